What follows belongs to an exercise in optimizing a design on an open flow for small area, a short achievable clock period and few clock cycles per item; a production flow would make more cautious choices. Where RTL was checked, it was by simulation tests only, not by an equivalence proof against the original. Runs are listed by start time; runs that overlapped did not see each other's results, and the first one shown may already differ from the original design. The series may have gaps, and a smaller design here may also do less where the tests do not look. For runs 11 and 12, only the layout was checked, not whether the RTL still works.

==> flow/design.v <==
`timescale 1ns / 1ps
package cpc_pkg;
  localparam int BYTE_W    = 8;
  localparam int WORD_W    = 32;
  localparam int RESP_W    = 3;
  localparam int ACT_W     = 4;
  localparam int CFG_IDX_W = 8;
  localparam int HDR_BYTES = 5;
  localparam int HDR_BITS  = HDR_BYTES * BYTE_W;
  localparam int MSG_BITS  = HDR_BITS + WORD_W;
  localparam int CNT_W     = $clog2(MSG_BITS);
  typedef logic [BYTE_W-1:0] byte_t;
  typedef logic [MSG_BITS*BYTE_W-1:0] crc_tbl_t;   
  localparam logic [CFG_IDX_W-1:0] REG_DEVICE_ID = CFG_IDX_W'(0);
  localparam logic [CFG_IDX_W-1:0] REG_CRC_POLY  = CFG_IDX_W'(1);
  localparam byte_t DEVICE_ID_RESET = 8'h00;
  localparam byte_t CRC_POLY_RESET  = 8'h89;
  localparam byte_t CLS_SET  = 8'h01;
  localparam byte_t CLS_LAMP = 8'h02;
  localparam byte_t CLS_READ = 8'h03;
  localparam byte_t CODE_A = 8'h0A;
  localparam byte_t CODE_B = 8'h0B;
  localparam byte_t CODE_C = 8'h0C;
  localparam byte_t CODE_D = 8'h0D;
  localparam byte_t CODE_E = 8'h0E;
  localparam byte_t LEN_NONE = 8'h00;
  localparam byte_t LEN_DATA = 8'h04;
  localparam byte_t LEN_TEMP = 8'h04;
  localparam byte_t LEN_AXES = 8'h0C;
  localparam byte_t LEN_ALL  = 8'h28;
  localparam logic [RESP_W-1:0] RESP_ACK       = 3'd0;
  localparam logic [RESP_W-1:0] RESP_CRC_ERR   = 3'd1;
  localparam logic [RESP_W-1:0] RESP_LEN_ERR   = 3'd2;
  localparam logic [RESP_W-1:0] RESP_CLASS_ERR = 3'd3;
  localparam logic [RESP_W-1:0] RESP_CODE_ERR  = 3'd4;
  localparam logic [ACT_W-1:0] ACT_NONE      = 4'd0;
  localparam logic [ACT_W-1:0] ACT_SET_POS   = 4'd1;
  localparam logic [ACT_W-1:0] ACT_SET_NEG   = 4'd2;
  localparam logic [ACT_W-1:0] ACT_SET_ANGLE = 4'd3;
  localparam logic [ACT_W-1:0] ACT_LAMP_ON   = 4'd4;
  localparam logic [ACT_W-1:0] ACT_LAMP_OFF  = 4'd5;
  localparam logic [ACT_W-1:0] ACT_SEND_GYRO = 4'd6;
  localparam logic [ACT_W-1:0] ACT_SEND_ACC  = 4'd7;
  localparam logic [ACT_W-1:0] ACT_SEND_TEMP = 4'd8;
  localparam logic [ACT_W-1:0] ACT_SEND_ANG  = 4'd9;
  localparam logic [ACT_W-1:0] ACT_SEND_ALL  = 4'd10;
  typedef struct packed {
    logic             class_ok;
    logic             code_ok;
    logic             carries_word;
    byte_t            need_high;
    byte_t            need_low;
    logic [ACT_W-1:0] act;
  } cmd_info_t;
  typedef struct packed {
    byte_t             cmd_class;
    byte_t             cmd_code;
    byte_t             len_high;
    byte_t             len_low;
    logic [WORD_W-1:0] data_word;
    byte_t             rx_crc;
  } pkt_t;
  typedef struct packed {
    logic [RESP_W-1:0] response_code;
    logic [ACT_W-1:0]  action;
    logic [WORD_W-1:0] payload_word;
  } result_t;
endpackage
`timescale 1ns / 1ps
module cpc_decode (
  input  cpc_pkg::byte_t    cmd_class_i,
  input  cpc_pkg::byte_t    cmd_code_i,
  output cpc_pkg::cmd_info_t info_o
);
  always_comb begin
    info_o           = '0;
    info_o.class_ok  = 1'b1;
    info_o.code_ok   = 1'b1;
    info_o.need_high = cpc_pkg::LEN_NONE;
    info_o.need_low  = cpc_pkg::LEN_NONE;
    info_o.act       = cpc_pkg::ACT_NONE;
    case (cmd_class_i)
      cpc_pkg::CLS_SET: begin
        info_o.need_low     = cpc_pkg::LEN_DATA;
        info_o.carries_word = 1'b1;
        case (cmd_code_i)
          cpc_pkg::CODE_A:  info_o.act = cpc_pkg::ACT_SET_POS;
          cpc_pkg::CODE_B:  info_o.act = cpc_pkg::ACT_SET_NEG;
          cpc_pkg::CODE_C:  info_o.act = cpc_pkg::ACT_SET_ANGLE;
          default: info_o.code_ok = 1'b0;
        endcase
      end
      cpc_pkg::CLS_LAMP: begin
        case (cmd_code_i)
          cpc_pkg::CODE_A:  info_o.act = cpc_pkg::ACT_LAMP_ON;
          cpc_pkg::CODE_B:  info_o.act = cpc_pkg::ACT_LAMP_OFF;
          default: info_o.code_ok = 1'b0;
        endcase
      end
      cpc_pkg::CLS_READ: begin
        case (cmd_code_i)
          cpc_pkg::CODE_A: begin
            info_o.act       = cpc_pkg::ACT_SEND_GYRO;
            info_o.need_high = cpc_pkg::LEN_AXES;
          end
          cpc_pkg::CODE_B: begin
            info_o.act       = cpc_pkg::ACT_SEND_ACC;
            info_o.need_high = cpc_pkg::LEN_AXES;
          end
          cpc_pkg::CODE_C: begin
            info_o.act       = cpc_pkg::ACT_SEND_TEMP;
            info_o.need_high = cpc_pkg::LEN_TEMP;
          end
          cpc_pkg::CODE_D: begin
            info_o.act       = cpc_pkg::ACT_SEND_ANG;
            info_o.need_high = cpc_pkg::LEN_AXES;
          end
          cpc_pkg::CODE_E: begin
            info_o.act       = cpc_pkg::ACT_SEND_ALL;
            info_o.need_high = cpc_pkg::LEN_ALL;
          end
          default: info_o.code_ok = 1'b0;
        endcase
      end
      default: info_o.class_ok = 1'b0;
    endcase
  end
endmodule
`timescale 1ns / 1ps
module cpc_crc_table (
  input  logic             clk,
  input  logic             rst_n,
  input  logic             start_i,
  input  cpc_pkg::byte_t   seed_i,
  output logic             busy_o,
  output cpc_pkg::crc_tbl_t tbl_o
);
  localparam logic [cpc_pkg::CNT_W-1:0] LAST = cpc_pkg::CNT_W'(cpc_pkg::MSG_BITS - 1);
  logic             busy_r, busy_nxt;
  logic [cpc_pkg::CNT_W-1:0] cnt_r, cnt_nxt;
  cpc_pkg::byte_t            cur_r, cur_nxt;
  cpc_pkg::byte_t            poly_r, poly_nxt;
  cpc_pkg::crc_tbl_t         tbl_r, tbl_nxt;
  always_comb begin
    busy_nxt = busy_r;
    cnt_nxt  = cnt_r;
    cur_nxt  = cur_r;
    poly_nxt = poly_r;
    tbl_nxt  = tbl_r;
    if (start_i) begin
      busy_nxt = 1'b1;
      cnt_nxt  = '0;
      cur_nxt  = seed_i;
      poly_nxt = seed_i;
    end else if (busy_r) begin
      tbl_nxt = {cur_r, tbl_r[cpc_pkg::MSG_BITS*cpc_pkg::BYTE_W-1:cpc_pkg::BYTE_W]};
      cur_nxt = {cur_r[cpc_pkg::BYTE_W-2:0], 1'b0} ^ (cur_r[cpc_pkg::BYTE_W-1] ? poly_r : '0);
      if (cnt_r == LAST) begin
        busy_nxt = 1'b0;
      end else begin
        cnt_nxt = cnt_r + cpc_pkg::CNT_W'(1);
      end
    end
  end
  always_ff @(posedge clk) begin
    if (!rst_n) begin
      busy_r <= 1'b1;
      cnt_r  <= '0;
      cur_r  <= cpc_pkg::CRC_POLY_RESET;
      poly_r <= cpc_pkg::CRC_POLY_RESET;
    end else begin
      busy_r <= busy_nxt;
      cnt_r  <= cnt_nxt;
      cur_r  <= cur_nxt;
      poly_r <= poly_nxt;
    end
  end
  always_ff @(posedge clk) begin
    tbl_r <= tbl_nxt;
  end
  assign busy_o = busy_r;
  assign tbl_o  = tbl_r;
endmodule
`timescale 1ns / 1ps
module cpc_crc_fold (
  input  cpc_pkg::crc_tbl_t        tbl_i,
  input  logic [cpc_pkg::MSG_BITS-1:0] msg_i,
  output cpc_pkg::byte_t           crc_o
);
  logic [cpc_pkg::MSG_BITS-1:0] col;
  always_comb begin
    for (int b = 0; b < cpc_pkg::BYTE_W; b++) begin
      for (int j = 0; j < cpc_pkg::MSG_BITS; j++) begin
        col[j] = tbl_i[j*cpc_pkg::BYTE_W + b];
      end
      crc_o[b] = ^(col & msg_i);
    end
  end
endmodule
`timescale 1ns / 1ps
module command_packet_checker_top (
  input  logic                             clk,
  input  logic                             rst_n,
  input  logic                             in_valid,
  output logic                             in_ready,
  input  cpc_pkg::byte_t                   in_cmd_class,
  input  cpc_pkg::byte_t                   in_cmd_code,
  input  cpc_pkg::byte_t                   in_len_high,
  input  cpc_pkg::byte_t                   in_len_low,
  input  logic [cpc_pkg::WORD_W-1:0]       in_data_word,
  input  cpc_pkg::byte_t                   in_rx_crc,
  output logic                             out_valid,
  input  logic                             out_ready,
  output logic [cpc_pkg::RESP_W-1:0]       out_response_code,
  output logic [cpc_pkg::ACT_W-1:0]        out_action,
  output logic [cpc_pkg::WORD_W-1:0]       out_payload_word,
  input  logic                             cfg_valid,
  output logic                             cfg_ready,
  input  logic [cpc_pkg::CFG_IDX_W-1:0]    cfg_index,
  input  cpc_pkg::byte_t                   cfg_data
);
  logic      s1_v_r, s1_v_nxt;
  logic      out_v_r, out_v_nxt;
  cpc_pkg::pkt_t      s1_r, s1_nxt;
  cpc_pkg::result_t   res_r, res_nxt;
  cpc_pkg::byte_t     device_id_r, device_id_nxt;
  logic      in_acc, cfg_acc, out_go, s1_go;
  logic      tbl_start, tbl_busy;
  cpc_pkg::crc_tbl_t  tbl;
  cpc_pkg::cmd_info_t info;
  logic [cpc_pkg::MSG_BITS-1:0] msg;
  cpc_pkg::byte_t     crc;
  cpc_pkg::result_t   res_calc;
  assign cfg_ready = 1'b1;
  assign cfg_acc   = cfg_valid && cfg_ready;
  assign tbl_start = cfg_acc && (cfg_index == cpc_pkg::REG_CRC_POLY);
  assign device_id_nxt = (cfg_acc && cfg_index == cpc_pkg::REG_DEVICE_ID) ? cfg_data : device_id_r;
  cpc_crc_table u_table (
    .clk     (clk),
    .rst_n   (rst_n),
    .start_i (tbl_start),
    .seed_i  (cfg_data),
    .busy_o  (tbl_busy),
    .tbl_o   (tbl)
  );
  assign out_go   = !out_v_r || out_ready;
  assign s1_go    = s1_v_r && out_go;
  assign in_ready = !tbl_busy && (!s1_v_r || out_go);
  assign in_acc   = in_valid && in_ready;
  assign s1_v_nxt  = in_acc || (s1_v_r && !out_go);
  assign out_v_nxt = s1_go || (out_v_r && !out_ready);
  always_comb begin
    s1_nxt = s1_r;
    if (in_acc) begin
      s1_nxt.cmd_class = in_cmd_class;
      s1_nxt.cmd_code  = in_cmd_code;
      s1_nxt.len_high  = in_len_high;
      s1_nxt.len_low   = in_len_low;
      s1_nxt.data_word = in_data_word;
      s1_nxt.rx_crc    = in_rx_crc;
    end
  end
  cpc_decode u_decode (
    .cmd_class_i (s1_r.cmd_class),
    .cmd_code_i  (s1_r.cmd_code),
    .info_o      (info)
  );
  always_comb begin
    if (s1_r.len_low == cpc_pkg::LEN_DATA) begin
      msg = {device_id_r, s1_r.cmd_class, s1_r.cmd_code, s1_r.len_high, s1_r.len_low,
             s1_r.data_word};
    end else begin
      msg = {{cpc_pkg::WORD_W{1'b0}}, device_id_r, s1_r.cmd_class, s1_r.cmd_code, s1_r.len_high,
             s1_r.len_low};
    end
  end
  cpc_crc_fold u_fold (
    .tbl_i (tbl),
    .msg_i (msg),
    .crc_o (crc)
  );
  always_comb begin
    res_calc.response_code = cpc_pkg::RESP_ACK;
    res_calc.action        = cpc_pkg::ACT_NONE;
    res_calc.payload_word  = '0;
    if (!info.class_ok) begin
      res_calc.response_code = cpc_pkg::RESP_CLASS_ERR;
    end else if (!info.code_ok) begin
      res_calc.response_code = cpc_pkg::RESP_CODE_ERR;
    end else if (s1_r.len_high != info.need_high || s1_r.len_low != info.need_low) begin
      res_calc.response_code = cpc_pkg::RESP_LEN_ERR;
    end else if (crc != s1_r.rx_crc) begin
      res_calc.response_code = cpc_pkg::RESP_CRC_ERR;
    end else begin
      res_calc.action = info.act;
      if (info.carries_word) begin
        res_calc.payload_word = s1_r.data_word;
      end
    end
  end
  assign res_nxt = s1_go ? res_calc : res_r;
  always_ff @(posedge clk) begin
    if (!rst_n) begin
      s1_v_r      <= 1'b0;
      out_v_r     <= 1'b0;
      device_id_r <= cpc_pkg::DEVICE_ID_RESET;
    end else begin
      s1_v_r      <= s1_v_nxt;
      out_v_r     <= out_v_nxt;
      device_id_r <= device_id_nxt;
    end
  end
  always_ff @(posedge clk) begin
    s1_r  <= s1_nxt;
    res_r <= res_nxt;
  end
  assign out_valid         = out_v_r;
  assign out_response_code = res_r.response_code;
  assign out_action        = res_r.action;
  assign out_payload_word  = res_r.payload_word;
endmodule
==> flow/run.sh <==
#!/bin/bash
# synth_recipe.tcl (not shown) runs the flow's synth.tcl, then flattens the netlist and writes it again
# the make line also repeats each setting of config.mk as NAME=value (left out here)
make -C /OpenROAD-flow-scripts/flow DESIGN_CONFIG=/design/flow/config.mk WORK_HOME=/design/flow/orfs CLKGATE_MAP_FILE= SYNTH_SCRIPT=/design/flow/synth_recipe.tcl finish
==> flow/config.mk <==
export PLATFORM = sky130hd
export DESIGN_NAME = command_packet_checker_top
export DESIGN_NICKNAME = command_packet_checker_top
export VERILOG_FILES = /design/flow/design.v
export SDC_FILE = /design/flow/constraint.sdc
export NUM_CORES = 4
export LEC_CHECK = 0
export CAP_MARGIN = 20
export CORE_MARGIN = 2
export CORE_UTILIZATION = 40
export SLEW_MARGIN = 20
==> flow/constraint.sdc <==
create_clock -name core_clock -period 5.2 [get_ports {clk}]
set_input_delay 1.0400 -clock core_clock [delete_from_list [all_inputs] [get_ports {clk}]]
set_output_delay 1.0400 -clock core_clock [all_outputs]
set_load 0.01 [all_outputs]
==> results of run 1 <==
-- worst paths after layout --
check / from / to / slack [ns] / depth (start not counted)
max: s1_r[45] / res_r[22] / 0.24 / 12
min reg2reg: u_table.tbl_r[52] / u_table.tbl_r[44] / 0.44 / 0
max reg2reg: s1_r[45] / res_r[22] / 0.24 / 12
min: u_table.tbl_r[52] / u_table.tbl_r[44] / 0.44 / 0
-- metal layers --
metal / up-vias / track usage
met5: - / 0
met4: 2 / 0.0684
met3: 159 / 0.0471
met2: 1037 / 0.371
met1: 10300 / 0.356
li1: 8814 / -
-- cell usage after synthesis, drive strengths merged, types with 27 or more instances --
cell    instances
a21boi         36
a21oi          27
and4           36
clkbuf         67
dfxtp          34
edfxtp        687
nand2         660
nor2           32
o21ai          33
xnor2         291
xnor3          72
xor2          139
-- layout by cell type (no fill, tap or decap), types with 5 or more instances in the layout --
cell type	instances
dfxtp_1	34
clkinv_2	12
nand3_1	20
and4_1	36
clkbuf_16	80
nand4_1	25
mux2_2	10
nand2_1	659
nor3_1	9
clkbuf_1	11
and3_1	13
nor2b_1	18
a211oi_1	13
xnor3_1	72
a21boi_1	11
clkdlybuf4s50_1	133
buf_4	72
o21ai_0	32
bufinv_16	9
nor2_1	32
a21o_1	5
clkinvlp_4	6
mux2i_1	25
buf_12	6
a21oi_1	27
a21boi_0	25
xnor2_1	291
a31o_2	7
clkinv_1	15
xor2_1	139
o211ai_1	8
edfxtp_1	687
o31ai_1	6
-- kinds of logic (layout without fill, tap and decap cells) --
family | Yosys count | count (layout) | synth area share
buf+inv | 95 | 354 | 0.0136
compound gates | 170 | 170 | 0.0384
simple gates | 845 | 845 | 0.113
xor+xnor | 504 | 504 | 0.167
fa+ha+maj | 1 | 1 | 0.000384
mux | 38 | 38 | 0.0124
flops | 721 | 721 | 0.655
other cells | 1 | 1 | 0.000115
-- critical path, cell delays in order (launching register included) --
cell       delay, ns
edfxtp_1        0.50
or3_1           0.77
o31ai_1         0.46
nand2_1         0.40
nand2_1         0.20
xor2_1          0.29
xnor3_1         0.46
xnor2_1         0.18
xnor3_1         0.38
nand4_1         0.15
a2111oi_4       0.35
buf_4           0.38
and4_1          0.27
-- sequential cells by signal (all words and copies together) (netlist names) --
| register | flops |
|---|---|
| u_table.tbl_r | 576 |
| s1_r | 72 |
| res_r | 39 |
| device_id_r | 8 |
| u_table.cur_r | 8 |
| u_table.poly_r | 8 |
| u_table.cnt_r | 7 |
| out_v_r | 1 |
| s1_v_r | 1 |
| u_table.busy_r | 1 |
-- layout make-up --
type | instances | share of cell area
timing repair buffer | 213 | 0.0535
clock buffer | 92 | 0.0541
tap | 1060 | 0.0349
multi-input combinational | 1559 | 0.285
inverter | 3 | 0.000296
sequential | 721 | 0.560
clock inverter | 46 | 0.0125
-- through the flow --
stage,setup WS (ns),hold WS [ns],instances
after detailed placement,0.306,0.432,3556
final,0.243,0.439,3694
after floorplan,-0.689,0.406,2375
after global routing,0.00675,0.438,3694
after global placement,0.366,0.426,3554
after CTS,0.252,0.430,3694
==> metrics.log, run 1 <==
INFO  metric ctsRootBufferMaster = clkbuf_16
INFO  metric setup_repair_after_global_routing_missed_its_margin = no
INFO  metric tritoncts = done
INFO  metric clkSlewWorstSetupHoldPaths = 0.06 ns
INFO  metric syn2layout_area_growth = 16.9%
INFO  metric vias_cell = 5.51
INFO  metric finalNetCount = 2,671
INFO  metric global_route_wire_length_before_repair = 143,000 um
INFO  metric dp_hpwl = 72,900 um
INFO  metric drcViolationCount = 0
INFO  metric drv_cap = 0
INFO  metric share_of_flip_flops_with_an_asynchronous_set_or_reset_after_synthesis = 0
INFO  metric detail_route.wirelength.met1 = 43,600 um
INFO  metric placement.io_buffers = 133
INFO  metric total_routed_length = 102,000 um
INFO  metric critical_path_class = flop to flop
INFO  metric overflow = 0
INFO  metric grt_max_degree = 165
INFO  metric finish.utilization = 0.472
INFO  metric clock-sinks = 721
INFO  metric yosys_most_used_dff = edfxtp_1
INFO  metric fp_rows = 104
INFO  metric route.detailed.wl_per_inst = 27.6 um
INFO  metric first_iter_violations = 2,616
INFO  metric crit_end_category = flop
INFO  metric iteration_count_of_the_initial_detailed_routing_pass = 5
INFO  metric placeableCoreArea = 80,500 um2
INFO  metric initial_util = 0.404
INFO  metric multiInputGateArea = 10,800 um2
INFO  metric clock_insertion_delay_worst_skew = 0.62 ns
INFO  metric synth_fp_nets = 2,469
INFO  metric die_w = 289 um
INFO  metric synth_edf_count = 687
INFO  metric place_area = 35,500 um2
INFO  metric syn-mean-instance-area = 13.7 um2
INFO  metric worst_ep_required_time = 5.67 ns
INFO  metric h-tree-depth = 3
INFO  metric syn_area = 32,500 um2
INFO  metric cts_setup_buffers = 0
INFO  metric filler_cell_count = 7,013
INFO  metric drive_above_1_share = 0.0888
INFO  metric fp.dieH = 289 um
INFO  metric post_synth_inst_count = 2,375
INFO  metric antenna_violating_nets_post_route = 0
INFO  metric detailroute.via_count = 20,300
INFO  metric startpoint_type = flop
INFO  metric number_of_buffers_created_by_cts = 79
INFO  metric yosysUniqueCellTypes = 71
INFO  metric timing.fmax = 202 MHz
INFO  metric final.period_utilization = 0.953
INFO  metric finalSetupViolCount = 0
INFO  metric ys_ff_latch = 721
INFO  metric tns = 0 ns
INFO  metric design_area = 38,000 um2
INFO  metric critical_path_peak_fanout = 37
INFO  metric post_cts_resized = 0
INFO  metric worst-endpoint-arrival = 5.43 ns
INFO  metric boundaryPins = 135
INFO  metric min-delay-path-class = flop to flop
INFO  metric synth.area.top_cells = edfxtp_1 (63%), xnor2_1 (7.8%), nand2_1 (7.6%), xnor3_1 (5.0%), xor2_1 (3.7%)
INFO  metric register_area = 21,300 um2
INFO  metric route.met2.wl = 45,900 um
INFO  metric yosysTopAreaCellShare = 0.634
INFO  metric synth.yosys.seq_area_share = 0.655
INFO  metric die-area = 83,700 um2
INFO  metric final_hold_viol_count = 0
INFO  metric max_slew.worst_pin.slew = 1.14 ns
INFO  metric cts_max_path_buffers = 3
INFO  metric insertedDiodeCount = 0
INFO  metric ys_warn_count = 4
INFO  metric timing.final.max_slew_violations = 0
INFO  metric ctsHoldBuffers = 0
INFO  metric route.top_layer_used = met5
INFO  metric final.setup_skew = 0.0275 ns
INFO  metric max-slew-margin-rel = 0.237
INFO  metric min_period = 4.96 ns
INFO  metric number_of_global_route_vias_before_repair = 19,800
INFO  metric grt_antenna_before_repair = 7
INFO  metric met3_wl_post_dr = 9800 um
INFO  metric globalRouteTotalUtil = 0.244
INFO  metric synth_largest_area_cell = edfxtp_1
INFO  metric gpl.final_weighted_congestion = 0.963
INFO  metric result_of_the_run = complete, no violations
Testbench counts, summed over its fixed seeds: cycles 16,224, items 14,400.
Power of run 1 is not shown: the default activity estimate is doubtful for this run.
==> inputs of run 2 (changes only) <==
==> flow/design.v (replaced) <==
`timescale 1ns / 1ps
package cpc_pkg;
  localparam int BYTE_W    = 8;
  localparam int WORD_W    = 32;
  localparam int RESP_W    = 3;
  localparam int ACT_W     = 4;
  localparam int CFG_IDX_W = 8;
  localparam logic [7:0] DEVICE_ID_RESET = 8'h00;
  localparam logic [7:0] CRC_POLY_RESET  = 8'h89;
  localparam logic [1:0] HDR_OK        = 2'd0;
  localparam logic [1:0] HDR_CLASS_ERR = 2'd1;
  localparam logic [1:0] HDR_CODE_ERR  = 2'd2;
  localparam logic [1:0] HDR_LEN_ERR   = 2'd3;
endpackage
`timescale 1ns / 1ps
module cpc_decode (
  input  logic [7:0] cmd_class_i,
  input  logic [7:0] cmd_code_i,
  input  logic [7:0] len_high_i,
  input  logic [7:0] len_low_i,
  output logic [1:0] err_o,    
  output logic [3:0] act_o     
);
  logic       class_ok, code_ok;
  logic [7:0] need_high, need_low;
  logic [3:0] act;
  always_comb begin
    class_ok  = 1'b1;
    code_ok   = 1'b1;
    need_high = 8'h00;
    need_low  = 8'h00;
    act       = 4'd0;
    case (cmd_class_i)
      8'h01: begin
        need_low = 8'h04;
        case (cmd_code_i)
          8'h0A:   act = 4'd1;
          8'h0B:   act = 4'd2;
          8'h0C:   act = 4'd3;
          default: code_ok = 1'b0;
        endcase
      end
      8'h02: begin
        case (cmd_code_i)
          8'h0A:   act = 4'd4;
          8'h0B:   act = 4'd5;
          default: code_ok = 1'b0;
        endcase
      end
      8'h03: begin
        case (cmd_code_i)
          8'h0A:   begin act = 4'd6;  need_high = 8'h0C; end
          8'h0B:   begin act = 4'd7;  need_high = 8'h0C; end
          8'h0C:   begin act = 4'd8;  need_high = 8'h04; end
          8'h0D:   begin act = 4'd9;  need_high = 8'h0C; end
          8'h0E:   begin act = 4'd10; need_high = 8'h28; end
          default: code_ok = 1'b0;
        endcase
      end
      default: class_ok = 1'b0;
    endcase
    err_o = cpc_pkg::HDR_OK;
    act_o = act;
    if (!class_ok) begin
      err_o = cpc_pkg::HDR_CLASS_ERR;
      act_o = 4'd0;
    end else if (!code_ok) begin
      err_o = cpc_pkg::HDR_CODE_ERR;
      act_o = 4'd0;
    end else if (len_high_i != need_high || len_low_i != need_low) begin
      err_o = cpc_pkg::HDR_LEN_ERR;
      act_o = 4'd0;
    end
  end
endmodule
`timescale 1ns / 1ps
module cpc_crc_table (
  input  logic        clk,
  input  logic [7:0]  poly_i,
  output logic [63:0] tbl_o     
);
  function automatic logic [7:0] xstep(input logic [7:0] r, input logic [7:0] p);
    xstep = {r[6:0], 1'b0} ^ (r[7] ? p : 8'h00);
  endfunction
  logic [7:0] r1, r3, r5, r7;
  logic [7:0] r2_r, r4_r, r6_r;
  assign r1 = xstep(poly_i, poly_i);
  assign r3 = xstep(r2_r, poly_i);
  assign r5 = xstep(r4_r, poly_i);
  assign r7 = xstep(r6_r, poly_i);
  always_ff @(posedge clk) begin
    r2_r <= xstep(r1, poly_i);
    r4_r <= xstep(r3, poly_i);
    r6_r <= xstep(r5, poly_i);
  end
  assign tbl_o = {r7, r6_r, r5, r4_r, r3, r2_r, r1, poly_i};
endmodule
`timescale 1ns / 1ps
module cpc_crc_fold (
  input  logic [63:0] tbl_i,
  input  logic [7:0]  v_i,
  output logic [7:0]  crc_o
);
  always_comb begin
    crc_o = 8'h00;
    for (int i = 0; i < 8; i++) begin
      crc_o = crc_o ^ (tbl_i[i*8 +: 8] & {8{v_i[i]}});
    end
  end
endmodule
`timescale 1ns / 1ps
module command_packet_checker_top (
  input  logic                             clk,
  input  logic                             rst_n,
  input  logic                             in_valid,
  output logic                             in_ready,
  input  logic [7:0]                       in_cmd_class,
  input  logic [7:0]                       in_cmd_code,
  input  logic [7:0]                       in_len_high,
  input  logic [7:0]                       in_len_low,
  input  logic [cpc_pkg::WORD_W-1:0]       in_data_word,
  input  logic [7:0]                       in_rx_crc,
  output logic                             out_valid,
  input  logic                             out_ready,
  output logic [cpc_pkg::RESP_W-1:0]       out_response_code,
  output logic [cpc_pkg::ACT_W-1:0]        out_action,
  output logic [cpc_pkg::WORD_W-1:0]       out_payload_word,
  input  logic                             cfg_valid,
  output logic                             cfg_ready,
  input  logic [cpc_pkg::CFG_IDX_W-1:0]    cfg_index,
  input  logic [7:0]                       cfg_data
);
  localparam logic [4:0] SEQ_LAST = 5'd17;
  logic [7:0]  poly_r, dev_r;
  logic        busy_r;
  logic [4:0]  cnt_r;
  logic [7:0]  f_r, ea_r, eb_r, ec_r;
  logic        out_v_r;
  logic [31:0] w_r;      
  logic [7:0]  u_r;      
  logic [7:0]  e_r;      
  logic [3:0]  act_r;
  logic [1:0]  err_r;
  logic [63:0] tbl;
  logic        cfg_acc, cfg_hit, in_acc;
  assign cfg_ready = 1'b1;
  assign cfg_acc   = cfg_valid;
  assign cfg_hit   = cfg_acc && (cfg_index == 8'd0 || cfg_index == 8'd1);
  assign in_ready  = !busy_r && (!out_v_r || out_ready);
  assign in_acc    = in_valid && in_ready;
  cpc_crc_table u_table (
    .clk    (clk),
    .poly_i (poly_r),
    .tbl_o  (tbl)
  );
  logic        sel1;
  logic [31:0] x;
  logic [7:0]  t0, t1, u_in, e_in, e_hdr;
  logic [3:0]  act_in;
  logic [1:0]  err_in;
  assign sel1 = !in_cmd_class[1];    
  assign x    = sel1 ? in_data_word : {in_cmd_class, in_cmd_code, in_len_high, in_len_low};
  cpc_crc_fold u_f0 (.tbl_i(tbl), .v_i(x[31:24]),      .crc_o(t0));
  cpc_crc_fold u_f1 (.tbl_i(tbl), .v_i(t0 ^ x[23:16]), .crc_o(t1));
  assign u_in = t1;
  always_comb begin
    if (!sel1)              e_hdr = f_r;
    else if (in_cmd_code[2]) e_hdr = ec_r;
    else if (in_cmd_code[0]) e_hdr = eb_r;
    else                     e_hdr = ea_r;
  end
  assign e_in = in_rx_crc ^ e_hdr;
  cpc_decode u_decode (
    .cmd_class_i (in_cmd_class),
    .cmd_code_i  (in_cmd_code),
    .len_high_i  (in_len_high),
    .len_low_i   (in_len_low),
    .err_o       (err_in),
    .act_o       (act_in)
  );
  logic [7:0] t2, t3;
  logic       crc_ok, pay_ok;
  cpc_crc_fold u_f2 (.tbl_i(tbl), .v_i(u_r ^ w_r[15:8]), .crc_o(t2));
  cpc_crc_fold u_f3 (.tbl_i(tbl), .v_i(t2 ^ w_r[7:0]),   .crc_o(t3));
  assign crc_ok = (t3 == e_r);
  assign pay_ok = (act_r == 4'd1 || act_r == 4'd2 || act_r == 4'd3) && crc_ok;
  always_comb begin
    case (err_r)
      cpc_pkg::HDR_CLASS_ERR: out_response_code = 3'd3;
      cpc_pkg::HDR_CODE_ERR:  out_response_code = 3'd4;
      cpc_pkg::HDR_LEN_ERR:   out_response_code = 3'd2;
      default:                out_response_code = crc_ok ? 3'd0 : 3'd1;
    endcase
  end
  assign out_action       = crc_ok ? act_r : 4'd0;
  assign out_payload_word = pay_ok ? w_r : 32'd0;
  assign out_valid        = out_v_r;
  logic [4:0]  ld_s, do_s;
  logic [15:0] seq_bytes;
  logic        u_clr;
  assign ld_s = cnt_r - 5'd2;
  assign do_s = cnt_r - 5'd3;
  always_comb begin
    case (ld_s)
      5'd0:    seq_bytes = {8'h00, dev_r};
      5'd1:    seq_bytes = {8'h01, 8'h0A};
      5'd2,
      5'd6,
      5'd10:   seq_bytes = {8'h00, 8'h04};
      5'd5:    seq_bytes = {f_r ^ 8'h01, 8'h0B};
      5'd9:    seq_bytes = {f_r ^ 8'h01, 8'h0C};
      5'd13:   seq_bytes = {f_r, 8'h00};
      default: seq_bytes = 16'h0000;
    endcase
  end
  assign u_clr = (cnt_r < 5'd3) || do_s == 5'd4 || do_s == 5'd8 || do_s == 5'd12;
  always_ff @(posedge clk) begin
    if (!rst_n) begin
      poly_r  <= cpc_pkg::CRC_POLY_RESET;
      dev_r   <= cpc_pkg::DEVICE_ID_RESET;
      busy_r  <= 1'b1;
      cnt_r   <= 5'd0;
      out_v_r <= 1'b0;
    end else begin
      if (cfg_acc && cfg_index == 8'd0) dev_r  <= cfg_data;
      if (cfg_acc && cfg_index == 8'd1) poly_r <= cfg_data;
      if (cfg_hit) begin
        busy_r <= 1'b1;
        cnt_r  <= 5'd0;
      end else if (busy_r) begin
        cnt_r <= cnt_r + 5'd1;
        if (cnt_r == SEQ_LAST) busy_r <= 1'b0;
      end
      if (in_acc) out_v_r <= 1'b1;
      else if (out_ready) out_v_r <= 1'b0;
    end
  end
  always_ff @(posedge clk) begin
    if (busy_r) begin
      w_r[15:0] <= seq_bytes;
      u_r       <= u_clr ? 8'h00 : t3;
      if (do_s == 5'd0 || do_s == 5'd14) f_r <= t3;
      if (do_s == 5'd4)  ea_r <= t3;
      if (do_s == 5'd8)  eb_r <= t3;
      if (do_s == 5'd12) ec_r <= t3;
    end else if (in_acc) begin
      w_r   <= x;
      u_r   <= u_in;
      e_r   <= e_in;
      act_r <= act_in;
      err_r <= err_in;
    end
  end
endmodule
==> run 2 against run 1 <==
Compared with the run above: critical path type is now flop to output pin; sequential share of layout area fell by 32 points; largest cell class is now multi-input gates; clock skew fell by 0.015 ns; first-iteration DRC count fell by 73%; the layout now fails its checks (setup timing).
==> metrics.log, run 2 <==
INFO  metric result_of_the_run = failed layout checks
INFO  metric so.violations = setup timing
INFO  metric first_iter_violations = 697
INFO  metric layout_commonest_cell = nand2_1
INFO  metric post_synth_inst_count = 1,176
INFO  metric max-slew-margin-rel = 0.258
INFO  metric min-delay-path-class = flop to flop
INFO  metric ctsRootBufferMaster = clkbuf_16
INFO  metric overflow = 0
INFO  metric number_of_buffers_created_by_cts = 17
INFO  metric top_register = w_r
INFO  metric placeableCoreArea = 26,200 um2
INFO  metric gpl.final_weighted_congestion = 0.939
INFO  metric crit_end_category = output pin
INFO  metric global_route_wire_length_before_repair = 53,600 um
INFO  metric vias_cell = 5.25
INFO  metric route.detailed.wl_per_inst = 20.8 um
INFO  metric critical_path_peak_fanout = 6
INFO  metric worst_ep_required_time = 4.16 ns
INFO  metric pre_cts_ws = -0.139 ns
INFO  metric number_of_global_route_vias_before_repair = 8,986
INFO  metric post-synth-top-count-cell = nand2_1
INFO  metric yosysTopAreaCellShare = 0.241
INFO  metric critical_path_class = flop to output pin
INFO  metric cts_max_path_buffers = 2
INFO  metric fp_rows = 59
INFO  metric syn-mean-instance-area = 9.11 um2
INFO  metric max_slew.worst_pin.slew = 1.10 ns
INFO  metric startpoint_type = flop
INFO  metric ys_warn_count = 4
INFO  metric timing.final.max_slew_violations = 0
INFO  metric synth_fp_nets = 1,280
INFO  metric placement.io_buffers = 133
INFO  metric insertedDiodeCount = 0
INFO  metric timing.fmax = 190 MHz
INFO  metric min_period = 5.25 ns
INFO  metric synth.yosys.seq_area_share = 0.329
INFO  metric detailroute.via_count = 9,316
INFO  metric grt_max_degree = 41
INFO  metric share_of_flip_flops_with_an_asynchronous_set_or_reset_after_synthesis = 0
INFO  metric boundaryPins = 135
INFO  metric finalSetupViolCount = 9
INFO  metric synth.top_cells.by_count = nand2_1 (246), xnor2_1 (155), nor2_1 (110), xor2_1 (97), edfxtp_1 (86)
INFO  metric h-tree-depth = 4
INFO  metric syn_area = 10,700 um2
INFO  metric post-place-cells = 1,680
INFO  metric ys_ff_latch = 133
INFO  metric fp.dieH = 168 um
INFO  metric iteration_count_of_the_initial_detailed_routing_pass = 5
INFO  metric drcViolationCount = 0
INFO  metric final_cell_mix = nand2_1 (227), xnor2_1 (129), buf_4 (127)
INFO  metric clkSlewWorstSetupHoldPaths = 0.07 ns
INFO  metric die_w = 168 um
INFO  metric ctsHoldBuffers = 0
INFO  metric dp_hpwl = 26,700 um
INFO  metric initial_util = 0.409
INFO  metric final_hold_viol_count = 0
INFO  metric fin_hold_ws = 0.510 ns
INFO  metric drive_above_1_share = 0.270
INFO  metric postLayoutSetupSlackWorst = -0.0504 ns
INFO  metric grt_antenna_before_repair = 0
INFO  metric clock_insertion_delay_worst_skew = 0.44 ns
INFO  metric final_cells = 1,776
INFO  metric final.setup_skew = 0.0122 ns
INFO  metric synth_edf_count = 86
INFO  metric final.period_utilization = 1.01
INFO  metric max_ffs_per_register = 32
INFO  metric yosys_most_used_dff = edfxtp_1
INFO  metric antenna_violating_nets_post_route = 0
INFO  metric die-area = 28,100 um2
INFO  metric finalNetCount = 1,532
INFO  metric synth.area.top_cells = edfxtp_1 (24%), xnor2_1 (13%), dfxtp_1 (8.8%), nand2_1 (8.6%), xor2_1 (7.9%)
INFO  metric total_routed_length = 37,000 um
INFO  metric tns = -0.159 ns
INFO  metric tritoncts = done
INFO  metric setup_repair_after_global_routing_missed_its_margin = yes
INFO  metric worst-endpoint-arrival = 4.21 ns
INFO  metric synth_largest_area_cell = edfxtp_1
INFO  metric clock-sinks = 133
INFO  metric drv_cap = 0
INFO  metric globalRouteTotalUtil = 0.255
INFO  metric yosysUniqueCellTypes = 58
INFO  metric syn2layout_area_growth = 37.4%
## run 2: what timing repair did
action                     CTS  global route
cloned                       1             4
pin swaps                   40            66
gates resized for setup    184           136
setup buffers               31            35
setup endpoints to repair   37            37
## run 2: cell families (layout without fill, tap and decap cells)
logic type	count (synthesis)	count (layout)	synth area share
compound gates	91	91	0.0501
xor+xnor	295	295	0.292
fa+ha+maj	11	11	0.0129
buf+inv	104	369	0.0440
flops	133	133	0.329
mux	55	55	0.0529
other cells	1	1	0.000350
simple gates	486	486	0.218
## run 2: metrics by stage
stage          utilization  area [um2]
6_report             0.562       14700
5_1_grt              0.562       14700
4_1_cts              0.531       13900
3_5_place_dp         0.492       12900
3_3_place_gp         0.492       12900
2_1_floorplan            -       10700
## run 2: critical path, stage by stage, from the launching register on
cell and delay [ns]:
edfxtp_1 0.44, xor2_2 0.22, buf_4 0.18, buf_6 0.10, nand2_4 0.05, xnor2_4 0.14
xnor2_1 0.17, xnor3_2 0.55, buf_6 0.17, nor3_4 0.12, o21ai_2 0.10, xnor2_2 0.14
buf_4 0.15, xnor3_2 0.24, nand4_4 0.23, clkbuf_16 0.28, nor4_4 0.29, buf_2 0.17
## run 2: layer usage
metal,vias to the layer above,track usage,part of all wire
li1,4369,-,-
met2,392,0.419,0.47
met5,-,0,0
met4,0,0.0983,0.034
met1,4485,0.332,0.42
met3,70,0.0534,0.072
## run 2: final cells by class
cell class / instances / area, um2
flip-flops and latches: 133 / 3540
fillers: 2311 / 11500
inverters: 48 / 183
well taps: 335 / 419
clock buffers: 17 / 425
clock inverters: 15 / 181
multi-input cells: 939 / 7470
repair buffers: 289 / 2500
## run 2: final timing paths
kind / from / to / slack (ns) / depth (start not counted)
worst min-delay path: out_v_r / out_v_r / 0.51 / 2
worst max register to register: poly_r[7] / u_r[7] / 1.55 / 12
worst min register to register: out_v_r / out_v_r / 0.51 / 2
worst max-delay path: w_r[10] / out_payload_word[4] / -0.05 / 17
Testbench counts for the RTL of run 2, summed over its fixed seeds: cycles 14,904, items 14,400.
Power of run 2 is not shown: the default activity estimate is doubtful for this run.
==> inputs of run 3 (changes only) <==
--- a/flow/design.v
+++ b/flow/design.v
@@ -135,18 +135,24 @@
   logic        busy_r;
   logic [4:0]  cnt_r;
   logic [7:0]  f_r, ea_r, eb_r, ec_r;
-  logic        out_v_r;
+  logic        a_v_r;
   logic [31:0] w_r;      
   logic [7:0]  u_r;      
   logic [7:0]  e_r;      
   logic [3:0]  act_r;
   logic [1:0]  err_r;
+  logic        out_v_r;
+  logic [31:0] c_w_r;
+  logic [3:0]  c_act_r;
+  logic [1:0]  c_err_r;
+  logic        c_ok_r, c_pay_r;
   logic [63:0] tbl;
-  logic        cfg_acc, cfg_hit, in_acc;
+  logic        cfg_acc, cfg_hit, in_acc, adv;
   assign cfg_ready = 1'b1;
   assign cfg_acc   = cfg_valid;
   assign cfg_hit   = cfg_acc && (cfg_index == 8'd0 || cfg_index == 8'd1);
-  assign in_ready  = !busy_r && (!out_v_r || out_ready);
+  assign adv       = !out_v_r || out_ready;
+  assign in_ready  = !busy_r && adv;
   assign in_acc    = in_valid && in_ready;
   cpc_crc_table u_table (
     .clk    (clk),
@@ -159,7 +165,9 @@
   logic [3:0]  act_in;
   logic [1:0]  err_in;
   assign sel1 = !in_cmd_class[1];    
-  assign x    = sel1 ? in_data_word : {in_cmd_class, in_cmd_code, in_len_high, in_len_low};
+  assign x    = sel1 ? in_data_word
+                     : {6'b000000, 1'b1, in_cmd_class[0], 4'b0000, 1'b1, in_cmd_code[2:0],
+                        2'b00, in_len_high[5], 1'b0, in_len_high[3:2], 2'b00, 8'h00};
   cpc_crc_fold u_f0 (.tbl_i(tbl), .v_i(x[31:24]),      .crc_o(t0));
   cpc_crc_fold u_f1 (.tbl_i(tbl), .v_i(t0 ^ x[23:16]), .crc_o(t1));
   assign u_in = t1;
@@ -179,47 +187,44 @@
     .act_o       (act_in)
   );
   logic [7:0] t2, t3;
-  logic       crc_ok, pay_ok;
+  logic       crc_ok;
   cpc_crc_fold u_f2 (.tbl_i(tbl), .v_i(u_r ^ w_r[15:8]), .crc_o(t2));
   cpc_crc_fold u_f3 (.tbl_i(tbl), .v_i(t2 ^ w_r[7:0]),   .crc_o(t3));
   assign crc_ok = (t3 == e_r);
-  assign pay_ok = (act_r == 4'd1 || act_r == 4'd2 || act_r == 4'd3) && crc_ok;
-  always_comb begin
-    case (err_r)
+  always_comb begin
+    case (c_err_r)
       cpc_pkg::HDR_CLASS_ERR: out_response_code = 3'd3;
       cpc_pkg::HDR_CODE_ERR:  out_response_code = 3'd4;
       cpc_pkg::HDR_LEN_ERR:   out_response_code = 3'd2;
-      default:                out_response_code = crc_ok ? 3'd0 : 3'd1;
+      default:                out_response_code = c_ok_r ? 3'd0 : 3'd1;
     endcase
   end
-  assign out_action       = crc_ok ? act_r : 4'd0;
-  assign out_payload_word = pay_ok ? w_r : 32'd0;
+  assign out_action       = c_ok_r ? c_act_r : 4'd0;
+  assign out_payload_word = c_pay_r ? c_w_r : 32'd0;
   assign out_valid        = out_v_r;
-  logic [4:0]  ld_s, do_s;
   logic [15:0] seq_bytes;
   logic        u_clr;
-  assign ld_s = cnt_r - 5'd2;
-  assign do_s = cnt_r - 5'd3;
-  always_comb begin
-    case (ld_s)
-      5'd0:    seq_bytes = {8'h00, dev_r};
-      5'd1:    seq_bytes = {8'h01, 8'h0A};
-      5'd2,
-      5'd6,
-      5'd10:   seq_bytes = {8'h00, 8'h04};
-      5'd5:    seq_bytes = {f_r ^ 8'h01, 8'h0B};
-      5'd9:    seq_bytes = {f_r ^ 8'h01, 8'h0C};
-      5'd13:   seq_bytes = {f_r, 8'h00};
+  always_comb begin
+    case (cnt_r)
+      5'd2:    seq_bytes = {8'h00, dev_r};
+      5'd3:    seq_bytes = {8'h01, 8'h0A};
+      5'd4,
+      5'd8,
+      5'd12:   seq_bytes = {8'h00, 8'h04};
+      5'd7:    seq_bytes = {f_r ^ 8'h01, 8'h0B};
+      5'd11:   seq_bytes = {f_r ^ 8'h01, 8'h0C};
+      5'd15:   seq_bytes = {f_r, 8'h00};
       default: seq_bytes = 16'h0000;
     endcase
   end
-  assign u_clr = (cnt_r < 5'd3) || do_s == 5'd4 || do_s == 5'd8 || do_s == 5'd12;
+  assign u_clr = (cnt_r < 5'd3) || cnt_r == 5'd7 || cnt_r == 5'd11 || cnt_r == 5'd15;
   always_ff @(posedge clk) begin
     if (!rst_n) begin
       poly_r  <= cpc_pkg::CRC_POLY_RESET;
       dev_r   <= cpc_pkg::DEVICE_ID_RESET;
       busy_r  <= 1'b1;
       cnt_r   <= 5'd0;
+      a_v_r   <= 1'b0;
       out_v_r <= 1'b0;
     end else begin
       if (cfg_acc && cfg_index == 8'd0) dev_r  <= cfg_data;
@@ -231,24 +236,33 @@
         cnt_r <= cnt_r + 5'd1;
         if (cnt_r == SEQ_LAST) busy_r <= 1'b0;
       end
-      if (in_acc) out_v_r <= 1'b1;
-      else if (out_ready) out_v_r <= 1'b0;
+      if (adv) begin
+        a_v_r   <= in_acc;
+        out_v_r <= a_v_r;
+      end
     end
   end
   always_ff @(posedge clk) begin
     if (busy_r) begin
       w_r[15:0] <= seq_bytes;
       u_r       <= u_clr ? 8'h00 : t3;
-      if (do_s == 5'd0 || do_s == 5'd14) f_r <= t3;
-      if (do_s == 5'd4)  ea_r <= t3;
-      if (do_s == 5'd8)  eb_r <= t3;
-      if (do_s == 5'd12) ec_r <= t3;
-    end else if (in_acc) begin
-      w_r   <= x;
+      if (cnt_r == 5'd3 || cnt_r == 5'd17) f_r <= t3;
+      if (cnt_r == 5'd7)  ea_r <= t3;
+      if (cnt_r == 5'd11) eb_r <= t3;
+      if (cnt_r == 5'd15) ec_r <= t3;
+    end else if (adv) begin
+      w_r   <= {in_data_word[31:16], x[15:0]};
       u_r   <= u_in;
       e_r   <= e_in;
       act_r <= act_in;
       err_r <= err_in;
     end
-  end
-endmodule
+    if (adv) begin
+      c_w_r   <= w_r;
+      c_act_r <= act_r;
+      c_err_r <= err_r;
+      c_ok_r  <= crc_ok;
+      c_pay_r <= crc_ok && (act_r == 4'd1 || act_r == 4'd2 || act_r == 4'd3);
+    end
+  end
+endmodule
==> run 3 against run 2 <==
Compared with the run above: now clean on timing, DRC and antenna; critical path depth shrank 5; die area grew 8.4%; wire length shrank 5.0%; non-clock buffer count shrank 105; setup slack gained 1.1 ns; cell area shrank 3.3%; critical path type is now flop to flop; highest routed layer unchanged.
==> metrics.log, run 3 <==
INFO  metric clkSlewWorstSetupHoldPaths = 0.08 ns
INFO  metric worst-endpoint-arrival = 4.47 ns
INFO  metric clock_insertion_delay_worst_skew = 0.44 ns
INFO  metric synth_fp_nets = 1,274
INFO  metric min_period = 4.20 ns
INFO  metric synth.area.top_cells = edfxtp_1 (33%), xnor2_1 (9.6%), dfxtp_1 (8.3%), xor2_1 (7.2%), nand2_1 (6.2%)
INFO  metric dp_hpwl = 26,100 um
INFO  metric placeableCoreArea = 28,700 um2
INFO  metric placement.io_buffers = 133
INFO  metric cts_max_path_buffers = 2
INFO  metric vias_cell = 5.25
INFO  metric finalSetupViolCount = 0
INFO  metric fp_rows = 62
INFO  metric ys_ff_latch = 174
INFO  metric gpl.final_weighted_congestion = 0.931
INFO  metric synth.top_cells.by_count = nand2_1 (191), xnor2_1 (128), edfxtp_1 (126), nor2_1 (97), xor2_1 (96)
INFO  metric die_w = 175 um
INFO  metric h-tree-depth = 4
INFO  metric tns = 0 ns
INFO  metric global_route_wire_length_before_repair = 53,000 um
INFO  metric synth.yosys.seq_area_share = 0.408
INFO  metric setup_repair_after_global_routing_missed_its_margin = no
INFO  metric post_cts_resized = 0
INFO  metric ctsRootBufferMaster = clkbuf_16
INFO  metric die-area = 30,500 um2
INFO  metric initial_util = 0.405
INFO  metric syn-mean-instance-area = 9.92 um2
INFO  metric result_of_the_run = complete, no violations
INFO  metric critical_path_peak_fanout = 7
INFO  metric layout_commonest_cell = nand2_1
INFO  metric final.period_utilization = 0.808
INFO  metric yosys_most_used_dff = edfxtp_1
INFO  metric globalRouteTotalUtil = 0.234
INFO  metric route.detailed.wl_per_inst = 20.4 um
INFO  metric critical_path_class = flop to flop
INFO  metric postLayoutSetupSlackWorst = 1.00 ns
INFO  metric post_synth_inst_count = 1,173
INFO  metric first_iter_violations = 739
INFO  metric grt_antenna_before_repair = 0
INFO  metric max-slew-margin-rel = 0.352
INFO  metric startpoint_type = flop
INFO  metric share_of_flip_flops_with_an_asynchronous_set_or_reset_after_synthesis = 0
INFO  metric drive_above_1_share = 0.0867
INFO  metric worst_ep_required_time = 5.47 ns
INFO  metric final_hold_viol_count = 0
INFO  metric number_of_global_route_vias_before_repair = 8,735
INFO  metric ctsHoldBuffers = 0
INFO  metric insertedDiodeCount = 0
INFO  metric grt_max_degree = 41
INFO  metric largest_registers_in_the_final_layout = c_w_r: 32 flops, w_r: 32 flops
INFO  metric drcViolationCount = 0
INFO  metric ys_warn_count = 4
INFO  metric timing.fmax = 238 MHz
INFO  metric timing.final.max_slew_violations = 0
INFO  metric finalNetCount = 1,426
INFO  metric final.setup_skew = 0.0143 ns
INFO  metric pre_cts_ws = 0.861 ns
INFO  metric number_of_buffers_created_by_cts = 17
INFO  metric syn_area = 11,600 um2
INFO  metric fin_hold_ws = 0.421 ns
INFO  metric yosysUniqueCellTypes = 68
INFO  metric post-synth-top-count-cell = nand2_1
INFO  metric synth_largest_area_cell = edfxtp_1
INFO  metric final_cell_mix = nand2_1 (191), clkdlybuf4s50_1 (132), xnor2_1 (128)
INFO  metric fp.dieH = 175 um
INFO  metric cts_setup_buffers = 0
INFO  metric synth_edf_count = 126
INFO  metric boundaryPins = 135
INFO  metric iteration_count_of_the_initial_detailed_routing_pass = 5
INFO  metric filler_cell_count = 2,684
INFO  metric tritoncts = done
INFO  metric yosysTopAreaCellShare = 0.325
INFO  metric antenna_violating_nets_post_route = 0
INFO  metric min-delay-path-class = flop to flop
INFO  metric detailroute.via_count = 9,046
INFO  metric syn2layout_area_growth = 22.4%
INFO  metric max_slew.worst_pin.slew = 0.973 ns
INFO  metric clock-sinks = 174
INFO  metric total_routed_length = 35,100 um
INFO  metric drv_cap = 0
INFO  metric crit_end_category = flop
INFO  metric overflow = 0
-- run 3: changes by cell type after synthesis, sizes merged, moves of 12 or more --
cell,previous run,this run
edfxtp,86,126
o21ai,45,69
a21oi,12,27
and3b,3,19
inv,48,19
nand2,248,192
and2,2,44
nor2,110,98
nor4,37,7
a21boi,6,21
xnor2,159,138
-- run 3: cell type report --
| class | instances | area [um2] | area share |
|---|---|---|---|
| Multi-Input combinational cell | 928 | 6590 | 0.463 |
| Sequential cell | 174 | 4740 | 0.333 |
| Timing Repair Buffer | 184 | 1720 | 0.121 |
| Tap cell | 384 | 480 | 0.0338 |
| Clock buffer | 17 | 425 | 0.0299 |
| Clock inverter | 15 | 200 | 0.0141 |
| Inverter | 20 | 75.1 | 0.00527 |
-- run 3: worst max-delay path: stages, from the launching register on --
cell and delay, ns:
edfxtp_1 0.51, xor2_2 0.63, nand2_1 0.14, xor2_1 0.29, xnor3_1 0.42, xnor2_2 0.52, buf_4 0.24, nor2_1 0.06
xor2_1 0.18, xnor2_1 0.29, xor3_1 0.23, nand4_1 0.21, nor4_2 0.31
-- run 3: path summary, 6_finish.rpt --
kind / start / slack [ns] / end / cells after the start
worst max-delay path: w_r[10] / 1.00 / c_pay_r / 12
worst max register to register: w_r[10] / 1.00 / c_pay_r / 12
worst min-delay path: w_r[30] / 0.42 / c_w_r[30] / 0
worst min register to register: w_r[30] / 0.42 / c_w_r[30] / 0
-- run 3: through the flow --
stage          utilization  std cells  instance area [um2]
6_report             0.496       1722                14200
5_1_grt              0.496       1722                14200
4_1_cts              0.495       1721                14200
3_5_place_dp         0.474       1689                13600
3_3_place_gp         0.474       1689                13600
2_1_floorplan            -       1173                11600
-- run 3: layer usage --
layer	GRT usage	vias to the layer above	wire length, um
li1	-	4294	-
met1	0.319	4287	15200
met2	0.369	381	15900
met3	0.0396	84	2710
met4	0.0972	0	1280
met5	0	-	0
-- run 3: kinds of logic after synthesis --
group | after synthesis | share of synthesized area
and+or+nand+nor | 443 | 0.181
xor gates and xnor gates | 270 | 0.251
DFF | 174 | 0.408
AOI/OAI and AO/OA | 168 | 0.0922
buffers and inverters | 71 | 0.0260
muxes | 37 | 0.0321
adders and majority gates | 9 | 0.00947
other | 1 | 0.000322
Testbench counts for the RTL of run 3, summed over its fixed seeds: cycles 14,928, items 14,400.
Power of run 3 is not shown: the default activity estimate is doubtful for this run.
==> inputs of run 4 (changes only) <==
--- a/flow/config.mk
+++ b/flow/config.mk
@@ -7,5 +7,5 @@
 export LEC_CHECK = 0
 export CAP_MARGIN = 20
 export CORE_MARGIN = 2
-export CORE_UTILIZATION = 40
+export CORE_UTILIZATION = 65
 export SLEW_MARGIN = 20
==> run 4 against run 3 <==
Compared with the run above: core utilization rose by 30 points; wire length fell by 0.79%; clock skew fell by 0.0035 ns; non-clock buffer count fell by 17; critical path depth did not move; register-to-register slack got worse by 0.16 ns; worst hold slack got worse by 0.00058 ns; setup slack got worse by 0.16 ns; still clean; critical path type unchanged; synthesized cell count did not move; die area fell by 38%; via count rose by 5.9%.
==> metrics.log, run 4 <==
INFO  metric result_of_the_run = complete, no violations
INFO  metric iteration_count_of_the_initial_detailed_routing_pass = 7
INFO  metric min-delay-path-class = flop to flop
INFO  metric hold_path.startpoint = w_r[21]
INFO  metric boundaryPins = 135
INFO  metric route.detailed.wl_per_inst = 22.5 um
INFO  metric r2r-end = c_ok_r
INFO  metric setup_repair_after_global_routing_missed_its_margin = no
INFO  metric critical_path_peak_fanout = 19
INFO  metric post_synth_inst_count = 1,173
INFO  metric largest_registers_in_the_final_layout = c_w_r: 32 flops, w_r: 32 flops
INFO  metric hold-path-endpoint = c_w_r[21]
INFO  metric min_period = 4.36 ns
INFO  metric crit_end_category = flop
INFO  metric synth.yosys.seq_area_share = 0.408
INFO  metric max_slew.worst_pin.slew = 1.16 ns
INFO  metric initial_util = 0.668
INFO  metric final.setup_skew = 0.0108 ns
INFO  metric h-tree-depth = 4
INFO  metric reg2regPathDepth = 12
INFO  metric yosysTopAreaCellShare = 0.325
INFO  metric first_iter_violations = 1,297
INFO  metric number_of_global_route_vias_before_repair = 9,136
INFO  metric grt_max_degree = 41
INFO  metric globalRouteTotalUtil = 0.374
INFO  metric syn-mean-instance-area = 9.92 um2
INFO  metric number_of_buffers_created_by_cts = 17
INFO  metric cts_setup_buffers = 0
INFO  metric fp_rows = 48
INFO  metric syn_area = 11,600 um2
INFO  metric final_cell_mix = nand2_1 (191), clkdlybuf4s50_1 (131), xnor2_1 (128)
INFO  metric die-area = 19,000 um2
INFO  metric startpoint_type = flop
INFO  metric worst_path_bufs_invs = 1
INFO  metric drv_cap = 0
INFO  metric fp.dieH = 138 um
INFO  metric yosysUniqueCellTypes = 68
INFO  metric final_cells = 1,546
INFO  metric grt_antenna_before_repair = 0
INFO  metric ys_ff_latch = 174
INFO  metric whs_path_depth = 0
INFO  metric cts_max_path_buffers = 2
INFO  metric synth_fp_nets = 1,274
INFO  metric timing.reg2reg.setup_slack = 0.84 ns
INFO  metric critical-path-slowest-cell = dfxtp_1
INFO  metric timing.critical_path.max_delay_family = XOR/XNOR gates
INFO  metric final_hold_viol_count = 0
INFO  metric ctsHoldBuffers = 0
INFO  metric die_w = 138 um
INFO  metric timing.fmax = 229 MHz
INFO  metric tns = 0 ns
INFO  metric critical_path.cell_chain = buf_4, and3b_1, o21ai_0, xor2_1, xnor2_1, xnor3_2, nor2_1, xor2_1, xnor3_1, xnor2_1, nand4_1, nor3_1
INFO  metric crit_path_max_incr_delay = 0.97 ns
INFO  metric syn2layout_area_growth = 19.7%
INFO  metric drcViolationCount = 0
INFO  metric post-synth-top-count-cell = nand2_1
INFO  metric max-slew-margin-rel = 0.226
INFO  metric yosys_most_used_dff = edfxtp_1
INFO  metric post_cts_resized = 0
INFO  metric dp_hpwl = 24,200 um
INFO  metric ctsRootBufferMaster = clkbuf_16
INFO  metric global_route_wire_length_before_repair = 51,400 um
INFO  metric detailroute.via_count = 9,576
INFO  metric placeableCoreArea = 17,400 um2
INFO  metric synth_largest_area_cell = edfxtp_1
INFO  metric clock_insertion_delay_worst_skew = 0.44 ns
INFO  metric total_routed_length = 34,800 um
INFO  metric fin_hold_ws = 0.420 ns
INFO  metric vias_cell = 6.19
INFO  metric synth_edf_count = 126
INFO  metric tritoncts = done
INFO  metric ys_warn_count = 4
INFO  metric gpl.final_weighted_congestion = 1.04
INFO  metric clock-sinks = 174
INFO  metric critical_path_class = flop to flop
INFO  metric finalNetCount = 1,409
INFO  metric placement.io_buffers = 133
INFO  metric synth.top_cells.by_count = nand2_1 (191), xnor2_1 (128), edfxtp_1 (126), nor2_1 (97), xor2_1 (96)
INFO  metric post-place-cells = 1,514
INFO  metric clkSlewWorstSetupHoldPaths = 0.07 ns
INFO  metric overflow = 0
INFO  metric share_of_flip_flops_with_an_asynchronous_set_or_reset_after_synthesis = 0
INFO  metric final.period_utilization = 0.838
INFO  metric rr_startpoint = u_table.r6_r[7]
INFO  metric worst_ep_required_time = 5.45 ns
INFO  metric worst-endpoint-arrival = 4.61 ns
INFO  metric layout_commonest_cell = nand2_1
INFO  metric insertedDiodeCount = 0
INFO  metric timing.final.max_slew_violations = 0
INFO  metric synth.area.top_cells = edfxtp_1 (33%), xnor2_1 (9.6%), dfxtp_1 (8.3%), xor2_1 (7.2%), nand2_1 (6.2%)
INFO  metric finalSetupViolCount = 0
INFO  metric drive_above_1_share = 0.0757
INFO  metric finish.utilization = 0.800
INFO  metric antenna_violating_nets_post_route = 0
-- run 4: cell counts after synthesis --
Identical to the previous run, type by type.
-- run 4: final cells by class --
type                            count  area [um2]
Clock buffer                       17         425
Clock inverter                     15         214
Fill cell                        1178        3490
Inverter                           20        75.1
Multi-Input combinational cell    928        6600
Sequential cell                   174        4740
Tap cell                          225         282
Timing Repair Buffer              167        1590
-- run 4: per-stage QoR --
| step | worst slack, ns | area (um2) |
|---|---|---|
| 3_5_place_dp | 0.826 | 13300 |
| 5_1_grt | 0.650 | 13900 |
| 4_1_cts | 1.01 | 13900 |
| 3_3_place_gp | 1.00 | 13300 |
| 6_report | 0.841 | 13900 |
| 2_1_floorplan | 1.64 | 11600 |
-- run 4: kinds of logic after synthesis --
family                     share of synthesized area
buffers and inverters                         0.0260
adders and majority gates                    0.00947
DFF                                            0.408
muxes                                         0.0321
other                                       0.000322
and+or+nand+nor                                0.181
xor gates and xnor gates                       0.251
AOI/OAI and AO/OA                             0.0922
-- run 4: routing by layer --
| metal | part of all wire | track usage |
|---|---|---|
| met5 | 0 | 0 |
| met4 | 0.050 | 0.191 |
| met3 | 0.12 | 0.0769 |
| met2 | 0.46 | 0.603 |
| met1 | 0.37 | 0.481 |
-- run 4: worst max-delay path by stage --
stage	startpoint	endpoint	slack [ns]	depth (start not counted)
6_report	u_table.r6_r[7]	c_ok_r	0.84	12
5_1_grt	u_table.r2_r[7]	c_pay_r	0.65	12
4_1_cts	u_table.r6_r[7]	c_ok_r	1.01	12
3_5_place_dp	in_cmd_class[2]	act_r[2]	0.83	12
3_3_place_gp	in_cmd_class[3]	act_r[2]	1.00	12
2_1_floorplan	out_ready	in_ready	1.64	2
Power of run 4 is not shown: the default activity estimate is doubtful for this run.
==> inputs of run 5 (changes only) <==
--- a/flow/config.mk
+++ b/flow/config.mk
@@ -8,4 +8,5 @@
 export CAP_MARGIN = 20
 export CORE_MARGIN = 2
 export CORE_UTILIZATION = 65
+export CTS_BUF_LIST = sky130_fd_sc_hd__clkbuf_4 sky130_fd_sc_hd__clkbuf_8
 export SLEW_MARGIN = 20
==> run 5 against run 4 <==
Compared with the run above: wire length shrank 2.2%; maximum frequency rose by 0.54%; register-to-register slack improved by 0.02 ns; still clean on timing, DRC and antenna; non-clock buffer count stayed put; cell area decreased by 1.3%; synthesized area did not move; final cell count about the same; die area unchanged; worst hold slack improved by 0.0084 ns.
==> metrics.log, run 5 <==
INFO  metric clkSlewWorstSetupHoldPaths = 0.11 ns
INFO  metric synth.yosys.seq_area_share = 0.408
INFO  metric number_of_global_route_vias_before_repair = 8,986
INFO  metric grt_max_degree = 41
INFO  metric min_period = 4.34 ns
INFO  metric share_of_flip_flops_with_an_asynchronous_set_or_reset_after_synthesis = 0
INFO  metric critical_path_peak_fanout = 6
INFO  metric first_iter_violations = 1,261
INFO  metric min-delay-path-class = flop to flop
INFO  metric ctsRootBufferMaster = clkbuf_8
INFO  metric r2r-end = c_ok_r
INFO  metric iteration_count_of_the_initial_detailed_routing_pass = 5
INFO  metric drv_cap = 0
INFO  metric global_route_wire_length_before_repair = 50,300 um
INFO  metric antenna_violating_nets_post_route = 0
INFO  metric gpl.final_weighted_congestion = 1.04
INFO  metric synth.area.top_cells = edfxtp_1 (33%), xnor2_1 (9.6%), dfxtp_1 (8.3%), xor2_1 (7.2%), nand2_1 (6.2%)
INFO  metric layout_commonest_cell = nand2_1
INFO  metric worst_ep_required_time = 5.44 ns
INFO  metric yosys_most_used_dff = edfxtp_1
INFO  metric grt_antenna_before_repair = 0
INFO  metric vias_cell = 6.13
INFO  metric route.detailed.wl_per_inst = 22.0 um
INFO  metric syn-mean-instance-area = 9.92 um2
INFO  metric rr_startpoint = w_r[15]
INFO  metric fp.dieH = 138 um
INFO  metric drcViolationCount = 0
INFO  metric post-synth-top-count-cell = nand2_1
INFO  metric final_hold_viol_count = 0
INFO  metric critical_path_class = flop to flop
INFO  metric register_area = 4740 um2
INFO  metric dp_hpwl = 24,200 um
INFO  metric final.setup_skew = 0.0141 ns
INFO  metric final.period_utilization = 0.834
INFO  metric largest_registers_in_the_final_layout = c_w_r: 32 flops, w_r: 32 flops
INFO  metric fp_rows = 48
INFO  metric drive_above_1_share = 0.0749
INFO  metric timing.final.max_slew_violations = 0
INFO  metric hold-path-endpoint = c_w_r[20]
INFO  metric finalSetupViolCount = 0
INFO  metric hold_path.startpoint = w_r[20]
INFO  metric clock_insertion_delay_worst_skew = 0.49 ns
INFO  metric overflow = 0
INFO  metric startpoint_type = flop
INFO  metric cts_max_path_buffers = 2
INFO  metric number_of_buffers_created_by_cts = 17
INFO  metric globalRouteTotalUtil = 0.367
INFO  metric filler_cell_count = 1,214
INFO  metric whs_path_depth = 0
INFO  metric synth.top_cells.by_count = nand2_1 (191), xnor2_1 (128), edfxtp_1 (126), nor2_1 (97), xor2_1 (96)
INFO  metric synth_edf_count = 126
INFO  metric ys_warn_count = 4
INFO  metric placeableCoreArea = 17,400 um2
INFO  metric yosysUniqueCellTypes = 68
INFO  metric reg2regPathDepth = 11
INFO  metric crit_end_category = flop
INFO  metric cts_setup_buffers = 0
INFO  metric yosysTopAreaCellShare = 0.325
INFO  metric timing.reg2reg.setup_slack = 0.86 ns
INFO  metric synth_largest_area_cell = edfxtp_1
INFO  metric clock-sinks = 174
INFO  metric syn_area = 11,600 um2
INFO  metric result_of_the_run = complete, no violations
INFO  metric multiInputGateArea = 6600 um2
INFO  metric synth-simple-area-share = 0.181
INFO  metric syn2layout_area_growth = 18.2%
INFO  metric die-area = 19,000 um2
INFO  metric post_synth_xor_area_fraction = 0.251
INFO  metric die_w = 138 um
INFO  metric boundaryPins = 135
INFO  metric synth_fp_nets = 1,274
INFO  metric finalNetCount = 1,409
INFO  metric initial_util = 0.668
INFO  metric placement.io_buffers = 133
INFO  metric max-slew-margin-rel = 0.227
INFO  metric setup_repair_after_global_routing_missed_its_margin = no
INFO  metric max_slew.worst_pin.slew = 1.15 ns
INFO  metric h-tree-depth = 4
INFO  metric synth.area.mux_share = 0.0321
INFO  metric synth_compound_area_frac = 0.0922
INFO  metric worst-endpoint-arrival = 4.57 ns
INFO  metric tns = 0 ns
INFO  metric post_synth_inst_count = 1,173
INFO  metric total_routed_length = 34,100 um
INFO  metric post_cts_resized = 0
INFO  metric adder_cell_share_of_the_synthesized_area = 0.00947
INFO  metric detailroute.via_count = 9,485
INFO  metric timing.fmax = 231 MHz
INFO  metric ctsHoldBuffers = 0
INFO  metric ys_ff_latch = 174
INFO  metric combinational_family_with_the_most_area_after_synthesis = XOR/XNOR gates
INFO  metric tritoncts = done
INFO  metric final_cell_mix = nand2_1 (191), clkdlybuf4s50_1 (132), xnor2_1 (128)
## run 5: how the worst max path moves through the flow
stage | from | to | slack (ns) | depth (start not counted)
after global routing | u_table.r2_r[7] | c_pay_r | 0.75 | 12
after detailed placement | in_cmd_class[2] | act_r[2] | 0.83 | 12
final | w_r[15] | c_ok_r | 0.86 | 11
after global placement | in_cmd_class[3] | act_r[2] | 1.00 | 12
after CTS | u_table.r6_r[7] | c_pay_r | 1.00 | 12
after floorplan | out_ready | in_ready | 1.64 | 2
## run 5: kinds of logic after synthesis
group,count (synthesis)
DFF,174
AOI/OAI and AO/OA,168
muxes,37
other,1
xor gates and xnor gates,270
buffers and inverters,71
and+or+nand+nor,443
adders and majority gates,9
## run 5: routing by layer
metal / vias to the layer above / wire length, um / GRT usage
li1: 4244 / - / -
met1: 4409 / 13000 / 0.483
met2: 708 / 15700 / 0.587
met3: 124 / 3910 / 0.0681
met4: 0 / 1510 / 0.180
met5: - / 0 / 0
## run 5: critical path, stage by stage, from the launching register on
cell	delay, ns
edfxtp_1	0.56
xor2_1	0.68
o21ai_1	0.18
xor2_1	0.27
xnor3_2	0.52
xnor2_2	0.55
nand2_1	0.15
xnor3_1	0.37
xnor2_1	0.25
xnor3_1	0.28
nand2_1	0.18
nor3_1	0.08
## run 5: layout make-up
type / count / area share
clock inverter: 15 / 0.0156
multi-input combinational: 928 / 0.480
tap: 225 / 0.0205
antenna: 1 / 0.000182
inverter: 20 / 0.00546
timing repair buffer: 167 / 0.116
sequential: 174 / 0.345
clock buffer: 17 / 0.0170
## run 5: through the flow
stage	area [um2]	std cells	setup slack, ns	hold WS, ns	utilization
after floorplan	11600	1173	1.64	0.400	-
after global placement	13300	1514	1.00	0.401	0.763
after detailed placement	13300	1514	0.826	0.405	0.763
after CTS	13700	1546	1.00	0.429	0.789
after global routing	13700	1546	0.746	0.439	0.789
final	13700	1547	0.864	0.429	0.789
Power of run 5 is not shown: the default activity estimate is doubtful for this run.
==> inputs of run 6 (changes only) <==
==> flow/flow/run.sh (new file) <==
#!/bin/bash
# standard layout, with the port buffers made of the smallest plain buffer
set -o pipefail
export BUFFER_PORTS_ARGS="-buffer_cell sky130_fd_sc_hd__buf_1"
bash standard.sh > standard.log 2>&1
==> flow/standard.sh (new file) <==
#!/bin/bash
# synth_recipe.tcl (not shown) runs the flow's synth.tcl, then flattens the netlist and writes it again
# the make line also repeats each setting of config.mk as NAME=value (left out here)
make -C /OpenROAD-flow-scripts/flow DESIGN_CONFIG=/design/flow/config.mk WORK_HOME=/design/flow/orfs CLKGATE_MAP_FILE= SYNTH_SCRIPT=/design/flow/synth_recipe.tcl "${@:-finish}"
--- a/flow/config.mk
+++ b/flow/config.mk
@@ -7,6 +7,5 @@
 export LEC_CHECK = 0
 export CAP_MARGIN = 20
 export CORE_MARGIN = 2
-export CORE_UTILIZATION = 65
-export CTS_BUF_LIST = sky130_fd_sc_hd__clkbuf_4 sky130_fd_sc_hd__clkbuf_8
+export CORE_UTILIZATION = 40
 export SLEW_MARGIN = 20
removed: flow/run.sh
==> run 6 against run 5 <==
Compared with the run above: maximum frequency increased by 4.7%; synthesized cell count unchanged; highest routed layer unchanged; clock skew decreased by 0.00089 ns; worst hold slack got worse by 0.0078 ns; sequential cell count unchanged; critical path type unchanged; largest cell class unchanged.
==> metrics.log, run 6 <==
INFO  metric syn-mean-instance-area = 9.92 um2
INFO  metric first_iter_violations = 619
INFO  metric hold_path.startpoint = w_r[22]
INFO  metric min_period = 4.14 ns
INFO  metric synth_fp_nets = 1,274
INFO  metric final_cells = 1,718
INFO  metric globalRouteTotalUtil = 0.239
INFO  metric insertedDiodeCount = 0
INFO  metric boundaryPins = 135
INFO  metric setup_repair_after_global_routing_missed_its_margin = no
INFO  metric cts_max_path_buffers = 2
INFO  metric drv_cap = 0
INFO  metric number_of_buffers_created_by_cts = 17
INFO  metric crit_end_category = flop
INFO  metric worst-endpoint-arrival = 4.41 ns
INFO  metric share_of_flip_flops_with_an_asynchronous_set_or_reset_after_synthesis = 0
INFO  metric fp_rows = 62
INFO  metric ctsRootBufferMaster = clkbuf_16
INFO  metric max-slew-margin-rel = 0.339
INFO  metric total_routed_length = 35,800 um
INFO  metric drive_above_1_share = 0.0832
INFO  metric synth.yosys.seq_area_share = 0.408
INFO  metric placeableCoreArea = 28,700 um2
INFO  metric register_area = 4740 um2
INFO  metric global_route_wire_length_before_repair = 54,100 um
INFO  metric yosys_most_used_dff = edfxtp_1
INFO  metric multiInputGateArea = 6590 um2
INFO  metric die-area = 30,500 um2
INFO  metric timing.fmax = 241 MHz
INFO  metric tns = 0 ns
INFO  metric clkSlewWorstSetupHoldPaths = 0.08 ns
INFO  metric worst_path_most_repeated_cell = xnor3_1
INFO  metric worst_ep_required_time = 5.47 ns
INFO  metric critical-path-slowest-cell = dfxtp_1
INFO  metric placement.io_buffers = 133
INFO  metric ys_warn_count = 4
INFO  metric result_of_the_run = complete, no violations
INFO  metric vias_cell = 5.27
INFO  metric post_cts_resized = 0
INFO  metric drcViolationCount = 0
INFO  metric final_cell_mix = nand2_1 (191), buf_1 (132), xnor2_1 (128)
INFO  metric final_hold_viol_count = 0
INFO  metric max_slew.worst_pin.slew = 0.991 ns
INFO  metric route.detailed.wl_per_inst = 20.8 um
INFO  metric cts_setup_buffers = 0
INFO  metric ctsHoldBuffers = 0
INFO  metric overflow = 0
INFO  metric antenna_violating_nets_post_route = 0
INFO  metric clock_insertion_delay_worst_skew = 0.44 ns
INFO  metric synth.area.top_cells = edfxtp_1 (33%), xnor2_1 (9.6%), dfxtp_1 (8.3%), xor2_1 (7.2%), nand2_1 (6.2%)
INFO  metric iteration_count_of_the_initial_detailed_routing_pass = 5
INFO  metric gpl.final_weighted_congestion = 0.994
INFO  metric initial_util = 0.405
INFO  metric grt_antenna_before_repair = 0
INFO  metric post-place-cells = 1,685
INFO  metric filler_cell_count = 2,775
INFO  metric synth.top_cells.by_count = nand2_1 (191), xnor2_1 (128), edfxtp_1 (126), nor2_1 (97), xor2_1 (96)
INFO  metric critical_path_peak_fanout = 12
INFO  metric grt_max_degree = 41
INFO  metric crit_path_max_incr_delay = 0.69 ns
INFO  metric dp_hpwl = 26,100 um
INFO  metric design_area = 13,400 um2
INFO  metric syn_area = 11,600 um2
INFO  metric place_area = 12,700 um2
INFO  metric final.period_utilization = 0.796
INFO  metric yosysTopAreaCellShare = 0.325
INFO  metric post_synth_inst_count = 1,173
INFO  metric synth_edf_count = 126
INFO  metric tritoncts = done
INFO  metric finalSetupViolCount = 0
INFO  metric number_of_global_route_vias_before_repair = 8,726
INFO  metric critical_path_class = flop to flop
INFO  metric clock-sinks = 174
INFO  metric ys_ff_latch = 174
INFO  metric timing.critical_path.max_delay_family = XOR/XNOR gates
INFO  metric worst_path_bufs_invs = 1
INFO  metric final.setup_skew = 0.0132 ns
INFO  metric detailroute.via_count = 9,052
INFO  metric synth_largest_area_cell = edfxtp_1
INFO  metric largest_registers_in_the_final_layout = c_w_r: 32 flops, w_r: 32 flops
INFO  metric rr_startpoint = u_table.r4_r[7]
INFO  metric post-synth-top-count-cell = nand2_1
INFO  metric fp.dieH = 175 um
INFO  metric min-delay-path-class = flop to flop
INFO  metric timing.final.max_slew_violations = 0
INFO  metric die_w = 175 um
INFO  metric layout_commonest_cell = nand2_1
INFO  metric critical_path.cell_chain = buf_4, a21boi_0, o21ai_1, xor2_1, xnor3_1, mux2i_1, xnor2_1, xnor3_1, xnor3_1, xor2_1, nand4_1, nor4_2
INFO  metric yosysUniqueCellTypes = 68
INFO  metric syn2layout_area_growth = 15.1%
INFO  metric crit_start = u_table.r4_r[7]
INFO  metric finalNetCount = 1,422
INFO  metric startpoint_type = flop
INFO  metric h-tree-depth = 4
[run 6: changes by cell type in the layout (fill, tap and decap cells not counted), moves of 2 or more]
| cell | previous run | this run |
|---|---|---|
| buf_1 | 0 | 132 |
| clkdlybuf4s50_1 | 132 | 0 |
| clkbuf_16 | 0 | 17 |
| clkbuf_8 | 17 | 1 |
| buf_4 | 33 | 46 |
| clkinv_8 | 6 | 1 |
| bufinv_16 | 1 | 3 |
[run 6: logic make-up after synthesis]
group,Yosys count,synth area share
flops,174,0.408
other cells,1,0.000322
xor+xnor,270,0.251
simple gates,443,0.181
buf+inv,71,0.0260
fa+ha+maj,9,0.00947
mux,37,0.0321
compound gates,168,0.0922
[run 6: worst reg2reg max path, cell delays in order (launching register included)]
cell	delay [ns]
dfxtp_1	0.69
buf_4	0.30
a21boi_0	0.13
o21ai_1	0.17
xor2_1	0.25
xnor3_1	0.48
mux2i_1	0.15
xnor2_1	0.34
xnor3_1	0.41
xnor3_1	0.37
xor2_1	0.17
nand4_1	0.21
nor4_2	0.32
[run 6: path summary, 6_finish.rpt]
kind | end | slack (ns) | depth (start not counted)
worst min register to register | c_w_r[22] | 0.42 | 0
worst max-delay path | c_pay_r | 1.06 | 12
worst max register to register | c_pay_r | 1.06 | 12
worst min-delay path | c_w_r[22] | 0.42 | 0
[run 6: layout make-up]
| type | count | area share |
|---|---|---|
| sequential | 174 | 0.354 |
| multi-input combinational | 928 | 0.492 |
| inverter | 20 | 0.00561 |
| timing repair buffer | 180 | 0.0643 |
| tap | 384 | 0.0359 |
| clock inverter | 13 | 0.0144 |
| clock buffer | 19 | 0.0331 |
[run 6: per-stage QoR]
step	util	hold slack (ns)	worst slack, ns
after global routing	0.466	0.429	0.827
final	0.466	0.421	1.06
after detailed placement	0.444	0.405	0.786
after global placement	0.444	0.402	0.812
after floorplan	-	0.400	1.64
after CTS	0.466	0.422	1.12
[run 6: layer usage]
layer | part of all wire | up-vias | global-route usage
met5 | 0 | - | 0
li1 | - | 4275 | -
met2 | 0.45 | 384 | 0.376
met1 | 0.44 | 4319 | 0.329
met4 | 0.035 | 0 | 0.0878
met3 | 0.071 | 74 | 0.0422
Power of run 6 is not shown: the default activity estimate is doubtful for this run.
==> inputs of run 7 (changes only) <==
--- a/flow/design.v
+++ b/flow/design.v
@@ -75,36 +75,39 @@
 endmodule
 `timescale 1ns / 1ps
 module cpc_crc_table (
-  input  logic        clk,
-  input  logic [7:0]  poly_i,
-  output logic [63:0] tbl_o     
+  input  logic         clk,
+  input  logic [7:0]   poly_i,
+  output logic [127:0] tbl_o     
 );
   function automatic logic [7:0] xstep(input logic [7:0] r, input logic [7:0] p);
     xstep = {r[6:0], 1'b0} ^ (r[7] ? p : 8'h00);
   endfunction
-  logic [7:0] r1, r3, r5, r7;
-  logic [7:0] r2_r, r4_r, r6_r;
-  assign r1 = xstep(poly_i, poly_i);
-  assign r3 = xstep(r2_r, poly_i);
-  assign r5 = xstep(r4_r, poly_i);
-  assign r7 = xstep(r6_r, poly_i);
-  always_ff @(posedge clk) begin
-    r2_r <= xstep(r1, poly_i);
-    r4_r <= xstep(r3, poly_i);
-    r6_r <= xstep(r5, poly_i);
-  end
-  assign tbl_o = {r7, r6_r, r5, r4_r, r3, r2_r, r1, poly_i};
+  logic [63:8] ev_r;    
+  logic [63:0] od;      
+  assign od[7:0] = xstep(poly_i, poly_i);
+  for (genvar k = 1; k < 8; k++) begin : g_ent
+    assign od[k*8 +: 8] = xstep(ev_r[k*8 +: 8], poly_i);
+    always_ff @(posedge clk) ev_r[k*8 +: 8] <= xstep(od[(k-1)*8 +: 8], poly_i);
+  end
+  assign tbl_o[7:0] = poly_i;
+  for (genvar k = 1; k < 8; k++) begin : g_out
+    assign tbl_o[k*16 +: 8] = ev_r[k*8 +: 8];
+  end
+  for (genvar k = 0; k < 8; k++) begin : g_out_od
+    assign tbl_o[k*16+8 +: 8] = od[k*8 +: 8];
+  end
 endmodule
 `timescale 1ns / 1ps
 module cpc_crc_fold (
-  input  logic [63:0] tbl_i,
-  input  logic [7:0]  v_i,
-  output logic [7:0]  crc_o
+  input  logic [127:0] tbl_i,
+  input  logic [7:0]   a_i,
+  input  logic [7:0]   b_i,
+  output logic [7:0]   crc_o
 );
   always_comb begin
     crc_o = 8'h00;
     for (int i = 0; i < 8; i++) begin
-      crc_o = crc_o ^ (tbl_i[i*8 +: 8] & {8{v_i[i]}});
+      crc_o = crc_o ^ (tbl_i[(i+8)*8 +: 8] & {8{a_i[i]}}) ^ (tbl_i[i*8 +: 8] & {8{b_i[i]}});
     end
   end
 endmodule
@@ -130,7 +133,7 @@
   input  logic [cpc_pkg::CFG_IDX_W-1:0]    cfg_index,
   input  logic [7:0]                       cfg_data
 );
-  localparam logic [4:0] SEQ_LAST = 5'd17;
+  localparam logic [4:0] SEQ_LAST = 5'd21;
   logic [7:0]  poly_r, dev_r;
   logic        busy_r;
   logic [4:0]  cnt_r;
@@ -146,7 +149,7 @@
   logic [3:0]  c_act_r;
   logic [1:0]  c_err_r;
   logic        c_ok_r, c_pay_r;
-  logic [63:0] tbl;
+  logic [127:0] tbl;
   logic        cfg_acc, cfg_hit, in_acc, adv;
   assign cfg_ready = 1'b1;
   assign cfg_acc   = cfg_valid;
@@ -161,16 +164,14 @@
   );
   logic        sel1;
   logic [31:0] x;
-  logic [7:0]  t0, t1, u_in, e_in, e_hdr;
+  logic [7:0]  u_in, e_in, e_hdr;
   logic [3:0]  act_in;
   logic [1:0]  err_in;
   assign sel1 = !in_cmd_class[1];    
   assign x    = sel1 ? in_data_word
                      : {6'b000000, 1'b1, in_cmd_class[0], 4'b0000, 1'b1, in_cmd_code[2:0],
                         2'b00, in_len_high[5], 1'b0, in_len_high[3:2], 2'b00, 8'h00};
-  cpc_crc_fold u_f0 (.tbl_i(tbl), .v_i(x[31:24]),      .crc_o(t0));
-  cpc_crc_fold u_f1 (.tbl_i(tbl), .v_i(t0 ^ x[23:16]), .crc_o(t1));
-  assign u_in = t1;
+  cpc_crc_fold u_f0 (.tbl_i(tbl), .a_i(x[31:24]), .b_i(x[23:16]), .crc_o(u_in));
   always_comb begin
     if (!sel1)              e_hdr = f_r;
     else if (in_cmd_code[2]) e_hdr = ec_r;
@@ -186,10 +187,9 @@
     .err_o       (err_in),
     .act_o       (act_in)
   );
-  logic [7:0] t2, t3;
+  logic [7:0] t3;
   logic       crc_ok;
-  cpc_crc_fold u_f2 (.tbl_i(tbl), .v_i(u_r ^ w_r[15:8]), .crc_o(t2));
-  cpc_crc_fold u_f3 (.tbl_i(tbl), .v_i(t2 ^ w_r[7:0]),   .crc_o(t3));
+  cpc_crc_fold u_f1 (.tbl_i(tbl), .a_i(u_r ^ w_r[15:8]), .b_i(w_r[7:0]), .crc_o(t3));
   assign crc_ok = (t3 == e_r);
   always_comb begin
     case (c_err_r)
@@ -206,18 +206,18 @@
   logic        u_clr;
   always_comb begin
     case (cnt_r)
-      5'd2:    seq_bytes = {8'h00, dev_r};
-      5'd3:    seq_bytes = {8'h01, 8'h0A};
-      5'd4,
+      5'd6:    seq_bytes = {8'h00, dev_r};
+      5'd7:    seq_bytes = {8'h01, 8'h0A};
       5'd8,
-      5'd12:   seq_bytes = {8'h00, 8'h04};
-      5'd7:    seq_bytes = {f_r ^ 8'h01, 8'h0B};
-      5'd11:   seq_bytes = {f_r ^ 8'h01, 8'h0C};
-      5'd15:   seq_bytes = {f_r, 8'h00};
+      5'd12,
+      5'd16:   seq_bytes = {8'h00, 8'h04};
+      5'd11:   seq_bytes = {f_r ^ 8'h01, 8'h0B};
+      5'd15:   seq_bytes = {f_r ^ 8'h01, 8'h0C};
+      5'd19:   seq_bytes = {f_r, 8'h00};
       default: seq_bytes = 16'h0000;
     endcase
   end
-  assign u_clr = (cnt_r < 5'd3) || cnt_r == 5'd7 || cnt_r == 5'd11 || cnt_r == 5'd15;
+  assign u_clr = (cnt_r < 5'd7) || cnt_r == 5'd11 || cnt_r == 5'd15 || cnt_r == 5'd19;
   always_ff @(posedge clk) begin
     if (!rst_n) begin
       poly_r  <= cpc_pkg::CRC_POLY_RESET;
@@ -246,10 +246,10 @@
     if (busy_r) begin
       w_r[15:0] <= seq_bytes;
       u_r       <= u_clr ? 8'h00 : t3;
-      if (cnt_r == 5'd3 || cnt_r == 5'd17) f_r <= t3;
-      if (cnt_r == 5'd7)  ea_r <= t3;
-      if (cnt_r == 5'd11) eb_r <= t3;
-      if (cnt_r == 5'd15) ec_r <= t3;
+      if (cnt_r == 5'd7 || cnt_r == 5'd21) f_r <= t3;
+      if (cnt_r == 5'd11) ea_r <= t3;
+      if (cnt_r == 5'd15) eb_r <= t3;
+      if (cnt_r == 5'd19) ec_r <= t3;
     end else if (adv) begin
       w_r   <= {in_data_word[31:16], x[15:0]};
       u_r   <= u_in;
==> flow/run.sh (new file) <==
#!/bin/bash
# synth_recipe.tcl (not shown) runs the flow's synth.tcl, then flattens the netlist and writes it again
# the make line also repeats each setting of config.mk as NAME=value (left out here)
make -C /OpenROAD-flow-scripts/flow DESIGN_CONFIG=/design/flow/config.mk WORK_HOME=/design/flow/orfs CLKGATE_MAP_FILE= SYNTH_SCRIPT=/design/flow/synth_recipe.tcl finish
removed: flow/flow/run.sh
removed: flow/standard.sh
==> run 7 against run 6 <==
Compared with the run above: core utilization rose by 1.3 points; clock skew grew 0.0021 ns; via count rose by 18%; cell area increased by 19%; critical path type unchanged; highest routed layer unchanged.
==> metrics.log, run 7 <==
INFO  metric min-delay-path-class = flop to flop
INFO  metric final_hold_viol_count = 0
INFO  metric synth_fp_nets = 1,513
INFO  metric hold_path.startpoint = w_r[26]
INFO  metric rr_startpoint = poly_r[3]
INFO  metric setup_repair_after_global_routing_missed_its_margin = no
INFO  metric vias_cell = 5.40
INFO  metric boundaryPins = 135
INFO  metric largest_registers_in_the_final_layout = u_table.ev_r: 56 flops, c_w_r: 32 flops, w_r: 32 flops
INFO  metric max_slew.worst_pin.slew = 1.16 ns
INFO  metric drcViolationCount = 0
INFO  metric top_register = u_table.ev_r
INFO  metric ys_ff_latch = 206
INFO  metric crit_end_category = flop
INFO  metric fp.dieH = 187 um
INFO  metric drv_cap = 0
INFO  metric synth.yosys.seq_area_share = 0.400
INFO  metric share_of_flip_flops_with_an_asynchronous_set_or_reset_after_synthesis = 0
INFO  metric die_w = 187 um
INFO  metric max_ffs_per_register = 56
INFO  metric crit_cells = 8
INFO  metric synth.top_cells.by_count = nand2_1 (261), xnor2_1 (172), edfxtp_1 (126), o21ai_0 (87), dfxtp_1 (80)
INFO  metric tritoncts = done
INFO  metric post-synth-top-count-cell = nand2_1
INFO  metric worst_ep_required_time = 5.56 ns
INFO  metric placement.io_buffers = 133
INFO  metric worst-endpoint-arrival = 4.17 ns
INFO  metric yosysUniqueCellTypes = 67
INFO  metric drive_above_1_share = 0.0654
INFO  metric tns = 0 ns
INFO  metric cts_setup_buffers = 0
INFO  metric finalNetCount = 1,613
INFO  metric number_of_buffers_created_by_cts = 25
INFO  metric synth_largest_area_cell = edfxtp_1
INFO  metric final.period_utilization = 0.732
INFO  metric iteration_count_of_the_initial_detailed_routing_pass = 5
INFO  metric syn_area = 13,400 um2
INFO  metric synth.area.top_cells = edfxtp_1 (28%), dfxtp_1 (12%), xnor2_1 (11%), nand2_1 (7.3%), xor2_1 (4.8%)
INFO  metric h-tree-depth = 1
INFO  metric synth_edf_count = 126
INFO  metric gpl.final_weighted_congestion = 0.955
INFO  metric number_of_global_route_vias_before_repair = 10,300
INFO  metric total_routed_length = 42,900 um
INFO  metric min_period = 3.81 ns
INFO  metric cts_max_path_buffers = 3
INFO  metric grt_max_degree = 42
INFO  metric fp_rows = 67
INFO  metric reg2regPathDepth = 8
INFO  metric globalRouteTotalUtil = 0.241
INFO  metric timing.fmax = 263 MHz
INFO  metric post_cts_resized = 0
INFO  metric worst_path_most_repeated_cell = xnor3_1
INFO  metric max-slew-margin-rel = 0.225
INFO  metric startpoint_type = flop
INFO  metric crit_start = poly_r[3]
INFO  metric grt_antenna_before_repair = 0
INFO  metric die-area = 35,100 um2
INFO  metric overflow = 0
INFO  metric layout_commonest_cell = nand2_1
INFO  metric timing.critical_path.max_delay_family = XOR/XNOR gates
INFO  metric initial_util = 0.404
INFO  metric dp_hpwl = 31,900 um
INFO  metric global_route_wire_length_before_repair = 63,800 um
INFO  metric clkSlewWorstSetupHoldPaths = 0.06 ns
INFO  metric filler_cell_count = 3,124
INFO  metric timing.final.max_slew_violations = 0
INFO  metric crit_path_max_incr_delay = 1.08 ns
INFO  metric final.setup_skew = 0.0153 ns
INFO  metric critical_path.cell_chain = nand2_1, xor2_1, nor2b_1, xnor3_1, xnor3_1, xnor2_1, or4_4, nor4_2
INFO  metric syn2layout_area_growth = 18.6%
INFO  metric ctsRootBufferMaster = clkbuf_16
INFO  metric detailroute.via_count = 10,700
INFO  metric critical_path_peak_fanout = 27
INFO  metric worst_path_bufs_invs = 0
INFO  metric insertedDiodeCount = 0
INFO  metric syn-mean-instance-area = 9.52 um2
INFO  metric post_synth_inst_count = 1,412
INFO  metric yosys_most_used_dff = edfxtp_1
INFO  metric placeableCoreArea = 33,300 um2
INFO  metric finalSetupViolCount = 0
INFO  metric ctsHoldBuffers = 0
INFO  metric yosysTopAreaCellShare = 0.281
INFO  metric route.detailed.wl_per_inst = 21.7 um
INFO  metric critical-path-slowest-cell = dfxtp_1
INFO  metric ys_warn_count = 4
INFO  metric result_of_the_run = complete, no violations
INFO  metric critical_path_class = flop to flop
INFO  metric first_iter_violations = 1,017
INFO  metric whs_path_depth = 0
INFO  metric clock-sinks = 206
INFO  metric clock_insertion_delay_worst_skew = 0.55 ns
INFO  metric antenna_violating_nets_post_route = 0
INFO  metric final_cell_mix = nand2_1 (261), xnor2_1 (172), clkdlybuf4s50_1 (132)
==> run 7: cell count changes after synthesis, moves of 27 or more <==
cell / before / now
nand2_1: 191 / 261
nor2_1: 97 / 62
a21boi_0: 13 / 45
xnor2_1: 128 / 172
dfxtp_1: 48 / 80
o21ai_0: 58 / 87
and3b_1: 19 / 46
==> run 7: per-stage QoR <==
step	hold slack (ns)	utilization	cells	area, um2	setup slack [ns]
after floorplan	0.400	-	1412	13400	1.65
after detailed placement	0.405	0.455	1933	15200	1.35
final	0.415	0.479	1978	15900	1.39
after CTS	0.417	0.479	1978	15900	1.55
after global placement	0.401	0.455	1933	15200	1.33
after global routing	0.425	0.479	1978	15900	1.30
==> run 7: layout make-up <==
cell class / instances / area, um2 / share of cell area
clock buffer: 27 / 633 / 0.0397
multi-input combinational: 1107 / 7660 / 0.480
timing repair buffer: 154 / 1480 / 0.0931
sequential: 206 / 5390 / 0.338
clock inverter: 18 / 159 / 0.00997
inverter: 18 / 67.6 / 0.00424
tap: 448 / 561 / 0.0352
==> run 7: path summary, 6_finish.rpt <==
check	slack (ns)	endpoint
worst min register to register	0.42	c_w_r[26]
worst max register to register	1.39	c_pay_r
worst max-delay path	1.39	c_pay_r
worst min-delay path	0.42	c_w_r[26]
==> run 7: layer usage <==
layer  global-route usage  up-vias  wire, um
li1                     -     5014         -
met1                0.341     5059     18700
met2                0.367      529     18500
met3               0.0430       80      4060
met4               0.0928        0      1610
met5                    0        -         0
==> run 7: worst register-to-register path, delay by kind of cell (launching register included) <==
family           cells  cell delay, ns
flip-flops           1            1.08
AND/OR/NAND/NOR      4            0.93
XOR/XNOR             4            1.63
==> run 7: kinds of logic (layout without fill, tap and decap cells) <==
logic type / after synthesis / count (layout) / share of synthesized area
simple gates: 527 / 527 / 0.195
compound gates: 244 / 244 / 0.115
other cells: 1 / 1 / 0.000279
buf+inv: 99 / 217 / 0.0310
flops: 206 / 206 / 0.400
xor+xnor: 281 / 281 / 0.217
mux: 46 / 46 / 0.0347
fa+ha+maj: 8 / 8 / 0.00744
Testbench counts for the RTL of run 7, summed over its fixed seeds: cycles 15,024, items 14,400.
Power of run 7 is not shown: the default activity estimate is doubtful for this run.
==> inputs of run 8 (changes only) <==
==> flow/flow/run.sh (new file) <==
#!/bin/bash
# standard layout, with the port buffers made of the smallest plain buffer
set -o pipefail
export BUFFER_PORTS_ARGS="-buffer_cell sky130_fd_sc_hd__buf_1"
bash standard.sh > standard.log 2>&1
==> flow/standard.sh (new file) <==
#!/bin/bash
# synth_recipe.tcl (not shown) runs the flow's synth.tcl, then flattens the netlist and writes it again
# the make line also repeats each setting of config.mk as NAME=value (left out here)
make -C /OpenROAD-flow-scripts/flow DESIGN_CONFIG=/design/flow/config.mk WORK_HOME=/design/flow/orfs CLKGATE_MAP_FILE= SYNTH_SCRIPT=/design/flow/synth_recipe.tcl "${@:-finish}"
--- a/flow/config.mk
+++ b/flow/config.mk
@@ -8,4 +8,5 @@
 export CAP_MARGIN = 20
 export CORE_MARGIN = 2
 export CORE_UTILIZATION = 40
+export SETUP_SLACK_MARGIN = 1.5
 export SLEW_MARGIN = 20
removed: flow/run.sh
==> run 8 against run 7 <==
Compared with the run above: still clean on timing, DRC and antenna; wire length up 3.2%; first-iteration DRC count up 11%; sequential cell count unchanged; synthesized cell count unchanged; register-to-register slack better by 0.30 ns; maximum frequency up 8.7%; setup slack better by 0.30 ns; critical path depth up 1; clock skew down 0.0047 ns; global-route usage up 0.71 points; critical endpoint unchanged; largest cell class unchanged.
==> metrics.log, run 8 <==
INFO  metric result_of_the_run = complete, no violations
INFO  metric total_routed_length = 44,300 um
INFO  metric h-tree-depth = 1
INFO  metric synth.area.top_cells = edfxtp_1 (28%), dfxtp_1 (12%), xnor2_1 (11%), nand2_1 (7.3%), xor2_1 (4.8%)
INFO  metric tritoncts = done
INFO  metric layout_commonest_cell = nand2_1
INFO  metric post-place-cells = 1,951
INFO  metric whs_path_depth = 0
INFO  metric synth_fp_nets = 1,513
INFO  metric final_cell_mix = nand2_1 (261), xnor2_1 (172), buf_1 (132)
INFO  metric final_hold_viol_count = 0
INFO  metric dp_hpwl = 32,900 um
INFO  metric share_of_flip_flops_with_an_asynchronous_set_or_reset_after_synthesis = 0
INFO  metric ys_ff_latch = 206
INFO  metric placeableCoreArea = 33,300 um2
INFO  metric initial_util = 0.404
INFO  metric fp_rows = 67
INFO  metric drive_above_1_share = 0.0775
INFO  metric crit_path_max_incr_delay = 0.88 ns
INFO  metric final.setup_skew = 0.0106 ns
INFO  metric antenna_violating_nets_post_route = 0
INFO  metric syn_area = 13,400 um2
INFO  metric syn-mean-instance-area = 9.52 um2
INFO  metric max_ffs_per_register = 56
INFO  metric clkSlewWorstSetupHoldPaths = 0.06 ns
INFO  metric cts_max_path_buffers = 3
INFO  metric syn2layout_area_growth = 13.9%
INFO  metric overflow = 0
INFO  metric max-slew-margin-rel = 0.357
INFO  metric yosysUniqueCellTypes = 67
INFO  metric synth_largest_area_cell = edfxtp_1
INFO  metric first_iter_violations = 1,133
INFO  metric max_slew.worst_pin.slew = 0.963 ns
INFO  metric tns = 0 ns
INFO  metric post_cts_resized = 0
INFO  metric drv_cap = 0
INFO  metric setup_repair_after_global_routing_missed_its_margin = no
INFO  metric placement.io_buffers = 133
INFO  metric synth_edf_count = 126
INFO  metric cts_setup_buffers = 0
INFO  metric vias_cell = 5.43
INFO  metric ctsRootBufferMaster = clkbuf_16
INFO  metric startpoint_type = flop
INFO  metric worst_ep_required_time = 5.57 ns
INFO  metric design_area = 15,300 um2
INFO  metric clock-sinks = 206
INFO  metric ctsHoldBuffers = 0
INFO  metric critical-path-slowest-cell = dfxtp_1
INFO  metric number_of_global_route_vias_before_repair = 10,100
INFO  metric synth.yosys.seq_area_share = 0.400
INFO  metric yosys_most_used_dff = edfxtp_1
INFO  metric number_of_buffers_created_by_cts = 25
INFO  metric largest_registers_in_the_final_layout = u_table.ev_r: 56 flops, c_w_r: 32 flops, w_r: 32 flops
INFO  metric critical_path.cell_chain = buf_4, and3b_1, o21ai_0, xnor2_1, xnor3_1, xnor3_2, xnor2_1, or4_4, nor4_2
INFO  metric finalSetupViolCount = 0
INFO  metric worst_path_most_repeated_cell = xnor2_1
INFO  metric final_cells = 1,998
INFO  metric place_area = 14,500 um2
INFO  metric grt_max_degree = 42
INFO  metric min-delay-path-class = flop to flop
INFO  metric finalNetCount = 1,632
INFO  metric worst-endpoint-arrival = 3.87 ns
INFO  metric crit_end_category = flop
INFO  metric final.period_utilization = 0.674
INFO  metric post_synth_inst_count = 1,412
INFO  metric die-area = 35,100 um2
INFO  metric post-synth-top-count-cell = nand2_1
INFO  metric iteration_count_of_the_initial_detailed_routing_pass = 5
INFO  metric top_register = u_table.ev_r
INFO  metric critical_path_class = flop to flop
INFO  metric min_period = 3.50 ns
INFO  metric detailroute.via_count = 10,900
INFO  metric route.detailed.wl_per_inst = 22.2 um
INFO  metric boundaryPins = 135
INFO  metric critical_path_peak_fanout = 18
INFO  metric global_route_wire_length_before_repair = 65,100 um
INFO  metric yosysTopAreaCellShare = 0.281
INFO  metric clock_insertion_delay_worst_skew = 0.53 ns
INFO  metric timing.final.max_slew_violations = 0
INFO  metric die_w = 187 um
INFO  metric drcViolationCount = 0
INFO  metric globalRouteTotalUtil = 0.248
INFO  metric synth.top_cells.by_count = nand2_1 (261), xnor2_1 (172), edfxtp_1 (126), o21ai_0 (87), dfxtp_1 (80)
INFO  metric grt_antenna_before_repair = 1
INFO  metric timing.fmax = 286 MHz
INFO  metric ys_warn_count = 4
INFO  metric fp.dieH = 187 um
INFO  metric reg2regPathDepth = 9
INFO  metric gpl.final_weighted_congestion = 0.945
[run 8: path summary, 6_finish.rpt]
| kind | from | endpoint | slack (ns) |
|---|---|---|---|
| worst max-delay path | poly_r[2] | c_pay_r | 1.70 |
| worst min-delay path | w_r[26] | c_w_r[26] | 0.41 |
| worst max register to register | poly_r[2] | c_pay_r | 1.70 |
| worst min register to register | w_r[26] | c_w_r[26] | 0.41 |
[run 8: routing by layer]
layer / global-route usage / share of wire / vias up
li1: - / - / 5050
met1: 0.350 / 0.44 / 5244
met2: 0.398 / 0.45 / 482
met3: 0.0328 / 0.083 / 82
met4: 0.0733 / 0.031 / 0
met5: 0 / 0 / -
[run 8: final cells by class]
type | instances | area [um2]
Tap cell | 448 | 561
Antenna cell | 1 | 2.50
Timing Repair Buffer | 173 | 808
Clock buffer | 28 | 637
Sequential cell | 206 | 5390
Multi-Input combinational cell | 1107 | 7660
Clock inverter | 17 | 196
Inverter | 18 | 67.6
Fill cell | 3214 | 18000
[run 8: cells by family after synthesis]
family,after synthesis,share of synthesized area
adder cells (fa/ha/maj),8,0.00744
buffers and inverters,99,0.0310
AO/OA/AOI/OAI,244,0.115
flip-flops,206,0.400
multiplexers,46,0.0347
XOR/XNOR,281,0.217
other,1,0.000279
AND/OR/NAND/NOR,527,0.195
[run 8: stage by stage]
| step | hold WS (ns) | worst slack [ns] | util |
|---|---|---|---|
| after global routing | 0.423 | 1.59 | 0.460 |
| after CTS | 0.414 | 1.78 | 0.460 |
| final | 0.414 | 1.70 | 0.460 |
| after detailed placement | 0.405 | 1.39 | 0.435 |
| after floorplan | 0.400 | 1.65 | - |
| after global placement | 0.400 | 1.38 | 0.434 |
[run 8: critical path, delay by kind of cell, from the launching register on]
kind	cells	cell delay [ns]
xor+xnor	4	1.12
simple gates	3	0.94
flops	1	0.88
buf+inv	1	0.31
compound gates	1	0.10
Power of run 8 is not shown: the default activity estimate is doubtful for this run.
==> inputs of run 9 (changes only) <==
--- a/flow/config.mk
+++ b/flow/config.mk
@@ -8,5 +8,5 @@
 export CAP_MARGIN = 20
 export CORE_MARGIN = 2
 export CORE_UTILIZATION = 40
-export SETUP_SLACK_MARGIN = 1.5
+export SETUP_SLACK_MARGIN = 2.2
 export SLEW_MARGIN = 20
==> run 9 against run 8 <==
Compared with the run above: still clean; cell area rose by 5.5%; worst hold slack better by 0.0027 ns; die area is the same; register-to-register slack better by 0.51 ns; wire length is 4.6% higher; largest cell class unchanged; highest routed layer unchanged.
==> metrics.log, run 9 <==
INFO  metric iteration_count_of_the_initial_detailed_routing_pass = 5
INFO  metric synth_largest_area_cell = edfxtp_1
INFO  metric cts_max_path_buffers = 3
INFO  metric timing.fmax = 335 MHz
INFO  metric post_synth_inst_count = 1,412
INFO  metric final.period_utilization = 0.575
INFO  metric grt_antenna_before_repair = 0
INFO  metric placeableCoreArea = 33,300 um2
INFO  metric top_register = u_table.ev_r
INFO  metric syn-mean-instance-area = 9.52 um2
INFO  metric synth_edf_count = 126
INFO  metric setup_repair_after_global_routing_missed_its_margin = yes
INFO  metric max_ffs_per_register = 56
INFO  metric multiInputGateArea = 7980 um2
INFO  metric share_of_flip_flops_with_an_asynchronous_set_or_reset_after_synthesis = 0
INFO  metric timing.reg2reg.setup_slack = 2.21 ns
INFO  metric dp_hpwl = 32,400 um
INFO  metric boundaryPins = 135
INFO  metric detailroute.via_count = 11,200
INFO  metric worst_ep_required_time = 5.57 ns
INFO  metric ctsHoldBuffers = 0
INFO  metric largest_registers_in_the_final_layout = u_table.ev_r: 56 flops, c_w_r: 32 flops, w_r: 32 flops
INFO  metric crit_end_category = flop
INFO  metric min-delay-path-class = flop to flop
INFO  metric r2r-end = c_pay_r
INFO  metric ys_ff_latch = 206
INFO  metric worst-endpoint-arrival = 3.36 ns
INFO  metric syn2layout_area_growth = 20.1%
INFO  metric yosysUniqueCellTypes = 67
INFO  metric tritoncts = done
INFO  metric critical-path-slowest-cell = or4_4
INFO  metric vias_cell = 5.48
INFO  metric tns = 0 ns
INFO  metric layout_commonest_cell = nand2_1
INFO  metric worst_path_bufs_invs = 0
INFO  metric result_of_the_run = complete, no violations
INFO  metric critical_path_peak_fanout = 18
INFO  metric post-synth-top-count-cell = nand2_1
INFO  metric clock_insertion_delay_worst_skew = 0.53 ns
INFO  metric critical_path.cell_chain = nand2_1, xor2_2, nand2b_1, xnor3_1, xnor3_2, xnor2_2, or4_4, nor4_4
INFO  metric placement.io_buffers = 133
INFO  metric grt_max_degree = 41
INFO  metric final.setup_skew = 0.0146 ns
INFO  metric fp.dieH = 187 um
INFO  metric timing.critical_path.max_delay_family = XOR/XNOR gates
INFO  metric synth.top_cells.by_count = nand2_1 (261), xnor2_1 (172), edfxtp_1 (126), o21ai_0 (87), dfxtp_1 (80)
INFO  metric startpoint_type = flop
INFO  metric h-tree-depth = 1
INFO  metric initial_util = 0.404
INFO  metric die-area = 35,100 um2
INFO  metric number_of_buffers_created_by_cts = 24
INFO  metric register_area = 5430 um2
INFO  metric global_route_wire_length_before_repair = 67,200 um
INFO  metric max-slew-margin-rel = 0.403
INFO  metric gpl.final_weighted_congestion = 0.974
INFO  metric timing.final.max_slew_violations = 0
INFO  metric drcViolationCount = 0
INFO  metric final_hold_viol_count = 0
INFO  metric max_slew.worst_pin.slew = 0.892 ns
INFO  metric antenna_violating_nets_post_route = 0
INFO  metric hold_path.startpoint = w_r[31]
INFO  metric yosysTopAreaCellShare = 0.281
INFO  metric clkSlewWorstSetupHoldPaths = 0.07 ns
INFO  metric route.detailed.wl_per_inst = 22.7 um
INFO  metric synth.yosys.seq_area_share = 0.400
INFO  metric yosys_most_used_dff = edfxtp_1
INFO  metric drive_above_1_share = 0.138
INFO  metric clock-sinks = 206
INFO  metric rr_startpoint = u_table.ev_r[15]
INFO  metric ctsRootBufferMaster = clkbuf_16
INFO  metric die_w = 187 um
INFO  metric first_iter_violations = 1,150
INFO  metric drv_cap = 0
INFO  metric overflow = 0
INFO  metric syn_area = 13,400 um2
INFO  metric critical_path_class = flop to flop
INFO  metric filler_cell_count = 3,129
INFO  metric final_cell_mix = nand2_1 (260), xnor2_1 (155), buf_1 (129)
INFO  metric min_period = 2.99 ns
INFO  metric hold-path-endpoint = c_w_r[31]
INFO  metric total_routed_length = 46,300 um
INFO  metric crit_start = u_table.ev_r[15]
INFO  metric whs_path_depth = 0
INFO  metric synth_fp_nets = 1,513
INFO  metric reg2regPathDepth = 8
INFO  metric finalSetupViolCount = 0
INFO  metric synth.area.top_cells = edfxtp_1 (28%), dfxtp_1 (12%), xnor2_1 (11%), nand2_1 (7.3%), xor2_1 (4.8%)
INFO  metric ys_warn_count = 4
INFO  metric globalRouteTotalUtil = 0.256
INFO  metric crit_path_max_incr_delay = 0.57 ns
INFO  metric finalNetCount = 1,674
INFO  metric number_of_global_route_vias_before_repair = 10,400
INFO  metric fp_rows = 67
[run 9: cell count changes in the layout (fill, tap and decap cells not counted), moves of 7 or more]
cell      change
a21boi_0     -10
a21boi_1      +7
buf_12        +8
buf_4        +20
buf_6        +11
dfxtp_1      -14
dfxtp_4       +9
o21ai_0       -8
xnor2_1      -17
xnor2_2      +17
xor2_4        +7
[run 9: worst register-to-register path, stage by stage (launching register included)]
cell	delay, ns
dfxtp_4	0.48
nand2_1	0.13
xor2_2	0.32
nand2b_1	0.16
xnor3_1	0.42
xnor3_2	0.45
xnor2_2	0.18
or4_4	0.57
nor4_4	0.13
[run 9: through the flow]
stage | util | setup slack (ns) | cell area (um2) | std cells | hold slack [ns]
floorplan | - | 2.17 | 13500 | 1412 | 0.400
global placement | 0.431 | 1.52 | 14400 | 1936 | 0.402
detailed placement | 0.432 | 1.52 | 14400 | 1937 | 0.405
CTS | 0.466 | 2.10 | 15500 | 2000 | 0.419
global route | 0.485 | 2.13 | 16100 | 2039 | 0.426
finish | 0.485 | 2.21 | 16100 | 2040 | 0.417
[run 9: cells by family after synthesis]
family | after synthesis | synth area share
XOR/XNOR | 281 | 0.217
flip-flops | 206 | 0.400
AO/OA/AOI/OAI | 244 | 0.115
buffers and inverters | 99 | 0.0310
adder cells (fa/ha/maj) | 8 | 0.00744
multiplexers | 46 | 0.0347
AND/OR/NAND/NOR | 527 | 0.195
other | 1 | 0.000279
[run 9: cell type report]
cell class              instances  share of cell area
clock inverters                10             0.00511
clock buffers                  34              0.0421
repair buffers                216              0.0837
inverters                      18             0.00442
multi-input cells            1107               0.494
well taps                     448              0.0347
flip-flops and latches        206               0.336
diodes                          1            0.000155
[run 9: per-layer routing]
metal,global-route usage,vias up,routed length [um]
li1,-,5151,-
met1,0.357,5322,19500
met2,0.403,577,20300
met3,0.0439,124,4540
met4,0.0861,0,1990
met5,0,-,0
[run 9: how the worst max path moves through the flow]
stage | slack (ns) | cells after the start | end
after floorplan | 2.17 | 2 | in_ready
after global placement | 1.52 | 9 | u_r[3]
after detailed placement | 1.52 | 9 | act_r[3]
after CTS | 2.10 | 8 | c_pay_r
after global routing | 2.13 | 8 | c_pay_r
final | 2.21 | 8 | c_pay_r
[run 9: what timing repair did]
action / in CTS / in global routing
resized for setup: 40 / 72
setup buffers: 18 / 36
setup endpoints to repair: 43 / 13
pin swaps: 7 / 32
gates cloned: 1 / 3
Power of run 9 is not shown: the default activity estimate is doubtful for this run.
==> inputs of run 10 (changes only) <==
--- a/flow/design.v
+++ b/flow/design.v
@@ -84,17 +84,23 @@
   endfunction
   logic [63:8] ev_r;    
   logic [63:0] od;      
+  logic [63:0] od_r;
+  logic [7:0]  p_r;
+  always_ff @(posedge clk) begin
+    p_r  <= poly_i;
+    od_r <= od;
+  end
   assign od[7:0] = xstep(poly_i, poly_i);
   for (genvar k = 1; k < 8; k++) begin : g_ent
     assign od[k*8 +: 8] = xstep(ev_r[k*8 +: 8], poly_i);
     always_ff @(posedge clk) ev_r[k*8 +: 8] <= xstep(od[(k-1)*8 +: 8], poly_i);
   end
-  assign tbl_o[7:0] = poly_i;
+  assign tbl_o[7:0] = p_r;
   for (genvar k = 1; k < 8; k++) begin : g_out
     assign tbl_o[k*16 +: 8] = ev_r[k*8 +: 8];
   end
   for (genvar k = 0; k < 8; k++) begin : g_out_od
-    assign tbl_o[k*16+8 +: 8] = od[k*8 +: 8];
+    assign tbl_o[k*16+8 +: 8] = od_r[k*8 +: 8];
   end
 endmodule
 `timescale 1ns / 1ps
@@ -133,7 +139,7 @@
   input  logic [cpc_pkg::CFG_IDX_W-1:0]    cfg_index,
   input  logic [7:0]                       cfg_data
 );
-  localparam logic [4:0] SEQ_LAST = 5'd21;
+  localparam logic [4:0] SEQ_LAST = 5'd22;
   logic [7:0]  poly_r, dev_r;
   logic        busy_r;
   logic [4:0]  cnt_r;
@@ -206,18 +212,18 @@
   logic        u_clr;
   always_comb begin
     case (cnt_r)
-      5'd6:    seq_bytes = {8'h00, dev_r};
-      5'd7:    seq_bytes = {8'h01, 8'h0A};
-      5'd8,
-      5'd12,
-      5'd16:   seq_bytes = {8'h00, 8'h04};
-      5'd11:   seq_bytes = {f_r ^ 8'h01, 8'h0B};
-      5'd15:   seq_bytes = {f_r ^ 8'h01, 8'h0C};
-      5'd19:   seq_bytes = {f_r, 8'h00};
+      5'd7:    seq_bytes = {8'h00, dev_r};
+      5'd8:    seq_bytes = {8'h01, 8'h0A};
+      5'd9,
+      5'd13,
+      5'd17:   seq_bytes = {8'h00, 8'h04};
+      5'd12:   seq_bytes = {f_r ^ 8'h01, 8'h0B};
+      5'd16:   seq_bytes = {f_r ^ 8'h01, 8'h0C};
+      5'd20:   seq_bytes = {f_r, 8'h00};
       default: seq_bytes = 16'h0000;
     endcase
   end
-  assign u_clr = (cnt_r < 5'd7) || cnt_r == 5'd11 || cnt_r == 5'd15 || cnt_r == 5'd19;
+  assign u_clr = (cnt_r < 5'd8) || cnt_r == 5'd12 || cnt_r == 5'd16 || cnt_r == 5'd20;
   always_ff @(posedge clk) begin
     if (!rst_n) begin
       poly_r  <= cpc_pkg::CRC_POLY_RESET;
@@ -246,10 +252,10 @@
     if (busy_r) begin
       w_r[15:0] <= seq_bytes;
       u_r       <= u_clr ? 8'h00 : t3;
-      if (cnt_r == 5'd7 || cnt_r == 5'd21) f_r <= t3;
-      if (cnt_r == 5'd11) ea_r <= t3;
-      if (cnt_r == 5'd15) eb_r <= t3;
-      if (cnt_r == 5'd19) ec_r <= t3;
+      if (cnt_r == 5'd8 || cnt_r == 5'd22) f_r <= t3;
+      if (cnt_r == 5'd12) ea_r <= t3;
+      if (cnt_r == 5'd16) eb_r <= t3;
+      if (cnt_r == 5'd20) ec_r <= t3;
     end else if (adv) begin
       w_r   <= {in_data_word[31:16], x[15:0]};
       u_r   <= u_in;
--- a/flow/config.mk
+++ b/flow/config.mk
@@ -8,5 +8,4 @@
 export CAP_MARGIN = 20
 export CORE_MARGIN = 2
 export CORE_UTILIZATION = 40
-export SETUP_SLACK_MARGIN = 2.2
 export SLEW_MARGIN = 20
==> run 10 against run 9 <==
Compared with the run above: synthesized cell count is 2.0% higher; via count shrank 9.0%; sequential cell count is 72 higher; critical path depth unchanged; highest routed layer unchanged; non-clock buffer count decreased by 69; wire length down 15%; first-iteration DRC count is 31% lower; maximum frequency fell by 6.2%; die area is 4.3% higher; sequential share of layout area increased by 9.4 points.
==> metrics.log, run 10 <==
INFO  metric syn_area = 14,000 um2
INFO  metric number_of_global_route_vias_before_repair = 9,783
INFO  metric die_w = 191 um
INFO  metric syn-mean-instance-area = 9.75 um2
INFO  metric worst_ep_required_time = 5.57 ns
INFO  metric synth_edf_count = 126
INFO  metric max_slew.worst_pin.slew = 0.990 ns
INFO  metric grt_max_degree = 41
INFO  metric min_period = 3.19 ns
INFO  metric first_iter_violations = 795
INFO  metric synth_fp_nets = 1,540
INFO  metric ys_ff_latch = 278
INFO  metric globalRouteTotalUtil = 0.216
INFO  metric worst-endpoint-arrival = 3.56 ns
INFO  metric synth.area.top_cells = edfxtp_1 (27%), dfxtp_1 (22%), xnor2_1 (17%), nand2_1 (11%), xor2_1 (4.7%)
INFO  metric critical_path.cell_chain = xor2_1, nand2_1, xnor2_1, xnor2_1, xnor3_1, xnor2_1, nand4_1, nor4_1
INFO  metric initial_util = 0.407
INFO  metric max_ffs_per_register = 64
INFO  metric final_hold_viol_count = 0
INFO  metric syn2layout_area_growth = 13.0%
INFO  metric fp.dieH = 191 um
INFO  metric cts_setup_buffers = 0
INFO  metric boundaryPins = 135
INFO  metric tns = 0 ns
INFO  metric drcViolationCount = 0
INFO  metric layout_commonest_cell = nand2_1
INFO  metric cts_max_path_buffers = 3
INFO  metric drv_cap = 0
INFO  metric clkSlewWorstSetupHoldPaths = 0.06 ns
INFO  metric max-slew-margin-rel = 0.335
INFO  metric timing.fmax = 314 MHz
INFO  metric h-tree-depth = 1
INFO  metric gpl.final_weighted_congestion = 0.911
INFO  metric startpoint_type = flop
INFO  metric worst_path_bufs_invs = 0
INFO  metric post-synth-top-count-cell = nand2_1
INFO  metric filler_cell_count = 3,346
INFO  metric die-area = 36,600 um2
INFO  metric drive_above_1_share = 0.0540
INFO  metric vias_cell = 5.01
INFO  metric post_synth_inst_count = 1,440
INFO  metric min-delay-path-class = flop to flop
INFO  metric critical_path_class = flop to flop
INFO  metric yosys_most_used_dff = dfxtp_1
INFO  metric worst_path_most_repeated_cell = xnor2_1
INFO  metric number_of_buffers_created_by_cts = 30
INFO  metric post_cts_resized = 0
INFO  metric setup_repair_after_global_routing_missed_its_margin = no
INFO  metric antenna_violating_nets_post_route = 0
INFO  metric iteration_count_of_the_initial_detailed_routing_pass = 5
INFO  metric top_register = u_table.od_r
INFO  metric synth.yosys.seq_area_share = 0.486
INFO  metric clock_insertion_delay_worst_skew = 0.56 ns
INFO  metric final_cell_mix = nand2_1 (404), xnor2_1 (266), dfxtp_1 (152)
INFO  metric multiInputGateArea = 6880 um2
INFO  metric crit_path_max_incr_delay = 0.68 ns
INFO  metric critical_path_peak_fanout = 8
INFO  metric timing.critical_path.max_delay_family = XOR/XNOR gates
INFO  metric ctsRootBufferMaster = clkbuf_16
INFO  metric route.detailed.wl_per_inst = 19.5 um
INFO  metric ctsHoldBuffers = 0
INFO  metric result_of_the_run = complete, no violations
INFO  metric ys_warn_count = 4
INFO  metric placement.io_buffers = 133
INFO  metric finalSetupViolCount = 0
INFO  metric synth_largest_area_cell = edfxtp_1
INFO  metric fp_rows = 68
INFO  metric overflow = 0
INFO  metric total_routed_length = 39,500 um
INFO  metric yosysUniqueCellTypes = 52
INFO  metric yosysTopAreaCellShare = 0.269
INFO  metric final.period_utilization = 0.613
INFO  metric largest_registers_in_the_final_layout = u_table.od_r: 64 flops, u_table.ev_r: 56 flops
INFO  metric timing.final.max_slew_violations = 0
INFO  metric synth.top_cells.by_count = nand2_1 (404), xnor2_1 (266), dfxtp_1 (152), edfxtp_1 (126), xor2_1 (75)
INFO  metric dp_hpwl = 29,900 um
INFO  metric critical-path-slowest-cell = xor2_1
INFO  metric share_of_flip_flops_with_an_asynchronous_set_or_reset_after_synthesis = 0
INFO  metric crit_end_category = flop
INFO  metric placeableCoreArea = 34,500 um2
INFO  metric finalNetCount = 1,650
INFO  metric detailroute.via_count = 10,200
INFO  metric clock-sinks = 278
INFO  metric final.setup_skew = 0.0145 ns
INFO  metric tritoncts = done
INFO  metric grt_antenna_before_repair = 1
INFO  metric global_route_wire_length_before_repair = 58,900 um
INFO  metric register_area = 6830 um2
## run 10: area by class of cell
| type | count | share of cell area |
|---|---|---|
| Inverter | 17 | 0.00402 |
| Multi-Input combinational cell | 1076 | 0.434 |
| Sequential cell | 278 | 0.430 |
| Clock buffer | 49 | 0.0553 |
| Timing Repair Buffer | 147 | 0.0382 |
| Antenna cell | 1 | 0.000158 |
| Tap cell | 455 | 0.0359 |
| Clock inverter | 7 | 0.00252 |
## run 10: stage by stage
stage          setup WS, ns  instance area (um2)  cells   util  hold WS [ns]
6_report               2.01                15900   2030  0.459         0.417
3_3_place_gp           1.59                14900   1973  0.433         0.401
5_1_grt                1.81                15900   2029  0.459         0.424
2_1_floorplan          1.64                14000   1440      -         0.329
3_5_place_dp           1.57                14900   1973  0.433         0.405
4_1_cts                2.02                15900   2029  0.459         0.419
## run 10: logic make-up (layout without fill, tap and decap cells)
kind of cell	count (synthesis)	after routing	share of synthesized area
and+or+nand+nor	567	567	0.175
xor gates and xnor gates	354	354	0.230
DFF	278	278	0.486
AOI/OAI and AO/OA	106	106	0.0471
buffers and inverters	86	220	0.0242
muxes	41	41	0.0301
adders and majority gates	7	7	0.00624
other	1	2	0.000267
## run 10: final timing paths
kind	startpoint	end	slack (ns)	depth (start not counted)
worst max register to register	w_r[9]	c_pay_r	2.01	8
worst min register to register	w_r[27]	c_w_r[27]	0.42	0
worst min-delay path	w_r[27]	c_w_r[27]	0.42	0
worst max-delay path	w_r[9]	c_pay_r	2.01	8
## run 10: worst register-to-register path: cells and delay by family, from the launching register on
kind	cells	cell delay, ns
AND/OR/NAND/NOR	3	0.68
XOR/XNOR	5	1.87
flip-flops	1	0.44
## run 10: layer usage
| metal | wire length, um | part of all wire | track usage |
|---|---|---|---|
| met1 | 17300 | 0.44 | 0.291 |
| met2 | 18100 | 0.46 | 0.353 |
| met3 | 2770 | 0.070 | 0.0378 |
| met4 | 1310 | 0.033 | 0.0692 |
| met5 | 0 | 0 | 0 |
Testbench counts for the RTL of run 10, summed over its fixed seeds: cycles 15,048, items 14,400.
Power of run 10 is not shown: the default activity estimate is doubtful for this run.
==> inputs of run 11 (changes only) <==
--- a/flow/design.v
+++ b/flow/design.v
@@ -145,21 +145,25 @@
   logic [4:0]  cnt_r;
   logic [7:0]  f_r, ea_r, eb_r, ec_r;
   logic        a_v_r;
-  logic [31:0] w_r;      
-  logic [7:0]  u_r;      
-  logic [7:0]  e_r;      
-  logic [3:0]  act_r;
-  logic [1:0]  err_r;
+  logic [31:0] a_x_r;    
+  logic [7:0]  a_e_r;    
+  logic [3:0]  a_act_r;
+  logic [1:0]  a_err_r;
+  logic        b_v_r;
+  logic [7:0]  b_s_r;    
+  logic [31:0] b_w_r;
+  logic [7:0]  b_e_r;
+  logic [3:0]  b_act_r;
+  logic [1:0]  b_err_r;
   logic        out_v_r;
   logic [31:0] c_w_r;
   logic [3:0]  c_act_r;
   logic [1:0]  c_err_r;
   logic        c_ok_r, c_pay_r;
   logic [127:0] tbl;
-  logic        cfg_acc, cfg_hit, in_acc, adv;
+  logic         cfg_hit, in_acc, adv;
   assign cfg_ready = 1'b1;
-  assign cfg_acc   = cfg_valid;
-  assign cfg_hit   = cfg_acc && (cfg_index == 8'd0 || cfg_index == 8'd1);
+  assign cfg_hit   = cfg_valid && (cfg_index == 8'd0 || cfg_index == 8'd1);
   assign adv       = !out_v_r || out_ready;
   assign in_ready  = !busy_r && adv;
   assign in_acc    = in_valid && in_ready;
@@ -170,16 +174,15 @@
   );
   logic        sel1;
   logic [31:0] x;
-  logic [7:0]  u_in, e_in, e_hdr;
+  logic [7:0]  e_in, e_hdr;
   logic [3:0]  act_in;
   logic [1:0]  err_in;
   assign sel1 = !in_cmd_class[1];    
   assign x    = sel1 ? in_data_word
                      : {6'b000000, 1'b1, in_cmd_class[0], 4'b0000, 1'b1, in_cmd_code[2:0],
                         2'b00, in_len_high[5], 1'b0, in_len_high[3:2], 2'b00, 8'h00};
-  cpc_crc_fold u_f0 (.tbl_i(tbl), .a_i(x[31:24]), .b_i(x[23:16]), .crc_o(u_in));
-  always_comb begin
-    if (!sel1)              e_hdr = f_r;
+  always_comb begin
+    if (!sel1)               e_hdr = f_r;
     else if (in_cmd_code[2]) e_hdr = ec_r;
     else if (in_cmd_code[0]) e_hdr = eb_r;
     else                     e_hdr = ea_r;
@@ -193,10 +196,12 @@
     .err_o       (err_in),
     .act_o       (act_in)
   );
-  logic [7:0] t3;
+  logic [7:0] u_ab;
+  cpc_crc_fold u_f0 (.tbl_i(tbl), .a_i(a_x_r[31:24]), .b_i(a_x_r[23:16]), .crc_o(u_ab));
+  logic [7:0] v_bc;
   logic       crc_ok;
-  cpc_crc_fold u_f1 (.tbl_i(tbl), .a_i(u_r ^ w_r[15:8]), .b_i(w_r[7:0]), .crc_o(t3));
-  assign crc_ok = (t3 == e_r);
+  cpc_crc_fold u_f1 (.tbl_i(tbl), .a_i(b_s_r), .b_i(b_w_r[7:0]), .crc_o(v_bc));
+  assign crc_ok = (v_bc == b_e_r);
   always_comb begin
     case (c_err_r)
       cpc_pkg::HDR_CLASS_ERR: out_response_code = 3'd3;
@@ -208,22 +213,25 @@
   assign out_action       = c_ok_r ? c_act_r : 4'd0;
   assign out_payload_word = c_pay_r ? c_w_r : 32'd0;
   assign out_valid        = out_v_r;
-  logic [15:0] seq_bytes;
-  logic        u_clr;
+  logic [7:0] seq_s, seq_x3;
   always_comb begin
     case (cnt_r)
-      5'd7:    seq_bytes = {8'h00, dev_r};
-      5'd8:    seq_bytes = {8'h01, 8'h0A};
-      5'd9,
-      5'd13,
-      5'd17:   seq_bytes = {8'h00, 8'h04};
-      5'd12:   seq_bytes = {f_r ^ 8'h01, 8'h0B};
-      5'd16:   seq_bytes = {f_r ^ 8'h01, 8'h0C};
-      5'd20:   seq_bytes = {f_r, 8'h00};
-      default: seq_bytes = 16'h0000;
-    endcase
-  end
-  assign u_clr = (cnt_r < 5'd8) || cnt_r == 5'd12 || cnt_r == 5'd16 || cnt_r == 5'd20;
+      5'd8:           seq_s = v_bc ^ 8'h01;
+      5'd12, 5'd16:   seq_s = f_r ^ 8'h01;
+      5'd20:          seq_s = f_r;
+      5'd9, 5'd10, 5'd11, 5'd13, 5'd14, 5'd15, 5'd17, 5'd18, 5'd19, 5'd21:
+                      seq_s = v_bc;
+      default:        seq_s = 8'h00;
+    endcase
+    case (cnt_r)
+      5'd7:               seq_x3 = dev_r;
+      5'd8:               seq_x3 = 8'h0A;
+      5'd9, 5'd13, 5'd17: seq_x3 = 8'h04;
+      5'd12:              seq_x3 = 8'h0B;
+      5'd16:              seq_x3 = 8'h0C;
+      default:            seq_x3 = 8'h00;
+    endcase
+  end
   always_ff @(posedge clk) begin
     if (!rst_n) begin
       poly_r  <= cpc_pkg::CRC_POLY_RESET;
@@ -231,10 +239,11 @@
       busy_r  <= 1'b1;
       cnt_r   <= 5'd0;
       a_v_r   <= 1'b0;
+      b_v_r   <= 1'b0;
       out_v_r <= 1'b0;
     end else begin
-      if (cfg_acc && cfg_index == 8'd0) dev_r  <= cfg_data;
-      if (cfg_acc && cfg_index == 8'd1) poly_r <= cfg_data;
+      if (cfg_valid && cfg_index == 8'd0) dev_r  <= cfg_data;
+      if (cfg_valid && cfg_index == 8'd1) poly_r <= cfg_data;
       if (cfg_hit) begin
         busy_r <= 1'b1;
         cnt_r  <= 5'd0;
@@ -244,31 +253,37 @@
       end
       if (adv) begin
         a_v_r   <= in_acc;
-        out_v_r <= a_v_r;
+        b_v_r   <= a_v_r;
+        out_v_r <= b_v_r;
       end
     end
   end
   always_ff @(posedge clk) begin
     if (busy_r) begin
-      w_r[15:0] <= seq_bytes;
-      u_r       <= u_clr ? 8'h00 : t3;
-      if (cnt_r == 5'd8 || cnt_r == 5'd22) f_r <= t3;
-      if (cnt_r == 5'd12) ea_r <= t3;
-      if (cnt_r == 5'd16) eb_r <= t3;
-      if (cnt_r == 5'd20) ec_r <= t3;
+      b_s_r      <= seq_s;
+      b_w_r[7:0] <= seq_x3;
+      if (cnt_r == 5'd8 || cnt_r == 5'd22) f_r <= v_bc;
+      if (cnt_r == 5'd12) ea_r <= v_bc;
+      if (cnt_r == 5'd16) eb_r <= v_bc;
+      if (cnt_r == 5'd20) ec_r <= v_bc;
     end else if (adv) begin
-      w_r   <= {in_data_word[31:16], x[15:0]};
-      u_r   <= u_in;
-      e_r   <= e_in;
-      act_r <= act_in;
-      err_r <= err_in;
+      b_s_r      <= u_ab ^ a_x_r[15:8];
+      b_w_r[7:0] <= a_x_r[7:0];
     end
     if (adv) begin
-      c_w_r   <= w_r;
-      c_act_r <= act_r;
-      c_err_r <= err_r;
-      c_ok_r  <= crc_ok;
-      c_pay_r <= crc_ok && (act_r == 4'd1 || act_r == 4'd2 || act_r == 4'd3);
-    end
-  end
-endmodule
+      a_x_r        <= x;
+      a_e_r        <= e_in;
+      a_act_r      <= act_in;
+      a_err_r      <= err_in;
+      b_w_r[31:8]  <= a_x_r[31:8];
+      b_e_r        <= a_e_r;
+      b_act_r      <= a_act_r;
+      b_err_r      <= a_err_r;
+      c_w_r        <= b_w_r;
+      c_act_r      <= b_act_r;
+      c_err_r      <= b_err_r;
+      c_ok_r       <= crc_ok;
+      c_pay_r      <= crc_ok && (b_act_r == 4'd1 || b_act_r == 4'd2 || b_act_r == 4'd3);
+    end
+  end
+endmodule
--- a/flow/config.mk
+++ b/flow/config.mk
@@ -8,4 +8,5 @@
 export CAP_MARGIN = 20
 export CORE_MARGIN = 2
 export CORE_UTILIZATION = 40
+export SETUP_SLACK_MARGIN = 2.6
 export SLEW_MARGIN = 20
==> run 11 against run 10 <==
Compared with the run above: synthesized area up 9.2%; critical path type is now primary input to flop; die area up 9.0%; critical endpoint is now a_err_r[1]; non-clock buffer count up 37; via count up 4.8%; final cell count up 6.5%; critical path depth up 1; maximum frequency up 19%; cell area up 15%; sequential share of layout area up 2.3 points; setup slack better by 0.52 ns.
==> metrics.log, run 11 <==
INFO  metric insertedDiodeCount = 0
INFO  metric ctsRootBufferMaster = clkbuf_16
INFO  metric layout_commonest_cell = nand2_1
INFO  metric syn_area = 15,300 um2
INFO  metric placement.io_buffers = 133
INFO  metric critical-path-slowest-cell = or4_4
INFO  metric gpl.final_weighted_congestion = 0.965
INFO  metric worst-endpoint-arrival = 2.95 ns
INFO  metric yosysTopAreaCellShare = 0.337
INFO  metric die-area = 39,900 um2
INFO  metric synth.yosys.seq_area_share = 0.536
INFO  metric clock-sinks = 325
INFO  metric first_iter_violations = 865
INFO  metric synth_edf_count = 172
INFO  metric yosysUniqueCellTypes = 46
INFO  metric critical_path.cell_chain = buf_1, or4_4, nor3_4, nand2_2, nor2_1, a31oi_1, o32a_1, or3_4, o21ba_4
INFO  metric synth_fp_nets = 1,580
INFO  metric syn-mean-instance-area = 10.4 um2
INFO  metric setup_repair_after_global_routing_missed_its_margin = yes
INFO  metric finalSetupViolCount = 0
INFO  metric final_hold_viol_count = 0
INFO  metric min_period = 2.67 ns
INFO  metric finalNetCount = 1,722
INFO  metric clock_insertion_delay_worst_skew = 0.53 ns
INFO  metric number_of_global_route_vias_before_repair = 10,200
INFO  metric number_of_buffers_created_by_cts = 37
INFO  metric vias_cell = 4.93
INFO  metric synth.top_cells.by_count = nand2_1 (389), xnor2_1 (276), edfxtp_1 (172), dfxtp_1 (153), xor2_1 (92)
INFO  metric ys_ff_latch = 325
INFO  metric cts_max_path_buffers = 3
INFO  metric critical_path_peak_fanout = 5
INFO  metric rr_startpoint = b_w_r[5]
INFO  metric boundaryPins = 135
INFO  metric tritoncts = done
INFO  metric global_route_wire_length_before_repair = 63,100 um
INFO  metric grt_max_degree = 67
INFO  metric synth.area.top_cells = edfxtp_1 (34%), dfxtp_1 (20%), xnor2_1 (16%), nand2_1 (9.5%), xor2_1 (5.3%)
INFO  metric post-synth-top-count-cell = nand2_1
INFO  metric final.period_utilization = 0.513
INFO  metric top_register = u_table.od_r
INFO  metric hold_path.startpoint = a_e_r[0]
INFO  metric yosys_most_used_dff = edfxtp_1
INFO  metric placeableCoreArea = 37,800 um2
INFO  metric total_routed_length = 43,300 um
INFO  metric worst_ep_required_time = 5.49 ns
INFO  metric result_of_the_run = complete, no violations
INFO  metric die_w = 200 um
INFO  metric final_cell_mix = nand2_1 (388), xnor2_1 (262), edfxtp_1 (172)
INFO  metric max_slew.worst_pin.slew = 1.15 ns
INFO  metric globalRouteTotalUtil = 0.218
INFO  metric timing.final.max_slew_violations = 0
INFO  metric filler_cell_count = 3,519
INFO  metric timing.critical_path.max_delay_family = simple AND/OR/NAND/NOR gates
INFO  metric min-delay-path-class = flop to flop
INFO  metric worst_path_bufs_invs = 1
INFO  metric drive_above_1_share = 0.0927
INFO  metric max-slew-margin-rel = 0.229
INFO  metric max_ffs_per_register = 64
INFO  metric antenna_violating_nets_post_route = 0
INFO  metric iteration_count_of_the_initial_detailed_routing_pass = 5
INFO  metric fp_rows = 71
INFO  metric drv_cap = 0
INFO  metric final.setup_skew = 0.0122 ns
INFO  metric overflow = 0
INFO  metric post_synth_inst_count = 1,480
INFO  metric crit_path_max_incr_delay = 0.54 ns
INFO  metric grt_antenna_before_repair = 0
INFO  metric fp.dieH = 200 um
INFO  metric timing.fmax = 375 MHz
INFO  metric dp_hpwl = 30,300 um
INFO  metric h-tree-depth = 2
INFO  metric clkSlewWorstSetupHoldPaths = 0.06 ns
INFO  metric startpoint_type = primary input
INFO  metric route.detailed.wl_per_inst = 20.0 um
INFO  metric ys_warn_count = 4
INFO  metric crit_start = in_cmd_class[6]
INFO  metric largest_registers_in_the_final_layout = u_table.od_r: 64 flops, u_table.ev_r: 56 flops
INFO  metric share_of_flip_flops_with_an_asynchronous_set_or_reset_after_synthesis = 0
INFO  metric synth_largest_area_cell = edfxtp_1
INFO  metric tns = 0 ns
INFO  metric initial_util = 0.406
INFO  metric drcViolationCount = 0
INFO  metric critical_path_class = primary input to flop
INFO  metric syn2layout_area_growth = 18.6%
INFO  metric detailroute.via_count = 10,700
INFO  metric crit_end_category = flop
-- run 11: cell count changes after synthesis, moves of 6 or more --
cell	delta
a211oi_1	-10
a22o_1	-11
clkbuf_1	+11
edfxtp_1	+46
nand2_1	-15
nor2_1	-10
nor2b_1	+28
o21a_1	+6
o21ai_0	-15
xnor2_1	+10
xor2_1	+17
-- run 11: timing repair --
action | 4_1_cts | 5_1_grt
pin swaps | 1 | 9
hold buffers | 0 | 0
resized for setup | 19 | 20
endpoints found under the setup margin | 142 | 23
setup buffers | 33 | 10
-- run 11: per-stage QoR --
stage	area, um2	utilization	cells	hold WS, ns	setup WS [ns]
6_report	18200	0.482	2162	0.411	2.53
2_1_floorplan	15400	-	1480	0.329	1.68
4_1_cts	17900	0.475	2152	0.414	2.33
3_3_place_gp	16300	0.430	2050	0.401	1.52
5_1_grt	18200	0.482	2162	0.422	2.45
3_5_place_dp	16300	0.431	2051	0.405	1.47
-- run 11: area by class of cell --
type                       instances  area [um2]  area share
timing repair buffer             184        1080      0.0592
multi-input combinational       1056        6920       0.381
tap                              511         639      0.0352
clock buffer                      53        1080      0.0594
clock inverter                    15         165     0.00908
inverter                          18        71.3     0.00392
sequential                       325        8230       0.453
-- run 11: cells by family after synthesis --
family	count (synthesis)	synth area share
other	1	0.000244
xor gates and xnor gates	374	0.219
adders and majority gates	7	0.00571
muxes	32	0.0216
and+or+nand+nor	567	0.163
AOI/OAI and AO/OA	75	0.0290
DFF	325	0.536
buffers and inverters	99	0.0254
-- run 11: path summary, 6_finish.rpt --
| check | slack (ns) | cells after the start | endpoint |
|---|---|---|---|
| worst max-delay path | 2.53 | 9 | a_err_r[1] |
| worst min-delay path | 0.41 | 0 | b_e_r[0] |
| worst max register to register | 2.58 | 11 | c_pay_r |
| worst min register to register | 0.41 | 0 | b_e_r[0] |
-- run 11: metal layers --
layer | up-vias | track usage | part of all wire
met2 | 440 | 0.353 | 0.46
li1 | 5049 | - | -
met3 | 78 | 0.0417 | 0.078
met4 | 0 | 0.0705 | 0.029
met1 | 5087 | 0.293 | 0.43
met5 | - | 0 | 0
Power of run 11 is not shown: the default activity estimate is doubtful for this run.
==> inputs of run 12 (changes only) <==
--- a/flow/design.v
+++ b/flow/design.v
@@ -7,10 +7,9 @@
   localparam int CFG_IDX_W = 8;
   localparam logic [7:0] DEVICE_ID_RESET = 8'h00;
   localparam logic [7:0] CRC_POLY_RESET  = 8'h89;
-  localparam logic [1:0] HDR_OK        = 2'd0;
-  localparam logic [1:0] HDR_CLASS_ERR = 2'd1;
-  localparam logic [1:0] HDR_CODE_ERR  = 2'd2;
-  localparam logic [1:0] HDR_LEN_ERR   = 2'd3;
+  localparam logic [3:0] HDR_LEN_ERR   = 4'd11;
+  localparam logic [3:0] HDR_CLASS_ERR = 4'd12;
+  localparam logic [3:0] HDR_CODE_ERR  = 4'd13;
 endpackage
 `timescale 1ns / 1ps
 module cpc_decode (
@@ -18,8 +17,7 @@
   input  logic [7:0] cmd_code_i,
   input  logic [7:0] len_high_i,
   input  logic [7:0] len_low_i,
-  output logic [1:0] err_o,    
-  output logic [3:0] act_o     
+  output logic [3:0] hdr_o
 );
   logic       class_ok, code_ok;
   logic [7:0] need_high, need_low;
@@ -59,17 +57,13 @@
       end
       default: class_ok = 1'b0;
     endcase
-    err_o = cpc_pkg::HDR_OK;
-    act_o = act;
+    hdr_o = act;
     if (!class_ok) begin
-      err_o = cpc_pkg::HDR_CLASS_ERR;
-      act_o = 4'd0;
+      hdr_o = cpc_pkg::HDR_CLASS_ERR;
     end else if (!code_ok) begin
-      err_o = cpc_pkg::HDR_CODE_ERR;
-      act_o = 4'd0;
+      hdr_o = cpc_pkg::HDR_CODE_ERR;
     end else if (len_high_i != need_high || len_low_i != need_low) begin
-      err_o = cpc_pkg::HDR_LEN_ERR;
-      act_o = 4'd0;
+      hdr_o = cpc_pkg::HDR_LEN_ERR;
     end
   end
 endmodule
@@ -147,18 +141,15 @@
   logic        a_v_r;
   logic [31:0] a_x_r;    
   logic [7:0]  a_e_r;    
-  logic [3:0]  a_act_r;
-  logic [1:0]  a_err_r;
+  logic [3:0]  a_hdr_r;   
   logic        b_v_r;
   logic [7:0]  b_s_r;    
   logic [31:0] b_w_r;
   logic [7:0]  b_e_r;
-  logic [3:0]  b_act_r;
-  logic [1:0]  b_err_r;
+  logic [3:0]  b_hdr_r;
   logic        out_v_r;
   logic [31:0] c_w_r;
-  logic [3:0]  c_act_r;
-  logic [1:0]  c_err_r;
+  logic [3:0]  c_hdr_r;
   logic        c_ok_r, c_pay_r;
   logic [127:0] tbl;
   logic         cfg_hit, in_acc, adv;
@@ -175,8 +166,7 @@
   logic        sel1;
   logic [31:0] x;
   logic [7:0]  e_in, e_hdr;
-  logic [3:0]  act_in;
-  logic [1:0]  err_in;
+  logic [3:0]  hdr_in;
   assign sel1 = !in_cmd_class[1];    
   assign x    = sel1 ? in_data_word
                      : {6'b000000, 1'b1, in_cmd_class[0], 4'b0000, 1'b1, in_cmd_code[2:0],
@@ -193,8 +183,7 @@
     .cmd_code_i  (in_cmd_code),
     .len_high_i  (in_len_high),
     .len_low_i   (in_len_low),
-    .err_o       (err_in),
-    .act_o       (act_in)
+    .hdr_o       (hdr_in)
   );
   logic [7:0] u_ab;
   cpc_crc_fold u_f0 (.tbl_i(tbl), .a_i(a_x_r[31:24]), .b_i(a_x_r[23:16]), .crc_o(u_ab));
@@ -203,14 +192,18 @@
   cpc_crc_fold u_f1 (.tbl_i(tbl), .a_i(b_s_r), .b_i(b_w_r[7:0]), .crc_o(v_bc));
   assign crc_ok = (v_bc == b_e_r);
   always_comb begin
-    case (c_err_r)
+    case (c_hdr_r)
       cpc_pkg::HDR_CLASS_ERR: out_response_code = 3'd3;
       cpc_pkg::HDR_CODE_ERR:  out_response_code = 3'd4;
       cpc_pkg::HDR_LEN_ERR:   out_response_code = 3'd2;
       default:                out_response_code = c_ok_r ? 3'd0 : 3'd1;
     endcase
-  end
-  assign out_action       = c_ok_r ? c_act_r : 4'd0;
+    case (c_hdr_r)
+      cpc_pkg::HDR_CLASS_ERR, cpc_pkg::HDR_CODE_ERR, cpc_pkg::HDR_LEN_ERR:
+               out_action = 4'd0;
+      default: out_action = c_ok_r ? c_hdr_r : 4'd0;
+    endcase
+  end
   assign out_payload_word = c_pay_r ? c_w_r : 32'd0;
   assign out_valid        = out_v_r;
   logic [7:0] seq_s, seq_x3;
@@ -273,17 +266,14 @@
     if (adv) begin
       a_x_r        <= x;
       a_e_r        <= e_in;
-      a_act_r      <= act_in;
-      a_err_r      <= err_in;
+      a_hdr_r      <= hdr_in;
       b_w_r[31:8]  <= a_x_r[31:8];
       b_e_r        <= a_e_r;
-      b_act_r      <= a_act_r;
-      b_err_r      <= a_err_r;
+      b_hdr_r      <= a_hdr_r;
       c_w_r        <= b_w_r;
-      c_act_r      <= b_act_r;
-      c_err_r      <= b_err_r;
+      c_hdr_r      <= b_hdr_r;
       c_ok_r       <= crc_ok;
-      c_pay_r      <= crc_ok && (b_act_r == 4'd1 || b_act_r == 4'd2 || b_act_r == 4'd3);
-    end
-  end
-endmodule
+      c_pay_r      <= crc_ok && (b_hdr_r == 4'd1 || b_hdr_r == 4'd2 || b_hdr_r == 4'd3);
+    end
+  end
+endmodule
--- a/flow/config.mk
+++ b/flow/config.mk
@@ -8,5 +8,6 @@
 export CAP_MARGIN = 20
 export CORE_MARGIN = 2
 export CORE_UTILIZATION = 40
-export SETUP_SLACK_MARGIN = 2.6
+export CTS_BUF_LIST = sky130_fd_sc_hd__clkbuf_4 sky130_fd_sc_hd__clkbuf_8
+export SETUP_SLACK_MARGIN = 2.3
 export SLEW_MARGIN = 20
==> run 12 against run 11 <==
Compared with the run above: register-to-register slack worse by 0.28 ns; global-route usage is 0.11 points lower; synthesized cell count is 0.47% lower; setup slack worse by 0.23 ns; via count is 2.7% lower; first-iteration DRC count is 6.5% higher; wire length is 2.0% lower; clock skew is 0.015 ns higher; critical path type is now flop to flop; largest cell class unchanged.
==> metrics.log, run 12 <==
INFO  metric result_of_the_run = complete, no violations
INFO  metric worst_path_bufs_invs = 0
INFO  metric cts_max_path_buffers = 3
INFO  metric grt_antenna_before_repair = 0
INFO  metric overflow = 0
INFO  metric final.setup_skew = 0.0268 ns
INFO  metric antenna_violating_nets_post_route = 0
INFO  metric r2r-end = c_pay_r
INFO  metric fp.dieH = 199 um
INFO  metric ys_warn_count = 4
INFO  metric number_of_buffers_created_by_cts = 53
INFO  metric synth_largest_area_cell = edfxtp_1
INFO  metric timing.critical_path.max_delay_family = XOR/XNOR gates
INFO  metric crit_end_category = flop
INFO  metric design_area = 17,400 um2
INFO  metric die-area = 39,700 um2
INFO  metric max_ffs_per_register = 64
INFO  metric iteration_count_of_the_initial_detailed_routing_pass = 5
INFO  metric critical-path-slowest-cell = edfxtp_1
INFO  metric final_hold_viol_count = 0
INFO  metric placement.io_buffers = 133
INFO  metric worst_path_most_repeated_cell = xnor2_1
INFO  metric global_route_wire_length_before_repair = 62,600 um
INFO  metric synth.top_cells.by_count = nand2_1 (386), xnor2_1 (275), edfxtp_1 (166), dfxtp_1 (153), xor2_1 (96)
INFO  metric ctsHoldBuffers = 0
INFO  metric clock_insertion_delay_worst_skew = 0.60 ns
INFO  metric final_cell_mix = nand2_1 (386), xnor2_1 (275), edfxtp_1 (166)
INFO  metric critical_path_peak_fanout = 8
INFO  metric synth.area.top_cells = edfxtp_1 (33%), dfxtp_1 (20%), xnor2_1 (16%), nand2_1 (9.5%), xor2_1 (5.5%)
INFO  metric boundaryPins = 135
INFO  metric syn2layout_area_growth = 13.9%
INFO  metric clkSlewWorstSetupHoldPaths = 0.06 ns
INFO  metric place_area = 16,100 um2
INFO  metric ys_ff_latch = 319
INFO  metric share_of_flip_flops_with_an_asynchronous_set_or_reset_after_synthesis = 0
INFO  metric synth.yosys.seq_area_share = 0.528
INFO  metric hold_path.startpoint = a_e_r[4]
INFO  metric critical_path_class = flop to flop
INFO  metric placeableCoreArea = 37,600 um2
INFO  metric drive_above_1_share = 0.0844
INFO  metric min-delay-path-class = flop to flop
INFO  metric dp_hpwl = 31,200 um
INFO  metric number_of_global_route_vias_before_repair = 9,994
INFO  metric drv_cap = 0
INFO  metric yosysTopAreaCellShare = 0.327
INFO  metric finalSetupViolCount = 0
INFO  metric drcViolationCount = 0
INFO  metric finish.utilization = 0.462
INFO  metric syn-mean-instance-area = 10.4 um2
INFO  metric crit_path_max_incr_delay = 0.56 ns
INFO  metric fin_hold_ws = 0.410 ns
INFO  metric setup_repair_after_global_routing_missed_its_margin = yes
INFO  metric h-tree-depth = 2
INFO  metric layout_commonest_cell = nand2_1
INFO  metric tns = 0 ns
INFO  metric max-slew-margin-rel = 0.290
INFO  metric top_register = u_table.od_r
INFO  metric yosysUniqueCellTypes = 50
INFO  metric total_routed_length = 42,400 um
INFO  metric gpl.final_weighted_congestion = 0.969
INFO  metric min_period = 2.90 ns
INFO  metric final.period_utilization = 0.557
INFO  metric timing.fmax = 345 MHz
INFO  metric syn_area = 15,300 um2
INFO  metric globalRouteTotalUtil = 0.216
INFO  metric clock-sinks = 319
INFO  metric critical_path.cell_chain = nand2_1, xor2_1, xnor2_1, xnor2_1, xnor3_1, nand4_1, nor4_2, nor4b_2
INFO  metric first_iter_violations = 921
INFO  metric grt_max_degree = 87
INFO  metric tritoncts = done
INFO  metric synth_edf_count = 166
INFO  metric hold-path-endpoint = b_e_r[4]
INFO  metric fp_rows = 71
INFO  metric startpoint_type = flop
INFO  metric ctsRootBufferMaster = clkbuf_8
INFO  metric rr_startpoint = b_s_r[5]
INFO  metric reg2regPathDepth = 8
INFO  metric timing.reg2reg.setup_slack = 2.30 ns
INFO  metric whs_path_depth = 0
INFO  metric die_w = 199 um
INFO  metric route.detailed.wl_per_inst = 19.6 um
INFO  metric worst-endpoint-arrival = 3.30 ns
INFO  metric initial_util = 0.406
INFO  metric post-synth-top-count-cell = nand2_1
INFO  metric finalNetCount = 1,704
INFO  metric vias_cell = 4.80
INFO  metric worst_ep_required_time = 5.60 ns
INFO  metric yosys_most_used_dff = edfxtp_1
INFO  metric post_synth_inst_count = 1,473
INFO  metric largest_registers_in_the_final_layout = u_table.od_r: 64 flops, u_table.ev_r: 56 flops
INFO  metric timing.final.max_slew_violations = 0
INFO  metric detailroute.via_count = 10,400
INFO  metric max_slew.worst_pin.slew = 1.06 ns
INFO  metric synth_fp_nets = 1,573
==> run 12: changes by cell type in the layout (fill, tap and decap cells not counted), sizes merged, moves of 4 or more <==
cell,delta
buf,-29
nand3b,-4
edfxtp,-6
nor2b,-6
xor2,+4
clkbuf,+35
==> run 12: final cells by class <==
type / instances / area, um2
Multi-Input combinational cell: 1059 / 6780
Clock buffer: 88 / 1070
Tap cell: 511 / 639
Inverter: 17 / 67.6
Fill cell: 3573 / 20200
Sequential cell: 319 / 8050
Clock inverter: 10 / 80.1
Antenna cell: 1 / 2.50
Timing Repair Buffer: 154 / 683
==> run 12: logic make-up (layout without fill, tap and decap cells) <==
family                     Yosys count  in the layout  synth area share
adders and majority gates            7              7           0.00574
DFF                                319            319             0.528
and+or+nand+nor                    557            557             0.161
buffers and inverters               95            269            0.0280
xor gates and xnor gates           379            379             0.224
AOI/OAI and AO/OA                   83             83            0.0322
muxes                               32             32            0.0214
other                                1              2          0.000246
==> run 12: what timing repair did <==
| item | in CTS | in global routing |
|---|---|---|
| setup buffers | 5 | 11 |
| cloned | 0 | 0 |
| endpoints found under the setup margin | 33 | 2 |
| resized for setup | 0 | 1 |
==> run 12: metal layers <==
layer  wire length [um]  global-route usage
met1              19300               0.299
met2              19200               0.347
met3               2780              0.0368
met4               1060              0.0655
met5                  0                   0
==> run 12: metrics by stage <==
step | setup slack, ns | std cells
finish | 2.30 | 2159
global route | 2.26 | 2158
CTS | 2.31 | 2147
detailed placement | 1.90 | 2044
global placement | 1.98 | 2044
floorplan | 1.77 | 1473
==> run 12: how the worst max path moves through the flow <==
stage | startpoint | endpoint | slack (ns) | cells past startpoint
finish | b_s_r[5] | c_pay_r | 2.30 | 8
detailed placement | in_cmd_class[1] | a_hdr_r[1] | 1.90 | 6
global placement | in_cmd_class[1] | a_hdr_r[1] | 1.98 | 6
floorplan | out_ready | a_e_r[0] | 1.77 | 3
CTS | b_w_r[7] | c_pay_r | 2.31 | 8
global route | b_s_r[5] | c_pay_r | 2.26 | 8
Power of run 12 is not shown: the default activity estimate is doubtful for this run.
==> inputs of run 13 (changes only) <==
==> flow/design.v: back to that of run 10 <==
--- a/flow/config.mk
+++ b/flow/config.mk
@@ -8,6 +8,5 @@
 export CAP_MARGIN = 20
 export CORE_MARGIN = 2
 export CORE_UTILIZATION = 40
-export CTS_BUF_LIST = sky130_fd_sc_hd__clkbuf_4 sky130_fd_sc_hd__clkbuf_8
-export SETUP_SLACK_MARGIN = 2.3
+export SETUP_SLACK_MARGIN = 2.4
 export SLEW_MARGIN = 20
==> run 13 against run 12 <==
Compared with the run above: wire length decreased by 3.2%; register-to-register slack improved by 0.13 ns; maximum frequency increased by 1.7%; non-clock buffer count increased by 29; largest cell class is now multi-input gates.
==> metrics.log, run 13 <==
INFO  metric final.period_utilization = 0.548
INFO  metric first_iter_violations = 750
INFO  metric max-slew-margin-rel = 0.293
INFO  metric yosysTopAreaCellShare = 0.269
INFO  metric startpoint_type = primary input
INFO  metric worst_path_bufs_invs = 1
INFO  metric crit_path_max_incr_delay = 0.54 ns
INFO  metric setup_repair_after_global_routing_missed_its_margin = yes
INFO  metric yosysUniqueCellTypes = 52
INFO  metric global_route_wire_length_before_repair = 60,100 um
INFO  metric ys_warn_count = 4
INFO  metric worst_ep_required_time = 5.52 ns
INFO  metric gpl.final_weighted_congestion = 0.943
INFO  metric post_synth_inst_count = 1,440
INFO  metric critical_path_class = primary input to flop
INFO  metric synth_largest_area_cell = edfxtp_1
INFO  metric number_of_buffers_created_by_cts = 30
INFO  metric finalNetCount = 1,686
INFO  metric layout_commonest_cell = nand2_1
INFO  metric drcViolationCount = 0
INFO  metric largest_registers_in_the_final_layout = u_table.od_r: 64 flops, u_table.ev_r: 56 flops
INFO  metric die-area = 36,600 um2
INFO  metric final_hold_viol_count = 0
INFO  metric syn-mean-instance-area = 9.75 um2
INFO  metric synth_fp_nets = 1,540
INFO  metric critical_path_peak_fanout = 4
INFO  metric max_ffs_per_register = 64
INFO  metric critical-path-slowest-cell = or4_4
INFO  metric detailroute.via_count = 10,400
INFO  metric placeableCoreArea = 34,500 um2
INFO  metric synth.top_cells.by_count = nand2_1 (404), xnor2_1 (266), dfxtp_1 (152), edfxtp_1 (126), xor2_1 (75)
INFO  metric number_of_global_route_vias_before_repair = 9,980
INFO  metric ctsRootBufferMaster = clkbuf_16
INFO  metric clock-sinks = 278
INFO  metric h-tree-depth = 1
INFO  metric drive_above_1_share = 0.0944
INFO  metric syn2layout_area_growth = 18.5%
INFO  metric tns = 0 ns
INFO  metric share_of_flip_flops_with_an_asynchronous_set_or_reset_after_synthesis = 0
INFO  metric timing.critical_path.max_delay_family = simple AND/OR/NAND/NOR gates
INFO  metric clkSlewWorstSetupHoldPaths = 0.06 ns
INFO  metric top_register = u_table.od_r
INFO  metric timing.fmax = 351 MHz
INFO  metric dp_hpwl = 29,800 um
INFO  metric cts_max_path_buffers = 3
INFO  metric result_of_the_run = complete, no violations
INFO  metric antenna_violating_nets_post_route = 0
INFO  metric fp.dieH = 191 um
INFO  metric timing.final.max_slew_violations = 0
INFO  metric overflow = 0
INFO  metric die_w = 191 um
INFO  metric synth.yosys.seq_area_share = 0.486
INFO  metric syn_area = 14,000 um2
INFO  metric route.detailed.wl_per_inst = 19.9 um
INFO  metric yosys_most_used_dff = dfxtp_1
INFO  metric fp_rows = 68
INFO  metric min_period = 2.85 ns
INFO  metric initial_util = 0.407
INFO  metric ys_ff_latch = 278
INFO  metric synth.area.top_cells = edfxtp_1 (27%), dfxtp_1 (22%), xnor2_1 (17%), nand2_1 (11%), xor2_1 (4.7%)
INFO  metric final_cell_mix = nand2_1 (404), xnor2_1 (264), dfxtp_1 (151)
INFO  metric tritoncts = done
INFO  metric grt_max_degree = 37
INFO  metric placement.io_buffers = 133
INFO  metric globalRouteTotalUtil = 0.221
INFO  metric ctsHoldBuffers = 0
INFO  metric drv_cap = 0
INFO  metric total_routed_length = 41,000 um
INFO  metric crit_end_category = flop
INFO  metric grt_antenna_before_repair = 1
INFO  metric worst_path_most_repeated_cell = or4_4
INFO  metric vias_cell = 5.02
INFO  metric clock_insertion_delay_worst_skew = 0.56 ns
INFO  metric finalSetupViolCount = 0
INFO  metric iteration_count_of_the_initial_detailed_routing_pass = 5
INFO  metric synth_edf_count = 126
INFO  metric insertedDiodeCount = 0
INFO  metric worst-endpoint-arrival = 3.17 ns
INFO  metric max_slew.worst_pin.slew = 1.05 ns
INFO  metric critical_path.cell_chain = buf_1, or4_4, nor3_4, and2_4, o21ai_2, xnor2_1, or4_4, or2_4, o211a_1
INFO  metric post-synth-top-count-cell = nand2_1
INFO  metric min-delay-path-class = flop to flop
INFO  metric boundaryPins = 135
INFO  metric final.setup_skew = 0.0216 ns
[run 13: cell types whose count changed in the layout (fill, tap and decap cells not counted), moves of 18 or more]
cell,change
clkbuf_8,-61
edfxtp_1,-40
clkbuf_16,+34
buf_4,+23
xor2_1,-23
clkbuf_4,-22
nor2b_1,-22
nand2_1,+18
[run 13: cell type report]
type	count	area, um2
Clock buffer	39	910
Clock inverter	17	255
Fill cell	3264	17900
Inverter	17	63.8
Multi-Input combinational cell	1076	7050
Sequential cell	278	6830
Tap cell	455	569
Timing Repair Buffer	183	961
[run 13: cells by family after synthesis]
family / after synthesis / synth area share
other: 1 / 0.000267
adders and majority gates: 7 / 0.00624
AOI/OAI and AO/OA: 106 / 0.0471
DFF: 278 / 0.486
buffers and inverters: 86 / 0.0242
muxes: 41 / 0.0301
and+or+nand+nor: 567 / 0.175
xor gates and xnor gates: 354 / 0.230
[run 13: path summary, 6_finish.rpt]
path	slack (ns)	endpoint	cells past startpoint	from
max	2.35	err_r[1]	9	in_cmd_class[6]
min	0.42	c_w_r[21]	0	w_r[21]
max reg2reg	2.43	c_pay_r	9	w_r[2]
min reg2reg	0.42	c_w_r[21]	0	w_r[21]
[run 13: worst register-to-register path, cell delays in order, from the launching register on]
cell	delay (ns)
edfxtp_1	0.52
buf_4	0.18
nand2_1	0.05
xor2_1	0.18
xnor2_1	0.24
xnor2_1	0.18
xnor3_2	0.57
xnor2_1	0.18
nand4_1	0.21
nor4_1	0.31
[run 13: metrics by stage]
stage	setup slack (ns)	util	std cells	hold WS, ns	cell area [um2]
final	2.35	0.482	2065	0.421	16600
after global routing	2.25	0.482	2065	0.427	16600
after CTS	2.27	0.477	2053	0.422	16500
after detailed placement	1.28	0.432	1970	0.406	14900
after global placement	1.38	0.432	1970	0.401	14900
after floorplan	1.89	-	1440	0.329	14100
[run 13: timing repair]
| item | CTS | global route |
|---|---|---|
| pin swaps | 11 | 8 |
| setup buffers | 26 | 12 |
| gates resized for setup | 25 | 12 |
| setup endpoints to repair | 57 | 10 |
| cloned | 1 | 0 |
[run 13: layer usage]
metal  vias to the layer above  track usage  wire (um)
met1                      4962        0.295      17900
met4                         0       0.0781       1400
met5                         -            0          0
li1                       4955            -          -
met2                       371        0.369      19000
met3                        79       0.0281       2740
Testbench counts for the RTL of run 13, summed over its fixed seeds: cycles 15,048, items 14,400.
Power of run 13 is not shown: the default activity estimate is doubtful for this run.
==> inputs of run 14 (changes only) <==
--- a/flow/config.mk
+++ b/flow/config.mk
@@ -8,5 +8,7 @@
 export CAP_MARGIN = 20
 export CORE_MARGIN = 2
 export CORE_UTILIZATION = 40
+export CTS_CLUSTER_DIAMETER = 60
+export CTS_CLUSTER_SIZE = 30
 export SETUP_SLACK_MARGIN = 2.4
 export SLEW_MARGIN = 20
==> run 14 against run 13 <==
Compared with the run above: final cell count decreased by 0.77%; via count about the same; register-to-register slack about the same; setup slack got worse by 0.012 ns; die area unchanged; core utilization decreased by 0.79 points; wire length decreased by 0.89%; clock-buffer cell count decreased by 14; critical endpoint unchanged; largest cell class unchanged.
==> metrics.log, run 14 <==
INFO  metric result_of_the_run = complete, no violations
INFO  metric r2r-end = c_pay_r
INFO  metric drive_above_1_share = 0.0891
INFO  metric syn-mean-instance-area = 9.75 um2
INFO  metric setup_repair_after_global_routing_missed_its_margin = yes
INFO  metric syn2layout_area_growth = 16.5%
INFO  metric yosysUniqueCellTypes = 52
INFO  metric crit_end_category = flop
INFO  metric overflow = 0
INFO  metric reg2regPathDepth = 9
INFO  metric top_register = u_table.od_r
INFO  metric ys_warn_count = 4
INFO  metric hold_path.startpoint = w_r[25]
INFO  metric drv_cap = 0
INFO  metric finalSetupViolCount = 0
INFO  metric fp_rows = 68
INFO  metric placement.io_buffers = 133
INFO  metric yosysTopAreaCellShare = 0.269
INFO  metric startpoint_type = primary input
INFO  metric timing.reg2reg.setup_slack = 2.42 ns
INFO  metric critical_path_peak_fanout = 4
INFO  metric post_synth_inst_count = 1,440
INFO  metric worst_ep_required_time = 5.51 ns
INFO  metric cts_max_path_buffers = 3
INFO  metric global_route_wire_length_before_repair = 59,700 um
INFO  metric die_w = 191 um
INFO  metric clkSlewWorstSetupHoldPaths = 0.08 ns
INFO  metric number_of_global_route_vias_before_repair = 9,827
INFO  metric multiInputGateArea = 7070 um2
INFO  metric clock-sinks = 278
INFO  metric worst-endpoint-arrival = 3.17 ns
INFO  metric final.setup_skew = 0.0289 ns
INFO  metric placeableCoreArea = 34,500 um2
INFO  metric fp.dieH = 191 um
INFO  metric synth.yosys.seq_area_share = 0.486
INFO  metric first_iter_violations = 892
INFO  metric synth_edf_count = 126
INFO  metric vias_cell = 5.06
INFO  metric max_ffs_per_register = 64
INFO  metric synth_fp_nets = 1,540
INFO  metric max_slew.worst_pin.slew = 1.04 ns
INFO  metric timing.fmax = 350 MHz
INFO  metric drcViolationCount = 0
INFO  metric dp_hpwl = 29,800 um
INFO  metric h-tree-depth = 1
INFO  metric whs_path_depth = 0
INFO  metric grt_antenna_before_repair = 1
INFO  metric globalRouteTotalUtil = 0.220
INFO  metric rr_startpoint = w_r[13]
INFO  metric ctsRootBufferMaster = clkbuf_16
INFO  metric die-area = 36,600 um2
INFO  metric final.period_utilization = 0.550
INFO  metric synth.area.top_cells = edfxtp_1 (27%), dfxtp_1 (22%), xnor2_1 (17%), nand2_1 (11%), xor2_1 (4.7%)
INFO  metric ys_ff_latch = 278
INFO  metric iteration_count_of_the_initial_detailed_routing_pass = 5
INFO  metric yosys_most_used_dff = dfxtp_1
INFO  metric antenna_violating_nets_post_route = 0
INFO  metric detailroute.via_count = 10,400
INFO  metric final_cell_mix = nand2_1 (404), xnor2_1 (261), dfxtp_1 (150)
INFO  metric hold-path-endpoint = c_w_r[25]
INFO  metric tns = 0 ns
INFO  metric tritoncts = done
INFO  metric synth_largest_area_cell = edfxtp_1
INFO  metric syn_area = 14,000 um2
INFO  metric timing.final.max_slew_violations = 0
INFO  metric layout_commonest_cell = nand2_1
INFO  metric filler_cell_count = 3,297
INFO  metric route.detailed.wl_per_inst = 19.9 um
INFO  metric post-synth-top-count-cell = nand2_1
INFO  metric register_area = 6830 um2
INFO  metric number_of_buffers_created_by_cts = 25
INFO  metric clock_insertion_delay_worst_skew = 0.55 ns
INFO  metric grt_max_degree = 37
INFO  metric insertedDiodeCount = 0
INFO  metric gpl.final_weighted_congestion = 0.943
INFO  metric boundaryPins = 135
INFO  metric share_of_flip_flops_with_an_asynchronous_set_or_reset_after_synthesis = 0
INFO  metric min_period = 2.86 ns
INFO  metric critical_path_class = primary input to flop
INFO  metric largest_registers_in_the_final_layout = u_table.od_r: 64 flops, u_table.ev_r: 56 flops
INFO  metric max-slew-margin-rel = 0.300
INFO  metric final_hold_viol_count = 0
INFO  metric synth.top_cells.by_count = nand2_1 (404), xnor2_1 (266), dfxtp_1 (152), edfxtp_1 (126), xor2_1 (75)
INFO  metric min-delay-path-class = flop to flop
INFO  metric total_routed_length = 40,700 um
INFO  metric initial_util = 0.407
INFO  metric finalNetCount = 1,675
## run 14: cell count changes in the layout (fill, tap and decap cells not counted), moves of 2 or more
cell,change
bufinv_16,-4
clkinv_8,+5
clkbuf_16,-9
inv_12,+2
inv_4,-2
clkbuf_8,-4
inv_6,+2
buf_4,-7
xnor2_1,-3
xnor2_2,+3
## run 14: critical path, cell delays in order
cell and delay, ns:
buf_1 0.07, or4_4 0.54, nor3_4 0.22, and2_4 0.21, o21ai_2 0.05, xnor2_1 0.13, or4_4 0.53, or2_4 0.26
o211a_1 0.11
## run 14: cells by family after synthesis
group                    after synthesis  share of synthesized area
adder cells (fa/ha/maj)                7                    0.00624
multiplexers                          41                     0.0301
flip-flops                           278                      0.486
XOR/XNOR                             354                      0.230
buffers and inverters                 86                     0.0242
AND/OR/NAND/NOR                      567                      0.175
AO/OA/AOI/OAI                        106                     0.0471
other                                  1                   0.000267
## run 14: cell type report
| class | count | area share |
|---|---|---|
| clock buffer | 25 | 0.0382 |
| timing repair buffer | 177 | 0.0568 |
| tap | 455 | 0.0348 |
| clock inverter | 21 | 0.0169 |
| multi-input combinational | 1076 | 0.432 |
| inverter | 17 | 0.00390 |
| sequential | 278 | 0.417 |
## run 14: stage by stage
step | area, um2 | std cells | util | worst slack [ns] | hold slack (ns)
global route | 16400 | 2049 | 0.474 | 2.23 | 0.431
CTS | 16200 | 2037 | 0.469 | 2.26 | 0.424
detailed placement | 14900 | 1970 | 0.432 | 1.28 | 0.406
floorplan | 14100 | 1440 | - | 1.89 | 0.329
global placement | 14900 | 1970 | 0.432 | 1.38 | 0.401
finish | 16400 | 2049 | 0.474 | 2.34 | 0.425
## run 14: timing repair
item                                    4_1_cts  5_1_grt
setup buffers                                20       12
gates cloned                                  1        0
endpoints found under the setup margin       57       10
pin swaps                                    12       14
hold buffers                                  0        0
resized for setup                            26       15
## run 14: worst max-delay path by stage
stage	to	from	cells after the start	slack, ns
floorplan	err_r[1]	in_cmd_class[5]	8	1.89
global placement	err_r[1]	in_cmd_class[1]	8	1.38
detailed placement	err_r[1]	in_cmd_class[1]	8	1.28
CTS	err_r[1]	in_cmd_class[6]	9	2.26
global route	err_r[1]	in_cmd_class[6]	9	2.23
finish	err_r[1]	in_cmd_class[6]	9	2.34
## run 14: per-layer routing
layer  wire length [um]  GRT usage
met5                  0          0
met4               1290     0.0618
met3               2740     0.0252
met2              18900      0.371
met1              17700      0.297
Power of run 14 is not shown: the default activity estimate is doubtful for this run.
==> inputs of run 15 (changes only) <==
--- a/flow/design.v
+++ b/flow/design.v
@@ -7,10 +7,9 @@
   localparam int CFG_IDX_W = 8;
   localparam logic [7:0] DEVICE_ID_RESET = 8'h00;
   localparam logic [7:0] CRC_POLY_RESET  = 8'h89;
-  localparam logic [1:0] HDR_OK        = 2'd0;
-  localparam logic [1:0] HDR_CLASS_ERR = 2'd1;
-  localparam logic [1:0] HDR_CODE_ERR  = 2'd2;
-  localparam logic [1:0] HDR_LEN_ERR   = 2'd3;
+  localparam logic [3:0] HDR_LEN_ERR   = 4'd11;
+  localparam logic [3:0] HDR_CLASS_ERR = 4'd12;
+  localparam logic [3:0] HDR_CODE_ERR  = 4'd13;
 endpackage
 `timescale 1ns / 1ps
 module cpc_decode (
@@ -18,8 +17,7 @@
   input  logic [7:0] cmd_code_i,
   input  logic [7:0] len_high_i,
   input  logic [7:0] len_low_i,
-  output logic [1:0] err_o,    
-  output logic [3:0] act_o     
+  output logic [3:0] hdr_o
 );
   logic       class_ok, code_ok;
   logic [7:0] need_high, need_low;
@@ -59,17 +57,13 @@
       end
       default: class_ok = 1'b0;
     endcase
-    err_o = cpc_pkg::HDR_OK;
-    act_o = act;
+    hdr_o = act;
     if (!class_ok) begin
-      err_o = cpc_pkg::HDR_CLASS_ERR;
-      act_o = 4'd0;
+      hdr_o = cpc_pkg::HDR_CLASS_ERR;
     end else if (!code_ok) begin
-      err_o = cpc_pkg::HDR_CODE_ERR;
-      act_o = 4'd0;
+      hdr_o = cpc_pkg::HDR_CODE_ERR;
     end else if (len_high_i != need_high || len_low_i != need_low) begin
-      err_o = cpc_pkg::HDR_LEN_ERR;
-      act_o = 4'd0;
+      hdr_o = cpc_pkg::HDR_LEN_ERR;
     end
   end
 endmodule
@@ -148,12 +142,10 @@
   logic [31:0] w_r;      
   logic [7:0]  u_r;      
   logic [7:0]  e_r;      
-  logic [3:0]  act_r;
-  logic [1:0]  err_r;
+  logic [3:0]  hdr_r;    
   logic        out_v_r;
   logic [31:0] c_w_r;
-  logic [3:0]  c_act_r;
-  logic [1:0]  c_err_r;
+  logic [3:0]  c_hdr_r;
   logic        c_ok_r, c_pay_r;
   logic [127:0] tbl;
   logic        cfg_acc, cfg_hit, in_acc, adv;
@@ -171,8 +163,7 @@
   logic        sel1;
   logic [31:0] x;
   logic [7:0]  u_in, e_in, e_hdr;
-  logic [3:0]  act_in;
-  logic [1:0]  err_in;
+  logic [3:0]  hdr_in;
   assign sel1 = !in_cmd_class[1];    
   assign x    = sel1 ? in_data_word
                      : {6'b000000, 1'b1, in_cmd_class[0], 4'b0000, 1'b1, in_cmd_code[2:0],
@@ -190,22 +181,25 @@
     .cmd_code_i  (in_cmd_code),
     .len_high_i  (in_len_high),
     .len_low_i   (in_len_low),
-    .err_o       (err_in),
-    .act_o       (act_in)
+    .hdr_o       (hdr_in)
   );
   logic [7:0] t3;
   logic       crc_ok;
   cpc_crc_fold u_f1 (.tbl_i(tbl), .a_i(u_r ^ w_r[15:8]), .b_i(w_r[7:0]), .crc_o(t3));
   assign crc_ok = (t3 == e_r);
   always_comb begin
-    case (c_err_r)
+    case (c_hdr_r)
       cpc_pkg::HDR_CLASS_ERR: out_response_code = 3'd3;
       cpc_pkg::HDR_CODE_ERR:  out_response_code = 3'd4;
       cpc_pkg::HDR_LEN_ERR:   out_response_code = 3'd2;
       default:                out_response_code = c_ok_r ? 3'd0 : 3'd1;
     endcase
-  end
-  assign out_action       = c_ok_r ? c_act_r : 4'd0;
+    case (c_hdr_r)
+      cpc_pkg::HDR_CLASS_ERR, cpc_pkg::HDR_CODE_ERR, cpc_pkg::HDR_LEN_ERR:
+               out_action = 4'd0;
+      default: out_action = c_ok_r ? c_hdr_r : 4'd0;
+    endcase
+  end
   assign out_payload_word = c_pay_r ? c_w_r : 32'd0;
   assign out_valid        = out_v_r;
   logic [15:0] seq_bytes;
@@ -260,15 +254,13 @@
       w_r   <= {in_data_word[31:16], x[15:0]};
       u_r   <= u_in;
       e_r   <= e_in;
-      act_r <= act_in;
-      err_r <= err_in;
+      hdr_r <= hdr_in;
     end
     if (adv) begin
       c_w_r   <= w_r;
-      c_act_r <= act_r;
-      c_err_r <= err_r;
+      c_hdr_r <= hdr_r;
       c_ok_r  <= crc_ok;
-      c_pay_r <= crc_ok && (act_r == 4'd1 || act_r == 4'd2 || act_r == 4'd3);
-    end
-  end
-endmodule
+      c_pay_r <= crc_ok && (hdr_r == 4'd1 || hdr_r == 4'd2 || hdr_r == 4'd3);
+    end
+  end
+endmodule
==> run 15 against run 14 <==
Compared with the run above: final cell count rose by 0.83%; sequential cell count down 4; maximum frequency fell by 2.4%; wire length grew 0.94%; die area shrank 0.79%; worst hold slack lost 0.018 ns; critical path type is now flop to flop; clock skew down 0.0063 ns; non-clock buffer count grew 27.
==> metrics.log, run 15 <==
INFO  metric setup_repair_after_global_routing_missed_its_margin = yes
INFO  metric layout_commonest_cell = nand2_1
INFO  metric worst_ep_required_time = 5.58 ns
INFO  metric r2r-end = c_pay_r
INFO  metric whs_path_depth = 0
INFO  metric register_area = 6710 um2
INFO  metric filler_cell_count = 3,201
INFO  metric critical-path-slowest-cell = edfxtp_1
INFO  metric gpl.final_weighted_congestion = 0.925
INFO  metric yosys_most_used_dff = dfxtp_1
INFO  metric hold-path-endpoint = u_table.p_r[6]
INFO  metric h-tree-depth = 1
INFO  metric crit_end_category = flop
INFO  metric number_of_buffers_created_by_cts = 25
INFO  metric grt_antenna_before_repair = 0
INFO  metric cts_max_path_buffers = 3
INFO  metric first_iter_violations = 801
INFO  metric route.detailed.wl_per_inst = 19.9 um
INFO  metric finalSetupViolCount = 0
INFO  metric antenna_violating_nets_post_route = 0
INFO  metric crit_path_max_incr_delay = 0.54 ns
INFO  metric boundaryPins = 135
INFO  metric max_slew.worst_pin.slew = 1.08 ns
INFO  metric detailroute.via_count = 10,400
INFO  metric placement.io_buffers = 133
INFO  metric die-area = 36,300 um2
INFO  metric fp_rows = 68
INFO  metric post-place-cells = 1,963
INFO  metric dp_hpwl = 30,200 um
INFO  metric syn2layout_area_growth = 18.3%
INFO  metric worst_path_most_repeated_cell = xnor2_1
INFO  metric iteration_count_of_the_initial_detailed_routing_pass = 5
INFO  metric ctsRootBufferMaster = clkbuf_16
INFO  metric result_of_the_run = complete, no violations
INFO  metric clock-sinks = 274
INFO  metric total_routed_length = 41,100 um
INFO  metric insertedDiodeCount = 0
INFO  metric synth_edf_count = 122
INFO  metric reg2regPathDepth = 9
INFO  metric drcViolationCount = 0
INFO  metric placeableCoreArea = 34,500 um2
INFO  metric startpoint_type = flop
INFO  metric share_of_flip_flops_with_an_asynchronous_set_or_reset_after_synthesis = 0
INFO  metric vias_cell = 5.05
INFO  metric final_cell_mix = nand2_1 (387), xnor2_1 (245), dfxtp_1 (151)
INFO  metric synth.area.top_cells = edfxtp_1 (26%), dfxtp_1 (22%), xnor2_1 (17%), nand2_1 (10%), xor2_1 (5.0%)
INFO  metric critical_path.cell_chain = buf_4, nand2_1, xnor2_1, xnor2_1, xnor2_2, xnor3_2, xor2_1, or4_4, nor4_2
INFO  metric synth.top_cells.by_count = nand2_1 (388), xnor2_1 (264), dfxtp_1 (152), edfxtp_1 (122), xor2_1 (80)
INFO  metric grt_max_degree = 47
INFO  metric finalNetCount = 1,693
INFO  metric hold_path.startpoint = poly_r[6]
INFO  metric post-synth-top-count-cell = nand2_1
INFO  metric ys_ff_latch = 274
INFO  metric timing.fmax = 341 MHz
INFO  metric timing.final.max_slew_violations = 0
INFO  metric overflow = 0
INFO  metric design_area = 16,500 um2
INFO  metric drv_cap = 0
INFO  metric initial_util = 0.404
INFO  metric critical_path_class = flop to flop
INFO  metric synth_fp_nets = 1,531
INFO  metric tns = 0 ns
INFO  metric post_synth_inst_count = 1,431
INFO  metric place_area = 14,800 um2
INFO  metric fp.dieH = 191 um
INFO  metric number_of_global_route_vias_before_repair = 10,000
INFO  metric syn-mean-instance-area = 9.73 um2
INFO  metric globalRouteTotalUtil = 0.223
INFO  metric multiInputGateArea = 7200 um2
INFO  metric min-delay-path-class = flop to flop
INFO  metric tritoncts = done
INFO  metric worst-endpoint-arrival = 3.31 ns
INFO  metric yosysUniqueCellTypes = 54
INFO  metric clock_insertion_delay_worst_skew = 0.55 ns
INFO  metric syn_area = 13,900 um2
INFO  metric final.period_utilization = 0.563
INFO  metric timing.reg2reg.setup_slack = 2.27 ns
INFO  metric global_route_wire_length_before_repair = 60,800 um
INFO  metric clkSlewWorstSetupHoldPaths = 0.08 ns
INFO  metric drive_above_1_share = 0.109
INFO  metric min_period = 2.93 ns
INFO  metric max_ffs_per_register = 64
INFO  metric synth.yosys.seq_area_share = 0.481
INFO  metric finish.utilization = 0.478
INFO  metric ctsHoldBuffers = 0
INFO  metric critical_path_peak_fanout = 6
INFO  metric ys_warn_count = 4
INFO  metric largest_registers_in_the_final_layout = u_table.od_r: 64 flops, u_table.ev_r: 56 flops
INFO  metric final_cells = 2,066
INFO  metric yosysTopAreaCellShare = 0.263
INFO  metric die_w = 191 um
INFO  metric final.setup_skew = 0.0226 ns
INFO  metric rr_startpoint = w_r[4]
INFO  metric synth_largest_area_cell = edfxtp_1
INFO  metric final_hold_viol_count = 0
INFO  metric max-slew-margin-rel = 0.276
INFO  metric top_register = u_table.od_r
[run 15: cell types whose count changed in the layout (fill, tap and decap cells not counted), moves of 5 or more]
cell,before,now
buf_4,35,68
nand2_1,404,387
xnor2_1,261,245
xnor2_2,7,19
nor2_1,41,51
o21ai_0,34,25
a211oi_1,10,16
and3_1,2,8
and2_1,52,47
[run 15: logic make-up (layout without fill, tap and decap cells)]
| family | Yosys count | after routing | share of synthesized area |
|---|---|---|---|
| simple gates | 562 | 562 | 0.174 |
| xor+xnor | 357 | 357 | 0.235 |
| flops | 274 | 274 | 0.481 |
| compound gates | 108 | 108 | 0.0500 |
| buf+inv | 82 | 262 | 0.0231 |
| mux | 40 | 40 | 0.0297 |
| fa+ha+maj | 7 | 7 | 0.00629 |
| other cells | 1 | 1 | 0.000269 |
[run 15: repair_timing]
item | CTS | global route
setup endpoints to repair | 44 | 15
pin swaps | 7 | 12
gates resized for setup | 24 | 27
cloned | 0 | 1
setup buffers | 32 | 24
[run 15: how the worst max path moves through the flow]
| stage | from | to | slack, ns |
|---|---|---|---|
| floorplan | in_cmd_class[3] | hdr_r[2] | 2.41 |
| global placement | in_cmd_class[1] | u_r[3] | 1.85 |
| detailed placement | in_cmd_class[1] | u_r[4] | 1.78 |
| CTS | w_r[7] | c_pay_r | 2.28 |
| global route | w_r[7] | c_pay_r | 2.18 |
| finish | w_r[4] | c_pay_r | 2.27 |
[run 15: metal layers]
| metal | vias up | global-route usage | routed length [um] |
|---|---|---|---|
| li1 | 4974 | - | - |
| met1 | 4985 | 0.305 | 17900 |
| met2 | 407 | 0.372 | 19100 |
| met3 | 67 | 0.0258 | 2800 |
| met4 | 0 | 0.0665 | 1270 |
| met5 | - | 0 | 0 |
[run 15: worst max-delay path: cells and delay by family, from the launching register on]
| kind | cells | cell delay [ns] |
|---|---|---|
| xor+xnor | 5 | 1.26 |
| buf+inv | 1 | 0.18 |
| flops | 1 | 0.54 |
| simple gates | 3 | 0.79 |
[run 15: layout make-up]
type | instances | share of cell area
Clock buffer | 28 | 0.0405
Clock inverter | 17 | 0.0127
Inverter | 13 | 0.00296
Multi-Input combinational cell | 1075 | 0.437
Sequential cell | 274 | 0.407
Tap cell | 455 | 0.0345
Timing Repair Buffer | 204 | 0.0652
[run 15: metrics by stage]
step / worst slack, ns / hold slack, ns
3_3_place_gp: 1.85 / 0.400
5_1_grt: 2.18 / 0.420
6_report: 2.27 / 0.406
4_1_cts: 2.28 / 0.410
3_5_place_dp: 1.78 / 0.399
2_1_floorplan: 2.41 / 0.329
Testbench counts for the RTL of run 15, summed over its fixed seeds: cycles 15,048, items 14,400.
Power of run 15 is not shown: the default activity estimate is doubtful for this run.
==> inputs of run 16 (changes only) <==
==> flow/design.v: back to that of run 10 <==
--- a/flow/config.mk
+++ b/flow/config.mk
@@ -10,5 +10,5 @@
 export CORE_UTILIZATION = 40
 export CTS_CLUSTER_DIAMETER = 60
 export CTS_CLUSTER_SIZE = 30
-export SETUP_SLACK_MARGIN = 2.4
+export SETUP_SLACK_MARGIN = 2.2
 export SLEW_MARGIN = 20
==> run 16 against run 15 <==
Compared with the run above: sequential share of layout area grew 2.0 points; cell area fell by 3.0%; via count shrank 3.2%; maximum frequency fell by 1.3%.
==> metrics.log, run 16 <==
INFO  metric result_of_the_run = complete, no violations
INFO  metric yosys_most_used_dff = dfxtp_1
INFO  metric h-tree-depth = 1
INFO  metric clock-sinks = 278
INFO  metric iteration_count_of_the_initial_detailed_routing_pass = 5
INFO  metric worst_ep_required_time = 5.50 ns
INFO  metric gpl.final_weighted_congestion = 0.922
INFO  metric max_ffs_per_register = 64
INFO  metric antenna_violating_nets_post_route = 0
INFO  metric drcViolationCount = 0
INFO  metric overflow = 0
INFO  metric worstSetupEndpoint = err_r[1]
INFO  metric placeableCoreArea = 34,500 um2
INFO  metric critical_path_peak_fanout = 6
INFO  metric crit_start = in_cmd_class[7]
INFO  metric first_iter_violations = 828
INFO  metric number_of_global_route_vias_before_repair = 9,813
INFO  metric grt_antenna_before_repair = 1
INFO  metric max-slew-margin-rel = 0.274
INFO  metric total_routed_length = 39,500 um
INFO  metric clock_insertion_delay_worst_skew = 0.55 ns
INFO  metric route.detailed.wl_per_inst = 19.5 um
INFO  metric min_period = 2.97 ns
INFO  metric fp.dieH = 191 um
INFO  metric min-delay-path-class = flop to flop
INFO  metric final_cells = 2,025
INFO  metric drive_above_1_share = 0.0631
INFO  metric largest_registers_in_the_final_layout = u_table.od_r: 64 flops, u_table.ev_r: 56 flops
INFO  metric final_cell_mix = nand2_1 (404), xnor2_1 (266), dfxtp_1 (152)
INFO  metric rr_startpoint = w_r[3]
INFO  metric syn2layout_area_growth = 13.9%
INFO  metric detailroute.via_count = 10,100
INFO  metric register_area = 6830 um2
INFO  metric syn_area = 14,000 um2
INFO  metric synth_fp_nets = 1,540
INFO  metric post-place-cells = 1,973
INFO  metric design_area = 16,000 um2
INFO  metric yosysUniqueCellTypes = 52
INFO  metric filler_cell_count = 3,314
INFO  metric insertedDiodeCount = 0
INFO  metric worst-endpoint-arrival = 3.27 ns
INFO  metric r2r-end = c_pay_r
INFO  metric finalNetCount = 1,650
INFO  metric number_of_buffers_created_by_cts = 26
INFO  metric reg2regPathDepth = 8
INFO  metric postLayoutSetupSlackWorst = 2.23 ns
INFO  metric final.setup_skew = 0.0167 ns
INFO  metric critical_path_class = primary input to flop
INFO  metric die_w = 191 um
INFO  metric timing.reg2reg.setup_slack = 2.23 ns
INFO  metric multiInputGateArea = 6950 um2
INFO  metric syn-mean-instance-area = 9.75 um2
INFO  metric ys_ff_latch = 278
INFO  metric grt_max_degree = 41
INFO  metric max_slew.worst_pin.slew = 1.09 ns
INFO  metric fp_rows = 68
INFO  metric dp_hpwl = 29,600 um
INFO  metric post-synth-top-count-cell = nand2_1
INFO  metric place_area = 15,000 um2
INFO  metric globalRouteTotalUtil = 0.216
INFO  metric startpoint_type = primary input
INFO  metric placement.io_buffers = 133
INFO  metric share_of_flip_flops_with_an_asynchronous_set_or_reset_after_synthesis = 0
INFO  metric die-area = 36,600 um2
INFO  metric cts_max_path_buffers = 3
INFO  metric final_hold_viol_count = 0
INFO  metric top_register = u_table.od_r
INFO  metric ys_warn_count = 4
INFO  metric tritoncts = done
INFO  metric crit_end_category = flop
INFO  metric synth_edf_count = 126
INFO  metric ctsRootBufferMaster = clkbuf_16
INFO  metric synth.area.top_cells = edfxtp_1 (27%), dfxtp_1 (22%), xnor2_1 (17%), nand2_1 (11%), xor2_1 (4.7%)
INFO  metric initial_util = 0.407
INFO  metric clkSlewWorstSetupHoldPaths = 0.08 ns
INFO  metric post_synth_inst_count = 1,440
INFO  metric whs_path_depth = 0
INFO  metric boundaryPins = 135
INFO  metric synth.top_cells.by_count = nand2_1 (404), xnor2_1 (266), dfxtp_1 (152), edfxtp_1 (126), xor2_1 (75)
INFO  metric timing.fmax = 337 MHz
INFO  metric vias_cell = 4.99
INFO  metric global_route_wire_length_before_repair = 58,900 um
INFO  metric tns = 0 ns
INFO  metric synth.yosys.seq_area_share = 0.486
INFO  metric timing.final.max_slew_violations = 0
INFO  metric final.period_utilization = 0.571
INFO  metric drv_cap = 0
INFO  metric synth_largest_area_cell = edfxtp_1
INFO  metric finalSetupViolCount = 0
INFO  metric setup_repair_after_global_routing_missed_its_margin = yes
INFO  metric layout_commonest_cell = nand2_1
INFO  metric yosysTopAreaCellShare = 0.269
INFO  metric pre_cts_ws = 1.66 ns
-- run 16: cell types whose count changed after synthesis, moves of 3 or more --
cell | previous run | this run
edfxtp_1 | 122 | 126
buf_2 | 8 | 11
a211oi_1 | 16 | 10
a32oi_1 | 0 | 3
o21ai_0 | 25 | 35
and3_1 | 8 | 2
and2_1 | 47 | 52
nand2_1 | 388 | 404
inv_1 | 13 | 17
nand2b_1 | 10 | 7
nor2_1 | 52 | 43
xor2_1 | 80 | 75
-- run 16: final cells by class --
cell class	instances	area share
multi-input cells	1076	0.435
flip-flops and latches	278	0.427
clock buffers	27	0.0423
repair buffers	151	0.0410
well taps	455	0.0356
clock inverters	21	0.0157
inverters	17	0.00399
-- run 16: routing by layer --
layer	vias up	GRT usage	wire length, um
met5	-	0	0
met4	0	0.0577	952
met3	61	0.0411	3140
met2	393	0.360	18400
met1	4765	0.287	17100
li1	4885	-	-
-- run 16: how the worst min path moves through the flow --
stage | start | end
finish | w_r[31] | c_w_r[31]
floorplan | poly_r[1] | u_table.p_r[1]
CTS | w_r[18] | c_w_r[18]
global placement | w_r[18] | c_w_r[18]
global route | w_r[27] | c_w_r[27]
detailed placement | w_r[18] | c_w_r[18]
-- run 16: critical path, stage by stage --
cell and delay, ns:
buf_1 0.07, or4_4 0.54, nor3_4 0.29, and2_4 0.24
o21ai_2 0.06, xnor2_1 0.13, or4_4 0.54, or2_4 0.26
o211a_1 0.11
-- run 16: timing repair --
action / in CTS / in global routing
hold buffers: 0 / 0
pin swaps: 0 / 5
resized for setup: 2 / 6
endpoints found under the setup margin: 35 / 5
setup buffers: 3 / 1
-- run 16: kinds of logic after synthesis --
| logic type | after synthesis | synth area share |
|---|---|---|
| AND/OR/NAND/NOR | 567 | 0.175 |
| XOR/XNOR | 354 | 0.230 |
| flip-flops | 278 | 0.486 |
| AO/OA/AOI/OAI | 106 | 0.0471 |
| buffers and inverters | 86 | 0.0242 |
| multiplexers | 41 | 0.0301 |
| adder cells (fa/ha/maj) | 7 | 0.00624 |
| other | 1 | 0.000267 |
-- run 16: stage by stage --
stage	utilization	hold WS, ns
3_3_place_gp	0.433	0.401
3_5_place_dp	0.433	0.405
4_1_cts	0.461	0.423
2_1_floorplan	-	0.329
5_1_grt	0.463	0.439
6_report	0.463	0.422
Testbench counts for the RTL of run 16, summed over its fixed seeds: cycles 15,048, items 14,400.
Power of run 16 is not shown: the default activity estimate is doubtful for this run.
==> inputs of run 17 (changes only) <==
--- a/flow/config.mk
+++ b/flow/config.mk
@@ -10,5 +10,5 @@
 export CORE_UTILIZATION = 40
 export CTS_CLUSTER_DIAMETER = 60
 export CTS_CLUSTER_SIZE = 30
-export SETUP_SLACK_MARGIN = 2.2
+export SETUP_SLACK_MARGIN = 2.6
 export SLEW_MARGIN = 20
==> run 17 against run 16 <==
Compared with the run above: sequential cell count did not move; still clean; die area did not move; wire length rose by 1.9%; worst hold slack improved by 0.0011 ns; sequential share of layout area fell by 1.3 points; synthesized cell count did not move; clock skew rose by 0.015 ns; global-route usage rose by 0.41 points; maximum frequency rose by 3.6%; final cell count rose by 1.4%; cell area rose by 3.3%; first-iteration DRC count rose by 6.8%.
==> metrics.log, run 17 <==
INFO  metric synth_edf_count = 126
INFO  metric ys_ff_latch = 278
INFO  metric grt_max_degree = 37
INFO  metric final.setup_skew = 0.0322 ns
INFO  metric synth.top_cells.by_count = nand2_1 (404), xnor2_1 (266), dfxtp_1 (152), edfxtp_1 (126), xor2_1 (75)
INFO  metric fp.dieH = 191 um
INFO  metric yosys_most_used_dff = dfxtp_1
INFO  metric syn-mean-instance-area = 9.75 um2
INFO  metric synth_fp_nets = 1,540
INFO  metric critical_path_peak_fanout = 3
INFO  metric drcViolationCount = 0
INFO  metric yosysTopAreaCellShare = 0.269
INFO  metric share_of_flip_flops_with_an_asynchronous_set_or_reset_after_synthesis = 0
INFO  metric final.period_utilization = 0.551
INFO  metric synth_largest_area_cell = edfxtp_1
INFO  metric max_ffs_per_register = 64
INFO  metric worst-endpoint-arrival = 3.17 ns
INFO  metric final_hold_viol_count = 0
INFO  metric post-synth-top-count-cell = nand2_1
INFO  metric timing.fmax = 349 MHz
INFO  metric max-slew-margin-rel = 0.293
INFO  metric gpl.final_weighted_congestion = 0.932
INFO  metric ys_warn_count = 4
INFO  metric min_period = 2.86 ns
INFO  metric ctsHoldBuffers = 0
INFO  metric synth.yosys.seq_area_share = 0.486
INFO  metric critical_path_class = primary input to flop
INFO  metric number_of_global_route_vias_before_repair = 10,000
INFO  metric overflow = 0
INFO  metric clock_insertion_delay_worst_skew = 0.55 ns
INFO  metric route.detailed.wl_per_inst = 19.6 um
INFO  metric placeableCoreArea = 34,500 um2
INFO  metric layout_commonest_cell = nand2_1
INFO  metric crit_end_category = flop
INFO  metric post_synth_inst_count = 1,440
INFO  metric drv_cap = 0
INFO  metric grt_antenna_before_repair = 2
INFO  metric max_slew.worst_pin.slew = 1.05 ns
INFO  metric detailroute.via_count = 10,300
INFO  metric yosysUniqueCellTypes = 52
INFO  metric insertedDiodeCount = 0
INFO  metric worst_ep_required_time = 5.51 ns
INFO  metric syn_area = 14,000 um2
INFO  metric initial_util = 0.407
INFO  metric vias_cell = 5.02
INFO  metric total_routed_length = 40,200 um
INFO  metric largest_registers_in_the_final_layout = u_table.od_r: 64 flops, u_table.ev_r: 56 flops
INFO  metric tritoncts = done
INFO  metric dp_hpwl = 29,400 um
INFO  metric filler_cell_count = 3,271
INFO  metric startpoint_type = primary input
INFO  metric clock-sinks = 278
INFO  metric setup_repair_after_global_routing_missed_its_margin = yes
INFO  metric cts_max_path_buffers = 3
INFO  metric placement.io_buffers = 133
INFO  metric synth.area.top_cells = edfxtp_1 (27%), dfxtp_1 (22%), xnor2_1 (17%), nand2_1 (11%), xor2_1 (4.7%)
INFO  metric result_of_the_run = complete, no violations
INFO  metric syn2layout_area_growth = 17.6%
INFO  metric finalSetupViolCount = 0
INFO  metric min-delay-path-class = flop to flop
INFO  metric number_of_buffers_created_by_cts = 23
INFO  metric timing.final.max_slew_violations = 0
INFO  metric final_cell_mix = nand2_1 (398), xnor2_1 (254), dfxtp_1 (148)
INFO  metric ctsRootBufferMaster = clkbuf_16
INFO  metric globalRouteTotalUtil = 0.220
INFO  metric first_iter_violations = 884
INFO  metric clkSlewWorstSetupHoldPaths = 0.08 ns
INFO  metric finalNetCount = 1,682
INFO  metric antenna_violating_nets_post_route = 0
INFO  metric top_register = u_table.od_r
INFO  metric tns = 0 ns
INFO  metric drive_above_1_share = 0.110
INFO  metric iteration_count_of_the_initial_detailed_routing_pass = 8
INFO  metric global_route_wire_length_before_repair = 59,800 um
INFO  metric fp_rows = 68
INFO  metric h-tree-depth = 1
INFO  metric boundaryPins = 135
INFO  metric die_w = 191 um
INFO  metric die-area = 36,600 um2
## run 17: final cells by class
cell class	count	area [um2]	share of cell area
multi-input combinational	1076	7170	0.434
inverter	17	66.3	0.00402
clock inverter	18	246	0.0149
timing repair buffer	186	1040	0.0630
tap	455	569	0.0345
clock buffer	24	589	0.0357
sequential	278	6830	0.414
## run 17: final timing paths
path / start / endpoint / slack [ns] / cells after the start
max: in_cmd_code[5] / err_r[1] / 2.34 / 9
min: w_r[17] / c_w_r[17] / 0.42 / 0
max reg2reg: w_r[5] / c_pay_r / 2.44 / 8
min reg2reg: w_r[17] / c_w_r[17] / 0.42 / 0
## run 17: per-stage QoR
step                cell area (um2)  hold WS [ns]   util  setup WS, ns  cells
finish                        16500         0.423  0.478          2.34   2054
global route                  16500         0.430  0.478          2.27   2054
CTS                           16400         0.424  0.474          2.27   2051
detailed placement            15000         0.406  0.434          1.30   1972
global placement              15000         0.401  0.434          1.32   1972
floorplan                     14100         0.329      -          1.89   1440
## run 17: kinds of logic after synthesis
kind of cell    after synthesis  share of synthesized area
other cells                   1                   0.000267
xor+xnor                    354                      0.230
compound gates              106                     0.0471
fa+ha+maj                     7                    0.00624
simple gates                567                      0.175
buf+inv                      86                     0.0242
flops                       278                      0.486
mux                          41                     0.0301
## run 17: repair_timing
| item | 4_1_cts | 5_1_grt |
|---|---|---|
| resized for setup | 37 | 29 |
| setup endpoints to repair | 77 | 20 |
| cloned | 1 | 0 |
| pin swaps | 17 | 13 |
| setup buffers | 36 | 3 |
## run 17: critical path, cell delays in order
cell     delay (ns)
buf_1          0.07
or3b_2         0.50
nor4_2         0.25
and2_4         0.22
o21ai_2        0.06
xnor2_1        0.13
or4_4          0.54
or2_4          0.26
o211a_1        0.11
## run 17: per-layer routing
metal	global-route usage	up-vias	routed length (um)
met5	0	-	0
met3	0.0411	69	3160
met1	0.288	4895	17100
li1	-	4931	-
met2	0.370	406	18800
met4	0.0648	0	1180
Power of run 17 is not shown: the default activity estimate is doubtful for this run.
==> inputs of run 18 (changes only) <==
--- a/flow/config.mk
+++ b/flow/config.mk
@@ -7,8 +7,8 @@
 export LEC_CHECK = 0
 export CAP_MARGIN = 20
 export CORE_MARGIN = 2
-export CORE_UTILIZATION = 40
+export CORE_UTILIZATION = 55
 export CTS_CLUSTER_DIAMETER = 60
 export CTS_CLUSTER_SIZE = 30
-export SETUP_SLACK_MARGIN = 2.6
+export SETUP_SLACK_MARGIN = 2.4
 export SLEW_MARGIN = 20
==> run 18 against run 17 <==
Compared with the run above: sequential share of layout area is 0.45 points higher; wire length shrank 0.30%; synthesized cell count did not move; core utilization up 17 points; non-clock buffer count increased by 20; via count is 1.3% higher; cell area fell by 1.1%.
==> metrics.log, run 18 <==
INFO  metric result_of_the_run = complete, no violations
INFO  metric worst_path_most_repeated_cell = or4_4
INFO  metric share_of_flip_flops_with_an_asynchronous_set_or_reset_after_synthesis = 0
INFO  metric register_area = 6830 um2
INFO  metric first_iter_violations = 848
INFO  metric grt_max_degree = 52
INFO  metric final_hold_viol_count = 0
INFO  metric timing.final.max_slew_violations = 0
INFO  metric fp.dieH = 164 um
INFO  metric initial_util = 0.559
INFO  metric grt_antenna_before_repair = 2
INFO  metric cts_max_path_buffers = 3
INFO  metric met3_wl_post_dr = 2560 um
INFO  metric syn2layout_area_growth = 16.3%
INFO  metric worst_path_bufs_invs = 1
INFO  metric clkSlewWorstSetupHoldPaths = 0.09 ns
INFO  metric setup_repair_after_global_routing_missed_its_margin = yes
INFO  metric startpoint_type = primary input
INFO  metric ys_warn_count = 4
INFO  metric max_slew.worst_pin.slew = 1.03 ns
INFO  metric yosysTopAreaCellShare = 0.269
INFO  metric worst-endpoint-arrival = 3.14 ns
INFO  metric place_area = 14,800 um2
INFO  metric synth.yosys.seq_area_share = 0.486
INFO  metric post_synth_inst_count = 1,440
INFO  metric placement.io_buffers = 133
INFO  metric min-delay-path-class = flop to flop
INFO  metric detail_route.wirelength.met1 = 17,100 um
INFO  metric yosysUniqueCellTypes = 52
INFO  metric number_of_global_route_vias_before_repair = 9,807
INFO  metric synth_fp_nets = 1,540
INFO  metric min_period = 2.86 ns
INFO  metric clock-sinks = 278
INFO  metric syn_area = 14,000 um2
INFO  metric die-area = 26,800 um2
INFO  metric globalRouteTotalUtil = 0.300
INFO  metric top_register = u_table.od_r
INFO  metric number_of_buffers_created_by_cts = 22
INFO  metric vias_cell = 5.36
INFO  metric post-synth-top-count-cell = nand2_1
INFO  metric route.detailed.wl_per_inst = 20.6 um
INFO  metric route.top_layer_used = met5
INFO  metric largest_registers_in_the_final_layout = u_table.od_r: 64 flops, u_table.ev_r: 56 flops
INFO  metric synth.area.top_cells = edfxtp_1 (27%), dfxtp_1 (22%), xnor2_1 (17%), nand2_1 (11%), xor2_1 (4.7%)
INFO  metric worst_ep_required_time = 5.48 ns
INFO  metric critical_path_peak_fanout = 3
INFO  metric critical_path.cell_chain = buf_1, or4_4, nor3_4, and2_4, o21ai_2, xnor2_1, or4_4, or2_4, o211a_1
INFO  metric total_routed_length = 40,100 um
INFO  metric layout_commonest_cell = nand2_1
INFO  metric iteration_count_of_the_initial_detailed_routing_pass = 6
INFO  metric final_cell_mix = nand2_1 (403), xnor2_1 (257), dfxtp_1 (150)
INFO  metric design_area = 16,300 um2
INFO  metric die_w = 164 um
INFO  metric drive_above_1_share = 0.106
INFO  metric tns = 0 ns
INFO  metric antenna_violating_nets_post_route = 0
INFO  metric detailroute.via_count = 10,400
INFO  metric multiInputGateArea = 7090 um2
INFO  metric boundaryPins = 135
INFO  metric synth_largest_area_cell = edfxtp_1
INFO  metric final.setup_skew = 0.0176 ns
INFO  metric post-place-cells = 1,847
INFO  metric drv_cap = 0
INFO  metric dp_hpwl = 28,700 um
INFO  metric crit_path_max_incr_delay = 0.53 ns
INFO  metric overflow = 0
INFO  metric crit_end_category = flop
INFO  metric yosys_most_used_dff = dfxtp_1
INFO  metric final_cells = 1,948
INFO  metric h-tree-depth = 1
INFO  metric placeableCoreArea = 25,100 um2
INFO  metric timing.critical_path.max_delay_family = simple AND/OR/NAND/NOR gates
INFO  metric max_ffs_per_register = 64
INFO  metric critical_path_class = primary input to flop
INFO  metric synth.top_cells.by_count = nand2_1 (404), xnor2_1 (266), dfxtp_1 (152), edfxtp_1 (126), xor2_1 (75)
INFO  metric ys_ff_latch = 278
INFO  metric critical-path-slowest-cell = or4_4
INFO  metric timing.fmax = 349 MHz
INFO  metric ctsRootBufferMaster = clkbuf_16
INFO  metric filler_cell_count = 2,124
INFO  metric tritoncts = done
INFO  metric synth_edf_count = 126
INFO  metric global_route_wire_length_before_repair = 59,100 um
INFO  metric gpl.final_weighted_congestion = 0.953
INFO  metric fp_rows = 58
INFO  metric drcViolationCount = 0
INFO  metric final.period_utilization = 0.550
INFO  metric max-slew-margin-rel = 0.314
INFO  metric clock_insertion_delay_worst_skew = 0.54 ns
INFO  metric finalNetCount = 1,701
INFO  metric syn-mean-instance-area = 9.75 um2
INFO  metric finalSetupViolCount = 0
INFO  metric route.met2.wl = 19,000 um
[run 18: cells by family (layout without fill, tap and decap cells)]
group	count (synthesis)	after routing	synth area share
AOI/OAI and AO/OA	106	106	0.0471
xor gates and xnor gates	354	354	0.230
adders and majority gates	7	7	0.00624
buffers and inverters	86	263	0.0242
DFF	278	278	0.486
muxes	41	41	0.0301
other	1	2	0.000267
and+or+nand+nor	567	567	0.175
[run 18: worst paths after layout]
path	depth (start not counted)	end	start	slack (ns)
max	9	err_r[1]	in_cmd_class[5]	2.34
min	0	c_w_r[27]	w_r[27]	0.42
max reg2reg	9	c_pay_r	w_r[15]	2.44
min reg2reg	0	c_w_r[27]	w_r[27]	0.42
[run 18: final cells by class]
cell class	count	area share
clock buffers	25	0.0370
repair buffers	206	0.0679
well taps	330	0.0253
clock inverters	15	0.0133
multi-input cells	1076	0.434
inverters	17	0.00391
flip-flops and latches	278	0.418
diodes	1	0.000153
[run 18: worst reg2reg max path, delay by kind of cell, from the launching register on]
family	cells	cell delay (ns)
xor gates and xnor gates	5	1.36
and+or+nand+nor	3	0.58
DFF	1	0.49
buffers and inverters	1	0.18
[run 18: repair_timing]
action                     CTS  global route
pin swaps                    8            15
cloned                       1             0
setup buffers               32            27
hold buffers                 0             0
setup endpoints to repair   48            11
resized for setup           16            27
[run 18: layer usage]
metal	vias up	GRT usage
met2	418	0.499
met1	4932	0.401
li1	4988	-
met3	92	0.0396
met5	-	0
met4	2	0.113
[run 18: per-stage QoR]
step | util | setup WS [ns] | hold slack, ns
after detailed placement | 0.589 | 1.66 | 0.405
after global routing | 0.650 | 2.29 | 0.439
after global placement | 0.589 | 1.70 | 0.401
final | 0.650 | 2.34 | 0.421
after floorplan | - | 1.89 | 0.329
after CTS | 0.637 | 2.27 | 0.427
Power of run 18 is not shown: the default activity estimate is doubtful for this run.
==> inputs of run 19 (changes only) <==
--- a/flow/config.mk
+++ b/flow/config.mk
@@ -7,7 +7,7 @@
 export LEC_CHECK = 0
 export CAP_MARGIN = 20
 export CORE_MARGIN = 2
-export CORE_UTILIZATION = 55
+export CORE_UTILIZATION = 70
 export CTS_CLUSTER_DIAMETER = 60
 export CTS_CLUSTER_SIZE = 30
 export SETUP_SLACK_MARGIN = 2.4
==> run 19 against run 18 <==
Compared with the run above: still clean on timing, DRC and antenna; clock-buffer cell count is 5 lower; die area fell by 21%; cell area down 2.3%; setup slack worse by 0.053 ns; synthesized cell count did not move; final cell count decreased by 4.6%; sequential share of layout area is 0.97 points higher; global-route usage grew 6.1 points; maximum frequency down 1.8%; critical endpoint is now c_pay_r; highest routed layer is now met4.
==> metrics.log, run 19 <==
INFO  metric global_route_wire_length_before_repair = 58,300 um
INFO  metric startpoint_type = flop
INFO  metric result_of_the_run = complete, no violations
INFO  metric max_slew.worst_pin.slew = 1.01 ns
INFO  metric fp_rows = 51
INFO  metric timing.reg2reg.setup_slack = 2.29 ns
INFO  metric met3_wl_post_dr = 3670 um
INFO  metric setup_repair_after_global_routing_missed_its_margin = yes
INFO  metric syn-mean-instance-area = 9.75 um2
INFO  metric globalRouteTotalUtil = 0.361
INFO  metric first_iter_violations = 1,245
INFO  metric share_of_flip_flops_with_an_asynchronous_set_or_reset_after_synthesis = 0
INFO  metric drv_cap = 0
INFO  metric syn2layout_area_growth = 13.6%
INFO  metric finalNetCount = 1,682
INFO  metric placeableCoreArea = 19,600 um2
INFO  metric rr_startpoint = w_r[8]
INFO  metric route.detailed.wl_per_inst = 21.3 um
INFO  metric number_of_buffers_created_by_cts = 18
INFO  metric post-synth-top-count-cell = nand2_1
INFO  metric clkSlewWorstSetupHoldPaths = 0.10 ns
INFO  metric synth.area.top_cells = edfxtp_1 (27%), dfxtp_1 (22%), xnor2_1 (17%), nand2_1 (11%), xor2_1 (4.7%)
INFO  metric crit_start = w_r[8]
INFO  metric ys_ff_latch = 278
INFO  metric route.met2.wl = 18,700 um
INFO  metric yosysTopAreaCellShare = 0.269
INFO  metric gpl.final_weighted_congestion = 0.985
INFO  metric h-tree-depth = 1
INFO  metric min-delay-path-class = flop to flop
INFO  metric yosys_most_used_dff = dfxtp_1
INFO  metric synth_largest_area_cell = edfxtp_1
INFO  metric fp.dieH = 146 um
INFO  metric worst-endpoint-arrival = 3.27 ns
INFO  metric iteration_count_of_the_initial_detailed_routing_pass = 5
INFO  metric grt_antenna_before_repair = 0
INFO  metric ys_warn_count = 4
INFO  metric detail_route.wirelength.met1 = 15,100 um
INFO  metric min_period = 2.91 ns
INFO  metric clock_insertion_delay_worst_skew = 0.53 ns
INFO  metric clock-sinks = 278
INFO  metric route.top_layer_used = met4
INFO  metric synth_fp_nets = 1,540
INFO  metric synth.top_cells.by_count = nand2_1 (404), xnor2_1 (266), dfxtp_1 (152), edfxtp_1 (126), xor2_1 (75)
INFO  metric timing.final.max_slew_violations = 0
INFO  metric tns = 0 ns
INFO  metric crit_end_category = flop
INFO  metric top_register = u_table.od_r
INFO  metric layout_commonest_cell = nand2_1
INFO  metric insertedDiodeCount = 0
INFO  metric antenna_violating_nets_post_route = 0
INFO  metric die-area = 21,200 um2
INFO  metric grt_max_degree = 33
INFO  metric max_ffs_per_register = 64
INFO  metric critical_path_peak_fanout = 6
INFO  metric final.period_utilization = 0.561
INFO  metric overflow = 0
INFO  metric max-slew-margin-rel = 0.329
INFO  metric total_routed_length = 39,700 um
INFO  metric critical_path_class = flop to flop
INFO  metric timing.fmax = 343 MHz
INFO  metric initial_util = 0.717
INFO  metric number_of_global_route_vias_before_repair = 10,400
INFO  metric cts_max_path_buffers = 3
INFO  metric largest_registers_in_the_final_layout = u_table.od_r: 64 flops, u_table.ev_r: 56 flops
INFO  metric tritoncts = done
INFO  metric detailroute.via_count = 10,900
INFO  metric boundaryPins = 135
INFO  metric final.setup_skew = 0.0242 ns
INFO  metric synth.yosys.seq_area_share = 0.486
INFO  metric ctsRootBufferMaster = clkbuf_16
INFO  metric post_synth_inst_count = 1,440
INFO  metric drcViolationCount = 0
INFO  metric filler_cell_count = 1,242
INFO  metric hold_path.startpoint = w_r[21]
INFO  metric finalSetupViolCount = 0
INFO  metric yosysUniqueCellTypes = 52
INFO  metric placement.io_buffers = 133
INFO  metric worst_ep_required_time = 5.55 ns
INFO  metric vias_cell = 5.86
INFO  metric drive_above_1_share = 0.0903
INFO  metric synth_edf_count = 126
INFO  metric syn_area = 14,000 um2
INFO  metric die_w = 146 um
INFO  metric final_cell_mix = nand2_1 (404), xnor2_1 (261), dfxtp_1 (152)
INFO  metric dp_hpwl = 27,900 um
INFO  metric final_hold_viol_count = 0
## run 19: cell counts after synthesis
No cell type changed its count.
## run 19: layout make-up
cell class | count | area, um2 | area share
timing repair buffer | 191 | 986 | 0.0618
multi-input combinational | 1076 | 7090 | 0.444
inverter | 17 | 67.6 | 0.00423
tap | 265 | 332 | 0.0208
clock inverter | 12 | 174 | 0.0109
sequential | 278 | 6830 | 0.428
clock buffer | 20 | 479 | 0.0300
## run 19: metrics by stage
stage / worst slack (ns) / std cells / cell area (um2) / hold slack, ns / utilization
floorplan: 1.89 / 1440 / 14100 / 0.329 / -
finish: 2.29 / 1859 / 16000 / 0.429 / 0.814
global route: 2.19 / 1859 / 16000 / 0.435 / 0.814
detailed placement: 1.41 / 1777 / 14700 / 0.406 / 0.749
CTS: 2.28 / 1824 / 15600 / 0.428 / 0.796
global placement: 1.51 / 1777 / 14700 / 0.401 / 0.749
## run 19: cell families after synthesis
kind of cell / after synthesis / share of synthesized area
other cells: 1 / 0.000267
fa+ha+maj: 7 / 0.00624
mux: 41 / 0.0301
flops: 278 / 0.486
simple gates: 567 / 0.175
compound gates: 106 / 0.0471
buf+inv: 86 / 0.0242
xor+xnor: 354 / 0.230
## run 19: timing repair
item	in CTS	in global routing
endpoints found under the setup margin	48	10
resized for setup	19	21
pin swaps	6	14
cloned	1	0
setup buffers	14	35
hold buffers	0	0
## run 19: worst max-delay path, stage by stage, from the launching register on
cell and delay, ns:
edfxtp_1 0.50, xor2_4 0.25, buf_4 0.18, nand2_1 0.07, xnor2_1 0.24, xnor2_1 0.18, xnor3_2 0.58, xnor2_2 0.19
nand4_1 0.25, nor4_2 0.29
## run 19: routing by layer
layer,up-vias,track usage
met1,5170,0.465
met5,-,0
met3,149,0.0583
li1,4928,-
met4,0,0.174
met2,652,0.600
## run 19: worst paths after layout
check / end / depth (start not counted)
worst max-delay path: c_pay_r / 9
worst min-delay path: c_w_r[21] / 0
worst max register to register: c_pay_r / 9
worst min register to register: c_w_r[21] / 0
Power of run 19 is not shown: the default activity estimate is doubtful for this run.

[separate check: timing with driven ports]
No port has a modelled driver above. Below, the same layouts with a new extraction and two added sets of constraints.
Step 1: set_driving_cell puts a clkbuf_16 on clk and a buf_2 on each other input, an assumption about the parent block.
Step 2 moves the port delays by t, midway between the first and last clock arrival at a register: inputs arrive t later, outputs are due t later. That takes back most of the time a late clock gives input paths.
a / b / c = no drivers / after step 1 / after step 2; a / b = the first two.
run | t, ns | setup slack, ns | worst setup path after step 2
run 1 | 0.671 | 0.243 / 0.243 / 0.243 | register to register
run 2 | 0.481 | -0.050 / -0.099 / 0.382 | register to output
run 3 | 0.488 | 1.000 / 1.000 / 0.866 | input to register
run 4 | 0.483 | 0.841 / 0.841 / 0.597 | input to register
run 5 | 0.523 | 0.864 / 0.864 / 0.697 | input to register
run 6 | 0.480 | 1.059 / 1.059 / 0.673 | input to register
run 7 | 0.591 | 1.393 / 1.393 / 1.343 | input to register
run 8 | 0.577 | 1.698 / 1.698 / 1.301 | input to register
run 9 | 0.579 | 2.211 / 2.211 / 1.679 | input to register
run 10 | 0.601 | 2.015 / 2.015 / 1.555 | input to register
run 11 | 0.577 | 2.533 / 2.555 / 1.978 | input to register
run 12 | 0.637 | 2.305 / 2.305 / 2.006 | input to register
run 13 | 0.605 | 2.353 / 2.378 / 1.773 | input to register
run 14 | 0.591 | 2.341 / 2.367 / 1.777 | input to register
run 15 | 0.589 | 2.270 / 2.270 / 1.956 | input to register
run 16 | 0.597 | 2.233 / 2.233 / 1.663 | input to register
run 17 | 0.589 | 2.336 / 2.369 / 1.780 | input to register
run 18 | 0.580 | 2.339 / 2.369 / 1.789 | input to register
run 19 | 0.564 | 2.285 / 2.285 / 1.751 | input to register
The setup slack of run 13, which loses most, moves by +0.025 ns with the drivers and by -0.580 ns with both steps.
